Source: an optimization exercise on an open RTL-to-GDS flow (aim: small area and few clock cycles per item). Production flows keep margins and buffers that such runs may drop. The RTL was checked by simulation tests, not by an equivalence proof against the original design. Order is by start time. A run may have started before the one above it ended, and the first run may already hold edits. Some runs may be left out. An edit can pass the tests and still lose a function that they never use. Power figures rest on the tool's default switching activity, not on a simulated workload.

## design/flow/config.mk

```make
export PLATFORM = sky130hd
export DESIGN_NAME = bc1_bc2_bc3_block_decoder
export DESIGN_NICKNAME = bc1_bc2_bc3_block_decoder
export VERILOG_FILES = /design/flow/design.v
export SDC_FILE = /design/flow/constraint.sdc
export NUM_CORES = 4
export LEC_CHECK = 0
export CAP_MARGIN = 20
export CORE_MARGIN = 2
export CORE_UTILIZATION = 40
export SLEW_MARGIN = 20
```

## design/flow/constraint.sdc

```tcl
create_clock -name core_clock -period 7.0 [get_ports {clk}]
set_input_delay 1.4000 -clock core_clock [delete_from_list [all_inputs] [get_ports {clk}]]
set_output_delay 1.4000 -clock core_clock [all_outputs]
set_load 0.01 [all_outputs]
```

## design/flow/run.sh

```bash
#!/bin/bash
# synth_recipe.tcl (not shown) runs the flow's synth.tcl, then flattens the netlist and writes it again
# the make line also repeats each setting of config.mk as NAME=value (left out here)
make -C /OpenROAD-flow-scripts/flow DESIGN_CONFIG=/design/flow/config.mk WORK_HOME=/design/flow/orfs CLKGATE_MAP_FILE= SYNTH_SCRIPT=/design/flow/synth_recipe.tcl finish
```

## design/flow/design.v

```verilog
`default_nettype none
package bc_pkg;
	localparam int BC_MAX_DIM = 4096;
	localparam int BC_CFG_W   = 13;
	localparam int BC_ADDR_W  = 3;
	localparam logic [1:0] MODE_DXT1 = 2'd0;
	localparam logic [1:0] MODE_DXT3 = 2'd1;
	localparam logic REG_WIDTH  = 1'b0;
	localparam logic REG_HEIGHT = 1'b1;
	typedef struct packed {
		logic [1:0]  mode;
		logic [9:0]  block_col;
		logic [9:0]  block_row;
		logic [63:0] alpha_word;
		logic [63:0] color_word;
	} bc_blk_t;
	typedef struct packed {
		logic [11:0] pixel_x;
		logic [11:0] pixel_y;
		logic [31:0] texel_0;
		logic [31:0] texel_1;
		logic [31:0] texel_2;
		logic [31:0] texel_3;
		logic [3:0]  write_mask;
		logic        last_row;
	} bc_row_t;
	typedef struct packed {
		logic [3:0][23:0] color;
		logic             transp;
		logic [7:0][7:0]  alut;
	} bc_pal_t;
endpackage
`default_nettype wire
`default_nettype none
import bc_pkg::*;
module bc_lane
(
	input  wire bc_pkg::bc_pal_t     pal,
	input  wire logic [1:0]  mode,
	input  wire logic [1:0]  sel,
	input  wire logic [3:0]  nib,
	input  wire logic [2:0]  aidx,
	output logic      [31:0] texel
);
	logic [7:0] alpha;
	always_comb begin
		case (mode)
			MODE_DXT1: alpha = (pal.transp && sel == 2'd3) ? 8'h00 : 8'hFF;
			MODE_DXT3: alpha = {nib, nib};
			default:   alpha = pal.alut[aidx];
		endcase
		texel = {alpha, pal.color[sel]};
	end
endmodule
`default_nettype wire
`default_nettype none
import bc_pkg::*;
module bc_palette
(
	input  wire logic        clk,
	input  wire logic        load_s1,
	input  wire logic        load_s2,
	input  wire logic [1:0]  mode,
	input  wire logic [15:0] alpha_ends,
	input  wire logic [31:0] color_ends,
	output bc_pkg::bc_pal_t          pal
);
	logic [2:0][7:0]  e0, e1;
	logic [2:0][9:0]  suma, sumb;
	logic [2:0][7:0]  mid;
	logic             interp3;
	logic             agt;
	logic [5:0][10:0] asum;
	logic [2:0][7:0]  e0_s1, e1_s1, mid_s1;
	logic [2:0][9:0]  suma_s1, sumb_s1;
	logic             interp3_s1, agt_s1;
	logic [7:0]       a0_s1, a1_s1;
	logic [5:0][10:0] asum_s1;
	bc_pkg::bc_pal_t pal_d;
	bc_pkg::bc_pal_t pal_s2;
	function automatic logic [7:0] exp5(input logic [4:0] v);
		exp5 = {v, v[4:2]};
	endfunction
	function automatic logic [7:0] exp6(input logic [5:0] v);
		exp6 = {v, v[5:4]};
	endfunction
	function automatic logic [7:0] div3(input logic [9:0] x);
		logic [19:0] p;
		p = 20'(x) * 20'd683;
		div3 = p[18:11];
	endfunction
	function automatic logic [7:0] div7(input logic [10:0] x);
		logic [22:0] p;
		p = 23'(x) * 23'd2341;
		div7 = p[21:14];
	endfunction
	function automatic logic [7:0] div5(input logic [10:0] x);
		logic [22:0] p;
		p = 23'(x) * 23'd3277;
		div5 = p[21:14];
	endfunction
	always_comb begin
		e0[0] = exp5(color_ends[15:11]);
		e0[1] = exp6(color_ends[10:5]);
		e0[2] = exp5(color_ends[4:0]);
		e1[0] = exp5(color_ends[31:27]);
		e1[1] = exp6(color_ends[26:21]);
		e1[2] = exp5(color_ends[20:16]);
		interp3 = (mode != MODE_DXT1) || (color_ends[15:0] > color_ends[31:16]);
		for (int ch = 0; ch < 3; ch++) begin
			suma[ch] = {1'b0, e0[ch], 1'b0} + 10'(e1[ch]);
			sumb[ch] = 10'(e0[ch]) + {1'b0, e1[ch], 1'b0};
			mid[ch]  = 8'((9'(e0[ch]) + 9'(e1[ch])) >> 1);
		end
		agt = alpha_ends[7:0] > alpha_ends[15:8];
		for (int i = 0; i < 6; i++) begin
			if (agt) begin
				asum[i] = 11'(alpha_ends[7:0]) * 11'(6 - i) + 11'(alpha_ends[15:8]) * 11'(i + 1);
			end else if (i < 4) begin
				asum[i] = 11'(alpha_ends[7:0]) * 11'(4 - i) + 11'(alpha_ends[15:8]) * 11'(i + 1);
			end else begin
				asum[i] = '0;
			end
		end
	end
	always_ff @(posedge clk) begin
		if (load_s1) begin
			e0_s1      <= e0;
			e1_s1      <= e1;
			mid_s1     <= mid;
			suma_s1    <= suma;
			sumb_s1    <= sumb;
			interp3_s1 <= interp3;
			agt_s1     <= agt;
			a0_s1      <= alpha_ends[7:0];
			a1_s1      <= alpha_ends[15:8];
			asum_s1    <= asum;
		end
	end
	always_comb begin
		pal_d.color[0] = {e0_s1[2], e0_s1[1], e0_s1[0]};
		pal_d.color[1] = {e1_s1[2], e1_s1[1], e1_s1[0]};
		for (int ch = 0; ch < 3; ch++) begin
			pal_d.color[2][8*ch +: 8] = interp3_s1 ? div3(suma_s1[ch]) : mid_s1[ch];
			pal_d.color[3][8*ch +: 8] = interp3_s1 ? div3(sumb_s1[ch]) : 8'h00;
		end
		pal_d.transp  = !interp3_s1;
		pal_d.alut[0] = a0_s1;
		pal_d.alut[1] = a1_s1;
		for (int i = 0; i < 6; i++) begin
			if (agt_s1) begin
				pal_d.alut[2 + i] = div7(asum_s1[i]);
			end else if (i < 4) begin
				pal_d.alut[2 + i] = div5(asum_s1[i]);
			end else if (i == 4) begin
				pal_d.alut[2 + i] = 8'h00;
			end else begin
				pal_d.alut[2 + i] = 8'hFF;
			end
		end
	end
	always_ff @(posedge clk) begin
		if (load_s2) begin
			pal_s2 <= pal_d;
		end
	end
	assign pal = pal_s2;
endmodule
`default_nettype wire
`default_nettype none
import bc_pkg::*;
module bc1_bc2_bc3_block_decoder
#(
	parameter int MAX_DIM = bc_pkg::BC_MAX_DIM
) (
	input  wire logic                 clk,
	input  wire logic                 arst_n,
	input  wire logic                 blk_valid,
	output logic                      blk_stall,
	input  wire logic [149:0]         blk_data,
	output logic                      row_valid,
	input  wire logic                 row_stall,
	output logic      [156:0]         row_data,
	input  wire logic                 psel,
	input  wire logic                 penable,
	input  wire logic                 pwrite,
	input  wire logic [bc_pkg::BC_ADDR_W-1:0] paddr,
	input  wire logic [31:0]          pwdata,
	output logic      [31:0]          prdata,
	output logic                      pready
);
	localparam int DimW = ($clog2(MAX_DIM + 1) > BC_CFG_W) ? $clog2(MAX_DIM + 1) : BC_CFG_W;
	logic [BC_CFG_W-1:0] width_q, height_q;
	logic [DimW-1:0]     w_eff, h_eff;
	logic v1_q, v2_q, out_valid_q;
	logic [1:0] row_cnt_q;
	logic out_free, emit, rel2, adv, accept;
	logic [1:0]  mode_s1, mode_s2;
	logic [9:0]  col_s1, col_s2, brow_s1, brow_s2;
	logic [63:0] aw_s1, aw_s2;
	logic [31:0] cidx_s1, cidx_s2;
	bc_pkg::bc_pal_t pal;
	bc_pkg::bc_blk_t blk;
	logic [3:0][7:0]  cidx_rows;
	logic [3:0][15:0] nib_rows;
	logic [3:0][11:0] aidx_rows;
	logic [7:0]       cidx_row;
	logic [15:0]      nib_row;
	logic [11:0]      aidx_row;
	logic [3:0][31:0] texel;
	logic [3:0]       mask;
	logic [11:0]      px, py;
	bc_pkg::bc_row_t          row_d, out_q;
	assign blk = blk_data;
	always_ff @(posedge clk or negedge arst_n) begin
		if (!arst_n) begin
			width_q  <= BC_CFG_W'(4);
			height_q <= BC_CFG_W'(4);
		end else if (psel && penable && pwrite) begin
			case (paddr[2])
				REG_WIDTH:  width_q  <= pwdata[BC_CFG_W-1:0];
				REG_HEIGHT: height_q <= pwdata[BC_CFG_W-1:0];
				default:    ;
			endcase
		end
	end
	assign pready = 1'b1;
	assign prdata = (paddr[2] == REG_HEIGHT) ? 32'(height_q) : 32'(width_q);
	assign w_eff = (DimW'(width_q) > DimW'(MAX_DIM)) ? DimW'(MAX_DIM) : DimW'(width_q);
	assign h_eff = (DimW'(height_q) > DimW'(MAX_DIM)) ? DimW'(MAX_DIM) : DimW'(height_q);
	assign out_free  = !out_valid_q || !row_stall;
	assign emit      = v2_q && out_free;
	assign rel2      = emit && (row_cnt_q == 2'd3);
	assign adv       = v1_q && (!v2_q || rel2);
	assign blk_stall = v1_q && !adv;
	assign accept    = blk_valid && !blk_stall;
	always_ff @(posedge clk or negedge arst_n) begin
		if (!arst_n) begin
			v1_q        <= 1'b0;
			v2_q        <= 1'b0;
			row_cnt_q   <= 2'd0;
			out_valid_q <= 1'b0;
		end else begin
			v1_q        <= accept || (v1_q && !adv);
			v2_q        <= adv || (v2_q && !rel2);
			out_valid_q <= emit || (out_valid_q && row_stall);
			if (adv) begin
				row_cnt_q <= 2'd0;
			end else if (emit) begin
				row_cnt_q <= row_cnt_q + 2'd1;
			end
		end
	end
	always_ff @(posedge clk) begin
		if (accept) begin
			mode_s1 <= blk.mode;
			col_s1  <= blk.block_col;
			brow_s1 <= blk.block_row;
			aw_s1   <= blk.alpha_word;
			cidx_s1 <= blk.color_word[63:32];
		end
		if (adv) begin
			mode_s2 <= mode_s1;
			col_s2  <= col_s1;
			brow_s2 <= brow_s1;
			aw_s2   <= aw_s1;
			cidx_s2 <= cidx_s1;
		end
		if (emit) begin
			out_q <= row_d;
		end
	end
	bc_palette u_palette (
		.clk        (clk),
		.load_s1    (accept),
		.load_s2    (adv),
		.mode       (blk.mode),
		.alpha_ends (blk.alpha_word[15:0]),
		.color_ends (blk.color_word[31:0]),
		.pal        (pal)
	);
	assign cidx_rows = cidx_s2;
	assign nib_rows  = aw_s2;
	assign aidx_rows = aw_s2[63:16];
	assign cidx_row  = cidx_rows[row_cnt_q];
	assign nib_row   = nib_rows[row_cnt_q];
	assign aidx_row  = aidx_rows[row_cnt_q];
	assign px = {col_s2, 2'b00};
	assign py = {brow_s2, row_cnt_q};
	for (genvar k = 0; k < 4; k++) begin : g_lane
		bc_lane u_lane (
			.pal   (pal),
			.mode  (mode_s2),
			.sel   (cidx_row[2*k +: 2]),
			.nib   (nib_row[4*k +: 4]),
			.aidx  (aidx_row[3*k +: 3]),
			.texel (texel[k])
		);
		assign mask[k] = ((DimW'(px) + DimW'(k)) < w_eff) && (DimW'(py) < h_eff);
	end
	always_comb begin
		row_d.pixel_x    = px;
		row_d.pixel_y    = py;
		row_d.texel_0    = texel[0];
		row_d.texel_1    = texel[1];
		row_d.texel_2    = texel[2];
		row_d.texel_3    = texel[3];
		row_d.write_mask = mask;
		row_d.last_row   = (row_cnt_q == 2'd3);
	end
	assign row_valid = out_valid_q;
	assign row_data  = out_q;
endmodule
`default_nettype wire
```

==> flow_metrics.tcl, run 1 <==
set metrics [dict create \
    synth_enable_flop_cells 694 \
    gr-total-overflow 0 \
    port_buffers 340 \
    postRouteAntennaNets 0 \
    criticalPathCategory "register to register" \
    std_cell_rows 145 \
    post_synth_inst_count 5410 \
    path_max_fanout 8 \
    required_ns 7.41 \
    cts_tree "built" \
    fin_tns_setup_ns 0 \
    cts_buffer_depth 3 \
    maxClockFrequency_mhz 179.5 \
    grt_start_max_net_pins 144 \
    cts_post_setup_buffers_inserted 0 \
    hp-start "u_palette.e1_s1[3]" \
    route.detailed.vias_per_inst 5.164 \
    layout-drive-gt1-share 0.06016 \
    synth-seq-area-share 0.3454 \
    cts.htree.levels 3 \
    skew_ns 0.04111 \
    most_frequent_standard_cell_in_the_layout_excluding_fill_and_tap_cells "sky130_fd_sc_hd__ha_1" \
    drt_first_iter_violations 2340 \
    clkSinkCount 725 \
    layout-area-overhead-vs-synth_pct 13.72 \
    place_congestion 0.8794 \
    die_w_um 399.6 \
    start_util 0.4017 \
    cts-root-buf "sky130_fd_sc_hd__clkbuf_16" \
    core_area_um2 155800 \
    critPathLaunchType "register" \
    regToRegStartpoint "u_palette.asum_s1[3]" \
    fp.dieH_um 399.6 \
    cts.repair.resized 0 \
    max-slew-margin-rel 0.2882 \
    tritoncts.num_buffers 81 \
    holdBufCountCts 0 \
    drt_drc_violations_left 0 \
    dp.final_hpwl_mm 121.9 \
    slew_at_the_pin_with_the_worst_max_slew_slack_ns 1.068 \
    arrival_ns 5.98 \
    setup_viol 0 \
    async_reset_ff_frac 0.04276 \
    clkSlewWorstSetupHoldPaths_ns 0.06 \
    clock_insertion_delay_worst_skew_ns 0.71 \
    gr-usage-all-layers 0.1924 \
    drv_slew 0 \
    syn-cell-area_um2 62600 \
    dr.pass1.iters 5 \
    routed-via-count 40769 \
    synth_warnings 3 \
    final_worst_path_cycle_share 0.7958 \
    ios 384 \
    min-delay-path-class "register to register" \
    first_global_vias 41353 \
    synth_area_per_cell_um2 11.57 \
    wire_per_inst_um 19.44 \
    postSynth.topFlopCell "sky130_fd_sc_hd__edfxtp_1" \
    drv.max_cap_violation_count 0 \
    die_area_um2 159700 \
    crit_start "u_palette.asum_s1[3]" \
    antenna_found_initial 9 \
    nets 7491 \
    synth_cell_types 68 \
    finalHoldViolations 0 \
    yosys_register_bits 725 \
    grt_setup_unrepaired "false" \
    mostFrequentLayoutCells "sky130_fd_sc_hd__ha_1 (1166), sky130_fd_sc_hd__inv_1 (975), sky130_fd_sc_hd__edfxtp_1 (694)" \
    outcome "finished clean" \
    worstSetupEndpointType "register" \
    global_route_wire_length_before_repair_mm 237.5 \
    layout_min_cycle_time_ns 5.571 \
    routed_wirelength_mm 153.5 \
]
[synth_stat cells (39+ instances only)]
cell | n | area share
sky130_fd_sc_hd__a21oi_1 | 318 | 0.025
sky130_fd_sc_hd__edfxtp_1 | 694 | 0.33
sky130_fd_sc_hd__nor2_1 | 165 | 0.0099
sky130_fd_sc_hd__nor2b_1 | 56 | 0.0056
sky130_fd_sc_hd__a211oi_1 | 76 | 0.0091
sky130_fd_sc_hd__clkbuf_1 | 51 | 0.0031
sky130_fd_sc_hd__nor3_1 | 48 | 0.0038
sky130_fd_sc_hd__mux2_2 | 56 | 0.010
sky130_fd_sc_hd__fa_1 | 364 | 0.12
sky130_fd_sc_hd__xor2_1 | 98 | 0.014
sky130_fd_sc_hd__xnor2_1 | 173 | 0.024
sky130_fd_sc_hd__ha_1 | 1166 | 0.23
sky130_fd_sc_hd__nand3_1 | 56 | 0.0045
sky130_fd_sc_hd__o21bai_1 | 53 | 0.0064
sky130_fd_sc_hd__mux4_2 | 98 | 0.035
sky130_fd_sc_hd__inv_1 | 976 | 0.059
sky130_fd_sc_hd__mux2i_1 | 96 | 0.015
sky130_fd_sc_hd__o21ai_0 | 127 | 0.010
sky130_fd_sc_hd__buf_4 | 39 | 0.0047
sky130_fd_sc_hd__a21o_1 | 87 | 0.010
sky130_fd_sc_hd__and2_1 | 39 | 0.0039
sky130_fd_sc_hd__nand2_1 | 205 | 0.012
[state kept, by name, summed over array words and instances (netlist names), 30 cells and up]
name               cells
out_q                155
u_palette.pal_s2     129
aw_s1                 64
aw_s2                 64
u_palette.asum_s1     62
cidx_s1               32
cidx_s2               32
u_palette.suma_s1     30
u_palette.sumb_s1     30
[final timing paths]
check / endpoint / slack, ns / cells after the start
max: u_palette.pal_s2[23] / 1.43 / 18
min: u_palette.pal_s2[92] / 0.41 / 0
max reg2reg: u_palette.pal_s2[23] / 1.43 / 18
min reg2reg: u_palette.pal_s2[92] / 0.41 / 0
max in group asynchronous: width_q[2] / 5.56 / 2
min in group asynchronous: height_q[4] / 1.10 / 2
[metrics by stage]
step	utilization	hold WS [ns]	std cells	cell area (um^2)	setup WS [ns]
6_report	0.4568	0.4064	7895	71180	1.429
5_1_grt	0.4568	0.4147	7895	71180	1.020
4_1_cts	0.4567	0.4058	7892	71180	1.382
3_5_place_dp	0.4387	0.4045	7744	68380	1.113
3_3_place_gp	0.4387	0.4022	7744	68380	1.136
2_1_floorplan	-	0.4003	5430	62670	1.310
[cells by family after synthesis]
group	Yosys count	synth area share
xor gates and xnor gates	271	0.03792
DFF	725	0.3454
and+or+nand+nor	694	0.05311
AOI/OAI and AO/OA	831	0.08357
adders and majority gates	1530	0.3495
muxes	253	0.06122
other	2	0.0001200
buffers and inverters	1104	0.06922
[worst max-delay path: stages, from the launching register on]
cell and delay (ns):
sky130_fd_sc_hd__edfxtp_1 0.61, sky130_fd_sc_hd__inv_1 0.18, sky130_fd_sc_hd__ha_1 0.36, sky130_fd_sc_hd__fa_1 0.56, sky130_fd_sc_hd__inv_1 0.08, sky130_fd_sc_hd__fa_1 0.56
sky130_fd_sc_hd__inv_1 0.06, sky130_fd_sc_hd__fa_1 0.40, sky130_fd_sc_hd__inv_1 0.08, sky130_fd_sc_hd__fa_1 0.41, sky130_fd_sc_hd__ha_1 0.34, sky130_fd_sc_hd__a21oi_1 0.15
sky130_fd_sc_hd__a21boi_0 0.10, sky130_fd_sc_hd__a31oi_1 0.31, sky130_fd_sc_hd__a211oi_1 0.13, sky130_fd_sc_hd__a2111o_1 0.42, sky130_fd_sc_hd__o31ai_1 0.26, sky130_fd_sc_hd__xnor2_1 0.18
sky130_fd_sc_hd__mux2i_1 0.10
[area by class of cell]
type,count,area [um^2]
fillers,14259,84660
multi-input cells,3601,36730
flip-flops and latches,725,21620
repair buffers,382,3769
inverters,978,3676
well taps,2058,2575
clock buffers,101,2186
clock inverters,47,615.6
diodes,3,7.507
[routing by layer]
metal	vias to the layer above	wire length [um]	global-route usage
met5	-	20	0
met2	863	72200	0.3167
met1	20093	71370	0.2693
met3	153	6744	0.02232
met4	2	3162	0.04820
li1	19658	-	-
Testbench counts, summed over its fixed seeds: cycles 8,216, items 8,192.
Power of run 1 is not shown: the default activity estimate is doubtful for this run.
==> run 2, diff against run 1 <==
==> design/flow/design.v (replaced) <==
`default_nettype none
package bc_pkg;
	localparam int BC_MAX_DIM = 4096;
	localparam int BC_CFG_W   = 13;
	localparam int BC_ADDR_W  = 3;
	localparam logic [1:0] MODE_DXT1 = 2'd0;
	localparam logic [1:0] MODE_DXT3 = 2'd1;
endpackage
`default_nettype wire
`default_nettype none
module bc_lane
(
	input  wire logic [1:0]       mode,
	input  wire logic [2:0][7:0]  e0,
	input  wire logic [2:0][7:0]  e1,
	input  wire logic [2:0][7:0]  c2,
	input  wire logic [2:0][7:0]  c3,
	input  wire logic             transp,
	input  wire logic             agt,
	input  wire logic [7:0]       abase,
	input  wire logic [5:0]       aq,
	input  wire logic [2:0]       ar,
	input  wire logic [1:0]       sel,
	input  wire logic [3:0]       nib,
	input  wire logic [2:0]       aidx,
	output logic      [31:0]      texel
);
	logic [2:0]  u;
	logic [2:0]  frac;
	logic [5:0]  ur;
	logic [8:0]  uq;
	logic [7:0]  a3, alpha;
	logic [23:0] color;
	always_comb begin
		if (agt) begin
			case (aidx)
				3'd0:    u = 3'd7;
				3'd1:    u = 3'd0;
				default: u = 3'd0 - aidx;
			endcase
		end else begin
			case (aidx)
				3'd0:    u = 3'd0;
				3'd1:    u = 3'd5;
				default: u = aidx - 3'd1;
			endcase
		end
		ur   = 6'(u) * 6'(ar);
		frac = agt ? 3'(ur / 6'd7) : 3'(ur / 6'd5);
		uq   = 9'(u) * 9'(aq);
		a3   = abase + 8'(uq) + 8'(frac);
		if (!agt && aidx == 3'd6) begin
			a3 = 8'h00;
		end else if (!agt && aidx == 3'd7) begin
			a3 = 8'hFF;
		end
		case (mode)
			2'd0:    alpha = (transp && sel == 2'd3) ? 8'h00 : 8'hFF;
			2'd1:    alpha = {nib, nib};
			default: alpha = a3;
		endcase
		case (sel)
			2'd0:    color = {e0[2], e0[1], e0[0]};
			2'd1:    color = {e1[2], e1[1], e1[0]};
			2'd2:    color = {c2[2], c2[1], c2[0]};
			default: color = {c3[2], c3[1], c3[0]};
		endcase
		texel = {alpha, color};
	end
endmodule
`default_nettype wire
`default_nettype none
module bc_palette
(
	input  wire logic [1:0]       mode,
	input  wire logic [15:0]      alpha_ends,
	input  wire logic [31:0]      color_ends,
	output logic      [2:0][7:0]  e0,
	output logic      [2:0][7:0]  e1,
	output logic      [2:0][7:0]  c2,
	output logic      [2:0][7:0]  c3,
	output logic                  transp,
	output logic                  agt,
	output logic      [7:0]       abase,
	output logic      [5:0]       aq,
	output logic      [2:0]       ar
);
	logic       interp3;
	logic [7:0] a0, a1, ad;
	always_comb begin
		e0[0] = {color_ends[15:11], color_ends[15:13]};
		e0[1] = {color_ends[10:5],  color_ends[10:9]};
		e0[2] = {color_ends[4:0],   color_ends[4:2]};
		e1[0] = {color_ends[31:27], color_ends[31:29]};
		e1[1] = {color_ends[26:21], color_ends[26:25]};
		e1[2] = {color_ends[20:16], color_ends[20:18]};
		interp3 = (mode != 2'd0) || (color_ends[15:0] > color_ends[31:16]);
		transp  = !interp3;
		for (int ch = 0; ch < 3; ch++) begin
			logic       le;
			logic [7:0] base, d, d3, d23, off2;
			le   = e0[ch] <= e1[ch];
			base = le ? e0[ch] : e1[ch];
			d    = le ? (e1[ch] - e0[ch]) : (e0[ch] - e1[ch]);
			d3   = 8'((16'(d) * 16'd171) >> 9);
			d23  = 8'((18'({d, 1'b0}) * 18'd171) >> 9);
			off2 = interp3 ? (le ? d3 : d23) : {1'b0, d[7:1]};
			c2[ch] = base + off2;
			c3[ch] = interp3 ? (base + (le ? d23 : d3)) : 8'h00;
		end
		a0    = alpha_ends[7:0];
		a1    = alpha_ends[15:8];
		agt   = a0 > a1;
		abase = agt ? a1 : a0;
		ad    = agt ? (a0 - a1) : (a1 - a0);
		if (agt) begin
			aq = 6'((16'(ad) * 16'd73 + 16'd36) >> 9);
			ar = 3'(ad - 8'(aq) * 8'd7);
		end else begin
			aq = 6'((16'(ad) * 16'd205) >> 10);
			ar = 3'(ad - 8'(aq) * 8'd5);
		end
	end
endmodule
`default_nettype wire
`default_nettype none
import bc_pkg::*;
module bc1_bc2_bc3_block_decoder
#(
	parameter int MAX_DIM = bc_pkg::BC_MAX_DIM
) (
	input  wire logic                 clk,
	input  wire logic                 arst_n,
	input  wire logic                 blk_valid,
	output logic                      blk_stall,
	input  wire logic [149:0]         blk_data,
	output logic                      row_valid,
	input  wire logic                 row_stall,
	output logic      [156:0]         row_data,
	input  wire logic                 psel,
	input  wire logic                 penable,
	input  wire logic                 pwrite,
	input  wire logic [bc_pkg::BC_ADDR_W-1:0] paddr,
	input  wire logic [31:0]          pwdata,
	output logic      [31:0]          prdata,
	output logic                      pready
);
	logic [BC_CFG_W-1:0] width_q, height_q;
	logic        busy_q;
	logic [1:0]  row_cnt_q;
	logic        last, take, accept;
	logic [1:0]  mode_q;
	logic [9:0]  col_q, brow_q;
	logic [63:0] aw_q, cw_q;
	logic [2:0][7:0] e0, e1, c2, c3;
	logic            transp, agt;
	logic [7:0]      abase;
	logic [5:0]      aq;
	logic [2:0]      ar;
	logic [7:0]       cidx_row;
	logic [15:0]      nib_row;
	logic [11:0]      aidx_row;
	logic [3:0][31:0] texel;
	logic [3:0]       mask;
	logic [11:0]      py;
	logic [10:0]      wq;
	logic [1:0]       wr;
	logic             col_lt, col_eq, y_in;
	always_ff @(posedge clk or negedge arst_n) begin
		if (!arst_n) begin
			width_q  <= BC_CFG_W'(4);
			height_q <= BC_CFG_W'(4);
		end else if (psel && penable && pwrite) begin
			if (paddr[2]) begin
				height_q <= pwdata[BC_CFG_W-1:0];
			end else begin
				width_q  <= pwdata[BC_CFG_W-1:0];
			end
		end
	end
	assign pready = 1'b1;
	assign prdata = paddr[2] ? 32'(height_q) : 32'(width_q);
	assign last      = (row_cnt_q == 2'd3);
	assign take      = busy_q && !row_stall;
	assign blk_stall = busy_q && !(take && last);
	assign accept    = blk_valid && !blk_stall;
	always_ff @(posedge clk or negedge arst_n) begin
		if (!arst_n) begin
			busy_q    <= 1'b0;
			row_cnt_q <= 2'd0;
		end else begin
			busy_q <= accept || (busy_q && !(take && last));
			if (take) begin
				row_cnt_q <= row_cnt_q + 2'd1;
			end
		end
	end
	always_ff @(posedge clk) begin
		if (accept) begin
			mode_q <= blk_data[149:148];
			col_q  <= blk_data[147:138];
			brow_q <= blk_data[137:128];
			aw_q   <= blk_data[127:64];
			cw_q   <= blk_data[63:0];
		end
	end
	bc_palette u_palette (
		.mode       (mode_q),
		.alpha_ends (aw_q[15:0]),
		.color_ends (cw_q[31:0]),
		.e0         (e0),
		.e1         (e1),
		.c2         (c2),
		.c3         (c3),
		.transp     (transp),
		.agt        (agt),
		.abase      (abase),
		.aq         (aq),
		.ar         (ar)
	);
	assign cidx_row = cw_q[32 + 8 * row_cnt_q +: 8];
	assign nib_row  = aw_q[16 * row_cnt_q +: 16];
	assign aidx_row = aw_q[16 + 12 * row_cnt_q +: 12];
	for (genvar k = 0; k < 4; k++) begin : g_lane
		bc_lane u_lane (
			.mode   (mode_q),
			.e0     (e0),
			.e1     (e1),
			.c2     (c2),
			.c3     (c3),
			.transp (transp),
			.agt    (agt),
			.abase  (abase),
			.aq     (aq),
			.ar     (ar),
			.sel    (cidx_row[2*k +: 2]),
			.nib    (nib_row[4*k +: 4]),
			.aidx   (aidx_row[3*k +: 3]),
			.texel  (texel[k])
		);
	end
	always_comb begin
		py = {brow_q, row_cnt_q};
		if (width_q >= BC_CFG_W'(MAX_DIM)) begin
			wq = 11'(MAX_DIM / 4);
			wr = 2'd0;
		end else begin
			wq = {1'b0, width_q[11:2]};
			wr = width_q[1:0];
		end
		col_lt = {1'b0, col_q} < wq;
		col_eq = {1'b0, col_q} == wq;
		for (int k = 0; k < 4; k++) begin
			mask[k] = col_lt || (col_eq && (2'(k) < wr));
		end
		y_in = (height_q >= BC_CFG_W'(MAX_DIM)) || ({1'b0, py} < height_q);
		mask = y_in ? mask : 4'b0000;
	end
	assign row_valid = busy_q;
	assign row_data  = {col_q, 2'b00, py, texel[0], texel[1], texel[2], texel[3], mask, last};
endmodule
`default_nettype wire
--- a/design/flow/config.mk
+++ b/design/flow/config.mk
@@ -6,4 +6,5 @@
 export NUM_CORES = 4
 export LEC_CHECK = 0
+export ABC_AREA = 1
 export CAP_MARGIN = 20
 export CORE_MARGIN = 2
==> flow_metrics.tcl, run 2 <==
set metrics [dict create \
    die_w_um 261.0 \
    worstSetupEndpointType "output pin" \
    outcome "finished with violations" \
    final_worst_path_cycle_share 2.116 \
    nets 5411 \
    start_util 0.4027 \
    cts-root-buf "sky130_fd_sc_hd__clkbuf_16" \
    skew_ns 0.01880 \
    required_ns 5.60 \
    synth_top_area_frac 0.2036 \
    cts.htree.levels 4 \
    min-delay-path-class "register to register" \
    postSynth.topFlopCell "sky130_fd_sc_hd__edfxtp_1" \
    synth-seq-area-share 0.1980 \
    synth_warnings 3 \
    async_reset_ff_frac 0.1620 \
    wire_per_inst_um 18.38 \
    gr-usage-all-layers 0.2888 \
    fin_worst_hold_slack_ns 0.4914 \
    finalHoldViolations 0 \
    layout_min_cycle_time_ns 14.81 \
    drv.max_cap_violation_count 0 \
    place_congestion 0.9443 \
    die_area_um2 68130 \
    grt_start_max_net_pins 151 \
    cts_buffer_depth 2 \
    slew_at_the_pin_with_the_worst_max_slew_slack_ns 1.090 \
    post_synth_most_frequent_cells "sky130_fd_sc_hd__nand2_1 (697), sky130_fd_sc_hd__inv_1 (602), sky130_fd_sc_hd__ha_1 (430), sky130_fd_sc_hd__o21ai_0 (210), sky130_fd_sc_hd__nor2_1 (207)" \
    num_antenna_cells 0 \
    mostFrequentLayoutCells "sky130_fd_sc_hd__buf_4 (857), sky130_fd_sc_hd__nand2_1 (552), sky130_fd_sc_hd__inv_1 (494)" \
    port_buffers 340 \
    first_global_vias 28354 \
    drt_drc_violations_left 0 \
    synth_enable_flop_cells 150 \
    ys_top_cells_by_area "sky130_fd_sc_hd__ha_1 (20%), sky130_fd_sc_hd__edfxtp_1 (17%), sky130_fd_sc_hd__nand2_1 (9.9%)" \
    setup_viol 128 \
    fp.dieH_um 261.0 \
    critPathLaunchType "register" \
    drv_slew 0 \
    antenna_found_initial 2 \
    std_cell_rows 94 \
    clkSlewWorstSetupHoldPaths_ns 0.08 \
    arrival_ns 13.41 \
    grt_setup_unrepaired "true" \
    final_core_utilization 0.6499 \
    ios 384 \
    layout-area-overhead-vs-synth_pct 61.42 \
    crit_slowest_cell "sky130_fd_sc_hd__fa_1" \
    holdBufCountCts 0 \
    global_route_wire_length_before_repair_mm 152.9 \
    clkSinkCount 179 \
    final.setup.worst_slack_ns -7.810 \
    routed_wirelength_mm 101.9 \
    core_area_um2 65630 \
    layout.failed_checks "negative setup slack" \
    criticalPathCategory "register to output pin" \
    route.detailed.vias_per_inst 5.145 \
    largestRegisters "aw_q (64), cw_q (64)" \
    synth_area_per_cell_um2 7.677 \
    drt_first_iter_violations 1842 \
    tritoncts.num_buffers 17 \
    most_frequent_standard_cell_in_the_layout_excluding_fill_and_tap_cells "sky130_fd_sc_hd__buf_4" \
    post_synth_inst_count 3442 \
    critPathMaxStageDelay_ns 0.59 \
    path_max_fanout 4 \
    gr-total-overflow 0 \
    cts_tree "built" \
    dp.final_hpwl_mm 78.66 \
    synthMostInstantiatedCell "sky130_fd_sc_hd__nand2_1" \
    synth_top_area_cell "sky130_fd_sc_hd__ha_1" \
    max-slew-margin-rel 0.2726 \
    postRouteAntennaNets 0 \
    syn-cell-area_um2 26430 \
    yosys_register_bits 179 \
    path_common_cell "sky130_fd_sc_hd__inv_2" \
    routed-via-count 28510 \
    dr.pass1.iters 13 \
    synth_cell_types 78 \
    maxClockFrequency_mhz 67.52 \
    clock_insertion_delay_worst_skew_ns 0.49 \
    layout-drive-gt1-share 0.4298 \
    n_fill_cell 5415 \
]
## run 2: cell count changes after synthesis, sizes merged, moves of 117 or more
cell,delta
a21oi,-117
nand2,+539
ha,-736
xnor2,-144
edfxtp,-544
inv,-357
fa,-239
## run 2: layout make-up
cell class	instances	area, um^2	share of cell area
Clock buffer	21	483.0	0.01132
Clock inverter	11	95.09	0.002229
Timing Repair Buffer	1284	10610	0.2487
Multi-Input combinational cell	2550	22740	0.5332
Sequential cell	179	5234	0.1227
Tap cell	864	1081	0.02534
Inverter	632	2411	0.05653
## run 2: per-stage QoR
stage	worst slack (ns)	TNS [ns]	instance area (um^2)	instances
2_1_floorplan	-7.218	-258.66	27900	3462
3_3_place_gp	-7.772	-384.59	37410	5299
3_5_place_dp	-8.030	-389.78	37410	5299
4_1_cts	-7.729	-377.65	40570	5487
5_1_grt	-8.535	-437.33	42650	5541
6_report	-7.810	-389.88	42650	5541
## run 2: final timing paths
path,endpoint,cells past startpoint,slack [ns],from
max in group asynchronous,height_q[2],2,5.38,arst_n
max reg2reg,cw_q[17],8,4.62,row_cnt_q[0]
min reg2reg,height_q[5],2,0.49,height_q[5]
max,row_data[132],85,-7.81,aw_q[0]
min in group asynchronous,width_q[1],2,1.30,arst_n
min,height_q[5],2,0.49,height_q[5]
## run 2: cells by family (layout without fill, tap and decap cells)
family	Yosys count	in the layout	synth area share
multiplexers	6	6	0.002273
AO/OA/AOI/OAI	662	662	0.1542
AND/OR/NAND/NOR	1195	1195	0.1996
flip-flops	179	179	0.1980
adder cells (fa/ha/maj)	555	555	0.2983
buffers and inverters	733	1948	0.1103
other	2	22	0.0002842
XOR/XNOR	110	110	0.03703
## run 2: timing repair
item                                    4_1_cts  5_1_grt
pin swaps                                   313      279
endpoints found under the setup margin      128      128
gates resized for setup                     946      386
setup buffers                               167       75
## run 2: per-layer routing
layer / track usage / up-vias / wire length, um
met2: 0.4981 / 992 / 49210
li1: - / 13804 / -
met5: 0 / - / 12
met3: 0.04752 / 233 / 6523
met1: 0.3687 / 13479 / 42700
met4: 0.09201 / 2 / 3422
## run 2: critical path: cells and delay by family (launching register included)
kind | cells | cell delay, ns
fa+ha+maj | 20 | 6.02
mux | 1 | 0.25
simple gates | 29 | 2.23
xor+xnor | 8 | 1.40
flops | 1 | 0.39
buf+inv | 17 | 1.17
compound gates | 10 | 1.45
Testbench counts for the RTL of run 2, summed over its fixed seeds: cycles 8,200, items 8,192.
Power of run 2 is left out: the tool's default activity adds up to more than one toggle a clock period on the data nets, which glitch-free logic cannot reach.
==> run 3, diff against run 2 <==
--- a/design/flow/design.v
+++ b/design/flow/design.v
@@ -26,10 +26,23 @@
 	output logic      [31:0]      texel
 );
+	localparam logic [383:0] FRAC7_T = 384'h0000000490000912000d224011a4401634400000001ac688000000000000003440002240001200000000004688000000;
+	function automatic logic [2:0] frac7(input logic [6:0] v);
+		frac7 = FRAC7_T[3 * v +: 3];
+	endfunction
+	function automatic logic [2:0] frac(input logic agt, input logic [2:0] i, input logic [2:0] r);
+		frac = frac7({agt, i, r});
+	endfunction
 	logic [2:0]  u;
-	logic [2:0]  frac;
-	logic [5:0]  ur;
-	logic [8:0]  uq;
-	logic [7:0]  a3, alpha;
+	logic [7:0]  p0, p1, p2, t, s1, k1, s2, k2, a3;
+	logic [7:0]  alpha;
 	logic [23:0] color;
+	function automatic logic [7:0] add8(input logic [7:0] a, input logic [7:0] b);
+		logic c;
+		c = 1'b0;
+		for (int i = 0; i < 8; i++) begin
+			add8[i] = a[i] ^ b[i] ^ c;
+			c       = (a[i] & b[i]) | (a[i] & c) | (b[i] & c);
+		end
+	endfunction
 	always_comb begin
 		if (agt) begin
@@ -46,8 +59,13 @@
 			endcase
 		end
-		ur   = 6'(u) * 6'(ar);
-		frac = agt ? 3'(ur / 6'd7) : 3'(ur / 6'd5);
-		uq   = 9'(u) * 9'(aq);
-		a3   = abase + 8'(uq) + 8'(frac);
+		p0 = {2'b00, aq & {6{u[0]}}};
+		p1 = {1'b0, aq & {6{u[1]}}, 1'b0};
+		p2 = {aq & {6{u[2]}}, 2'b00};
+		t  = {5'b00000, frac(agt, aidx, ar)};
+		s1 = abase ^ p0 ^ p1;
+		k1 = {(abase[6:0] & p0[6:0]) | (abase[6:0] & p1[6:0]) | (p0[6:0] & p1[6:0]), 1'b0};
+		s2 = s1 ^ k1 ^ p2;
+		k2 = {(s1[6:0] & k1[6:0]) | (s1[6:0] & p2[6:0]) | (k1[6:0] & p2[6:0]), 1'b0};
+		a3 = add8(s2 ^ k2 ^ t, {(s2[6:0] & k2[6:0]) | (s2[6:0] & t[6:0]) | (k2[6:0] & t[6:0]), 1'b0});
 		if (!agt && aidx == 3'd6) begin
 			a3 = 8'h00;
@@ -73,51 +91,83 @@
 module bc_palette
 (
-	input  wire logic [1:0]       mode,
-	input  wire logic [15:0]      alpha_ends,
 	input  wire logic [31:0]      color_ends,
+	input  wire logic             interp3,
 	output logic      [2:0][7:0]  e0,
 	output logic      [2:0][7:0]  e1,
 	output logic      [2:0][7:0]  c2,
-	output logic      [2:0][7:0]  c3,
-	output logic                  transp,
-	output logic                  agt,
-	output logic      [7:0]       abase,
-	output logic      [5:0]       aq,
-	output logic      [2:0]       ar
+	output logic      [2:0][7:0]  c3
 );
-	logic       interp3;
-	logic [7:0] a0, a1, ad;
+	localparam logic [255:0] G5_T = 256'h55524f4d4a4744423f3c393734312e2c292623211e1b181613100d0b08050200;
+	function automatic logic [7:0] g5(input logic [4:0] v);
+		g5 = G5_T[8 * v +: 8];
+	endfunction
+	localparam logic [255:0] F5_T = 256'haaa49f9a948e89847e78736e68625d58524c47423c36312c26201b16100a0500;
+	function automatic logic [7:0] f5(input logic [4:0] v);
+		f5 = F5_T[8 * v +: 8];
+	endfunction
+	localparam logic [63:0] M5_T = 64'h1818181818181818;
+	function automatic logic [1:0] m5(input logic [4:0] v);
+		m5 = M5_T[2 * v +: 2];
+	endfunction
+	localparam logic [511:0] G6_T = 512'h555352514f4e4d4b4a494746454342413f3e3c3b3a383736343332302f2e2c2b29282725242321201f1d1c1b19181715141211100e0d0c0a0908060504020100;
+	function automatic logic [7:0] g6(input logic [5:0] v);
+		g6 = G6_T[8 * v +: 8];
+	endfunction
+	localparam logic [511:0] F6_T = 512'haaa7a4a29f9c9a9794928f8c8a8784827e7c797674716e6c696664615e5c595653504e4b484643403e3b383633302e2b282522201d1a181512100d0a08050200;
+	function automatic logic [7:0] f6(input logic [5:0] v);
+		f6 = F6_T[8 * v +: 8];
+	endfunction
+	localparam logic [127:0] M6_T = 128'h24924924492492499249249224924924;
+	function automatic logic [1:0] m6(input logic [5:0] v);
+		m6 = M6_T[2 * v +: 2];
+	endfunction
+	function automatic logic [7:0] add8(input logic [7:0] a, input logic [7:0] b, input logic ci);
+		logic c;
+		c = ci;
+		for (int i = 0; i < 8; i++) begin
+			add8[i] = a[i] ^ b[i] ^ c;
+			c       = (a[i] & b[i]) | (a[i] & c) | (b[i] & c);
+		end
+	endfunction
+	function automatic logic cge3(input logic [1:0] a, input logic [1:0] b);
+		cge3 = (a != 2'd0 && b == 2'd2) || (a == 2'd2 && b != 2'd0);
+	endfunction
 	always_comb begin
-		e0[0] = {color_ends[15:11], color_ends[15:13]};
-		e0[1] = {color_ends[10:5],  color_ends[10:9]};
-		e0[2] = {color_ends[4:0],   color_ends[4:2]};
-		e1[0] = {color_ends[31:27], color_ends[31:29]};
-		e1[1] = {color_ends[26:21], color_ends[26:25]};
-		e1[2] = {color_ends[20:16], color_ends[20:18]};
-		interp3 = (mode != 2'd0) || (color_ends[15:0] > color_ends[31:16]);
-		transp  = !interp3;
 		for (int ch = 0; ch < 3; ch++) begin
-			logic       le;
-			logic [7:0] base, d, d3, d23, off2;
-			le   = e0[ch] <= e1[ch];
-			base = le ? e0[ch] : e1[ch];
-			d    = le ? (e1[ch] - e0[ch]) : (e0[ch] - e1[ch]);
-			d3   = 8'((16'(d) * 16'd171) >> 9);
-			d23  = 8'((18'({d, 1'b0}) * 18'd171) >> 9);
-			off2 = interp3 ? (le ? d3 : d23) : {1'b0, d[7:1]};
-			c2[ch] = base + off2;
-			c3[ch] = interp3 ? (base + (le ? d23 : d3)) : 8'h00;
-		end
-		a0    = alpha_ends[7:0];
-		a1    = alpha_ends[15:8];
-		agt   = a0 > a1;
-		abase = agt ? a1 : a0;
-		ad    = agt ? (a0 - a1) : (a1 - a0);
-		if (agt) begin
-			aq = 6'((16'(ad) * 16'd73 + 16'd36) >> 9);
-			ar = 3'(ad - 8'(aq) * 8'd7);
-		end else begin
-			aq = 6'((16'(ad) * 16'd205) >> 10);
-			ar = 3'(ad - 8'(aq) * 8'd5);
+			logic [7:0] gx, fx, gy, fy, x2, y2;
+			logic [1:0] mx, my, m2x, m2y;
+			logic       k2;
+			if (ch == 1) begin
+				e0[ch] = {color_ends[10:5],  color_ends[10:9]};
+				e1[ch] = {color_ends[26:21], color_ends[26:25]};
+				gx = g6(color_ends[10:5]);
+				fx = f6(color_ends[10:5]);
+				mx = m6(color_ends[10:5]);
+				gy = g6(color_ends[26:21]);
+				fy = f6(color_ends[26:21]);
+				my = m6(color_ends[26:21]);
+			end else begin
+				e0[ch] = {color_ends[15 - 11 * (ch / 2) -: 5], color_ends[15 - 11 * (ch / 2) -: 3]};
+				e1[ch] = {color_ends[31 - 11 * (ch / 2) -: 5], color_ends[31 - 11 * (ch / 2) -: 3]};
+				gx = g5(color_ends[15 - 11 * (ch / 2) -: 5]);
+				fx = f5(color_ends[15 - 11 * (ch / 2) -: 5]);
+				mx = m5(color_ends[15 - 11 * (ch / 2) -: 5]);
+				gy = g5(color_ends[31 - 11 * (ch / 2) -: 5]);
+				fy = f5(color_ends[31 - 11 * (ch / 2) -: 5]);
+				my = m5(color_ends[31 - 11 * (ch / 2) -: 5]);
+			end
+			m2x = {mx[0], mx[1]};
+			m2y = {my[0], my[1]};
+			if (interp3) begin
+				x2 = fx;
+				y2 = gy;
+				k2 = cge3(m2x, my);
+			end else begin
+				x2 = {1'b0, e0[ch][7:1]};
+				y2 = {1'b0, e1[ch][7:1]};
+				k2 = e0[ch][0] & e1[ch][0];
+			end
+			c2[ch] = add8(x2, y2, k2);
+			c3[ch] = interp3 ? add8(gx, fy, cge3(mx, m2y)) : 8'h00;
 		end
 	end
@@ -125,4 +175,56 @@
 `default_nettype wire
 `default_nettype none
+module bc_alpha_prep
+(
+	input  wire logic [15:0] alpha_ends,
+	output logic             agt,
+	output logic      [7:0]  base,
+	output logic      [5:0]  q,
+	output logic      [2:0]  r
+);
+	logic [7:0] a0, a1;
+	logic [5:0] q70, q71, q50, q51, q7, q5;
+	logic [2:0] r70, r71, r50, r51, r7, r5;
+	function automatic logic [8:0] divk(input logic [7:0] a, input logic [3:0] k);
+		logic [2:0] rr;
+		logic [3:0] x;
+		logic [5:0] qq;
+		rr = 3'd0;
+		for (int i = 7; i >= 0; i--) begin
+			x  = {rr, a[i]};
+			if (i < 6) begin
+				qq[i] = x >= k;
+			end
+			rr = 3'((x >= k) ? x - k : x);
+		end
+		divk = {rr, qq};
+	endfunction
+	function automatic logic [5:0] sub6(input logic [5:0] x, input logic [5:0] y, input logic b);
+		logic c;
+		c = !b;
+		for (int i = 0; i < 6; i++) begin
+			sub6[i] = x[i] ^ !y[i] ^ c;
+			c       = (x[i] & !y[i]) | (x[i] & c) | (!y[i] & c);
+		end
+	endfunction
+	always_comb begin
+		a0 = alpha_ends[7:0];
+		a1 = alpha_ends[15:8];
+		agt  = a0 > a1;
+		base = agt ? a1 : a0;
+		{r70, q70} = divk(a0, 4'd7);
+		{r71, q71} = divk(a1, 4'd7);
+		{r50, q50} = divk(a0, 4'd5);
+		{r51, q51} = divk(a1, 4'd5);
+		q7 = sub6(q70, q71, r70 < r71);
+		r7 = r70 - r71 - 3'(r70 < r71);
+		q5 = sub6(q51, q50, r51 < r50);
+		r5 = r51 - r50 + ((r51 < r50) ? 3'd5 : 3'd0);
+		q = agt ? q7 : q5;
+		r = agt ? r7 : r5;
+	end
+endmodule
+`default_nettype wire
+`default_nettype none
 import bc_pkg::*;
 module bc1_bc2_bc3_block_decoder
@@ -152,10 +254,14 @@
 	logic [1:0]  mode_q;
 	logic [9:0]  col_q, brow_q;
-	logic [63:0] aw_q, cw_q;
+	logic [63:16] aw_q;
+	logic [63:0]  cw_q;
+	logic [17:0]  al_q;
+	logic         i3_q;
+	logic         i3_d, agt_d;
+	logic [7:0]   base_d;
+	logic [5:0]   q_d;
+	logic [2:0]   r_d;
 	logic [2:0][7:0] e0, e1, c2, c3;
-	logic            transp, agt;
-	logic [7:0]      abase;
-	logic [5:0]      aq;
-	logic [2:0]      ar;
+	logic [15:0]     aw_lo;
 	logic [7:0]       cidx_row;
 	logic [15:0]      nib_row;
@@ -196,4 +302,12 @@
 		end
 	end
+	assign i3_d = (blk_data[149:148] != MODE_DXT1) || (blk_data[15:0] > blk_data[31:16]);
+	bc_alpha_prep u_alpha_prep (
+		.alpha_ends (blk_data[79:64]),
+		.agt        (agt_d),
+		.base       (base_d),
+		.q          (q_d),
+		.r          (r_d)
+	);
 	always_ff @(posedge clk) begin
 		if (accept) begin
@@ -201,24 +315,21 @@
 			col_q  <= blk_data[147:138];
 			brow_q <= blk_data[137:128];
-			aw_q   <= blk_data[127:64];
+			aw_q   <= blk_data[127:80];
 			cw_q   <= blk_data[63:0];
+			i3_q   <= i3_d;
+			al_q   <= blk_data[149] ? {agt_d, r_d, q_d, base_d} : {2'b00, blk_data[79:64]};
 		end
 	end
 	bc_palette u_palette (
-		.mode       (mode_q),
-		.alpha_ends (aw_q[15:0]),
 		.color_ends (cw_q[31:0]),
+		.interp3    (i3_q),
 		.e0         (e0),
 		.e1         (e1),
 		.c2         (c2),
-		.c3         (c3),
-		.transp     (transp),
-		.agt        (agt),
-		.abase      (abase),
-		.aq         (aq),
-		.ar         (ar)
+		.c3         (c3)
 	);
+	assign aw_lo    = al_q[15:0];
 	assign cidx_row = cw_q[32 + 8 * row_cnt_q +: 8];
-	assign nib_row  = aw_q[16 * row_cnt_q +: 16];
+	assign nib_row  = (row_cnt_q == 2'd0) ? aw_lo : aw_q[16 * row_cnt_q +: 16];
 	assign aidx_row = aw_q[16 + 12 * row_cnt_q +: 12];
 	for (genvar k = 0; k < 4; k++) begin : g_lane
@@ -229,9 +340,9 @@
 			.c2     (c2),
 			.c3     (c3),
-			.transp (transp),
-			.agt    (agt),
-			.abase  (abase),
-			.aq     (aq),
-			.ar     (ar),
+			.transp (!i3_q),
+			.agt    (al_q[17]),
+			.abase  (al_q[7:0]),
+			.aq     (al_q[13:8]),
+			.ar     (al_q[16:14]),
 			.sel    (cidx_row[2*k +: 2]),
 			.nib    (nib_row[4*k +: 4]),
==> design/flow/flow/run.sh (new file) <==
#!/bin/bash
# Own layout flow: the standard ORFS flow, with an area-oriented logic synthesis.
# The only changes are in a copy of ORFS's scripts folder:
#   - synth.tcl: no extract_fa (full/half adder extraction) and no Kogge-Stone carry map, so
#     adders stay ripple-carry logic that ABC optimizes with the rest;
#   - abc_area.script: ABC maps for area (deepsyn, then amap) instead of map/buffer/upsize.
# Registers, their names and the rest of the flow are unchanged. Each tool's log is kept in
# orfs/logs (ORFS) and in the make logs written here.
set -euo pipefail
W=$PWD
S=$W/flow_scripts
rm -rf "$S"
mkdir -p "$S"
cp -r "$FLOW_HOME/scripts/." "$S/"
cp "$W/flow/abc_area.script" "$S/abc_area.script"
python3 - "$S/synth.tcl" <<'PY'
import sys
p = sys.argv[1]
s = open(p).read()
a = "  extract_fa {*}[dont_use_extract_fa_args]\n"
b = '    "-extra-map $::env(FLOW_HOME)/platforms/common/lcu_kogge_stone.v"]'
assert a in s and b in s
s = s.replace(a, "").replace(b, "    ]")
open(p, "w").write(s)
PY
bash standard.sh SCRIPTS_DIR="$S" finish > "$W/make_flow.log" 2>&1
==> design/flow/flow/abc_area.script (new file) <==
strash
&get -n
&deepsyn -T 60
&put
dch
amap -m
topo
==> design/flow/standard.sh (new file) <==
#!/bin/bash
# synth_recipe.tcl (not shown) runs the flow's synth.tcl, then flattens the netlist and writes it again
# the make line also repeats each setting of config.mk as NAME=value (left out here)
make -C /OpenROAD-flow-scripts/flow DESIGN_CONFIG=/design/flow/config.mk WORK_HOME=/design/flow/orfs CLKGATE_MAP_FILE= SYNTH_SCRIPT=/design/flow/synth_recipe.tcl "${@:-finish}"
removed: design/flow/run.sh
==> flow_metrics.tcl, run 3 <==
set metrics [dict create \
    outcome "finished with violations" \
    layout.failed_checks "negative setup slack" \
    fp.dieH_um 210.7 \
    cts.htree.levels 4 \
    tritoncts.num_buffers 17 \
    cts_tree "built" \
    registers.top_by_ff_count "cw_q" \
    final_core_utilization 0.6135 \
    holdBufCountCts 0 \
    path_max_fanout 6 \
    path_buf_inv 6 \
    synth_top_area_cell "sky130_fd_sc_hd__edfxtp_1" \
    drv_slew 0 \
    final_worst_path_cycle_share 1.028 \
    synth_top_area_frac 0.2688 \
    grt_start_max_net_pins 128 \
    synth_warnings 4 \
    routed_wirelength_mm 77.42 \
    layout_min_cycle_time_ns 7.198 \
    dp.final_hpwl_mm 57.83 \
    synthMostInstantiatedCell "sky130_fd_sc_hd__nor2_1" \
    crit_end "al_q[13]" \
    antenna_found_initial 4 \
    postSynth.topFlopCell "sky130_fd_sc_hd__edfxtp_1" \
    drv.max_cap_violation_count 0 \
    cts_buffer_depth 2 \
    route.detailed.vias_per_inst 5.921 \
    clkSlewWorstSetupHoldPaths_ns 0.07 \
    synth_cell_types 51 \
    async_reset_ff_frac 0.1593 \
    worst-r2r-setup-slack_ns 4.20 \
    final.setup.worst_slack_ns -0.1985 \
    mostFrequentLayoutCells "sky130_fd_sc_hd__nor2_1 (498), sky130_fd_sc_hd__buf_4 (383), sky130_fd_sc_hd__o21ai_0 (321)" \
    wire_per_inst_um 20.28 \
    dpl-instance-area_um2 23430 \
    clock_insertion_delay_worst_skew_ns 0.45 \
    required_ns 7.30 \
    arrival_ns 7.50 \
    largest_register_ffs 64 \
    port_buffers 340 \
    path_common_cell "sky130_fd_sc_hd__nor2_2" \
    synth-seq-area-share 0.3114 \
    hp-start "width_q[2]" \
    postRouteAntennaNets 0 \
    critPathMaxStageDelay_ns 0.37 \
    largestRegisters "cw_q (64), aw_q (48), al_q (18)" \
    r2r-end "aw_q[61]" \
    criticalPathCategory "primary input to register" \
    critical_path.top_delay_family "compound AO/OA/AOI/OAI gates" \
    min-delay-path-class "register to register" \
    skew_ns 0.01327 \
    yosys_register_bits 182 \
    start_util 0.4065 \
    global_route_wire_length_before_repair_mm 111.5 \
    place.detailed.instances 3678 \
    ios 384 \
    crit_start "blk_data[71]" \
    gr-usage-all-layers 0.3218 \
    worstSetupEndpointType "register" \
    timing.reg2reg.worst_path_depth 8 \
    finish.cell_count_without_fillers 3818 \
    drt_drc_violations_left 0 \
    regToRegStartpoint "row_cnt_q[0]" \
    critical_path_depth 49 \
    max-slew-margin-rel 0.2177 \
    post_synth_inst_count 2521 \
    ys_top_cells_by_area "sky130_fd_sc_hd__edfxtp_1 (27%), sky130_fd_sc_hd__nor2_1 (13%), sky130_fd_sc_hd__o21ai_0 (11%)" \
    finalHoldViolations 0 \
    cts-root-buf "sky130_fd_sc_hd__clkbuf_16" \
    synth_enable_flop_cells 153 \
    std_cell_rows 75 \
    die_area_um2 44400 \
    critPathLaunchType "primary input" \
    layout-area-overhead-vs-synth_pct 50.90 \
    first_global_vias 20097 \
    crit_slowest_cell "sky130_fd_sc_hd__o32ai_4" \
    setup_viol 16 \
    layout-drive-gt1-share 0.2167 \
    routed-via-count 22606 \
    grt_setup_unrepaired "true" \
    n_fill_cell 3794 \
    slew_at_the_pin_with_the_worst_max_slew_slack_ns 1.158 \
    nets 3456 \
    finalInstanceArea_um2 25790 \
    core_area_um2 42040 \
    place_congestion 1.003 \
    synth_area_per_cell_um2 6.780 \
    post_synth_most_frequent_cells "sky130_fd_sc_hd__nor2_1 (579), sky130_fd_sc_hd__o21ai_0 (386), sky130_fd_sc_hd__nand2_1 (247), sky130_fd_sc_hd__a21oi_1 (235), sky130_fd_sc_hd__clkinv_1 (227)" \
    maxClockFrequency_mhz 138.9 \
    clkSinkCount 182 \
    most_frequent_standard_cell_in_the_layout_excluding_fill_and_tap_cells "sky130_fd_sc_hd__nor2_1" \
    gr-total-overflow 0 \
    dr.pass1.iters 6 \
    syn-cell-area_um2 17090 \
    die_w_um 210.7 \
    drt_first_iter_violations 2408 \
]
run 3: changes by cell type after synthesis, sizes merged, moves of 149 or more:
cell,change
nor2,+366
nand2,-497
ha,-430
clkinv,+215
inv,-620
o21ai,+149
run 3: cells by family after synthesis:
family | count (synthesis) | synth area share
other | 2 | 0.0004394
AO/OA/AOI/OAI | 1125 | 0.4004
buffers and inverters | 250 | 0.05996
XOR/XNOR | 3 | 0.001538
flip-flops | 182 | 0.3114
AND/OR/NAND/NOR | 959 | 0.2263
run 3: metrics by stage:
stage	hold WS (ns)	TNS [ns]	setup WS (ns)
global route	0.5473	-8.632	-0.6451
global placement	0.5102	-11.23	-0.7361
finish	0.5318	-2.180	-0.1985
detailed placement	0.5156	-14.31	-0.9266
floorplan	0.4845	-0.4678	-0.06850
CTS	0.5339	-0.04529	-0.02562
run 3: worst register-to-register path, stage by stage (launching register included):
cell	delay, ns
sky130_fd_sc_hd__dfrtp_1	0.41
sky130_fd_sc_hd__clkinv_2	0.12
sky130_fd_sc_hd__nor2_4	0.16
sky130_fd_sc_hd__inv_4	0.07
sky130_fd_sc_hd__buf_4	0.16
sky130_fd_sc_hd__nor2_1	0.09
sky130_fd_sc_hd__nor2_1	0.09
sky130_fd_sc_hd__nor2b_4	0.65
sky130_fd_sc_hd__buf_12	0.60
run 3: worst min path at each step:
stage	slack (ns)	cells after the start	end
4_1_cts	0.53	2	width_q[2]
5_1_grt	0.55	2	width_q[2]
3_3_place_gp	0.51	2	width_q[2]
2_1_floorplan	0.48	2	height_q[2]
3_5_place_dp	0.52	2	height_q[2]
6_report	0.53	2	width_q[2]
run 3: cell type report:
cell class / instances / area [um^2] / area share
inverter: 227 / 934.6 / 0.03624
clock buffer: 18 / 429.2 / 0.01664
sequential: 182 / 5323 / 0.2064
clock inverter: 14 / 166.4 / 0.006452
tap: 539 / 674.4 / 0.02615
timing repair buffer: 727 / 6319 / 0.2450
antenna: 2 / 5.005 / 0.0001941
multi-input combinational: 2109 / 11940 / 0.4630
run 3: timing repair:
| item | in CTS | in global routing |
|---|---|---|
| pin swaps | 27 | 84 |
| resized for setup | 91 | 305 |
| cloned | 0 | 0 |
| endpoints found under the setup margin | 55 | 77 |
| setup buffers | 58 | 48 |
run 3: per-layer routing:
layer,global-route usage,up-vias,share of wire
met2,0.5006,1167,0.45
met4,0.1117,4,0.034
met3,0.06230,194,0.096
met5,0,-,0.00035
met1,0.4468,10461,0.42
li1,-,10780,-
Testbench counts for the RTL of run 3, summed over its fixed seeds: cycles 8,200, items 8,192.
Power of run 3 is not shown: the default activity estimate is doubtful for this run.
==> run 4, diff against run 3 <==
--- a/design/flow/flow/run.sh
+++ b/design/flow/flow/run.sh
@@ -5,4 +5,5 @@
 #     adders stay ripple-carry logic that ABC optimizes with the rest;
 #   - abc_area.script: ABC maps for area (deepsyn, then amap) instead of map/buffer/upsize.
+# and the ports are buffered with the smallest buffer (buf_1) instead of clkdlybuf4s50_1.
 # Registers, their names and the rest of the flow are unchanged. Each tool's log is kept in
 # orfs/logs (ORFS) and in the make logs written here.
@@ -24,3 +25,3 @@
 open(p, "w").write(s)
 PY
-bash standard.sh SCRIPTS_DIR="$S" finish > "$W/make_flow.log" 2>&1
+bash standard.sh SCRIPTS_DIR="$S" BUFFER_PORTS_ARGS="-buffer_cell sky130_fd_sc_hd__buf_1" finish > "$W/make_flow.log" 2>&1
--- a/design/flow/config.mk
+++ b/design/flow/config.mk
@@ -10,3 +10,4 @@
 export CORE_MARGIN = 2
 export CORE_UTILIZATION = 40
+export GPL_TIMING_DRIVEN = 0
 export SLEW_MARGIN = 20
==> flow_metrics.tcl, run 4 <==
set metrics [dict create \
    yosys.area_share.simple 0.2263 \
    yosys-mux-area-fraction 0 \
    outcome "finished with violations" \
    async_reset_ff_frac 0.1593 \
    synth-seq-area-share 0.3114 \
    layout-drive-gt1-share 0.1726 \
    wire_per_inst_um 20.42 \
    crit_end "al_q[16]" \
    drv_slew 0 \
    synth_top_area_cell "sky130_fd_sc_hd__edfxtp_1" \
    post_synthesis_compound_gate_area_fraction 0.4004 \
    die_area_um2 44400 \
    synth_area_per_cell_um2 6.780 \
    final_core_utilization 0.5383 \
    post_synth_xor_area_fraction 0.001537 \
    final.setup.worst_slack_ns -0.01013 \
    cts_tree "built" \
    grt_setup_unrepaired "true" \
    postRouteAntennaNets 0 \
    antenna_found_initial 5 \
    arrival_ns 7.27 \
    cts-root-buf "sky130_fd_sc_hd__clkbuf_16" \
    registers.top_by_ff_count "cw_q" \
    critPathMaxStageDelay_ns 0.43 \
    start_util 0.4065 \
    most_frequent_standard_cell_in_the_layout_excluding_fill_and_tap_cells "sky130_fd_sc_hd__nor2_1" \
    grt_start_max_net_pins 49 \
    criticalPathCategory "primary input to register" \
    global_route_wire_length_before_repair_mm 108.0 \
    core_area_um2 42040 \
    dr.pass1.iters 6 \
    setup_viol 1 \
    drt_first_iter_violations 1941 \
    maxClockFrequency_mhz 142.7 \
    layout-area-overhead-vs-synth_pct 32.41 \
    gr-usage-all-layers 0.3124 \
    crit_slowest_cell "sky130_fd_sc_hd__o32ai_4" \
    clkSlewWorstSetupHoldPaths_ns 0.08 \
    finalHoldViolations 0 \
    path_common_cell "sky130_fd_sc_hd__nor2_4" \
    dpl-instance-area_um2 19580 \
    finalInstanceArea_um2 22630 \
    die_w_um 210.7 \
    routed_wirelength_mm 73.91 \
    synth-adder-area-share 0 \
    main_combinational_cell_family_by_area_after_synthesis "compound AO/OA/AOI/OAI gates" \
    postSynth.topFlopCell "sky130_fd_sc_hd__edfxtp_1" \
    crit_start "blk_data[79]" \
    synth_top_area_frac 0.2688 \
    worstSetupEndpointType "register" \
    clock_insertion_delay_worst_skew_ns 0.45 \
    min-delay-path-class "register to register" \
    final_worst_path_cycle_share 1.001 \
    std_cell_rows 75 \
    drv.max_cap_violation_count 0 \
    drt_drc_violations_left 0 \
    cts_buffer_depth 2 \
    mostFrequentLayoutCells "sky130_fd_sc_hd__nor2_1 (502), sky130_fd_sc_hd__buf_1 (327), sky130_fd_sc_hd__o21ai_0 (318)" \
    path_max_fanout 7 \
    max-slew-margin-rel 0.1929 \
    nets 3255 \
    tritoncts.num_buffers 17 \
    skew_ns 0.01714 \
    synth_enable_flop_cells 153 \
    layout_min_cycle_time_ns 7.010 \
    detailedPlace.worstSlack_ns -2.012 \
    gr-total-overflow 0 \
    fp.dieH_um 210.7 \
    regToRegStartpoint "row_cnt_q[1]" \
    place.detailed.instances 3436 \
    place_congestion 0.9626 \
    route.detailed.vias_per_inst 6.041 \
    ys_top_cells_by_area "sky130_fd_sc_hd__edfxtp_1 (27%), sky130_fd_sc_hd__nor2_1 (13%), sky130_fd_sc_hd__o21ai_0 (11%)" \
    worst-r2r-setup-slack_ns 4.13 \
    synth_cell_types 51 \
    timing.reg2reg.worst_path_depth 11 \
    clkSinkCount 182 \
    r2r-end "al_q[7]" \
    first_global_vias 19463 \
    required_ns 7.26 \
    synth_warnings 4 \
    routed-via-count 21868 \
    synthMostInstantiatedCell "sky130_fd_sc_hd__nor2_1" \
    layout.failed_checks "negative setup slack" \
    yosys_register_bits 182 \
    largestRegisters "cw_q (64), aw_q (48), al_q (18)" \
    syn-cell-area_um2 17090 \
    ios 384 \
    largest_register_ffs 64 \
    slew_at_the_pin_with_the_worst_max_slew_slack_ns 1.208 \
    port_buffers 340 \
    cts.htree.levels 4 \
    critPathLaunchType "primary input" \
    post_synth_most_frequent_cells "sky130_fd_sc_hd__nor2_1 (579), sky130_fd_sc_hd__o21ai_0 (386), sky130_fd_sc_hd__nand2_1 (247), sky130_fd_sc_hd__a21oi_1 (235), sky130_fd_sc_hd__clkinv_1 (227)" \
    finish.cell_count_without_fillers 3620 \
    dp.final_hpwl_mm 54.90 \
    post_synth_inst_count 2521 \
]
## run 4: cell counts after synthesis
Identical to the previous run, type by type.
## run 4: logic make-up after synthesis
group	count (synthesis)
other	2
XOR/XNOR	3
buffers and inverters	250
AO/OA/AOI/OAI	1125
AND/OR/NAND/NOR	959
flip-flops	182
## run 4: what timing repair did
action / 4_1_cts / 5_1_grt
pin swaps: 32 / 98
cloned: 0 / 1
gates resized for setup: 131 / 294
setup buffers: 58 / 87
endpoints found under the setup margin: 57 / 65
hold buffers: 0 / 0
## run 4: area by class of cell
type / instances / area [um^2]
sequential: 182 / 5330
antenna: 5 / 12.51
multi-input combinational: 2109 / 12190
clock buffer: 18 / 439.2
timing repair inverter: 1 / 5.005
buffer: 23 / 172.7
timing repair buffer: 502 / 2674
tap: 539 / 674.4
fill: 4154 / 19410
clock inverter: 14 / 162.7
inverter: 227 / 968.4
## run 4: critical path, delay by kind of cell
kind | cells | cell delay, ns
buffers and inverters | 8 | 0.80
AOI/OAI and AO/OA | 19 | 2.96
and+or+nand+nor | 22 | 2.06
## run 4: metrics by stage
stage	hold WS, ns	setup TNS [ns]
CTS	0.5272	-0.04247
global placement	0.5093	-413.53
finish	0.5324	-0.01013
floorplan	0.4845	-0.4678
detailed placement	0.5157	-62.17
global route	0.5431	-3.723
## run 4: routing by layer
metal  GRT usage  share of wire
met3     0.06824           0.10
met2      0.4838           0.45
met1      0.4269           0.42
met5           0              0
met4      0.1178          0.034
## run 4: worst min path at each step
stage | start | slack [ns] | cells past startpoint | endpoint
6_report | width_q[2] | 0.53 | 2 | width_q[2]
5_1_grt | width_q[2] | 0.54 | 2 | width_q[2]
4_1_cts | width_q[2] | 0.53 | 2 | width_q[2]
3_5_place_dp | width_q[2] | 0.52 | 2 | width_q[2]
3_3_place_gp | width_q[2] | 0.51 | 2 | width_q[2]
2_1_floorplan | height_q[2] | 0.48 | 2 | height_q[2]
Power of run 4 is not shown: the default activity estimate is doubtful for this run.
==> run 5, diff against run 4 <==
--- a/design/flow/design.v
+++ b/design/flow/design.v
@@ -19,6 +19,5 @@
 	input  wire logic             agt,
 	input  wire logic [7:0]       abase,
-	input  wire logic [5:0]       aq,
-	input  wire logic [2:0]       ar,
+	input  wire logic [7:0][7:0]  qt,
 	input  wire logic [1:0]       sel,
 	input  wire logic [3:0]       nib,
@@ -26,13 +25,6 @@
 	output logic      [31:0]      texel
 );
-	localparam logic [383:0] FRAC7_T = 384'h0000000490000912000d224011a4401634400000001ac688000000000000003440002240001200000000004688000000;
-	function automatic logic [2:0] frac7(input logic [6:0] v);
-		frac7 = FRAC7_T[3 * v +: 3];
-	endfunction
-	function automatic logic [2:0] frac(input logic agt, input logic [2:0] i, input logic [2:0] r);
-		frac = frac7({agt, i, r});
-	endfunction
 	logic [2:0]  u;
-	logic [7:0]  p0, p1, p2, t, s1, k1, s2, k2, a3;
+	logic [7:0]  a3;
 	logic [7:0]  alpha;
 	logic [23:0] color;
@@ -59,13 +51,5 @@
 			endcase
 		end
-		p0 = {2'b00, aq & {6{u[0]}}};
-		p1 = {1'b0, aq & {6{u[1]}}, 1'b0};
-		p2 = {aq & {6{u[2]}}, 2'b00};
-		t  = {5'b00000, frac(agt, aidx, ar)};
-		s1 = abase ^ p0 ^ p1;
-		k1 = {(abase[6:0] & p0[6:0]) | (abase[6:0] & p1[6:0]) | (p0[6:0] & p1[6:0]), 1'b0};
-		s2 = s1 ^ k1 ^ p2;
-		k2 = {(s1[6:0] & k1[6:0]) | (s1[6:0] & p2[6:0]) | (k1[6:0] & p2[6:0]), 1'b0};
-		a3 = add8(s2 ^ k2 ^ t, {(s2[6:0] & k2[6:0]) | (s2[6:0] & t[6:0]) | (k2[6:0] & t[6:0]), 1'b0});
+		a3 = add8(abase, qt[u]);
 		if (!agt && aidx == 3'd6) begin
 			a3 = 8'h00;
@@ -102,8 +86,4 @@
 		g5 = G5_T[8 * v +: 8];
 	endfunction
-	localparam logic [255:0] F5_T = 256'haaa49f9a948e89847e78736e68625d58524c47423c36312c26201b16100a0500;
-	function automatic logic [7:0] f5(input logic [4:0] v);
-		f5 = F5_T[8 * v +: 8];
-	endfunction
 	localparam logic [63:0] M5_T = 64'h1818181818181818;
 	function automatic logic [1:0] m5(input logic [4:0] v);
@@ -114,8 +94,4 @@
 		g6 = G6_T[8 * v +: 8];
 	endfunction
-	localparam logic [511:0] F6_T = 512'haaa7a4a29f9c9a9794928f8c8a8784827e7c797674716e6c696664615e5c595653504e4b484643403e3b383633302e2b282522201d1a181512100d0a08050200;
-	function automatic logic [7:0] f6(input logic [5:0] v);
-		f6 = F6_T[8 * v +: 8];
-	endfunction
 	localparam logic [127:0] M6_T = 128'h24924924492492499249249224924924;
 	function automatic logic [1:0] m6(input logic [5:0] v);
@@ -142,8 +118,6 @@
 				e1[ch] = {color_ends[26:21], color_ends[26:25]};
 				gx = g6(color_ends[10:5]);
-				fx = f6(color_ends[10:5]);
 				mx = m6(color_ends[10:5]);
 				gy = g6(color_ends[26:21]);
-				fy = f6(color_ends[26:21]);
 				my = m6(color_ends[26:21]);
 			end else begin
@@ -151,10 +125,10 @@
 				e1[ch] = {color_ends[31 - 11 * (ch / 2) -: 5], color_ends[31 - 11 * (ch / 2) -: 3]};
 				gx = g5(color_ends[15 - 11 * (ch / 2) -: 5]);
-				fx = f5(color_ends[15 - 11 * (ch / 2) -: 5]);
 				mx = m5(color_ends[15 - 11 * (ch / 2) -: 5]);
 				gy = g5(color_ends[31 - 11 * (ch / 2) -: 5]);
-				fy = f5(color_ends[31 - 11 * (ch / 2) -: 5]);
 				my = m5(color_ends[31 - 11 * (ch / 2) -: 5]);
 			end
+			fx = {gx[6:0], mx == 2'd2};
+			fy = {gy[6:0], my == 2'd2};
 			m2x = {mx[0], mx[1]};
 			m2y = {my[0], my[1]};
@@ -175,52 +149,68 @@
 `default_nettype wire
 `default_nettype none
-module bc_alpha_prep
+module bc_alpha_diff
 (
 	input  wire logic [15:0] alpha_ends,
 	output logic             agt,
 	output logic      [7:0]  base,
-	output logic      [5:0]  q,
-	output logic      [2:0]  r
+	output logic      [7:0]  d
 );
-	logic [7:0] a0, a1;
-	logic [5:0] q70, q71, q50, q51, q7, q5;
-	logic [2:0] r70, r71, r50, r51, r7, r5;
-	function automatic logic [8:0] divk(input logic [7:0] a, input logic [3:0] k);
-		logic [2:0] rr;
-		logic [3:0] x;
-		logic [5:0] qq;
-		rr = 3'd0;
+	logic [7:0] a0, a1, d01, d10;
+	logic       c01, c10;
+	always_comb begin
+		a0 = alpha_ends[7:0];
+		a1 = alpha_ends[15:8];
+		c01 = 1'b1;
+		c10 = 1'b1;
+		for (int i = 0; i < 8; i++) begin
+			d01[i] = a0[i] ^ !a1[i] ^ c01;
+			c01    = (a0[i] & !a1[i]) | (a0[i] & c01) | (!a1[i] & c01);
+			d10[i] = a1[i] ^ !a0[i] ^ c10;
+			c10    = (a1[i] & !a0[i]) | (a1[i] & c10) | (!a0[i] & c10);
+		end
+		agt  = !c10;
+		base = agt ? a1 : a0;
+		d    = agt ? d01 : d10;
+	end
+endmodule
+module bc_alpha_div
+(
+	input  wire logic       agt,
+	input  wire logic [7:0] d,
+	output logic      [5:0] q,
+	output logic      [2:0] r
+);
+	logic [3:0] x;
+	logic [7:0] qq;
+	always_comb begin
+		r = 3'd0;
 		for (int i = 7; i >= 0; i--) begin
-			x  = {rr, a[i]};
-			if (i < 6) begin
-				qq[i] = x >= k;
+			x = {r, d[i]};
+			if (agt) begin
+				qq[i] = x >= 4'd7;
+				r     = 3'(qq[i] ? x - 4'd7 : x);
+			end else begin
+				qq[i] = x >= 4'd5;
+				r     = 3'(qq[i] ? x - 4'd5 : x);
 			end
-			rr = 3'((x >= k) ? x - k : x);
-		end
-		divk = {rr, qq};
-	endfunction
-	function automatic logic [5:0] sub6(input logic [5:0] x, input logic [5:0] y, input logic b);
-		logic c;
-		c = !b;
-		for (int i = 0; i < 6; i++) begin
-			sub6[i] = x[i] ^ !y[i] ^ c;
-			c       = (x[i] & !y[i]) | (x[i] & c) | (!y[i] & c);
 		end
+		q = qq[5:0];
+	end
+endmodule
+module bc_alpha_table
+(
+	input  wire logic            agt,
+	input  wire logic [5:0]      q,
+	input  wire logic [2:0]      r,
+	output logic      [7:0][7:0] qt
+);
+	localparam logic [383:0] FRACU_T = 384'h1ac68816344011a4400d2240091200049000000000000000005888004688004688003440002240001200000000000000;
+	function automatic logic [2:0] fracu(input logic [6:0] v);
+		fracu = FRACU_T[3 * v +: 3];
 	endfunction
 	always_comb begin
-		a0 = alpha_ends[7:0];
-		a1 = alpha_ends[15:8];
-		agt  = a0 > a1;
-		base = agt ? a1 : a0;
-		{r70, q70} = divk(a0, 4'd7);
-		{r71, q71} = divk(a1, 4'd7);
-		{r50, q50} = divk(a0, 4'd5);
-		{r51, q51} = divk(a1, 4'd5);
-		q7 = sub6(q70, q71, r70 < r71);
-		r7 = r70 - r71 - 3'(r70 < r71);
-		q5 = sub6(q51, q50, r51 < r50);
-		r5 = r51 - r50 + ((r51 < r50) ? 3'd5 : 3'd0);
-		q = agt ? q7 : q5;
-		r = agt ? r7 : r5;
+		for (int u = 0; u < 8; u++) begin
+			qt[u] = 8'(u * 32'(q)) + 8'(fracu({agt, 3'(u), r}));
+		end
 	end
 endmodule
@@ -259,7 +249,10 @@
 	logic         i3_q;
 	logic         i3_d, agt_d;
-	logic [7:0]   base_d;
-	logic [5:0]   q_d;
-	logic [2:0]   r_d;
+	logic [7:0]   base_d, d_d;
+	logic         pv_q, agt_p;
+	logic [7:0]   base_p, d_p;
+	logic [5:0]   q_p;
+	logic [2:0]   r_p;
+	logic [7:0][7:0] qt;
 	logic [2:0][7:0] e0, e1, c2, c3;
 	logic [15:0]     aw_lo;
@@ -289,5 +282,5 @@
 	assign last      = (row_cnt_q == 2'd3);
 	assign take      = busy_q && !row_stall;
-	assign blk_stall = busy_q && !(take && last);
+	assign blk_stall = !pv_q || (busy_q && !(take && last));
 	assign accept    = blk_valid && !blk_stall;
 	always_ff @(posedge clk or negedge arst_n) begin
@@ -295,5 +288,7 @@
 			busy_q    <= 1'b0;
 			row_cnt_q <= 2'd0;
+			pv_q      <= 1'b0;
 		end else begin
+			pv_q   <= blk_valid && !accept;
 			busy_q <= accept || (busy_q && !(take && last));
 			if (take) begin
@@ -303,12 +298,20 @@
 	end
 	assign i3_d = (blk_data[149:148] != MODE_DXT1) || (blk_data[15:0] > blk_data[31:16]);
-	bc_alpha_prep u_alpha_prep (
+	bc_alpha_diff u_alpha_diff (
 		.alpha_ends (blk_data[79:64]),
 		.agt        (agt_d),
 		.base       (base_d),
-		.q          (q_d),
-		.r          (r_d)
+		.d          (d_d)
+	);
+	bc_alpha_div u_alpha_div (
+		.agt (agt_p),
+		.d   (d_p),
+		.q   (q_p),
+		.r   (r_p)
 	);
 	always_ff @(posedge clk) begin
+		agt_p  <= agt_d;
+		base_p <= base_d;
+		d_p    <= d_d;
 		if (accept) begin
 			mode_q <= blk_data[149:148];
@@ -318,7 +321,13 @@
 			cw_q   <= blk_data[63:0];
 			i3_q   <= i3_d;
-			al_q   <= blk_data[149] ? {agt_d, r_d, q_d, base_d} : {2'b00, blk_data[79:64]};
+			al_q   <= blk_data[149] ? {agt_p, r_p, q_p, base_p} : {2'b00, blk_data[79:64]};
 		end
 	end
+	bc_alpha_table u_alpha_table (
+		.agt (al_q[17]),
+		.q   (al_q[13:8]),
+		.r   (al_q[16:14]),
+		.qt  (qt)
+	);
 	bc_palette u_palette (
 		.color_ends (cw_q[31:0]),
@@ -343,6 +352,5 @@
 			.agt    (al_q[17]),
 			.abase  (al_q[7:0]),
-			.aq     (al_q[13:8]),
-			.ar     (al_q[16:14]),
+			.qt     (qt),
 			.sel    (cidx_row[2*k +: 2]),
 			.nib    (nib_row[4*k +: 4]),
==> flow_metrics.tcl, run 5 <==
set metrics [dict create \
    outcome "finished with violations" \
    layout.failed_checks "negative setup slack" \
    synth_top_area_cell "sky130_fd_sc_hd__edfxtp_1" \
    slew_at_the_pin_with_the_worst_max_slew_slack_ns 1.211 \
    drt_first_iter_violations 2765 \
    sequential_cell_area_um2 5693 \
    synthMostInstantiatedCell "sky130_fd_sc_hd__nor2_1" \
    multi_input_comb_area_um2 11620 \
    most_frequent_standard_cell_in_the_layout_excluding_fill_and_tap_cells "sky130_fd_sc_hd__nor2_1" \
    setup_viol 6 \
    fin_worst_hold_slack_ns 0.5039 \
    global_route_wire_length_before_repair_mm 116.5 \
    critPathMaxStageDelay_ns 0.46 \
    n_fill_cell 3903 \
    largest_register_ffs 64 \
    path_max_fanout 8 \
    criticalPathCategory "register to output pin" \
    final_worst_path_cycle_share 1.030 \
    drv.max_cap_violation_count 0 \
    dp.final_hpwl_mm 55.57 \
    die_area_um2 43710 \
    synth_warnings 6 \
    dpl-instance-area_um2 19100 \
    synth_top_area_frac 0.2732 \
    layout_min_cycle_time_ns 7.210 \
    nets 3192 \
    regToRegStartpoint "d_p[7]" \
    routed-via-count 22443 \
    first_global_vias 20300 \
    place_congestion 0.9968 \
    std_cell_rows 75 \
    tritoncts.num_buffers 17 \
    synth-seq-area-share 0.3382 \
    postSynth.topFlopCell "sky130_fd_sc_hd__edfxtp_1" \
    mostFrequentLayoutCells "sky130_fd_sc_hd__nor2_1 (504), sky130_fd_sc_hd__buf_1 (325), sky130_fd_sc_hd__buf_4 (269)" \
    core_area_um2 41760 \
    clock_insertion_delay_worst_skew_ns 0.50 \
    num_antenna_cells 0 \
    ys_top_cells_by_area "sky130_fd_sc_hd__edfxtp_1 (27%), sky130_fd_sc_hd__nor2_1 (12%), sky130_fd_sc_hd__o22ai_1 (6.7%)" \
    maxClockFrequency_mhz 138.7 \
    dr.pass1.iters 7 \
    ios 384 \
    crit_start "row_cnt_q[1]" \
    port_buffers 340 \
    largestRegisters "cw_q (64), aw_q (48), al_q (18)" \
    synth_cell_types 52 \
    clkSlewWorstSetupHoldPaths_ns 0.08 \
    cts.htree.levels 4 \
    final.setup.worst_slack_ns -0.2102 \
    synth_enable_flop_cells 153 \
    gr-usage-all-layers 0.3451 \
    drt_drc_violations_left 0 \
    layout-drive-gt1-share 0.2161 \
    grt_setup_unrepaired "true" \
    async_reset_ff_frac 0.1500 \
    min-delay-path-class "register to register" \
    post_synth_most_frequent_cells "sky130_fd_sc_hd__nor2_1 (560), sky130_fd_sc_hd__clkinv_1 (266), sky130_fd_sc_hd__o21ai_0 (211), sky130_fd_sc_hd__o22ai_1 (179), sky130_fd_sc_hd__nand2_1 (171)" \
    finalHoldViolations 0 \
    required_ns 5.60 \
    worstSetupEndpointType "output pin" \
    hp-start "width_q[2]" \
    crit_slowest_cell "sky130_fd_sc_hd__dfrtp_4" \
    registers.top_by_ff_count "cw_q" \
    cts_buffer_depth 2 \
    cts_tree "built" \
    arrival_ns 5.81 \
    layout-area-overhead-vs-synth_pct 40.46 \
    yosys_register_bits 200 \
    route.detailed.vias_per_inst 6.318 \
    die_w_um 209.1 \
    synth_area_per_cell_um2 7.197 \
    antenna_found_initial 5 \
    syn-cell-area_um2 16820 \
    clkSinkCount 200 \
    drv_slew 0 \
    cts-root-buf "sky130_fd_sc_hd__clkbuf_16" \
    fp.dieH_um 209.1 \
    start_util 0.4028 \
    wire_per_inst_um 22.55 \
    critPathLaunchType "register" \
    skew_ns 0.01517 \
    postRouteAntennaNets 0 \
    post_synth_inst_count 2337 \
    routed_wirelength_mm 80.11 \
    grt_start_max_net_pins 62 \
    path_common_cell "sky130_fd_sc_hd__nand2_2" \
    finalInstanceArea_um2 23630 \
    max-slew-margin-rel 0.1818 \
    gr-total-overflow 0 \
]
[run 5: final timing paths]
kind | to | slack (ns) | cells past startpoint
worst min-delay path | width_q[2] | 0.50 | 2
max in group asynchronous | row_cnt_q[1] | 5.55 | 1
worst max register to register | al_q[14] | 1.87 | 26
min in group asynchronous | height_q[5] | 0.94 | 1
worst max-delay path | row_data[68] | -0.21 | 37
worst min register to register | width_q[2] | 0.50 | 2
[run 5: repair_timing]
| item | in CTS | in global routing |
|---|---|---|
| pin swaps | 44 | 88 |
| hold buffers | 0 | 0 |
| endpoints found under the hold margin | 0 | 0 |
| gates cloned | 2 | 1 |
| setup endpoints to repair | 45 | 53 |
| setup buffers | 148 | 124 |
| gates resized for setup | 243 | 256 |
[run 5: metrics by stage]
stage	std cells	TNS [ns]	util	setup slack, ns
after floorplan	2357	0	-	0.02340
after global placement	3236	-302.15	0.4519	-2.610
after detailed placement	3249	-34.34	0.4575	-2.602
after CTS	3429	-0.3090	0.5210	-0.09229
after global routing	3552	-3.239	0.5658	-0.4012
final	3552	-0.6678	0.5658	-0.2102
[run 5: layout make-up]
cell class,instances,area share
timing repair inverter,2,0.0007414
tap,539,0.02855
inverter,266,0.04856
clock inverter,15,0.007997
clock buffer,17,0.01801
buffer,23,0.007309
sequential,200,0.2410
timing repair buffer,621,0.1561
multi-input combinational,1869,0.4917
[run 5: worst max-delay path, delay by kind of cell (launching register included)]
kind	cells	cell delay (ns)
buffers and inverters	7	0.97
DFF	1	0.46
and+or+nand+nor	16	1.79
AOI/OAI and AO/OA	14	2.09
[run 5: cell families (layout without fill, tap and decap cells)]
group / Yosys count / count (layout) / share of synthesized area
buffers and inverters: 289 / 944 / 0.06963
and+or+nand+nor: 945 / 946 / 0.2334
DFF: 200 / 200 / 0.3382
AOI/OAI and AO/OA: 901 / 901 / 0.3583
other: 2 / 22 / 0.0004465
[run 5: per-layer routing]
| layer | share of wire | global-route usage | up-vias |
|---|---|---|---|
| li1 | - | - | 10101 |
| met1 | 0.39 | 0.4414 | 10457 |
| met4 | 0.045 | 0.1515 | 10 |
| met2 | 0.43 | 0.5269 | 1575 |
| met3 | 0.13 | 0.1198 | 300 |
| met5 | 0.00079 | 0 | - |
Testbench counts for the RTL of run 5, summed over its fixed seeds: cycles 8,208, items 8,192.
Power of run 5 is not shown: the default activity estimate is doubtful for this run.
==> run 6, diff against run 5 <==
==> design/flow/design.v: back to that of run 3 <==
--- a/design/flow/flow/run.sh
+++ b/design/flow/flow/run.sh
@@ -4,5 +4,5 @@
 #   - synth.tcl: no extract_fa (full/half adder extraction) and no Kogge-Stone carry map, so
 #     adders stay ripple-carry logic that ABC optimizes with the rest;
-#   - abc_area.script: ABC maps for area (deepsyn, then amap) instead of map/buffer/upsize.
+#   - abc_area.script: ABC restructures (deepsyn) and maps with a 5 ns delay target, without buffer/upsize.
 # and the ports are buffered with the smallest buffer (buf_1) instead of clkdlybuf4s50_1.
 # Registers, their names and the rest of the flow are unchanged. Each tool's log is kept in
==> design/flow/flow/abc_area.script (replaced) <==
strash
&get -n
&deepsyn -T 60
&put
dch
map -D 5.0
topo
==> flow_metrics.tcl, run 6 <==
set metrics [dict create \
    outcome "finished clean" \
    arrival_ns 5.33 \
    cts_buffer_depth 2 \
    synth_area_per_cell_um2 6.656 \
    dr.pass1.iters 9 \
    layout-drive-gt1-share 0.08835 \
    route.detailed.vias_per_inst 5.714 \
    maxClockFrequency_mhz 148.7 \
    first_global_vias 19816 \
    gr-total-overflow 0 \
    skew_ns 0.01163 \
    nets 3416 \
    place.detailed.instances 3783 \
    dp.final_hpwl_mm 59.28 \
    synth_top_area_cell "sky130_fd_sc_hd__edfxtp_1" \
    fin_tns_setup_ns 0 \
    postRouteAntennaNets 0 \
    path_max_fanout 15 \
    routed-via-count 21989 \
    synth_cell_types 53 \
    required_ns 5.60 \
    worstSetupEndpointType "output pin" \
    die_area_um2 48290 \
    path_common_cell "sky130_fd_sc_hd__nand2_1" \
    sequential_cell_area_um2 5330 \
    synth_enable_flop_cells 153 \
    synthMostInstantiatedCell "sky130_fd_sc_hd__nand2_1" \
    synth-seq-area-share 0.2859 \
    grt_start_max_net_pins 45 \
    layout-area-overhead-vs-synth_pct 19.55 \
    finish.cell_count_without_fillers 3848 \
    timing.reg2reg.worst_path_depth 8 \
    crit_slowest_cell "sky130_fd_sc_hd__or4_2" \
    critPathMaxStageDelay_ns 0.70 \
    fin_worst_hold_slack_ns 0.4987 \
    clock_insertion_delay_worst_skew_ns 0.46 \
    port_buffers 340 \
    largest_register_ffs 64 \
    regToRegStartpoint "row_cnt_q[1]" \
    postSynth.topFlopCell "sky130_fd_sc_hd__edfxtp_1" \
    clkSlewWorstSetupHoldPaths_ns 0.08 \
    ys_top_cells_by_area "sky130_fd_sc_hd__edfxtp_1 (25%), sky130_fd_sc_hd__nand2_1 (13%), sky130_fd_sc_hd__o21ai_0 (8.0%)" \
    synth_warnings 4 \
    finalHoldViolations 0 \
    place_congestion 0.9882 \
    gr-usage-all-layers 0.2985 \
    cts.htree.levels 4 \
    n_fill_cell 4828 \
    antenna_found_initial 6 \
    tritoncts.num_buffers 17 \
    most_frequent_standard_cell_in_the_layout_excluding_fill_and_tap_cells "sky130_fd_sc_hd__nand2_1" \
    std_cell_rows 79 \
    final_worst_path_cycle_share 0.9608 \
    max-slew-margin-rel 0.2287 \
    registers.top_by_ff_count "cw_q" \
    post_synth_inst_count 2797 \
    slew_at_the_pin_with_the_worst_max_slew_slack_ns 1.157 \
    synth_top_area_frac 0.2468 \
    syn-cell-area_um2 18620 \
    layout_min_cycle_time_ns 6.726 \
    global_route_wire_length_before_repair_mm 111.7 \
    start_util 0.4025 \
    hold_depth 2 \
    holdBufCountCts 0 \
    min-delay-path-class "register to register" \
    clkSinkCount 182 \
    largestRegisters "cw_q (64), aw_q (48), al_q (18)" \
    mostFrequentLayoutCells "sky130_fd_sc_hd__nand2_1 (650), sky130_fd_sc_hd__buf_1 (338), sky130_fd_sc_hd__clkinv_1 (319)" \
    critPathLaunchType "register" \
    drt_drc_violations_left 0 \
    core_area_um2 46260 \
    ios 384 \
    worst-r2r-setup-slack_ns 4.11 \
    cp_cell_sequence "inv_4 > nand2_8 > or2_2 > nand3_4 > clkinvlp_4 > o21ai_1 > nand2_2 > o21ai_2 > buf_4 > nand2_1 > xor2_1 > nand2_1 > xor2_1 > and2_2 > or4_2 > and2_2 > nor2_2 > o21ai_1 > o221ai_2 > a31o_2 > o21ai_0 > nand2_1 > buf_1" \
    multi_input_comb_area_um2 12300 \
    routed_wirelength_mm 74.95 \
    r2r-end "cw_q[28]" \
    drt_first_iter_violations 2060 \
    hold_path_end "width_q[12]" \
    drv_slew 0 \
    cts-root-buf "sky130_fd_sc_hd__clkbuf_16" \
    criticalPathCategory "register to output pin" \
    wire_per_inst_um 19.48 \
    async_reset_ff_frac 0.1593 \
    post_synth_most_frequent_cells "sky130_fd_sc_hd__nand2_1 (662), sky130_fd_sc_hd__clkinv_1 (332), sky130_fd_sc_hd__nor2_1 (319), sky130_fd_sc_hd__o21ai_0 (297), sky130_fd_sc_hd__a21oi_1 (183)" \
    setup_viol 0 \
    hp-start "width_q[12]" \
    drv.max_cap_violation_count 0 \
    yosys_register_bits 182 \
    die_w_um 219.7 \
    cts_tree "built" \
    fp.dieH_um 219.7 \
]
==> run 6: worst max-delay path by stage <==
stage	startpoint	end	slack, ns	depth (start not counted)
final	row_cnt_q[0]	row_data[132]	0.27	23
after global routing	cw_q[22]	row_data[116]	-0.02	28
after CTS	row_cnt_q[1]	row_data[132]	0.0003	23
after detailed placement	row_cnt_q[0]	row_data[100]	-1.12	26
after global placement	i3_q	row_data[43]	-1.28	15
after floorplan	row_cnt_q[0]	row_data[100]	0.45	25
==> run 6: kinds of logic (layout without fill, tap and decap cells) <==
group | Yosys count | after routing | synth area share
muxes | 2 | 2 | 0.001142
adders and majority gates | 6 | 6 | 0.003226
DFF | 182 | 182 | 0.2859
other | 2 | 26 | 0.0004034
buffers and inverters | 355 | 775 | 0.07621
AOI/OAI and AO/OA | 846 | 846 | 0.2780
and+or+nand+nor | 1237 | 1237 | 0.2765
xor gates and xnor gates | 167 | 167 | 0.07856
==> run 6: critical path: cells and delay by family, from the launching register on <==
kind / cells / cell delay (ns)
buffers and inverters: 4 / 0.66
AO/OA/AOI/OAI: 6 / 0.94
AND/OR/NAND/NOR: 11 / 2.28
flip-flops: 1 / 0.57
XOR/XNOR: 2 / 0.39
==> run 6: metal layers <==
| layer | track usage | routed length, um | up-vias |
|---|---|---|---|
| li1 | - | - | 10605 |
| met1 | 0.3954 | 31890 | 10257 |
| met2 | 0.4965 | 35030 | 972 |
| met3 | 0.03782 | 5467 | 151 |
| met4 | 0.1119 | 2531 | 4 |
| met5 | 0 | 27 | - |
==> run 6: metrics by stage <==
stage	cell area, um^2	setup slack (ns)	utilization
CTS	21890	0.0002638	0.4732
global route	22250	-0.01648	0.4810
floorplan	18700	0.4469	-
finish	22260	0.2742	0.4811
detailed placement	21090	-1.122	0.4559
global placement	20730	-1.281	0.4482
==> run 6: what timing repair did <==
| item | 4_1_cts | 5_1_grt |
|---|---|---|
| resized for setup | 45 | 62 |
| endpoints found under the setup margin | 37 | 42 |
| cloned | 0 | 0 |
| pin swaps | 3 | 10 |
| endpoints found under the hold margin | 0 | 0 |
| setup buffers | 7 | 22 |
==> run 6: final cells by class <==
type	instances	area share
buffer	23	0.007758
clock buffer	17	0.01911
inverter	332	0.05706
antenna	4	0.0004497
timing repair buffer	388	0.08129
multi-input combinational	2280	0.5525
clock inverter	15	0.008207
sequential	182	0.2395
tap	607	0.03412
Testbench counts for the RTL of run 6, summed over its fixed seeds: cycles 8,200, items 8,192.
Power of run 6 is not shown: the default activity estimate is doubtful for this run.
==> run 7, diff against run 6 <==
==> design/flow/design.v: back to that of run 5 <==
--- a/design/flow/flow/run.sh
+++ b/design/flow/flow/run.sh
@@ -4,5 +4,5 @@
 #   - synth.tcl: no extract_fa (full/half adder extraction) and no Kogge-Stone carry map, so
 #     adders stay ripple-carry logic that ABC optimizes with the rest;
-#   - abc_area.script: ABC restructures (deepsyn) and maps with a 5 ns delay target, without buffer/upsize.
+#   - abc_area.script: ABC restructures (deepsyn), then maps for delay (map), without buffer/upsize.
 # and the ports are buffered with the smallest buffer (buf_1) instead of clkdlybuf4s50_1.
 # Registers, their names and the rest of the flow are unchanged. Each tool's log is kept in
==> flow_metrics.tcl, run 7 <==
set metrics [dict create \
    synth-seq-area-share 0.3098 \
    final.setup.worst_slack_ns 0.1746 \
    power.density_cell_area_nw_per_um2 534.7 \
    leakage_nw 8.074 \
    yosys_register_bits 200 \
    fin_worst_hold_slack_ns 0.4744 \
    port_buffers 340 \
    die_w_um 218.2 \
    die_area_um2 47630 \
    maxClockFrequency_mhz 146.5 \
    cts.htree.levels 4 \
    largest_register_ffs 64 \
    arrival_ns 5.43 \
    synth_top_area_cell "sky130_fd_sc_hd__edfxtp_1" \
    finalHoldViolations 0 \
    synth_warnings 6 \
    critPathLaunchType "register" \
    antenna_found_initial 9 \
    setup_viol 0 \
    critPathMaxStageDelay_ns 0.85 \
    ys_top_cells_by_area "sky130_fd_sc_hd__edfxtp_1 (25%), sky130_fd_sc_hd__nand2_1 (12%), sky130_fd_sc_hd__o21ai_0 (7.0%)" \
    skew_ns 0.01542 \
    min-delay-path-class "register to register" \
    synth_top_area_frac 0.2502 \
    path_max_fanout 23 \
    syn-cell-area_um2 18360 \
    drv_slew 0 \
    cts_tree "built" \
    mostFrequentLayoutCells "sky130_fd_sc_hd__nand2_1 (565), sky130_fd_sc_hd__buf_1 (338), sky130_fd_sc_hd__clkinv_1 (322)" \
    max-vdd-ir-drop_mv 0.3036 \
    cp_cell_sequence "nor2_2 > a21oi_1 > nor2_2 > clkinv_1 > nor3_1 > a2111oi_1 > a31oi_1 > o21ai_0 > buf_1" \
    synth_cell_types 58 \
    path_common_cell "sky130_fd_sc_hd__nor2_2" \
    largestRegisters "cw_q (64), aw_q (48), al_q (18)" \
    gr-usage-all-layers 0.3536 \
    crit_start "row_cnt_q[0]" \
    clkSlewWorstSetupHoldPaths_ns 0.09 \
    gr-total-overflow 0 \
    synthMostInstantiatedCell "sky130_fd_sc_hd__nand2_1" \
    detailedPlace.worstSlack_ns -0.8773 \
    core_area_um2 45380 \
    most_frequent_standard_cell_in_the_layout_excluding_fill_and_tap_cells "sky130_fd_sc_hd__nand2_1" \
    routed_wirelength_mm 87.57 \
    regToRegStartpoint "agt_p" \
    route.detailed.vias_per_inst 6.218 \
    global_route_wire_length_before_repair_mm 127.0 \
    timing.reg2reg.worst_path_depth 16 \
    criticalPathCategory "register to output pin" \
    cts_buffer_depth 2 \
    clkSinkCount 200 \
    place.detailed.instances 3672 \
    layout-drive-gt1-share 0.07937 \
    cts-root-buf "sky130_fd_sc_hd__clkbuf_16" \
    synth_area_per_cell_um2 6.805 \
    post_synth_inst_count 2698 \
    r2r-end "al_q[8]" \
    wire_per_inst_um 23.34 \
    place_congestion 1.026 \
    required_ns 5.60 \
    drt_drc_violations_left 0 \
    crit_slowest_cell "sky130_fd_sc_hd__clkinv_1" \
    ios 384 \
    drt_first_iter_violations 3418 \
    crit_end "row_data[125]" \
    clock_insertion_delay_worst_skew_ns 0.48 \
    first_global_vias 20630 \
    tritoncts.num_buffers 17 \
    grt_start_max_net_pins 37 \
    max-slew-margin-rel 0.2287 \
    layout-area-overhead-vs-synth_pct 19.47 \
    async_reset_ff_frac 0.1500 \
    nets 3329 \
    finish.cell_count_without_fillers 3752 \
    slew_at_the_pin_with_the_worst_max_slew_slack_ns 1.142 \
    start_util 0.4046 \
    layout_min_cycle_time_ns 6.825 \
    drv.max_cap_violation_count 0 \
    fp.dieH_um 218.2 \
    worstSetupEndpointType "output pin" \
    post_synth_most_frequent_cells "sky130_fd_sc_hd__nand2_1 (573), sky130_fd_sc_hd__clkinv_1 (335), sky130_fd_sc_hd__nor2_1 (312), sky130_fd_sc_hd__o21ai_0 (256), sky130_fd_sc_hd__a21oi_1 (204)" \
    n_fill_cell 4753 \
    postSynth.topFlopCell "sky130_fd_sc_hd__edfxtp_1" \
    worst-r2r-setup-slack_ns 3.18 \
    postRouteAntennaNets 0 \
    outcome "finished clean" \
    synth_enable_flop_cells 153 \
    dp.final_hpwl_mm 67.65 \
    routed-via-count 23329 \
    dr.pass1.iters 8 \
    final_worst_path_cycle_share 0.9751 \
    std_cell_rows 78 \
    registers.top_by_ff_count "cw_q" \
]
-- run 7: cell count changes after synthesis, sizes merged, moves of 21 or more --
cell and delta:
a21oi +21, a22oi -62, nand2 -89, nand3 +50, nor3 +24, o211ai -22, o21ai -41, o22ai +40
or2 -41, xnor2 -39, xor2 -81
-- run 7: per-layer routing --
layer	share of wire	track usage	wire, um	vias up
li1	-	-	-	10665
met1	0.40	0.4687	35450	10822
met2	0.44	0.5556	38520	1551
met3	0.11	0.07599	9463	275
met4	0.046	0.1508	4016	16
met5	0.0014	0	119	-
-- run 7: logic make-up (layout without fill, tap and decap cells) --
group / Yosys count / count (layout) / share of synthesized area
AND/OR/NAND/NOR: 1188 / 1189 / 0.2713
flip-flops: 200 / 200 / 0.3098
XOR/XNOR: 49 / 49 / 0.02528
AO/OA/AOI/OAI: 899 / 899 / 0.3142
buffers and inverters: 358 / 789 / 0.07789
other: 2 / 24 / 0.0004090
adder cells (fa/ha/maj): 2 / 2 / 0.001090
-- run 7: report_power, final --
group          switching, mW  internal, mW
sequential             0.256          1.48
combinational           6.12          2.81
clock                  0.566         0.494
-- run 7: repair_timing --
action                     CTS  global route
hold buffers                 0             0
setup buffers                6            39
setup endpoints to repair   64            34
gates cloned                 1             0
pin swaps                    3             8
resized for setup           28            31
-- run 7: worst max-delay path: cells and delay by family (launching register included) --
kind	cells	cell delay (ns)
compound gates	4	1.26
buf+inv	2	1.07
flops	1	0.65
simple gates	3	1.95
-- run 7: worst min path at each step --
stage	from	end	slack, ns	cells past startpoint
floorplan	pv_q	pv_q	0.42	1
global placement	pv_q	pv_q	0.43	1
detailed placement	pv_q	pv_q	0.46	1
CTS	pv_q	pv_q	0.47	1
global route	pv_q	pv_q	0.51	1
finish	pv_q	pv_q	0.47	1
-- run 7: stage by stage --
stage	setup TNS [ns]	power, mW	cell area [um^2]	util
2_1_floorplan	0	7.077	18440	-
3_3_place_gp	-291.80	9.914	20460	0.4510
3_5_place_dp	-10.56	10.06	20770	0.4577
4_1_cts	0	11.20	21530	0.4744
5_1_grt	-0.01855	12.36	21930	0.4833
6_report	0	11.73	21930	0.4833
-- run 7: cell type report --
type,instances,area [um^2],area share
Multi-Input combinational cell,2161,11510,0.5248
Sequential cell,200,5695,0.2597
Timing Repair Buffer,399,1887,0.08602
Inverter,335,1297,0.05915
Tap cell,600,750.7,0.03423
Clock buffer,17,425.4,0.01939
Clock inverter,15,188.9,0.008613
Buffer,23,172.7,0.007872
Antenna cell,2,5.005,0.0002282
Testbench counts for the RTL of run 7, summed over its fixed seeds: cycles 8,208, items 8,192.
==> run 8, diff against run 7 <==
==> design/flow/design.v: back to that of run 3 <==
--- a/design/flow/flow/run.sh
+++ b/design/flow/flow/run.sh
@@ -4,5 +4,5 @@
 #   - synth.tcl: no extract_fa (full/half adder extraction) and no Kogge-Stone carry map, so
 #     adders stay ripple-carry logic that ABC optimizes with the rest;
-#   - abc_area.script: ABC restructures (deepsyn), then maps for delay (map), without buffer/upsize.
+#   - abc_area.script: ABC restructures (deepsyn) and maps with a 5 ns delay target, without buffer/upsize.
 # and the ports are buffered with the smallest buffer (buf_1) instead of clkdlybuf4s50_1.
 # Registers, their names and the rest of the flow are unchanged. Each tool's log is kept in
--- a/design/flow/config.mk
+++ b/design/flow/config.mk
@@ -9,5 +9,5 @@
 export CAP_MARGIN = 20
 export CORE_MARGIN = 2
-export CORE_UTILIZATION = 40
+export CORE_UTILIZATION = 60
 export GPL_TIMING_DRIVEN = 0
 export SLEW_MARGIN = 20
==> flow_metrics.tcl, run 8 <==
set metrics [dict create \
    final_worst_path_cycle_share 0.9763 \
    place_congestion 1.044 \
    clock_insertion_delay_worst_skew_ns 0.46 \
    ys_top_cells_by_area "sky130_fd_sc_hd__edfxtp_1 (25%), sky130_fd_sc_hd__nand2_1 (13%), sky130_fd_sc_hd__o21ai_0 (8.0%)" \
    drt_drc_violations_left 0 \
    min-delay-path-class "register to register" \
    synth_area_per_cell_um2 6.656 \
    multi_input_comb_area_um2 12340 \
    yosys_register_bits 182 \
    fin_worst_hold_slack_ns 0.5005 \
    routed_wirelength_mm 74.60 \
    std_cell_rows 64 \
    cts.htree.levels 4 \
    required_ns 5.60 \
    gr-total-overflow 0 \
    place.detailed.instances 3569 \
    layout-area-overhead-vs-synth_pct 18.27 \
    nets 3413 \
    wire_per_inst_um 20.52 \
    global_route_wire_length_before_repair_mm 112.3 \
    clkSlewWorstSetupHoldPaths_ns 0.08 \
    finish.cell_count_without_fillers 3635 \
    largest_register_ffs 64 \
    outcome "finished clean" \
    ios 384 \
    criticalPathCategory "register to output pin" \
    port_buffers 340 \
    syn-cell-area_um2 18620 \
    path_max_fanout 15 \
    clkSinkCount 182 \
    first_global_vias 21044 \
    gr-usage-all-layers 0.4330 \
    drv_slew 0 \
    post_synth_inst_count 2797 \
    finalHoldViolations 0 \
    skew_ns 0.01504 \
    postSynth.topFlopCell "sky130_fd_sc_hd__edfxtp_1" \
    setup_viol 0 \
    largestRegisters "cw_q (64), aw_q (48), al_q (18)" \
    start_util 0.6086 \
    cts_tree "built" \
    die_area_um2 32450 \
    slew_at_the_pin_with_the_worst_max_slew_slack_ns 1.211 \
    layout-drive-gt1-share 0.08936 \
    cts_buffer_depth 2 \
    n_fill_cell 2529 \
    postRouteAntennaNets 0 \
    max-slew-margin-rel 0.1823 \
    drt_first_iter_violations 3552 \
    antenna_found_initial 5 \
    tritoncts.num_buffers 17 \
    route.detailed.vias_per_inst 6.455 \
    routed-via-count 23464 \
    post_synth_most_frequent_cells "sky130_fd_sc_hd__nand2_1 (662), sky130_fd_sc_hd__clkinv_1 (332), sky130_fd_sc_hd__nor2_1 (319), sky130_fd_sc_hd__o21ai_0 (297), sky130_fd_sc_hd__a21oi_1 (183)" \
    layout_min_cycle_time_ns 6.834 \
    synth_cell_types 53 \
    synth-seq-area-share 0.2859 \
    synth_warnings 4 \
    registers.top_by_ff_count "cw_q" \
    most_frequent_standard_cell_in_the_layout_excluding_fill_and_tap_cells "sky130_fd_sc_hd__nand2_1" \
    grt_start_max_net_pins 45 \
    die_w_um 180.2 \
    maxClockFrequency_mhz 146.3 \
    drv.max_cap_violation_count 0 \
    dp.final_hpwl_mm 55.95 \
    core_area_um2 30590 \
    sequential_cell_area_um2 5330 \
    dr.pass1.iters 10 \
    synth_top_area_cell "sky130_fd_sc_hd__edfxtp_1" \
    holdBufCountCts 0 \
    async_reset_ff_frac 0.1593 \
    critPathLaunchType "register" \
    fp.dieH_um 180.2 \
    cts-root-buf "sky130_fd_sc_hd__clkbuf_16" \
    synthMostInstantiatedCell "sky130_fd_sc_hd__nand2_1" \
    worstSetupEndpointType "output pin" \
    mostFrequentLayoutCells "sky130_fd_sc_hd__nand2_1 (650), sky130_fd_sc_hd__buf_1 (336), sky130_fd_sc_hd__clkinv_1 (317)" \
    arrival_ns 5.43 \
    synth_enable_flop_cells 153 \
    synth_top_area_frac 0.2468 \
]
## run 8: layout make-up
class | count | share of cell area
inverter | 332 | 0.05745
sequential | 182 | 0.2421
timing repair buffer | 385 | 0.08057
clock inverter | 15 | 0.009148
antenna | 5 | 0.0005682
multi-input combinational | 2280 | 0.5605
clock buffer | 17 | 0.01932
buffer | 23 | 0.007841
tap | 396 | 0.02250
## run 8: logic make-up (layout without fill, tap and decap cells)
| logic type | Yosys count | after routing | share of synthesized area |
|---|---|---|---|
| AO/OA/AOI/OAI | 846 | 846 | 0.2780 |
| XOR/XNOR | 167 | 167 | 0.07856 |
| adder cells (fa/ha/maj) | 6 | 6 | 0.003226 |
| buffers and inverters | 355 | 772 | 0.07621 |
| flip-flops | 182 | 182 | 0.2859 |
| multiplexers | 2 | 2 | 0.001142 |
| other | 2 | 27 | 0.0004034 |
| AND/OR/NAND/NOR | 1237 | 1237 | 0.2765 |
## run 8: critical path, cell delays in order, from the launching register on
cell and delay, ns:
sky130_fd_sc_hd__dfrtp_4 0.57, sky130_fd_sc_hd__buf_4 0.19, sky130_fd_sc_hd__nor2_4 0.13, sky130_fd_sc_hd__buf_6 0.19, sky130_fd_sc_hd__nand2_1 0.11, sky130_fd_sc_hd__nand3_4 0.19
sky130_fd_sc_hd__clkinv_1 0.17, sky130_fd_sc_hd__nand2_1 0.17, sky130_fd_sc_hd__nand3_1 0.15, sky130_fd_sc_hd__nand2_1 0.24, sky130_fd_sc_hd__nor2_1 0.09, sky130_fd_sc_hd__a21oi_1 0.15
sky130_fd_sc_hd__clkinv_1 0.09, sky130_fd_sc_hd__and2_2 0.19, sky130_fd_sc_hd__xor2_1 0.15, sky130_fd_sc_hd__and2_2 0.19, sky130_fd_sc_hd__or4_2 0.70, sky130_fd_sc_hd__and2_2 0.24
sky130_fd_sc_hd__nor2_2 0.14, sky130_fd_sc_hd__o21ai_2 0.10, sky130_fd_sc_hd__nand2_1 0.07, sky130_fd_sc_hd__nand2_1 0.08, sky130_fd_sc_hd__nand3_1 0.09, sky130_fd_sc_hd__a21oi_1 0.08
sky130_fd_sc_hd__o21bai_1 0.31, sky130_fd_sc_hd__buf_1 0.20
## run 8: through the flow
| step | setup slack [ns] | util | setup TNS [ns] | area, um^2 |
|---|---|---|---|---|
| 2_1_floorplan | 0.4469 | - | 0 | 18700 |
| 3_3_place_gp | -1.209 | 0.6691 | -148.32 | 20470 |
| 3_5_place_dp | -1.485 | 0.6794 | -30.15 | 20780 |
| 4_1_cts | 0.02765 | 0.7066 | 0 | 21610 |
| 5_1_grt | -0.04350 | 0.7198 | -0.1859 | 22020 |
| 6_report | 0.1659 | 0.7199 | 0 | 22020 |
## run 8: routing by layer
metal  global-route usage  part of all wire
met1               0.5494              0.36
met2               0.6889              0.44
met3              0.09499              0.14
met4               0.2381             0.067
met5                    0                 0
## run 8: path summary, 6_finish.rpt
path | cells past startpoint | slack [ns] | startpoint | end
worst max-delay path | 25 | 0.17 | row_cnt_q[1] | row_data[131]
worst min-delay path | 2 | 0.50 | width_q[8] | width_q[8]
worst max register to register | 7 | 4.36 | row_cnt_q[1] | cw_q[4]
worst min register to register | 2 | 0.50 | width_q[8] | width_q[8]
max in group asynchronous | 1 | 5.52 | arst_n | row_cnt_q[1]
min in group asynchronous | 1 | 0.97 | arst_n | height_q[9]
## run 8: timing repair
item / in CTS / in global routing
setup buffers: 10 / 19
endpoints found under the setup margin: 42 / 42
pin swaps: 4 / 10
gates resized for setup: 43 / 79
Testbench counts for the RTL of run 8, summed over its fixed seeds: cycles 8,200, items 8,192.
Power of run 8 is not shown: the default activity estimate is doubtful for this run.
==> run 9, diff against run 8 <==
==> design/flow/design.v: back to that of run 5 <==
--- a/design/flow/flow/run.sh
+++ b/design/flow/flow/run.sh
@@ -4,5 +4,5 @@
 #   - synth.tcl: no extract_fa (full/half adder extraction) and no Kogge-Stone carry map, so
 #     adders stay ripple-carry logic that ABC optimizes with the rest;
-#   - abc_area.script: ABC restructures (deepsyn) and maps with a 5 ns delay target, without buffer/upsize.
+#   - abc_area.script: ABC restructures (deepsyn), then maps for area under a 2.5 ns delay target, without buffer/upsize.
 # and the ports are buffered with the smallest buffer (buf_1) instead of clkdlybuf4s50_1.
 # Registers, their names and the rest of the flow are unchanged. Each tool's log is kept in
==> design/flow/flow/abc_area.script (replaced) <==
strash
&get -n
&deepsyn -T 60
&put
dch
map -D 2500
topo
--- a/design/flow/config.mk
+++ b/design/flow/config.mk
@@ -9,5 +9,6 @@
 export CAP_MARGIN = 20
 export CORE_MARGIN = 2
-export CORE_UTILIZATION = 60
+export CORE_UTILIZATION = 40
 export GPL_TIMING_DRIVEN = 0
+export SETUP_SLACK_MARGIN = 0.15
 export SLEW_MARGIN = 20
==> flow_metrics.tcl, run 9 <==
set metrics [dict create \
    setup_viol 0 \
    drt_first_iter_violations 2971 \
    most_frequent_standard_cell_in_the_layout_excluding_fill_and_tap_cells "sky130_fd_sc_hd__nand2_1" \
    skew_ns 0.01713 \
    arrival_ns 5.41 \
    finalHoldViolations 0 \
    core_area_um2 43930 \
    gr-usage-all-layers 0.3487 \
    postSynth.topFlopCell "sky130_fd_sc_hd__edfxtp_1" \
    drv_slew 0 \
    cts-root-buf "sky130_fd_sc_hd__clkbuf_16" \
    finalInstanceArea_um2 21740 \
    synth_enable_flop_cells 153 \
    synth_top_area_frac 0.2599 \
    post_synthesis_compound_gate_area_fraction 0.2953 \
    synth_cell_types 58 \
    layout-drive-gt1-share 0.1071 \
    finish.cell_count_without_fillers 3658 \
    slew_at_the_pin_with_the_worst_max_slew_slack_ns 1.165 \
    worstSetupEndpointType "output pin" \
    sequential_cell_area_um2 5695 \
    cts.htree.levels 4 \
    synth_top_area_cell "sky130_fd_sc_hd__edfxtp_1" \
    synth_area_per_cell_um2 6.807 \
    largestRegisters "cw_q (64), aw_q (48), al_q (18)" \
    cp_cell_sequence "clkinv_2 > nand2_2 > nand3_1 > o21a_2 > o21ai_0 > nand3_1 > o2111ai_1 > nand2_1 > o21ai_0 > nand2_1 > a21oi_1 > nand2_1 > nand3_2 > o21ai_0 > o2111ai_2 > nor2_1 > nor3_1 > nand2_1 > a21oi_2 > nor2_1 > o211ai_1 > a21oi_1 > o21bai_1 > buf_1" \
    gr-total-overflow 0 \
    synthMostInstantiatedCell "sky130_fd_sc_hd__nand2_1" \
    critPathMaxStageDelay_ns 0.45 \
    dr.pass1.iters 6 \
    criticalPathCategory "register to output pin" \
    yosys.area_share.simple 0.2615 \
    wire_per_inst_um 22.57 \
    drv.max_cap_violation_count 0 \
    post_synth_inst_count 2597 \
    layout-area-overhead-vs-synth_pct 22.97 \
    die_w_um 214.2 \
    final_worst_path_cycle_share 0.9733 \
    fin_worst_hold_slack_ns 0.4484 \
    final_core_utilization 0.4948 \
    path_buf_inv 2 \
    layout_min_cycle_time_ns 6.813 \
    clock_insertion_delay_worst_skew_ns 0.48 \
    ys_top_cells_by_area "sky130_fd_sc_hd__edfxtp_1 (26%), sky130_fd_sc_hd__nand2_1 (12%), sky130_fd_sc_hd__nor2_1 (7.2%)" \
    synth_warnings 6 \
    place_congestion 1.032 \
    critical_path.top_delay_family "compound AO/OA/AOI/OAI gates" \
    main_combinational_cell_family_by_area_after_synthesis "compound AO/OA/AOI/OAI gates" \
    post_synth_most_frequent_cells "sky130_fd_sc_hd__nand2_1 (580), sky130_fd_sc_hd__nor2_1 (341), sky130_fd_sc_hd__clkinv_1 (336), sky130_fd_sc_hd__o21ai_0 (229), sky130_fd_sc_hd__a21oi_1 (191)" \
    mostFrequentLayoutCells "sky130_fd_sc_hd__nand2_1 (566), sky130_fd_sc_hd__buf_1 (338), sky130_fd_sc_hd__nor2_1 (319)" \
    path_max_fanout 11 \
    dp.final_hpwl_mm 62.55 \
    n_fill_cell 4582 \
    port_buffers 340 \
    die_area_um2 45890 \
    nets 3242 \
    crit_slowest_cell "sky130_fd_sc_hd__edfxtp_1" \
    cts_tree "built" \
    holdBufCountCts 0 \
    post_synth_xor_area_fraction 0.03765 \
    min-delay-path-class "register to register" \
    place.detailed.instances 3568 \
    path_common_cell "sky130_fd_sc_hd__nand2_1" \
    antenna_found_initial 6 \
    multi_input_comb_area_um2 11140 \
    postRouteAntennaNets 0 \
    dpl-instance-area_um2 20100 \
    synth-adder-area-share 0.001699 \
    maxClockFrequency_mhz 146.8 \
    async_reset_ff_frac 0.1500 \
    std_cell_rows 77 \
    max-slew-margin-rel 0.2154 \
    tritoncts.num_buffers 17 \
    fp.dieH_um 214.2 \
    required_ns 5.60 \
    yosys_register_bits 200 \
    clkSinkCount 200 \
    routed_wirelength_mm 82.57 \
    first_global_vias 20026 \
    cts_buffer_depth 2 \
    route.detailed.vias_per_inst 6.104 \
    registers.top_by_ff_count "cw_q" \
    outcome "finished clean" \
    clkSlewWorstSetupHoldPaths_ns 0.08 \
    synth-seq-area-share 0.3217 \
    global_route_wire_length_before_repair_mm 122.2 \
    grt_setup_unrepaired "true" \
    syn-cell-area_um2 17680 \
    start_util 0.4024 \
    routed-via-count 22328 \
    grt_start_max_net_pins 40 \
    critPathLaunchType "register" \
    ios 384 \
    drt_drc_violations_left 0 \
    largest_register_ffs 64 \
    yosys-mux-area-fraction 0.0005662 \
]
-- run 9: cell types whose count changed after synthesis, moves of 22 or more --
cell,previous run,this run
sky130_fd_sc_hd__a22oi_1,116,58
sky130_fd_sc_hd__nand2_1,662,580
sky130_fd_sc_hd__nor2_1,319,341
sky130_fd_sc_hd__nor3_1,22,61
sky130_fd_sc_hd__o211ai_1,55,22
sky130_fd_sc_hd__o21ai_0,297,229
sky130_fd_sc_hd__o221ai_1,7,32
sky130_fd_sc_hd__o22ai_1,51,87
sky130_fd_sc_hd__or2_2,54,18
sky130_fd_sc_hd__xnor2_1,56,19
sky130_fd_sc_hd__xor2_1,111,54
-- run 9: worst reg2reg max path: stages, from the launching register on --
cell,delay [ns]
sky130_fd_sc_hd__dfxtp_1,0.63
sky130_fd_sc_hd__clkinv_1,0.43
sky130_fd_sc_hd__nand2_1,0.16
sky130_fd_sc_hd__clkinv_1,0.11
sky130_fd_sc_hd__nand2_1,0.09
sky130_fd_sc_hd__nor2_1,0.05
sky130_fd_sc_hd__a221oi_1,0.27
sky130_fd_sc_hd__o221a_2,0.24
sky130_fd_sc_hd__o21ai_0,0.12
sky130_fd_sc_hd__a31oi_1,0.47
sky130_fd_sc_hd__nand2_1,0.15
sky130_fd_sc_hd__nand2_1,0.10
sky130_fd_sc_hd__nand4_1,0.07
sky130_fd_sc_hd__o21ai_0,0.14
sky130_fd_sc_hd__nor3_1,0.10
sky130_fd_sc_hd__a21oi_1,0.43
sky130_fd_sc_hd__a211oi_1,0.16
sky130_fd_sc_hd__a311oi_1,0.37
sky130_fd_sc_hd__nor2_1,0.13
sky130_fd_sc_hd__nor2_1,0.22
sky130_fd_sc_hd__o21ai_0,0.13
-- run 9: per-layer routing --
layer | part of all wire | global-route usage | up-vias | wire, um
li1 | - | - | 10157 | -
met1 | 0.42 | 0.4860 | 10404 | 34720
met2 | 0.42 | 0.5055 | 1521 | 34360
met3 | 0.12 | 0.09390 | 242 | 9858
met4 | 0.044 | 0.1523 | 4 | 3601
met5 | 0.00028 | 0 | - | 23
-- run 9: path summary, 6_finish.rpt --
path	endpoint	startpoint	depth (start not counted)	slack (ns)
hold reg to reg	pv_q	pv_q	1	0.45
hold / removal	pv_q	pv_q	1	0.45
setup / recovery	row_data[36]	al_q[17]	24	0.19
min in group asynchronous	height_q[7]	arst_n	1	0.96
max in group asynchronous	row_cnt_q[0]	arst_n	1	5.53
setup reg to reg	al_q[8]	agt_p	20	2.18
-- run 9: cells by family after synthesis --
logic type | Yosys count
fa+ha+maj | 3
other cells | 2
simple gates | 1140
compound gates | 818
buf+inv | 359
mux | 1
flops | 200
xor+xnor | 74
-- run 9: per-stage QoR --
step                worst slack (ns)  setup TNS [ns]
floorplan                     0.7404               0
global placement              -1.390         -233.63
detailed placement            -1.392          -13.42
CTS                          0.09130               0
global route                 0.03424               0
finish                        0.1869               0
-- run 9: final cells by class --
type                    count  share of cell area
multi-input cells        2059              0.5127
flip-flops and latches    200              0.2620
repair buffers            413             0.09301
inverters                 336             0.06113
well taps                 592             0.03407
clock buffers              18             0.02072
clock inverters            14            0.008116
plain buffers              23            0.007943
diodes                      3           0.0003453
-- run 9: what timing repair did --
item,CTS,global route
pin swaps,3,11
setup buffers,14,38
setup endpoints to repair,52,38
gates resized for setup,60,83
cloned,1,0
endpoints found under the hold margin,0,0
Testbench counts for the RTL of run 9, summed over its fixed seeds: cycles 8,208, items 8,192.
Power of run 9 is not shown: the default activity estimate is doubtful for this run.
==> run 10, diff against run 9 <==
--- a/design/flow/flow/run.sh
+++ b/design/flow/flow/run.sh
@@ -4,5 +4,5 @@
 #   - synth.tcl: no extract_fa (full/half adder extraction) and no Kogge-Stone carry map, so
 #     adders stay ripple-carry logic that ABC optimizes with the rest;
-#   - abc_area.script: ABC restructures (deepsyn), then maps for area under a 2.5 ns delay target, without buffer/upsize.
+#   - abc_area.script: ABC restructures (deepsyn), then maps twice for area under a 2.5 ns delay target, without buffer/upsize.
 # and the ports are buffered with the smallest buffer (buf_1) instead of clkdlybuf4s50_1.
 # Registers, their names and the rest of the flow are unchanged. Each tool's log is kept in
==> design/flow/flow/abc_area.script (replaced) <==
strash
&get -n
&deepsyn -T 60
&put
dch
map -D 2500
strash
dch
map -D 2500
topo
--- a/design/flow/config.mk
+++ b/design/flow/config.mk
@@ -11,4 +11,3 @@
 export CORE_UTILIZATION = 40
 export GPL_TIMING_DRIVEN = 0
-export SETUP_SLACK_MARGIN = 0.15
 export SLEW_MARGIN = 20
==> flow_metrics.tcl, run 10 <==
set metrics [dict create \
    regToRegStartpoint "agt_p" \
    registers.top_by_ff_count "cw_q" \
    synth_area_per_cell_um2 6.703 \
    gr-total-overflow 0 \
    route.detailed.vias_per_inst 5.862 \
    drt_first_iter_violations 2677 \
    syn-cell-area_um2 18040 \
    critPathLaunchType "register" \
    maxClockFrequency_mhz 148.6 \
    n_fill_cell 4613 \
    criticalPathCategory "register to output pin" \
    sequential_cell_area_um2 5695 \
    synthMostInstantiatedCell "sky130_fd_sc_hd__nand2_1" \
    final_worst_path_cycle_share 0.9612 \
    synth_enable_flop_cells 153 \
    hold_depth 1 \
    clock_insertion_delay_worst_skew_ns 0.47 \
    final.setup.worst_slack_ns 0.2716 \
    crit_start "row_cnt_q[0]" \
    ios 384 \
    required_ns 5.60 \
    min-delay-path-class "register to register" \
    cts_buffer_depth 2 \
    layout_min_cycle_time_ns 6.728 \
    synth_top_area_frac 0.2546 \
    critical_path.top_delay_family "compound AO/OA/AOI/OAI gates" \
    fp.dieH_um 216.4 \
    multi_input_comb_area_um2 11440 \
    final_core_utilization 0.4883 \
    global_route_wire_length_before_repair_mm 115.8 \
    synth_warnings 6 \
    largest_register_ffs 64 \
    dp.final_hpwl_mm 61.35 \
    worst-r2r-setup-slack_ns 1.46 \
    finalHoldViolations 0 \
    crit_end "row_data[132]" \
    async_reset_ff_frac 0.1500 \
    clkSlewWorstSetupHoldPaths_ns 0.08 \
    die_area_um2 46820 \
    antenna_found_initial 5 \
    postRouteAntennaNets 0 \
    cts.htree.levels 4 \
    holdBufCountCts 0 \
    timing.reg2reg.worst_path_depth 23 \
    path_buf_inv 5 \
    most_frequent_standard_cell_in_the_layout_excluding_fill_and_tap_cells "sky130_fd_sc_hd__nand2_1" \
    setup_viol 0 \
    clkSinkCount 200 \
    cp_cell_sequence "inv_4 > nand2_8 > or2_2 > a32oi_2 > clkinv_1 > o21ai_0 > nand2_2 > nor2_1 > clkinv_1 > o211ai_1 > buf_4 > nand3_1 > nand2_1 > o21ai_1 > a21oi_1 > o21ai_1 > a21oi_1 > nand3b_1 > nand3_1 > a21oi_1 > o21ai_0 > nand2_1 > buf_1" \
    layout-drive-gt1-share 0.08152 \
    tritoncts.num_buffers 17 \
    yosys_register_bits 200 \
    fin_tns_setup_ns 0 \
    arrival_ns 5.33 \
    routed-via-count 21806 \
    synth-seq-area-share 0.3152 \
    synth_top_area_cell "sky130_fd_sc_hd__edfxtp_1" \
    path_max_fanout 21 \
    cts-root-buf "sky130_fd_sc_hd__clkbuf_16" \
    routed_wirelength_mm 78.01 \
    cts_tree "built" \
    r2r-end "al_q[14]" \
    drv_slew 0 \
    post_synth_most_frequent_cells "sky130_fd_sc_hd__nand2_1 (565), sky130_fd_sc_hd__nor2_1 (355), sky130_fd_sc_hd__clkinv_1 (335), sky130_fd_sc_hd__o21ai_0 (300), sky130_fd_sc_hd__a21oi_1 (260)" \
    detailedPlace.worstSlack_ns -1.226 \
    std_cell_rows 77 \
    critPathMaxStageDelay_ns 0.56 \
    drt_drc_violations_left 0 \
    postSynth.topFlopCell "sky130_fd_sc_hd__edfxtp_1" \
    layout-area-overhead-vs-synth_pct 20.20 \
    worstSetupEndpointType "output pin" \
    dr.pass1.iters 6 \
    ys_top_cells_by_area "sky130_fd_sc_hd__edfxtp_1 (25%), sky130_fd_sc_hd__nand2_1 (12%), sky130_fd_sc_hd__o21ai_0 (8.3%)" \
    wire_per_inst_um 20.97 \
    largestRegisters "cw_q (64), aw_q (48), al_q (18)" \
    nets 3307 \
    crit_slowest_cell "sky130_fd_sc_hd__dfrtp_4" \
    drv.max_cap_violation_count 0 \
    num_antenna_cells 0 \
    skew_ns 0.01133 \
    mostFrequentLayoutCells "sky130_fd_sc_hd__nand2_1 (553), sky130_fd_sc_hd__buf_1 (338), sky130_fd_sc_hd__nor2_1 (335)" \
    max-slew-margin-rel 0.2528 \
    first_global_vias 19575 \
    port_buffers 340 \
    gr-usage-all-layers 0.3206 \
    core_area_um2 44410 \
    outcome "finished clean" \
    synth_cell_types 58 \
    post_synth_inst_count 2692 \
    critical_path_depth 23 \
    grt_start_max_net_pins 42 \
    start_util 0.4063 \
    place_congestion 0.9821 \
    slew_at_the_pin_with_the_worst_max_slew_slack_ns 1.117 \
    path_common_cell "sky130_fd_sc_hd__a21oi_1" \
    die_w_um 216.4 \
]
==> run 10: cell types whose count changed in the layout (fill, tap and decap cells not counted), moves of 9 or more <==
cell                         previous run  this run
sky130_fd_sc_hd__nor2_1               319       335
sky130_fd_sc_hd__nor3_1                58        26
sky130_fd_sc_hd__o211ai_1              22        40
sky130_fd_sc_hd__a21oi_2               12         1
sky130_fd_sc_hd__a21oi_1              179       259
sky130_fd_sc_hd__buf_4                 71        46
sky130_fd_sc_hd__clkinv_1             308       319
sky130_fd_sc_hd__a221o_2               23         3
sky130_fd_sc_hd__clkinvlp_4            12         3
sky130_fd_sc_hd__o21ai_0              219       290
sky130_fd_sc_hd__or2_2                 18        41
sky130_fd_sc_hd__nand2_1              566       553
sky130_fd_sc_hd__a22oi_1               56        83
sky130_fd_sc_hd__o22ai_1               86        42
==> run 10: cell type report <==
cell class | count | share of cell area
inverter | 335 | 0.05942
buffer | 23 | 0.007961
clock inverter | 15 | 0.008134
multi-input combinational | 2156 | 0.5275
timing repair buffer | 382 | 0.08065
clock buffer | 17 | 0.01961
sequential | 200 | 0.2626
tap | 592 | 0.03415
==> run 10: cells by family (layout without fill, tap and decap cells) <==
kind of cell,after synthesis,count (layout),synth area share
simple gates,1131,1131,0.2563
compound gates,903,903,0.3010
buf+inv,358,772,0.07926
flops,200,200,0.3152
xor+xnor,95,97,0.04611
other cells,2,22,0.0004162
mux,2,2,0.001179
fa+ha+maj,1,1,0.0005548
==> run 10: timing repair <==
item / CTS / global route
resized for setup: 51 / 47
gates cloned: 0 / 2
endpoints found under the setup margin: 32 / 21
hold endpoints to repair: 0 / 0
setup buffers: 7 / 17
pin swaps: 4 / 3
==> run 10: routing by layer <==
| metal | global-route usage | share of wire | vias up |
|---|---|---|---|
| met5 | 0 | 0.00087 | - |
| met1 | 0.4543 | 0.44 | 10086 |
| met2 | 0.4726 | 0.42 | 1245 |
| met4 | 0.1221 | 0.038 | 10 |
| li1 | - | - | 10281 |
| met3 | 0.07396 | 0.10 | 184 |
==> run 10: worst min-delay path by stage <==
stage,endpoint,slack [ns],from
after floorplan,pv_q,0.42,pv_q
after global placement,pv_q,0.43,pv_q
after detailed placement,pv_q,0.45,pv_q
after CTS,pv_q,0.46,pv_q
after global routing,pv_q,0.48,pv_q
final,pv_q,0.46,pv_q
==> run 10: metrics by stage <==
stage | hold WS, ns | area, um^2 | cells
after floorplan | 0.4200 | 18120 | 2712
after global routing | 0.4837 | 21690 | 3720
final | 0.4564 | 21690 | 3720
after CTS | 0.4563 | 21320 | 3699
after global placement | 0.4315 | 20140 | 3644
after detailed placement | 0.4460 | 20460 | 3660
Power of run 10 is not shown: the default activity estimate is doubtful for this run.
==> run 11, diff against run 10 <==
--- a/design/flow/flow/run.sh
+++ b/design/flow/flow/run.sh
@@ -4,5 +4,5 @@
 #   - synth.tcl: no extract_fa (full/half adder extraction) and no Kogge-Stone carry map, so
 #     adders stay ripple-carry logic that ABC optimizes with the rest;
-#   - abc_area.script: ABC restructures (deepsyn), then maps twice for area under a 2.5 ns delay target, without buffer/upsize.
+#   - abc_area.script: ABC restructures (deepsyn), then maps twice for area under a 3 ns delay target, without buffer/upsize.
 # and the ports are buffered with the smallest buffer (buf_1) instead of clkdlybuf4s50_1.
 # Registers, their names and the rest of the flow are unchanged. Each tool's log is kept in
==> design/flow/flow/abc_area.script (replaced) <==
strash
&get -n
&deepsyn -T 60
&put
dch
map -D 3000
strash
dch
map -D 3000
topo
==> flow_metrics.tcl, run 11 <==
set metrics [dict create \
    outcome "finished clean" \
    final_worst_path_cycle_share 0.9749 \
    crit_slowest_cell "sky130_fd_sc_hd__clkinv_1" \
    synth_warnings 6 \
    tritoncts.num_buffers 17 \
    place_congestion 0.9792 \
    synth_cell_types 48 \
    max-slew-margin-rel 0.1978 \
    skew_ns 0.009844 \
    cts.htree.levels 4 \
    setup_viol 0 \
    drv_slew 0 \
    fin_tns_setup_ns 0 \
    fin_worst_hold_slack_ns 0.4648 \
    wire_per_inst_um 22.06 \
    gr-usage-all-layers 0.3389 \
    global_route_wire_length_before_repair_mm 114.1 \
    cts_tree "built" \
    dr.pass1.iters 7 \
    die_w_um 211.2 \
    synth_enable_flop_cells 153 \
    slew_at_the_pin_with_the_worst_max_slew_slack_ns 1.199 \
    nets 3169 \
    drt_first_iter_violations 2130 \
    drt_drc_violations_left 0 \
    yosys_register_bits 200 \
    core_area_um2 42130 \
    routed-via-count 20943 \
    synth_top_area_frac 0.2675 \
    top_layer "met5" \
    synth-seq-area-share 0.3311 \
    gr-total-overflow 0 \
    syn-cell-area_um2 17180 \
    postSynth.topFlopCell "sky130_fd_sc_hd__edfxtp_1" \
    critical_path.top_delay_family "buffers and inverters" \
    detailed_routing_wirelength_on_met1_mm 31.81 \
    min-delay-path-class "register to register" \
    hold_depth 1 \
    start_util 0.4077 \
    critPathLaunchType "register" \
    mostFrequentLayoutCells "sky130_fd_sc_hd__nand2_1 (429), sky130_fd_sc_hd__nor2_1 (422), sky130_fd_sc_hd__clkinv_1 (339), sky130_fd_sc_hd__buf_1 (339), sky130_fd_sc_hd__o21ai_0 (217)" \
    leakage_nw 7.729 \
    worstSetupEndpointType "output pin" \
    drv.max_cap_violation_count 0 \
    grt_start_max_net_pins 44 \
    post_synth_most_frequent_cells "sky130_fd_sc_hd__nor2_1 (456), sky130_fd_sc_hd__nand2_1 (438), sky130_fd_sc_hd__clkinv_1 (373), sky130_fd_sc_hd__o21ai_0 (238), sky130_fd_sc_hd__a21oi_1 (161)" \
    port_buffers 340 \
    route.detailed.vias_per_inst 5.924 \
    ys_top_cells_by_area "sky130_fd_sc_hd__edfxtp_1 (27%), sky130_fd_sc_hd__nor2_1 (10%), sky130_fd_sc_hd__nand2_1 (9.6%)" \
    ios 384 \
    async_reset_ff_frac 0.1500 \
    clock_insertion_delay_worst_skew_ns 0.50 \
    synth_top_area_cell "sky130_fd_sc_hd__edfxtp_1" \
    finalHoldViolations 0 \
    routed_wirelength_mm 77.99 \
    registers.top_by_ff_count "cw_q" \
    path_buf_inv 5 \
    met3_wirelength_mm 7.335 \
    path_max_fanout 14 \
    cp_cell_sequence "buf_4 > nor2_4 > buf_4 > a22oi_1 > nand2_1 > clkinv_1 > nor2_1 > clkinv_1 > o21ai_0 > nand2_1 > a21oi_1 > o21ai_0 > buf_1" \
    std_cell_rows 75 \
    criticalPathCategory "register to output pin" \
    layout-drive-gt1-share 0.1000 \
    total_power_mw 11.27 \
    antenna_found_initial 11 \
    die_area_um2 44620 \
    synth_area_per_cell_um2 6.784 \
    required_ns 5.60 \
    maxClockFrequency_mhz 146.5 \
    power.density_cell_area_nw_per_um2 535.9 \
    layout_min_cycle_time_ns 6.824 \
    met2RoutedLength_mm 34.96 \
    clkSlewWorstSetupHoldPaths_ns 0.09 \
    largestRegisters "cw_q (64), aw_q (48), al_q (18)" \
    critPathMaxStageDelay_ns 0.92 \
    max-vdd-ir-drop_mv 0.3629 \
    arrival_ns 5.42 \
    synthMostInstantiatedCell "sky130_fd_sc_hd__nor2_1" \
    most_frequent_standard_cell_in_the_layout_excluding_fill_and_tap_cells "sky130_fd_sc_hd__nand2_1" \
    dp.final_hpwl_mm 59.29 \
    clkSinkCount 200 \
    timing.reg2reg.worst_path_depth 22 \
    largest_register_ffs 64 \
    critical_path_depth 13 \
    layout-area-overhead-vs-synth_pct 22.47 \
    post_synth_inst_count 2532 \
    first_global_vias 19096 \
    postRouteAntennaNets 0 \
    fp.dieH_um 211.2 \
    cts_buffer_depth 2 \
    cts-root-buf "sky130_fd_sc_hd__clkbuf_16" \
]
run 11: cell types whose count changed in the layout (fill, tap and decap cells not counted), sizes merged, moves of 17 or more:
cell | before | now
o22ai | 42 | 108
nand2 | 565 | 438
clkinv | 330 | 358
a21oi | 260 | 161
nand3 | 114 | 55
o211ai | 40 | 18
nor3 | 26 | 73
buf | 405 | 428
o21ai | 300 | 238
o221ai | 26 | 51
or2 | 41 | 24
nor2 | 355 | 457
run 11: area by class of cell:
class                      instances  area (um^2)
clock inverter                    15        219.0
antenna                            6        15.01
buffer                            23        172.7
clock buffer                      17        425.4
inverter                         373         1460
fill                            4304        21100
sequential                       200         5690
timing repair buffer             405         1926
multi-input combinational       1957        10460
tap                              539        674.4
run 11: logic make-up (layout without fill, tap and decap cells):
kind of cell | after synthesis | after routing | synth area share
buffers and inverters | 396 | 833 | 0.09156
other | 2 | 28 | 0.0004372
AOI/OAI and AO/OA | 784 | 784 | 0.2852
and+or+nand+nor | 1074 | 1075 | 0.2529
adders and majority gates | 1 | 1 | 0.0005827
DFF | 200 | 200 | 0.3311
xor gates and xnor gates | 75 | 75 | 0.03824
run 11: final timing paths:
check                              from      endpoint  slack (ns)
max                        row_cnt_q[0]  row_data[29]        0.18
min                                pv_q          pv_q        0.46
max reg2reg                       agt_p      al_q[15]        2.51
min reg2reg                        pv_q          pv_q        0.46
max in group asynchronous        arst_n  row_cnt_q[0]        5.57
min in group asynchronous        arst_n  height_q[11]        0.93
run 11: power by group:
group | switching (mW) | leakage (nW) | total, mW | internal (mW)
registers | 0.187 | 1.92 | 1.67 | 1.48
clock network | 0.597 | 0.306 | 1.10 | 0.503
logic | 5.84 | 5.51 | 8.51 | 2.67
run 11: stage by stage:
stage / area (um^2) / std cells / setup slack (ns) / util
finish: 21040 / 3535 / 0.1757 / 0.4993
global route: 21030 / 3530 / -0.1262 / 0.4990
CTS: 20470 / 3494 / 0.02293 / 0.4859
detailed placement: 19460 / 3442 / -1.582 / 0.4620
global placement: 19210 / 3431 / -2.692 / 0.4558
floorplan: 17260 / 2552 / 0.2534 / -
run 11: timing repair:
| item | in CTS | in global routing |
|---|---|---|
| pin swaps | 7 | 16 |
| hold buffers | 0 | 0 |
| resized for setup | 71 | 104 |
| endpoints found under the hold margin | 0 | 0 |
| gates cloned | 1 | 0 |
| setup endpoints to repair | 43 | 32 |
| setup buffers | 19 | 35 |
run 11: routing by layer:
layer / track usage / up-vias
met4: 0.1685 / 14
li1: - / 9816
met3: 0.08712 / 225
met1: 0.4332 / 9807
met5: 0 / -
met2: 0.5310 / 1081
==> run 12, diff against run 11 <==
--- a/design/flow/flow/run.sh
+++ b/design/flow/flow/run.sh
@@ -4,5 +4,5 @@
 #   - synth.tcl: no extract_fa (full/half adder extraction) and no Kogge-Stone carry map, so
 #     adders stay ripple-carry logic that ABC optimizes with the rest;
-#   - abc_area.script: ABC restructures (deepsyn), then maps twice for area under a 3 ns delay target, without buffer/upsize.
+#   - abc_area.script: ABC restructures (deepsyn), then maps twice for area under a 2.5 ns delay target, without buffer/upsize.
 # and the ports are buffered with the smallest buffer (buf_1) instead of clkdlybuf4s50_1.
 # Registers, their names and the rest of the flow are unchanged. Each tool's log is kept in
==> design/flow/flow/abc_area.script (replaced) <==
strash
&get -n
&deepsyn -T 180
&put
dch
map -D 2500
strash
dch
map -D 2500
topo
==> flow_metrics.tcl, run 12 <==
set metrics [dict create \
    syn-cell-area_um2 17190 \
    route.detailed.vias_per_inst 6.056 \
    yosys_register_bits 200 \
    drv.max_cap_violation_count 0 \
    synthMostInstantiatedCell "sky130_fd_sc_hd__nand2_1" \
    wire_per_inst_um 22.71 \
    mostFrequentLayoutCells "sky130_fd_sc_hd__nand2_1 (465), sky130_fd_sc_hd__nor2_1 (358), sky130_fd_sc_hd__buf_1 (338)" \
    largest_register_ffs 64 \
    die_area_um2 44640 \
    layout-drive-gt1-share 0.07067 \
    postRouteAntennaNets 0 \
    max-slew-margin-rel 0.1107 \
    clkSinkCount 200 \
    place.detailed.instances 3416 \
    nets 3108 \
    synth-seq-area-share 0.3309 \
    clock_insertion_delay_worst_skew_ns 0.50 \
    routed-via-count 21015 \
    post_synth_most_frequent_cells "sky130_fd_sc_hd__nand2_1 (469), sky130_fd_sc_hd__nor2_1 (380), sky130_fd_sc_hd__clkinv_1 (341), sky130_fd_sc_hd__o21ai_0 (240), sky130_fd_sc_hd__a21oi_1 (163)" \
    finish.cell_count_without_fillers 3470 \
    largestRegisters "cw_q (64), aw_q (48), al_q (18)" \
    min-delay-path-class "register to register" \
    arrival_ns 5.39 \
    path_max_fanout 13 \
    ios 384 \
    worst-r2r-setup-slack_ns 3.20 \
    finalInstanceArea_um2 20540 \
    ys_top_cells_by_area "sky130_fd_sc_hd__edfxtp_1 (27%), sky130_fd_sc_hd__nand2_1 (10%), sky130_fd_sc_hd__nor2_1 (8.3%)" \
    cts_buffer_depth 2 \
    setup_viol 0 \
    criticalPathCategory "register to output pin" \
    start_util 0.4079 \
    sw_frac_of_total 0.5924 \
    cts_tree "built" \
    synth_cell_types 52 \
    leakage_nw 7.481 \
    finalHoldViolations 0 \
    gr-total-overflow 0 \
    place_congestion 1.035 \
    std_cell_rows 75 \
    slew_at_the_pin_with_the_worst_max_slew_slack_ns 1.329 \
    synth_top_area_cell "sky130_fd_sc_hd__edfxtp_1" \
    clkSlewWorstSetupHoldPaths_ns 0.08 \
    synth_top_area_frac 0.2673 \
    die_w_um 211.3 \
    fp.dieH_um 211.3 \
    drv_slew 0 \
    registers.top_by_ff_count "cw_q" \
    synth_area_per_cell_um2 6.864 \
    sequential_share_of_power 0.152 \
    synth_enable_flop_cells 153 \
    cts-root-buf "sky130_fd_sc_hd__clkbuf_16" \
    n_fill_cell 4346 \
    critPathLaunchType "register" \
    port_buffers 340 \
    dpl-instance-area_um2 19470 \
    routed_wirelength_mm 78.82 \
    max-vdd-ir-drop_mv 0.3186 \
    global_route_wire_length_before_repair_mm 115.0 \
    maxClockFrequency_mhz 147.3 \
    worstSetupEndpointType "output pin" \
    postSynth.topFlopCell "sky130_fd_sc_hd__edfxtp_1" \
    required_ns 5.60 \
    core_area_um2 42130 \
    dp.final_hpwl_mm 59.97 \
    tritoncts.num_buffers 17 \
    gr-usage-all-layers 0.3439 \
    skew_ns 0.01306 \
    total_power_mw 11.12 \
    final_worst_path_cycle_share 0.9700 \
    drt_first_iter_violations 2183 \
    cellInternalPower_mw 4.531 \
    post_synth_inst_count 2504 \
    clkPwrFrac 0.094 \
    layout-area-overhead-vs-synth_pct 19.48 \
    layout_min_cycle_time_ns 6.790 \
    synth_warnings 6 \
    power.density_cell_area_nw_per_um2 541.4 \
    first_global_vias 19112 \
    async_reset_ff_frac 0.1500 \
    comb_power_share 0.754 \
    switching_power_mw 6.587 \
    antenna_found_initial 4 \
    outcome "finished clean" \
    cts.htree.levels 4 \
    drt_drc_violations_left 0 \
    grt_start_max_net_pins 42 \
    dr.pass1.iters 6 \
    most_frequent_standard_cell_in_the_layout_excluding_fill_and_tap_cells "sky130_fd_sc_hd__nand2_1" \
]
[run 12: kinds of logic after synthesis]
| group | count (synthesis) | synth area share |
|---|---|---|
| and+or+nand+nor | 1046 | 0.2477 |
| xor gates and xnor gates | 73 | 0.03720 |
| adders and majority gates | 1 | 0.0005824 |
| AOI/OAI and AO/OA | 818 | 0.2987 |
| other | 2 | 0.0004369 |
| buffers and inverters | 364 | 0.08452 |
| DFF | 200 | 0.3309 |
[run 12: worst max-delay path: stages (launching register included)]
cell,delay (ns)
sky130_fd_sc_hd__dfrtp_2,0.48
sky130_fd_sc_hd__clkinvlp_4,0.22
sky130_fd_sc_hd__nor2_4,0.23
sky130_fd_sc_hd__buf_4,0.20
sky130_fd_sc_hd__buf_12,0.16
sky130_fd_sc_hd__a22oi_1,0.07
sky130_fd_sc_hd__nand2_1,0.21
sky130_fd_sc_hd__clkinv_1,0.15
sky130_fd_sc_hd__nor2_2,0.67
sky130_fd_sc_hd__clkinv_1,0.81
sky130_fd_sc_hd__o21ai_0,0.41
sky130_fd_sc_hd__nand2_1,0.19
sky130_fd_sc_hd__a31oi_1,0.63
sky130_fd_sc_hd__o21ai_0,0.25
sky130_fd_sc_hd__buf_1,0.20
[run 12: power groups by stage]
stage                     logic, mW  clock network [mW]  registers [mW]
after global routing           9.00                1.10            1.70
final                          8.38                1.05            1.69
after global placement         7.66                   0            1.74
after CTS                      7.92                1.06            1.69
after floorplan                5.04                   0            1.65
after detailed placement       7.80                   0            1.71
[run 12: per-layer routing]
metal	up-vias	global-route usage	wire (um)
met5	-	0	23
met4	4	0.1382	3060
met3	235	0.1102	9463
met2	1272	0.5084	33270
met1	9751	0.4644	33000
li1	9753	-	-
[run 12: final timing paths]
kind,start,endpoint,depth (start not counted)
max,row_cnt_q[0],row_data[31],14
min,width_q[7],width_q[7],2
max reg2reg,d_p[7],al_q[15],19
min reg2reg,width_q[7],width_q[7],2
max in group asynchronous,arst_n,row_cnt_q[0],1
min in group asynchronous,arst_n,height_q[9],1
[run 12: what timing repair did]
item | 4_1_cts | 5_1_grt
setup endpoints to repair | 33 | 37
hold buffers | 0 | 0
pin swaps | 1 | 3
resized for setup | 33 | 60
setup buffers | 6 | 14
[run 12: metrics by stage]
step / hold WS [ns] / utilization / setup slack, ns / setup TNS, ns
5_1_grt: 0.5068 / 0.4873 / -0.04971 / -0.05066
3_3_place_gp: 0.4314 / 0.4561 / -1.803 / -233.97
6_report: 0.5021 / 0.4874 / 0.2099 / 0
3_5_place_dp: 0.4558 / 0.4620 / -1.163 / -12.45
2_1_floorplan: 0.4200 / - / 0.7407 / 0
4_1_cts: 0.5007 / 0.4799 / -0.0004343 / -0.0004343
[run 12: final cells by class]
type	instances	area, um^2	share of cell area
flip-flops and latches	200	5690	0.2771
inverters	341	1320	0.06428
clock buffers	18	439.2	0.02139
multi-input cells	1960	10380	0.5056
plain buffers	23	172.7	0.008408
diodes	2	5.005	0.0002437
clock inverters	14	155.1	0.007555
repair buffers	373	1695	0.08256
well taps	539	674.4	0.03284
==> run 13, diff against run 12 <==
==> design/flow/flow/abc_area.script (replaced) <==
strash
&get -n
&deepsyn -T 300
&put
dch
map -D 2500
strash
dch
map -D 2500
topo
--- a/design/flow/config.mk
+++ b/design/flow/config.mk
@@ -11,3 +11,4 @@
 export CORE_UTILIZATION = 40
 export GPL_TIMING_DRIVEN = 0
+export SETUP_SLACK_MARGIN = 0.1
 export SLEW_MARGIN = 20
==> flow_metrics.tcl, run 13 <==
set metrics [dict create \
    outcome "finished clean" \
    registers.top_by_ff_count "cw_q" \
    num_antenna_cells 0 \
    most_frequent_standard_cell_in_the_layout_excluding_fill_and_tap_cells "sky130_fd_sc_hd__nand2_1" \
    maxClockFrequency_mhz 149.6 \
    routed_wirelength_mm 75.81 \
    std_cell_rows 75 \
    drv_slew 0 \
    clock_insertion_delay_worst_skew_ns 0.49 \
    regToRegStartpoint "d_p[6]" \
    postSynth.topFlopCell "sky130_fd_sc_hd__edfxtp_1" \
    synthMostInstantiatedCell "sky130_fd_sc_hd__nand2_1" \
    path_buf_inv 2 \
    critPathMaxStageDelay_ns 0.81 \
    post_synth_xor_area_fraction 0.04173 \
    synth_cell_types 51 \
    sequential_share_of_power 0.154 \
    mostFrequentLayoutCells "sky130_fd_sc_hd__nand2_1 (462), sky130_fd_sc_hd__nor2_1 (403), sky130_fd_sc_hd__clkinv_1 (338), sky130_fd_sc_hd__buf_1 (338), sky130_fd_sc_hd__o21ai_0 (233)" \
    drt_first_iter_violations 2575 \
    drt_drc_violations_left 0 \
    yosys-mux-area-fraction 0.001745 \
    synth_top_area_cell "sky130_fd_sc_hd__edfxtp_1" \
    finish.cell_count_without_fillers 3511 \
    detailedPlace.worstSlack_ns -0.5569 \
    final_worst_path_cycle_share 0.9549 \
    clkSlewWorstSetupHoldPaths_ns 0.08 \
    layout_min_cycle_time_ns 6.685 \
    postRouteAntennaNets 0 \
    min-delay-path-class "register to register" \
    grt_setup_unrepaired "true" \
    crit_slowest_cell "sky130_fd_sc_hd__edfxtp_1" \
    power.density_cell_area_nw_per_um2 533.3 \
    fp.dieH_um 211.4 \
    path_max_fanout 19 \
    dp.final_hpwl_mm 58.72 \
    arrival_ns 5.28 \
    layout-area-overhead-vs-synth_pct 19.38 \
    n_fill_cell 4333 \
    ios 384 \
    synth_area_per_cell_um2 6.779 \
    grt_start_max_net_pins 39 \
    gr-usage-all-layers 0.3309 \
    routed-via-count 21054 \
    dpl-instance-area_um2 19520 \
    post_synth_most_frequent_cells "sky130_fd_sc_hd__nand2_1 (466), sky130_fd_sc_hd__nor2_1 (417), sky130_fd_sc_hd__clkinv_1 (349), sky130_fd_sc_hd__o21ai_0 (245), sky130_fd_sc_hd__a21oi_1 (173)" \
    main_combinational_cell_family_by_area_after_synthesis "compound AO/OA/AOI/OAI gates" \
    cts.htree.levels 4 \
    cts_buffer_depth 2 \
    largest_register_ffs 64 \
    core_area_um2 42230 \
    antenna_found_initial 3 \
    dr.pass1.iters 6 \
    wire_per_inst_um 21.59 \
    final.setup.worst_slack_ns 0.3155 \
    fin_tns_setup_ns 0 \
    die_area_um2 44700 \
    switching_power_mw 6.462 \
    comb_power_share 0.748 \
    async_reset_ff_frac 0.1500 \
    crit_start "al_q[11]" \
    hp-start "pv_q" \
    worstSetupEndpointType "output pin" \
    drv.max_cap_violation_count 0 \
    yosys.area_share.simple 0.2526 \
    synth-adder-area-share 0.001163 \
    setup_viol 0 \
    route.detailed.vias_per_inst 5.997 \
    place.detailed.instances 3451 \
    clkSinkCount 200 \
    finalHoldViolations 0 \
    critical_path.top_delay_family "compound AO/OA/AOI/OAI gates" \
    cts-root-buf "sky130_fd_sc_hd__clkbuf_16" \
    yosys_register_bits 200 \
    die_w_um 211.4 \
    ys_top_cells_by_area "sky130_fd_sc_hd__edfxtp_1 (27%), sky130_fd_sc_hd__nand2_1 (10%), sky130_fd_sc_hd__nor2_1 (9.1%)" \
    skew_ns 0.02634 \
    start_util 0.4076 \
    total_power_mw 10.96 \
    layout-drive-gt1-share 0.06057 \
    post_synth_inst_count 2539 \
    leakage_nw 7.530 \
    clkPwrFrac 0.099 \
    global_route_wire_length_before_repair_mm 111.9 \
    first_global_vias 19177 \
    synth-seq-area-share 0.3305 \
    port_buffers 340 \
    synth_enable_flop_cells 153 \
    place_congestion 1.051 \
    post_synthesis_compound_gate_area_fraction 0.2857 \
    syn-cell-area_um2 17210 \
    max-slew-margin-rel 0.1790 \
    required_ns 5.60 \
    cp_cell_sequence "clkinv_1 > o21ai_0 > nand2_1 > o21ai_0 > nand2_1 > o21ai_0 > nor2_1 > nor2_1 > nand2_1 > nand4_1 > o2111a_1 > o211ai_1 > nand3_1 > nand2_1 > o21ai_0 > buf_1" \
    cellInternalPower_mw 4.497 \
    nets 3151 \
    synth_top_area_frac 0.2669 \
    slew_at_the_pin_with_the_worst_max_slew_slack_ns 1.219 \
    largestRegisters "cw_q (64), aw_q (48), al_q (18)" \
    criticalPathCategory "register to output pin" \
    gr-total-overflow 0 \
    synth_warnings 6 \
    cts_tree "built" \
    tritoncts.num_buffers 17 \
    critPathLaunchType "register" \
    max-vdd-ir-drop_mv 0.3284 \
    finalInstanceArea_um2 20550 \
    sw_frac_of_total 0.5896 \
]
==> run 13: layer usage <==
| layer | vias to the layer above | GRT usage | share of wire |
|---|---|---|---|
| li1 | 9782 | - | - |
| met1 | 9749 | 0.4317 | 0.41 |
| met4 | 6 | 0.1428 | 0.042 |
| met5 | - | 0 | 0.00046 |
| met2 | 1299 | 0.5239 | 0.44 |
| met3 | 218 | 0.07803 | 0.11 |
==> run 13: worst paths after layout <==
| path | to | slack [ns] | cells after the start |
|---|---|---|---|
| max | row_data[130] | 0.32 | 16 |
| min | pv_q | 0.44 | 1 |
| max reg2reg | al_q[15] | 2.73 | 21 |
| min reg2reg | pv_q | 0.44 | 1 |
| max in group asynchronous | row_cnt_q[0] | 5.55 | 1 |
| min in group asynchronous | width_q[7] | 0.94 | 1 |
==> run 13: kinds of logic (layout without fill, tap and decap cells) <==
family	count (synthesis)	count (layout)
muxes	3	3
other	2	22
and+or+nand+nor	1076	1076
buffers and inverters	372	785
adders and majority gates	2	2
DFF	200	200
AOI/OAI and AO/OA	802	802
xor gates and xnor gates	82	82
==> run 13: per-stage QoR <==
step | hold WS [ns] | utilization
6_report | 0.4447 | 0.4866
5_1_grt | 0.4797 | 0.4866
4_1_cts | 0.4483 | 0.4815
3_5_place_dp | 0.4378 | 0.4623
3_3_place_gp | 0.4305 | 0.4556
2_1_floorplan | 0.4200 | -
==> run 13: what timing repair did <==
action	4_1_cts	5_1_grt
hold buffers	0	0
gates resized for setup	32	35
hold endpoints to repair	0	0
pin swaps	3	4
setup buffers	10	16
endpoints found under the setup margin	33	38
==> run 13: final cells by class <==
class	count	area [um^2]	share of cell area
multi-input combinational	1987	10310	0.5018
sequential	200	5690	0.2769
timing repair buffer	381	1742	0.08476
inverter	349	1339	0.06516
tap	539	674.4	0.03282
clock buffer	20	479.2	0.02332
buffer	23	172.7	0.008403
clock inverter	12	140.1	0.006820
==> run 13: power by group through the flow <==
stage	combinational (mW)	clock [mW]	sequential (mW)
final	8.19	1.08	1.69
after global routing	8.80	1.13	1.70
after CTS	7.85	1.10	1.68
after detailed placement	7.70	0	1.72
after global placement	7.57	0	1.75
after floorplan	4.96	0	1.66
==> run 13: worst register-to-register path, cell delays in order, from the launching register on <==
cell and delay [ns]:
sky130_fd_sc_hd__dfxtp_1 0.46, sky130_fd_sc_hd__clkinv_1 0.14, sky130_fd_sc_hd__nor2_1 0.23, sky130_fd_sc_hd__clkinv_1 0.16, sky130_fd_sc_hd__nor3_1 0.21, sky130_fd_sc_hd__o32ai_1 0.13
sky130_fd_sc_hd__nor4_1 0.43, sky130_fd_sc_hd__nand3_1 0.14, sky130_fd_sc_hd__nand2_1 0.12, sky130_fd_sc_hd__clkinv_1 0.13, sky130_fd_sc_hd__nor2_1 0.15, sky130_fd_sc_hd__nor3_1 0.07
sky130_fd_sc_hd__o21ai_0 0.14, sky130_fd_sc_hd__nand2_1 0.12, sky130_fd_sc_hd__xor2_1 0.19, sky130_fd_sc_hd__o21bai_1 0.19, sky130_fd_sc_hd__o21ai_0 0.25, sky130_fd_sc_hd__nor2_1 0.09
sky130_fd_sc_hd__a21oi_1 0.24, sky130_fd_sc_hd__nor3_1 0.11, sky130_fd_sc_hd__a22oi_1 0.18, sky130_fd_sc_hd__o31ai_1 0.12
==> run 14, diff against run 13 <==
--- a/design/flow/flow/run.sh
+++ b/design/flow/flow/run.sh
@@ -4,5 +4,5 @@
 #   - synth.tcl: no extract_fa (full/half adder extraction) and no Kogge-Stone carry map, so
 #     adders stay ripple-carry logic that ABC optimizes with the rest;
-#   - abc_area.script: ABC restructures (deepsyn), then maps twice for area under a 2.5 ns delay target, without buffer/upsize.
+#   - abc_area.script: ABC restructures (deepsyn), then maps twice for area under a 3 ns delay target, without buffer/upsize.
 # and the ports are buffered with the smallest buffer (buf_1) instead of clkdlybuf4s50_1.
 # Registers, their names and the rest of the flow are unchanged. Each tool's log is kept in
==> design/flow/flow/abc_area.script (replaced) <==
strash
&get -n
&deepsyn -T 180
&put
dch
map -D 3000
strash
dch
map -D 3000
topo
==> flow_metrics.tcl, run 14 <==
set metrics [dict create \
    port_buffers 340 \
    timing.reg2reg.worst_path_depth 22 \
    total_power_mw 11.37 \
    r2r-end "al_q[15]" \
    n_fill_cell 4293 \
    maxClockFrequency_mhz 147.4 \
    async_reset_ff_frac 0.1500 \
    hold_path_end "pv_q" \
    nets 3181 \
    synth_warnings 6 \
    leakage_nw 7.812 \
    synthMostInstantiatedCell "sky130_fd_sc_hd__nor2_1" \
    cts.htree.levels 4 \
    largest_register_ffs 64 \
    syn-cell-area_um2 17180 \
    layout_min_cycle_time_ns 6.786 \
    outcome "finished clean" \
    drt_drc_violations_left 0 \
    cts_tree "built" \
    fp.dieH_um 211.2 \
    layout-drive-gt1-share 0.1093 \
    path_buf_inv 5 \
    dr.pass1.iters 6 \
    finalHoldViolations 0 \
    min-delay-path-class "register to register" \
    path_max_fanout 14 \
    required_ns 5.60 \
    skew_ns 0.009410 \
    synth_area_per_cell_um2 6.784 \
    die_area_um2 44620 \
    power.density_cell_area_nw_per_um2 535.8 \
    finalInstanceArea_um2 21220 \
    grt_start_max_net_pins 44 \
    routed-via-count 21077 \
    max-vdd-ir-drop_mv 0.3552 \
    ys_top_cells_by_area "sky130_fd_sc_hd__edfxtp_1 (27%), sky130_fd_sc_hd__nor2_1 (10%), sky130_fd_sc_hd__nand2_1 (9.6%)" \
    setup_viol 0 \
    hold_depth 1 \
    arrival_ns 5.39 \
    die_w_um 211.2 \
    final_worst_path_cycle_share 0.9695 \
    drt_first_iter_violations 2245 \
    yosys_register_bits 200 \
    cts_buffer_depth 2 \
    place_congestion 0.9792 \
    sequential_cell_area_um2 5690 \
    cts-root-buf "sky130_fd_sc_hd__clkbuf_16" \
    critPathMaxStageDelay_ns 0.93 \
    max-slew-margin-rel 0.1965 \
    drv.max_cap_violation_count 0 \
    mostFrequentLayoutCells "sky130_fd_sc_hd__nand2_1 (428), sky130_fd_sc_hd__nor2_1 (421), sky130_fd_sc_hd__buf_1 (336)" \
    largestRegisters "cw_q (64), aw_q (48), al_q (18)" \
    antenna_found_initial 11 \
    worst-r2r-setup-slack_ns 2.51 \
    dpl-instance-area_um2 19460 \
    synth_cell_types 48 \
    wire_per_inst_um 22.02 \
    hp-start "pv_q" \
    final.setup.worst_slack_ns 0.2136 \
    dp.final_hpwl_mm 59.29 \
    synth_top_area_cell "sky130_fd_sc_hd__edfxtp_1" \
    drv_slew 0 \
    global_route_wire_length_before_repair_mm 114.1 \
    clkSinkCount 200 \
    criticalPathCategory "register to output pin" \
    most_frequent_standard_cell_in_the_layout_excluding_fill_and_tap_cells "sky130_fd_sc_hd__nand2_1" \
    core_area_um2 42130 \
    postRouteAntennaNets 0 \
    std_cell_rows 75 \
    route.detailed.vias_per_inst 5.944 \
    start_util 0.4077 \
    grt_setup_unrepaired "true" \
    holdBufCountCts 0 \
    synth_top_area_frac 0.2675 \
    crit_slowest_cell "sky130_fd_sc_hd__clkinv_1" \
    tritoncts.num_buffers 17 \
    gr-usage-all-layers 0.3390 \
    cp_cell_sequence "buf_4 > nor2_4 > buf_4 > a22oi_1 > nand2_1 > clkinv_1 > nor2_1 > clkinv_1 > o21ai_0 > nand2_1 > a21oi_1 > o21ai_0 > buf_1" \
    clock_insertion_delay_worst_skew_ns 0.50 \
    synth_enable_flop_cells 153 \
    registers.top_by_ff_count "cw_q" \
    routed_wirelength_mm 78.07 \
    regToRegStartpoint "agt_p" \
    postSynth.topFlopCell "sky130_fd_sc_hd__edfxtp_1" \
    synth-seq-area-share 0.3311 \
    multi_input_comb_area_um2 10540 \
    first_global_vias 19118 \
    worstSetupEndpointType "output pin" \
    critical_path.top_delay_family "buffers and inverters" \
    gr-total-overflow 0 \
    post_synth_most_frequent_cells "sky130_fd_sc_hd__nor2_1 (456), sky130_fd_sc_hd__nand2_1 (438), sky130_fd_sc_hd__clkinv_1 (373), sky130_fd_sc_hd__o21ai_0 (238), sky130_fd_sc_hd__a21oi_1 (161)" \
    critPathLaunchType "register" \
    clkSlewWorstSetupHoldPaths_ns 0.09 \
    layout-area-overhead-vs-synth_pct 23.54 \
    ios 384 \
    post_synth_inst_count 2532 \
    detailedPlace.worstSlack_ns -1.582 \
    slew_at_the_pin_with_the_worst_max_slew_slack_ns 1.201 \
]
-- run 14: cell count changes in the layout (fill, tap and decap cells not counted), moves of 13 or more --
cell	change
sky130_fd_sc_hd__inv_2	+13
sky130_fd_sc_hd__o221ai_1	+25
sky130_fd_sc_hd__buf_4	+36
sky130_fd_sc_hd__nand3_1	-28
sky130_fd_sc_hd__nand2_1	-34
sky130_fd_sc_hd__nor2_1	+18
sky130_fd_sc_hd__a21oi_1	-20
sky130_fd_sc_hd__o21ai_0	-24
-- run 14: cell type report --
type | instances | share of cell area
Multi-Input combinational cell | 1957 | 0.4964
Sequential cell | 200 | 0.2681
Timing Repair Buffer | 417 | 0.09516
Inverter | 373 | 0.06939
Tap cell | 539 | 0.03178
Clock buffer | 17 | 0.02005
Clock inverter | 15 | 0.01032
Buffer | 23 | 0.008136
Antenna cell | 5 | 0.0005896
-- run 14: logic make-up (layout without fill, tap and decap cells) --
logic type / count (synthesis) / after routing / synth area share
and+or+nand+nor: 1074 / 1075 / 0.2529
other: 2 / 27 / 0.0004372
AOI/OAI and AO/OA: 784 / 784 / 0.2852
adders and majority gates: 1 / 1 / 0.0005827
DFF: 200 / 200 / 0.3311
buffers and inverters: 396 / 845 / 0.09156
xor gates and xnor gates: 75 / 75 / 0.03824
-- run 14: per-stage QoR --
stage / std cells / hold slack, ns / TNS, ns / utilization
floorplan: 2552 / 0.4200 / 0 / -
finish: 3546 / 0.4668 / 0 / 0.5037
global route: 3542 / 0.4947 / -0.02476 / 0.5034
global placement: 3431 / 0.4301 / -476.90 / 0.4558
detailed placement: 3442 / 0.4535 / -15.83 / 0.4620
CTS: 3497 / 0.4658 / 0 / 0.4875
-- run 14: routing by layer --
| layer | part of all wire | GRT usage | wire length (um) |
|---|---|---|---|
| met1 | 0.40 | 0.4330 | 31170 |
| met5 | 0.0013 | 0 | 98 |
| met2 | 0.45 | 0.5302 | 34970 |
| met4 | 0.049 | 0.1712 | 3863 |
| met3 | 0.10 | 0.08757 | 7973 |
-- run 14: worst max path at each step --
stage | start | endpoint | depth (start not counted)
2_1_floorplan | row_cnt_q[1] | row_data[100] | 26
3_3_place_gp | row_cnt_q[1] | aw_q[33] | 6
3_5_place_dp | row_cnt_q[1] | row_data[99] | 27
4_1_cts | al_q[15] | row_data[68] | 28
5_1_grt | row_cnt_q[0] | row_data[68] | 32
6_report | row_cnt_q[0] | row_data[29] | 13
-- run 14: power by group --
part | switching (mW) | internal, mW | total [mW] | leakage, nW
clock network | 0.598 | 0.503 | 1.10 | 0.306
logic | 5.87 | 2.73 | 8.60 | 5.59
registers | 0.184 | 1.48 | 1.66 | 1.92
total | 6.65 | 4.72 | 11.4 | 7.81
-- run 14: timing repair --
action	CTS	global route
gates resized for setup	85	122
pin swaps	8	20
setup endpoints to repair	47	35
cloned	1	0
setup buffers	22	44

[afterwards: timing with drivers on the ports]
The flow's constraints put no driver on any port. The routed layouts listed below were extracted and timed again, unchanged, in two steps.
Step 1: set_driving_cell puts a clkbuf_16 on clk and a buf_2 on each other input, an assumption about the parent block.
Step 2, shift: input delay + t, output delay - t, t = (earliest + latest rising clock arrival at the registers) / 2. This alone moves slack from input paths to output paths.
Three values: ideal ports, drivers, drivers and shift; two values: the first two.
| run | shift t [ns] | slack for setup (ns) | worst setup path at the end | clock arrival spread, ns | worst data-port slew with drivers (ns) |
|---|---|---|---|---|---|
| run 1 | 0.773 | 1.429 / 1.429 / 1.107 | input to register | 0.042 / 0.042 | 0.12 |
| run 2 | 0.542 | -7.810 / -7.875 / -7.334 | register to output | 0.029 / 0.029 | 0.10 |
| run 3 | 0.497 | -0.198 / -0.168 / -0.665 | input to register | 0.018 / 0.018 | 0.11 |
| run 4 | 0.499 | -0.010 / -0.003 / -0.502 | input to register | 0.022 / 0.022 | 0.12 |
| run 5 | 0.545 | -0.210 / -0.264 / 0.281 | register to output | 0.022 / 0.022 | 0.15 |
| run 6 | 0.514 | 0.274 / 0.218 / 0.072 | input to register | 0.012 / 0.012 | 0.11 |
| run 7 | 0.530 | 0.175 / 0.120 / 0.650 | register to output | 0.020 / 0.020 | 0.12 |
| run 8 | 0.504 | 0.166 / 0.116 / -0.158 | input to register | 0.015 / 0.015 | 0.12 |
| run 9 | 0.532 | 0.187 / 0.127 / 0.659 | register to output | 0.020 / 0.020 | 0.15 |
| run 10 | 0.510 | 0.272 / 0.220 / 0.731 | register to output | 0.015 / 0.015 | 0.10 |
| run 11 | 0.560 | 0.176 / 0.115 / 0.675 | register to output | 0.015 / 0.015 | 0.12 |
| run 12 | 0.551 | 0.210 / 0.151 / 0.702 | register to output | 0.019 / 0.020 | 0.13 |
| run 13 | 0.545 | 0.315 / 0.258 / 0.803 | register to output | 0.048 / 0.048 | 0.08 |
| run 14 | 0.561 | 0.214 / 0.153 / 0.714 | register to output | 0.012 / 0.012 | 0.12 |
With both steps, setup timing fails in run 8, where it was met with ideal ports. The setup slack of run 4, which loses most, moves by +0.007 ns with the drivers and by -0.492 ns with both steps.
